This design comes from an exercise in tuning for small area on the open sky130 flow, not from production work.
RTL that was checked went through simulation tests only; none was proved equivalent to the original.
Order is by start time. A run may have started before the one above it ended, and the first run may already hold edits.
The series may have gaps, and a smaller design here may also do less where the tests do not look.
For run 11, only the layout was checked, not whether the RTL still works.
Power figures rest on the tool's default switching activity, not on a simulated workload.

### design/flow/config.mk
export PLATFORM = sky130hd
export DESIGN_NAME = latched_clock_deadline_registers_core
export DESIGN_NICKNAME = latched_clock_deadline_registers_core
export VERILOG_FILES = /design/flow/design.v
export SDC_FILE = /design/flow/constraint.sdc
export NUM_CORES = 4
export LEC_CHECK = 0
export CAP_MARGIN = 20
export CORE_MARGIN = 2
export CORE_UTILIZATION = 45
export SLEW_MARGIN = 20
### design/flow/constraint.sdc
create_clock -name core_clock -period 7.0 [get_ports {clk}]
set_input_delay 1.4000 -clock core_clock [delete_from_list [all_inputs] [get_ports {clk}]]
set_output_delay 1.4000 -clock core_clock [all_outputs]
set_load 0.01 [all_outputs]
### design/flow/design.v
`timescale 1ns / 1ps
package lcdr_pkg;
  localparam logic [1:0] ST_TICK  = 2'd0;
  localparam logic [1:0] ST_WRITE = 2'd1;
  localparam logic [1:0] ST_READ  = 2'd2;
  localparam logic [1:0] ST_NONE  = 2'd3;
  localparam logic [31:0] LFSR_TAPS  = 32'h8020_0003;
endpackage
`timescale 1ns / 1ps
module lcdr_lfsr (
  input  logic        clk,
  input  logic        rst,
  input  logic        load,
  input  logic [31:0] seed,
  input  logic        advance,
  output logic [7:0]  rand_byte
);
  logic [31:0] state, stepped, seed_v;
  logic        sel_seed, sel_step, sel_hold;
  assign stepped   = {1'b0, state[31:1]} ^ (state[0] ? lcdr_pkg::LFSR_TAPS : 32'h0);
  assign rand_byte = stepped[7:0];
  assign seed_v    = {seed[31:1], seed[0] | ~|seed[31:1]};
  assign sel_seed = ~rst & load;
  assign sel_step = ~rst & ~load & advance;
  assign sel_hold = ~rst & ~load & ~advance;
  always_ff @(posedge clk) begin
    state <= ({32{sel_seed}} & seed_v) | ({32{sel_step}} & stepped) | ({32{sel_hold}} & state)
             | {31'b0, rst};
  end
endmodule
`timescale 1ns / 1ps
module lcdr_timebase (
  input  logic        clk,
  input  logic        rst,
  input  logic        tick,
  input  logic        wr_en,       
  input  logic [3:0]  wr_offset,
  input  logic [7:0]  wr_data,
  output logic [19:0] usec,
  output logic [31:0] sec,
  output logic [29:0] msec
);
  logic [9:0]  sub;
  logic [5:0]  wrap;
  logic [20:0] uc;
  logic [32:0] sc;
  logic [30:0] mc;
  logic [19:0] usec_inc;
  logic [31:0] sec_inc;
  logic [29:0] msec_inc;
  assign uc[0] = 1'b1;
  assign sc[0] = 1'b1;
  assign mc[0] = 1'b1;
  for (genvar i = 0; i < 20; i++) begin : g_u
    assign usec_inc[i] = usec[i] ^ uc[i];
    assign uc[i+1]     = usec[i] & uc[i];
  end
  for (genvar i = 0; i < 32; i++) begin : g_s
    assign sec_inc[i] = sec[i] ^ sc[i];
    assign sc[i+1]    = sec[i] & sc[i];
  end
  for (genvar i = 0; i < 30; i++) begin : g_m
    assign msec_inc[i] = msec[i] ^ mc[i];
    assign mc[i+1]     = msec[i] & mc[i];
  end
  logic [9:0] sub_step;
  logic [5:0] wrap_step;
  assign sub_step  = {sub[8:0], ~(sub[9] ^ sub[6])};
  assign wrap_step = {wrap[4:0], ~(wrap[5] ^ wrap[4])};
  logic usec_top, usec_ones, sec_ones, sub_last, wrap_last;
  assign usec_top  = &usec[19:16] & (usec[15] | usec[14] & (usec[13] | usec[12] | usec[11] | usec[10] |
                     usec[9] & (usec[8] | usec[7] | usec[6] | (&usec[5:0]))));
  assign usec_ones = &usec;
  assign sec_ones  = &sec;
  assign sub_last  = (sub == 10'b1010110010);
  assign wrap_last = (wrap == 6'b010100);
  logic t, sec_carry, restart;
  assign t         = tick & ~rst;
  assign sec_carry = t & usec_top & ~usec_ones;
  assign restart   = sec_carry & (sec_ones | wrap_last);
  logic [7:0] wd;
  assign wd = wr_data & {8{wr_en & ~rst}};
  logic [3:0] wbyte;
  logic       wu, ws, wm;
  assign wbyte = {wr_offset[1:0] == 2'd3, wr_offset[1:0] == 2'd2,
                  wr_offset[1:0] == 2'd1, wr_offset[1:0] == 2'd0};
  assign wu = wr_en & (wr_offset[3:2] == 2'd0);
  assign ws = wr_en & (wr_offset[3:2] == 2'd1);
  assign wm = wr_en & (wr_offset[3:2] == 2'd2);
  logic [3:0] cu, iu, hu, cs, is, hs, cm, im, hm;
  logic       cb, ib, cw, iw;
  for (genvar b = 0; b < 4; b++) begin : g_sel
    assign cu[b] = rst | wu & wbyte[b] | t & usec_top;
    assign iu[b] = t & ~usec_top;
    assign hu[b] = ~cu[b] & ~iu[b];
    assign cs[b] = rst | ws & wbyte[b];
    assign is[b] = sec_carry;
    assign hs[b] = ~cs[b] & ~is[b];
    assign cm[b] = rst | wm & wbyte[b] | restart;
    assign im[b] = t & sub_last & ~restart;
    assign hm[b] = ~cm[b] & ~im[b];
  end
  assign cb = rst | sec_carry | t & sub_last;
  assign ib = t & ~cb;
  assign cw = rst | restart;
  assign iw = sec_carry & ~restart;
  always_ff @(posedge clk) begin
    for (int i = 0; i < 20; i++)
      usec[i] <= cu[i/8] & wd[i%8] | iu[i/8] & usec_inc[i] | hu[i/8] & usec[i];
    for (int i = 0; i < 32; i++)
      sec[i]  <= cs[i/8] & wd[i%8] | is[i/8] & sec_inc[i] | hs[i/8] & sec[i];
    for (int i = 0; i < 30; i++)
      msec[i] <= cm[i/8] & wd[i%8] | im[i/8] & msec_inc[i] | hm[i/8] & msec[i];
    sub  <= cb ? 10'd0 : ib ? sub_step : sub;
    wrap <= cw ? 6'd0 : iw ? wrap_step : wrap;
  end
endmodule
`timescale 1ns / 1ps
module latched_clock_deadline_registers_core #(
  parameter int MS_WRAP_SECONDS = 60
) (
  input  logic        clk,
  input  logic        rst,
  input  logic        cmd_valid,
  output logic        cmd_stall,
  input  logic [1:0]  command,
  input  logic [3:0]  reg_offset,
  input  logic [7:0]  write_data,
  output logic        rsp_valid,
  input  logic        rsp_stall,
  output logic [7:0]  read_data,
  input  logic        cfg_valid,
  output logic        cfg_ready,
  input  logic [31:0] random_seed
);
  logic [1:0] stage_type;
  logic [3:0] stage_offset;
  logic [7:0] stage_data;
  logic st_tick, st_write, st_read, out_busy, fire_read;
  assign cfg_ready = 1'b1;
  assign st_tick   = (stage_type == lcdr_pkg::ST_TICK);
  assign st_write  = (stage_type == lcdr_pkg::ST_WRITE);
  assign st_read   = (stage_type == lcdr_pkg::ST_READ);
  assign out_busy  = rsp_valid & rsp_stall;
  assign cmd_stall = st_read & out_busy;
  assign fire_read = st_read & ~out_busy;
  always_ff @(posedge clk) begin
    if (rst) begin
      stage_type <= lcdr_pkg::ST_NONE;
    end else if (!cmd_stall) begin
      stage_type <= cmd_valid ? command : lcdr_pkg::ST_NONE;
    end
  end
  always_ff @(posedge clk) begin
    if (!cmd_stall) begin
      stage_offset <= reg_offset;
    end
    stage_data <= write_data;
  end
  logic [3:0] off_lo;
  logic [3:0] off_hi;
  assign off_lo = {stage_offset[1:0] == 2'd3, stage_offset[1:0] == 2'd2,
                   stage_offset[1:0] == 2'd1, stage_offset[1:0] == 2'd0};
  assign off_hi = {stage_offset[3:2] == 2'd3, stage_offset[3:2] == 2'd2,
                   stage_offset[3:2] == 2'd1, stage_offset[3:2] == 2'd0};
  logic [19:0] usec;
  logic [31:0] sec;
  logic [29:0] msec;
  lcdr_timebase u_timebase (
    .clk       (clk),
    .rst       (rst),
    .tick      (st_tick),
    .wr_en     (st_write & ~off_hi[3]),
    .wr_offset (stage_offset),
    .wr_data   (stage_data),
    .usec      (usec),
    .sec       (sec),
    .msec      (msec)
  );
  logic [7:0] rand_byte;
  lcdr_lfsr u_lfsr (
    .clk       (clk),
    .rst       (rst),
    .load      (cfg_valid),
    .seed      (random_seed),
    .advance   (fire_read & off_hi[3] & stage_offset[1]),
    .rand_byte (rand_byte)
  );
  logic [19:0] lat_usec;
  logic [31:0] lat_sec;
  logic [29:0] lat_msec;
  logic        zero_us, zero_ms;
  logic        latch_us, latch_ms;
  assign latch_us = fire_read & off_hi[0] & off_lo[3];
  assign latch_ms = fire_read & off_hi[2] & off_lo[3];
  always_ff @(posedge clk) begin
    if (latch_us) begin
      lat_usec <= usec;
      lat_sec  <= sec;
    end
    if (latch_ms) begin
      lat_msec <= msec;
    end
  end
  always_ff @(posedge clk) begin
    if (rst) begin
      zero_us <= 1'b1;
      zero_ms <= 1'b1;
    end else begin
      if (latch_us) zero_us <= 1'b0;
      if (latch_ms) zero_ms <= 1'b0;
    end
  end
  logic [29:0] snap;
  logic [31:0] deadline;
  logic        w_dl_lo, w_dl_hi, snap_ld;
  assign w_dl_lo = st_write & off_hi[3] & off_lo[0];
  assign w_dl_hi = st_write & off_hi[3] & off_lo[1];
  assign snap_ld = w_dl_lo | fire_read & off_hi[2] & off_lo[3] | fire_read & off_hi[3] & off_lo[0];
  logic after_rst;
  always_ff @(posedge clk) begin
    after_rst <= rst;
  end
  always_ff @(posedge clk) begin
    if (snap_ld | after_rst) begin
      snap <= msec;
    end
  end
  logic [31:0] dl_a, dl_b, dl_p, dl_s0, dl_sum;
  logic [32:0] dl_c;
  logic [32:16] dl_pp;
  assign dl_a    = deadline | {16'b0, stage_data, 8'b0};
  assign dl_b    = {2'b0, snap};
  assign dl_p    = dl_a ^ dl_b;
  for (genvar i = 0; i < 32; i++) begin : g_add
    if (i == 0 || i == 16) begin : g_c0
      assign dl_s0[i]  = dl_p[i];
      assign dl_c[i+1] = dl_a[i] & dl_b[i];
    end else begin : g_ci
      assign dl_s0[i]  = dl_a[i] ^ dl_b[i] ^ dl_c[i];
      assign dl_c[i+1] = dl_a[i] & dl_b[i] | dl_c[i] & (dl_a[i] ^ dl_b[i]);
    end
  end
  assign dl_pp[16] = 1'b1;
  for (genvar i = 16; i < 32; i++) begin : g_pp
    assign dl_pp[i+1] = dl_pp[i] & dl_s0[i];
  end
  assign dl_sum = {dl_s0[31:16] ^ (dl_pp[31:16] & {16{dl_c[16]}}), dl_s0[15:0]};
  logic dl_lo, dl_add, dl_h;
  assign dl_lo  = w_dl_lo & ~rst;
  assign dl_add = w_dl_hi & ~rst;
  assign dl_h   = ~rst & ~w_dl_lo & ~w_dl_hi;
  always_ff @(posedge clk) begin
    deadline <= ({32{dl_lo}} & {24'b0, stage_data}) | ({32{dl_add}} & dl_sum) | ({32{dl_h}} & deadline);
  end
  logic [30:0] gt_c;
  logic        ahead;
  assign gt_c[0] = 1'b0;
  for (genvar i = 0; i < 30; i++) begin : g_cmp
    assign gt_c[i+1] = deadline[i] & ~msec[i] | gt_c[i] & (deadline[i] | ~msec[i]);
  end
  assign ahead = gt_c[30] | deadline[30] | deadline[31];
  logic [7:0] rd_byte;
  always_comb begin
    rd_byte = 8'hFF;
    unique case (stage_offset)
      4'd0:  rd_byte = zero_us ? 8'h00 : lat_usec[7:0];
      4'd1:  rd_byte = zero_us ? 8'h00 : lat_usec[15:8];
      4'd2:  rd_byte = zero_us ? 8'h00 : {4'b0, lat_usec[19:16]};
      4'd3:  rd_byte = 8'h00;
      4'd4:  rd_byte = zero_us ? 8'h00 : lat_sec[7:0];
      4'd5:  rd_byte = zero_us ? 8'h00 : lat_sec[15:8];
      4'd6:  rd_byte = zero_us ? 8'h00 : lat_sec[23:16];
      4'd7:  rd_byte = zero_us ? 8'h00 : lat_sec[31:24];
      4'd8:  rd_byte = zero_ms ? 8'h00 : lat_msec[7:0];
      4'd9:  rd_byte = zero_ms ? 8'h00 : lat_msec[15:8];
      4'd10: rd_byte = zero_ms ? 8'h00 : lat_msec[23:16];
      4'd11: rd_byte = {2'b0, msec[29:24]};
      4'd12: rd_byte = {8{ahead}};
      4'd13: rd_byte = 8'hFF;
      default: rd_byte = rand_byte;
    endcase
  end
  always_ff @(posedge clk) begin
    if (rst) begin
      rsp_valid <= 1'b0;
    end else if (fire_read) begin
      rsp_valid <= 1'b1;
    end else if (!rsp_stall) begin
      rsp_valid <= 1'b0;
    end
  end
  always_ff @(posedge clk) begin
    if (fire_read) begin
      read_data <= rd_byte;
    end
  end
endmodule
### design/flow/flow/run.sh
#!/bin/bash
# Standard synthesis; its combinational logic re-mapped for area (registers, adders
# and tie cells kept as they are); then the standard layout with a lighter clock tree
# (no dummy loads, larger sink clusters) and the smallest buffer on the ports.
set -uo pipefail
F=$(cd "$(dirname "$0")" && pwd)
R=orfs/results/$FLOW_PLATFORM/latched_clock_deadline_registers_core/base
CTS="-sink_clustering_enable -repair_clock_nets -dont_use_dummy_load -sink_clustering_size 30 -sink_clustering_max_diameter 100"
bash standard.sh synth > synth.log 2>&1 || exit 1
cp $R/1_2_yosys.v standard_synth.v
bash $F/remap.sh $PWD/standard_synth.v $PWD/remapped.v $PWD/remap_stat.txt > remap.log 2>&1 || exit 1
cp remapped.v $R/1_2_yosys.v
rm -f $R/1_synth.odb $R/1_synth.sdc
bash standard.sh synth > synth_odb.log 2>&1 || exit 1
bash standard.sh finish "CTS_ARGS=$CTS" "BUFFER_PORTS_ARGS=-buffer_cell sky130_fd_sc_hd__buf_1" > finish.log 2>&1 || exit 1
### design/flow/flow/area.abc
strash
balance
rewrite
refactor
balance
rewrite
rewrite -z
balance
refactor -z
rewrite -z
balance
dch -f
amap
topo
### design/flow/flow/remap.sh
#!/bin/bash
# remap.sh IN OUT STAT: re-map IN's combinational logic for area into OUT
set -euo pipefail
H=$(cd "$(dirname "$0")" && pwd)
LIB=$FLOW_HOME/platforms/sky130hd/lib/sky130_fd_sc_hd__tt_025C_1v80.lib
DU=$(grep -oE "sky130_fd_sc_hd__(probe\w*|lpflow\w*)" $FLOW_HOME/platforms/sky130hd/config.mk | sort -u | sed 's/^/-dont_use /' | tr '\n' ' ')
W=$(mktemp -d)
printf 'set_driving_cell sky130_fd_sc_hd__buf_1\nset_load 5\n' > $W/abc.constr
sed -e "s#@LIB@#$LIB#g" -e "s#@IN@#$1#" -e "s#@OUT@#$2#" -e "s#@STAT@#$3#" -e "s#@TOP@#${FLOW_TOP}#g" \
    -e "s#@SCRIPT@#$H/area.abc#" -e "s#@DONTUSE@#$DU#" -e "s#@CONSTR@#$W/abc.constr#" $H/remap.ys > $W/remap.ys
yosys -s $W/remap.ys
rm -rf $W
### design/flow/flow/remap.ys
# Re-map the combinational logic of the standard synthesis netlist for area.
# Registers, half/full adders and tie cells are kept as they are (same names and cells).
read_liberty -ignore_miss_func -overwrite -setattr liberty_cell @LIB@
read_verilog @IN@
hierarchy -top @TOP@
setattr -mod -set keep_hierarchy 1 sky130_fd_sc_hd__dfxtp_1 sky130_fd_sc_hd__edfxtp_1 sky130_fd_sc_hd__ha_1 sky130_fd_sc_hd__fa_1 sky130_fd_sc_hd__conb_1
flatten
rename -hide w:_*_.*
opt_clean
blackbox sky130_fd_sc_hd__dfxtp_1 sky130_fd_sc_hd__edfxtp_1 sky130_fd_sc_hd__ha_1 sky130_fd_sc_hd__fa_1 sky130_fd_sc_hd__conb_1
select @TOP@
abc -script @SCRIPT@ -liberty @LIB@ @DONTUSE@ -constr @CONSTR@
select -clear
setundef -zero
splitnets
opt_clean -purge
hilomap -singleton -hicell sky130_fd_sc_hd__conb_1 HI -locell sky130_fd_sc_hd__conb_1 LO
insbuf -buf sky130_fd_sc_hd__buf_4 A X
opt_clean -purge
tee -o @STAT@ stat -liberty @LIB@
check
write_verilog -noattr -nohex -nodec @OUT@
### design/flow/standard.sh
#!/bin/bash
# synth_recipe.tcl (not shown) runs the flow's synth.tcl, then flattens the netlist and writes it again
# the make line also repeats each setting of config.mk as NAME=value (left out here)
make -C /OpenROAD-flow-scripts/flow DESIGN_CONFIG=/design/flow/config.mk WORK_HOME=/design/flow/orfs CLKGATE_MAP_FILE= SYNTH_SCRIPT=/design/flow/synth_recipe.tcl "${@:-finish}"
==> results of run 1 <==
[sequential cells by signal, indices dropped and copies added, names as in the netlist]
name and flops:
read_data 8, snap 30, lat_sec 32, zero_ms 1, after_rst 1, u_timebase.usec 20
zero_us 1, u_timebase.msec 30, u_timebase.sub 10, rsp_valid 1, lat_msec 24, stage_data 8
lat_usec 20, stage_type 2, stage_offset 4, u_lfsr.state 32, u_timebase.wrap 6, deadline 32
u_timebase.sec 32
[worst max-delay path by stage]
stage | slack, ps | start | endpoint
3_3_place_gp | -740 | snap[0] | deadline[31]
4_1_cts | -660 | snap[0] | deadline[31]
3_5_place_dp | -750 | deadline[0] | deadline[31]
5_1_grt | -920 | snap[0] | deadline[29]
2_1_floorplan | -550 | deadline[0] | deadline[31]
6_report | -670 | snap[0] | deadline[31]
[through the flow]
| step | hold WS (ps) | cell area (µm²) | setup TNS [ps] |
|---|---|---|---|
| 3_5_place_dp | 453 | 14300 | -2860 |
| 6_report | 450 | 14800 | -3100 |
| 2_1_floorplan | 434 | 13300 | -1410 |
| 3_3_place_gp | 450 | 14300 | -2640 |
| 4_1_cts | 445 | 14700 | -2990 |
| 5_1_grt | 467 | 14800 | -4770 |
[worst min-delay path, delay by kind of cell (launching register included)]
kind            cells  cell delay [ps]
compound gates      1               60
flops               1              320
simple gates        1               50
[what timing repair did]
action,CTS,global route
setup buffers,8,5
resized for setup,6,18
setup endpoints to repair,6,8
pin swaps,4,3
[routing by layer]
metal  up-vias  part of all wire
li1       4958                 -
met1      4973              0.45
met2       317              0.46
met3        58             0.058
met4         0             0.028
met5         -                 0
[power groups by stage]
| stage | clock network, mW | registers (mW) | logic (mW) |
|---|---|---|---|
| final | 0.885 | 1.83 | 0.165 |
| after global routing | 0.964 | 1.83 | 0.185 |
| after CTS | 0.905 | 1.83 | 0.163 |
| after detailed placement | 0 | 1.87 | 0.162 |
| after global placement | 0 | 1.87 | 0.159 |
| after floorplan | 0 | 1.86 | 0.0976 |
[cell usage in the layout (no fill, tap or decap), types with 11 or more instances in the layout]
cell / n
sky130_fd_sc_hd__a21oi_1: 39
sky130_fd_sc_hd__a221o_1: 22
sky130_fd_sc_hd__a222oi_1: 34
sky130_fd_sc_hd__a22oi_1: 30
sky130_fd_sc_hd__a31oi_1: 31
sky130_fd_sc_hd__buf_1: 60
sky130_fd_sc_hd__buf_4: 47
sky130_fd_sc_hd__clkbuf_16: 14
sky130_fd_sc_hd__clkinv_1: 157
sky130_fd_sc_hd__dfxtp_1: 175
sky130_fd_sc_hd__edfxtp_1: 118
sky130_fd_sc_hd__fa_1: 13
sky130_fd_sc_hd__fa_2: 15
sky130_fd_sc_hd__ha_1: 80
sky130_fd_sc_hd__nand2_1: 117
sky130_fd_sc_hd__nand3_1: 31
sky130_fd_sc_hd__nand4_1: 12
sky130_fd_sc_hd__nor2_1: 105
sky130_fd_sc_hd__nor3_1: 12
sky130_fd_sc_hd__o21ai_0: 89
sky130_fd_sc_hd__o221ai_1: 11
sky130_fd_sc_hd__o22ai_1: 47
sky130_fd_sc_hd__or4_1: 11
[final cells by class]
type / instances / share of cell area
clock buffer: 14 / 0.0237
inverter: 162 / 0.0416
multi-input combinational: 801 / 0.383
sequential: 294 / 0.477
tap: 384 / 0.0324
timing repair buffer: 111 / 0.0421
==> flow_summary.html, run 1 <==
<table>
<tr><th>Metric</th><th>Value</th></tr>
<tr><th colspan="2">Worst setup path</th></tr>
<tr><td>Flop-to-flop setup slack</td><td>-670 ps</td></tr>
<tr><td>CP arrival</td><td>8060 ps</td></tr>
<tr><td>Highest cell delay on the worst timing path</td><td>380 ps</td></tr>
<tr><td>End of the worst register-to-register path</td><td>deadline[31]</td></tr>
<tr><td>Cell mode on critical path</td><td>sky130_fd_sc_hd__fa_2</td></tr>
<tr><td>Category of the most critical setup path</td><td>reg2reg</td></tr>
<tr><td>Required time at the endpoint of the critical path</td><td>7400 ps</td></tr>
<tr><td>Critical-path top delay cell</td><td>sky130_fd_sc_hd__edfxtp_1</td></tr>
<tr><td>Kind of cell adding the most delay to the critical path</td><td>adder cells</td></tr>
<tr><td>Number of buffer and inverter stages on the critical path</td><td>4</td></tr>
<tr><td>Reg-to-Reg Start</td><td>snap[0]</td></tr>
<tr><td>Type of destination of the critical path</td><td>flip-flop</td></tr>
<tr><td>Crit path max fanout</td><td>3</td></tr>
<tr><td>Logic depth of the worst setup path including buffers</td><td>37</td></tr>
<tr><td>Launching element type of the critical path</td><td>flip-flop</td></tr>
<tr><td>Worst reg2reg path depth</td><td>37</td></tr>
<tr><th colspan="2">Synth</th></tr>
<tr><td>Synth Warn #</td><td>3</td></tr>
<tr><td>Instance count of the mapped netlist</td><td>1257</td></tr>
<tr><td>Netlist Area Pre-Place</td><td>0.0132 mm²</td></tr>
<tr><td>Nets in the synthesized netlist</td><td>1417</td></tr>
<tr><td>Mapped Avg Cell Area</td><td>10.5 µm²</td></tr>
<tr><th colspan="2">Clocking</th></tr>
<tr><td>Buffer levels on the longest clock path</td><td>3</td></tr>
<tr><td>Clock latency at the later pin of the worst-skew pair</td><td>510 ps</td></tr>
<tr><td>TritonCTS clock tree</td><td>built</td></tr>
<tr><td>CTS buffer count</td><td>14</td></tr>
<tr><td>Clock-pin slew on the worst setup and hold paths</td><td>110 ps</td></tr>
<tr><td>Cell at the root of the clock tree</td><td>sky130_fd_sc_hd__clkbuf_16</td></tr>
<tr><td>Number of sinks handled by clock tree synthesis</td><td>294</td></tr>
<tr><td>Clock H-tree levels</td><td>1</td></tr>
<tr><td>Post-CTS Hold Buffers</td><td>0</td></tr>
<tr><th colspan="2">Drt</th></tr>
<tr><td>Routed vias</td><td>10306</td></tr>
<tr><td>DRC violations left</td><td>0</td></tr>
<tr><td>Routed wire per std cell</td><td>19.9 µm</td></tr>
<tr><td>Detailed-routing iteration count for the pre-antenna-repair pass</td><td>6</td></tr>
<tr><td>Vias per std cell</td><td>5.84</td></tr>
<tr><td>DRT Wirelength</td><td>35.2 mm</td></tr>
<tr><td>Number of DRC markers in iteration 0</td><td>1105</td></tr>
<tr><td>Final antenna-violating net count</td><td>0</td></tr>
<tr><th colspan="2">Timing</th></tr>
<tr><td>Hold Fails Final Rpt</td><td>0</td></tr>
<tr><td>Total of endpoints with negative setup slack in the final report</td><td>6</td></tr>
<tr><td>Transition at the pin with the smallest max-transition slack</td><td>1010 ps</td></tr>
<tr><td>Part of the cycle the worst path needs</td><td>1.10</td></tr>
<tr><td>Fmax</td><td>130 MHz</td></tr>
<tr><td>Min cycle time layout</td><td>7670 ps</td></tr>
<tr><td>Slack of the critical path</td><td>-665 ps</td></tr>
<tr><td>Worst relative slew slack</td><td>0.323</td></tr>
<tr><td>Clock skew</td><td>65.0 ps</td></tr>
<tr><td>Final Max Tran Viols</td><td>0</td></tr>
<tr><td>Unrepaired setup endpoints after global routing</td><td>yes</td></tr>
<tr><th colspan="2">Pwr</th></tr>
<tr><td>Max rail drop VDD</td><td>0.124 mV</td></tr>
<tr><td>Cell Pwr Density</td><td>194 mW/mm²</td></tr>
<tr><td>Fraction of power spent switching nets</td><td>0.229</td></tr>
<tr><td>Power share of the clock group</td><td>0.308</td></tr>
<tr><td>Part of the power in registers</td><td>0.635</td></tr>
<tr><td>Static leakage</td><td>5.45 nW</td></tr>
<tr><td>Proportion of power drawn by combinational gates</td><td>0.057</td></tr>
<tr><td>Switching power total</td><td>658 µW</td></tr>
<tr><td>Int Pwr</td><td>2.22 mW</td></tr>
<tr><td>Power Total</td><td>2.88 mW</td></tr>
<tr><th colspan="2">GRT</th></tr>
<tr><td>Global-route track usage on met3</td><td>0.0279</td></tr>
<tr><td>Vias in the first global route</td><td>9859</td></tr>
<tr><td>Global-route usage over all layers</td><td>0.227</td></tr>
<tr><td>Pin count of the biggest net entering global routing</td><td>42</td></tr>
<tr><td>Number of antenna violations at the first check in global routing</td><td>0</td></tr>
<tr><td>Top Usage Layer GRT</td><td>met2</td></tr>
<tr><td>Global-route track usage on met1</td><td>0.319</td></tr>
<tr><td>Wire length of the first global-routing pass</td><td>55.0 mm</td></tr>
<tr><td>Met2 track demand over resource in global routing</td><td>0.369</td></tr>
<tr><td>GRT overflow</td><td>0</td></tr>
<tr><th colspan="2">Layout</th></tr>
<tr><td>Area taken by multi-input logic gates</td><td>0.00567 mm²</td></tr>
<tr><td>Fill cell instance count of the final layout</td><td>2647</td></tr>
<tr><td>Final standard cell count with taps included and fillers excluded</td><td>1766</td></tr>
<tr><td>Layout cell share with drive strength beyond 1</td><td>0.0760</td></tr>
<tr><td>Final-stage net count</td><td>1544</td></tr>
<tr><td>Growth of design area from synthesis to finish</td><td>12.1%</td></tr>
<tr><td>Antenna fix cells</td><td>0</td></tr>
<tr><td>Reg area</td><td>0.00707 mm²</td></tr>
<tr><td>Share of the core filled with cells</td><td>0.515</td></tr>
<tr><th colspan="2">Place</th></tr>
<tr><td>Detailed Place HPWL</td><td>25.3 mm</td></tr>
<tr><td>Post-placement worst setup slack</td><td>-747 ps</td></tr>
<tr><td>Cells after DPL</td><td>1741</td></tr>
<tr><td>Final weighted congestion in routability-driven placement</td><td>0.927</td></tr>
<tr><td>Number of buffers added on ports</td><td>60</td></tr>
<tr><th colspan="2">Worst hold path</th></tr>
<tr><td>Worst min-delay path category</td><td>reg2reg</td></tr>
<tr><td>Launch point of the worst hold path</td><td>u_lfsr.state[19]</td></tr>
<tr><td>Hold-critical path depth</td><td>2</td></tr>
<tr><td>Endpoint with the worst hold slack</td><td>u_lfsr.state[18]</td></tr>
<tr><th colspan="2">Floorplanning</th></tr>
<tr><td>Die height</td><td>175 µm</td></tr>
<tr><td>I/O pins</td><td>62</td></tr>
<tr><td>Core footprint</td><td>0.0288 mm²</td></tr>
<tr><td>Initial Utilization</td><td>0.459</td></tr>
<tr><td>Std-Cell Rows</td><td>62</td></tr>
<tr><td>Die width</td><td>175 µm</td></tr>
<tr><td>Die Footprint</td><td>0.0307 mm²</td></tr>
<tr><th colspan="2">Run status</th></tr>
<tr><td>List of failed layout checks</td><td>negative setup slack</td></tr>
<tr><td>Outcome</td><td>complete, but fails checks</td></tr>
<tr><th colspan="2">Run</th></tr>
<tr><td>Total of max-cap violations</td><td>0</td></tr>
</table>
==> run 2, diff against run 1 <==
--- a/design/flow/design.v
+++ b/design/flow/design.v
@@ -19,13 +19,12 @@
   logic        sel_seed, sel_step, sel_hold;
   assign stepped   = {1'b0, state[31:1]} ^ (state[0] ? lcdr_pkg::LFSR_TAPS : 32'h0);
   assign rand_byte = stepped[7:0];
-  assign seed_v    = {seed[31:1], seed[0] | ~|seed[31:1]};
-  assign sel_seed = ~rst & load;
-  assign sel_step = ~rst & ~load & advance;
-  assign sel_hold = ~rst & ~load & ~advance;
+  assign seed_v    = {seed[31:1] & {31{~rst}}, seed[0] | rst | ~|seed[31:1]};
+  assign sel_seed = rst | load;
+  assign sel_step = ~sel_seed & advance;
+  assign sel_hold = ~sel_seed & ~advance;
   always_ff @(posedge clk) begin
-    state <= ({32{sel_seed}} & seed_v) | ({32{sel_step}} & stepped) | ({32{sel_hold}} & state)
-             | {31'b0, rst};
+    state <= ({32{sel_seed}} & seed_v) | ({32{sel_step}} & stepped) | ({32{sel_hold}} & state);
   end
 endmodule
 `timescale 1ns / 1ps
@@ -45,12 +44,18 @@
   logic [20:0] uc;
   logic [32:0] sc;
   logic [30:0] mc;
+  logic [10:0] bc;
+  logic [6:0]  wc;
   logic [19:0] usec_inc;
   logic [31:0] sec_inc;
   logic [29:0] msec_inc;
+  logic [9:0]  sub_inc;
+  logic [5:0]  wrap_inc;
   assign uc[0] = 1'b1;
   assign sc[0] = 1'b1;
   assign mc[0] = 1'b1;
+  assign bc[0] = 1'b1;
+  assign wc[0] = 1'b1;
   for (genvar i = 0; i < 20; i++) begin : g_u
     assign usec_inc[i] = usec[i] ^ uc[i];
     assign uc[i+1]     = usec[i] & uc[i];
@@ -63,17 +68,21 @@
     assign msec_inc[i] = msec[i] ^ mc[i];
     assign mc[i+1]     = msec[i] & mc[i];
   end
-  logic [9:0] sub_step;
-  logic [5:0] wrap_step;
-  assign sub_step  = {sub[8:0], ~(sub[9] ^ sub[6])};
-  assign wrap_step = {wrap[4:0], ~(wrap[5] ^ wrap[4])};
+  for (genvar i = 0; i < 10; i++) begin : g_b
+    assign sub_inc[i] = sub[i] ^ bc[i];
+    assign bc[i+1]    = sub[i] & bc[i];
+  end
+  for (genvar i = 0; i < 6; i++) begin : g_w
+    assign wrap_inc[i] = wrap[i] ^ wc[i];
+    assign wc[i+1]     = wrap[i] & wc[i];
+  end
   logic usec_top, usec_ones, sec_ones, sub_last, wrap_last;
   assign usec_top  = &usec[19:16] & (usec[15] | usec[14] & (usec[13] | usec[12] | usec[11] | usec[10] |
                      usec[9] & (usec[8] | usec[7] | usec[6] | (&usec[5:0]))));
   assign usec_ones = &usec;
   assign sec_ones  = &sec;
-  assign sub_last  = (sub == 10'b1010110010);
-  assign wrap_last = (wrap == 6'b010100);
+  assign sub_last  = &sub[9:5] & &sub[2:0];
+  assign wrap_last = &wrap[5:3] & wrap[1] & wrap[0];
   logic t, sec_carry, restart;
   assign t         = tick & ~rst;
   assign sec_carry = t & usec_top & ~usec_ones;
@@ -111,8 +120,8 @@
       sec[i]  <= cs[i/8] & wd[i%8] | is[i/8] & sec_inc[i] | hs[i/8] & sec[i];
     for (int i = 0; i < 30; i++)
       msec[i] <= cm[i/8] & wd[i%8] | im[i/8] & msec_inc[i] | hm[i/8] & msec[i];
-    sub  <= cb ? 10'd0 : ib ? sub_step : sub;
-    wrap <= cw ? 6'd0 : iw ? wrap_step : wrap;
+    sub  <= cb ? 10'd0 : ib ? sub_inc : sub;
+    wrap <= cw ? 6'd0 : iw ? wrap_inc : wrap;
   end
 endmodule
 `timescale 1ns / 1ps
@@ -217,14 +226,11 @@
   assign w_dl_lo = st_write & off_hi[3] & off_lo[0];
   assign w_dl_hi = st_write & off_hi[3] & off_lo[1];
   assign snap_ld = w_dl_lo | fire_read & off_hi[2] & off_lo[3] | fire_read & off_hi[3] & off_lo[0];
-  logic after_rst;
-  always_ff @(posedge clk) begin
-    after_rst <= rst;
-  end
+  logic snap_c, snap_h;
+  assign snap_c = rst | snap_ld;
+  assign snap_h = ~snap_c;
   always_ff @(posedge clk) begin
-    if (snap_ld | after_rst) begin
-      snap <= msec;
-    end
+    snap <= ({30{snap_ld & ~rst}} & msec) | ({30{snap_h}} & snap);
   end
   logic [31:0] dl_a, dl_b, dl_p, dl_s0, dl_sum;
   logic [32:0] dl_c;
@@ -243,7 +249,7 @@
   end
   assign dl_pp[16] = 1'b1;
   for (genvar i = 16; i < 32; i++) begin : g_pp
-    assign dl_pp[i+1] = dl_pp[i] & dl_s0[i];
+    assign dl_pp[i+1] = dl_pp[i] & dl_p[i];
   end
   assign dl_sum = {dl_s0[31:16] ^ (dl_pp[31:16] & {16{dl_c[16]}}), dl_s0[15:0]};
   logic dl_lo, dl_add, dl_h;
==> design/flow/flow/run.sh (replaced) <==
#!/bin/bash
# Standard synthesis, then the standard layout with a lighter clock tree (no dummy
# loads, larger sink clusters) and the smallest buffer on the ports.
set -uo pipefail
CTS="-sink_clustering_enable -repair_clock_nets -dont_use_dummy_load -sink_clustering_size 30 -sink_clustering_max_diameter 100"
bash standard.sh synth > synth.log 2>&1 || exit 1
bash standard.sh finish "CTS_ARGS=$CTS" "BUFFER_PORTS_ARGS=-buffer_cell sky130_fd_sc_hd__buf_1" > finish.log 2>&1 || exit 1
--- a/design/flow/config.mk
+++ b/design/flow/config.mk
@@ -7,5 +7,6 @@
 export LEC_CHECK = 0
 export CAP_MARGIN = 20
 export CORE_MARGIN = 2
-export CORE_UTILIZATION = 45
+export CORE_UTILIZATION = 70
+export PLACE_DENSITY = 0.8
 export SLEW_MARGIN = 20
removed: design/flow/flow/area.abc
removed: design/flow/flow/remap.sh
removed: design/flow/flow/remap.ys
==> run 2 against run 1 <==
- now clean on timing, DRC and antenna
- synthesized cell count rose by 13%
- via count increased by 7.3%
- design area grew 2.3%
- clock-buffer cell count is 1 lower
- critical path type unchanged
- critical endpoint is now deadline[28]
==> flow_summary.html, run 2 <==
<table>
<tr><th>Metric</th><th>Value</th></tr>
<tr><th colspan="2">Pwr</th></tr>
<tr><td>Power share of the clock group</td><td>0.305 (-0.003)</td></tr>
<tr><td>Part of the power in registers</td><td>0.643 (+0.008)</td></tr>
<tr><td>Int Pwr</td><td>2.15 mW (-3.4%)</td></tr>
<tr><td>Static leakage</td><td>5.83 nW (+6.9%)</td></tr>
<tr><td>Cell Pwr Density</td><td>183 mW/mm² (-6.0%)</td></tr>
<tr><td>Switching power total</td><td>622 µW (-5.5%)</td></tr>
<tr><td>Max rail drop VDD</td><td>0.187 mV (+51%)</td></tr>
<tr><td>Proportion of power drawn by combinational gates</td><td>0.052 (-0.005)</td></tr>
<tr><td>Fraction of power spent switching nets</td><td>0.225 (-0.00378)</td></tr>
<tr><th colspan="2">Drt</th></tr>
<tr><td>Detailed-routing iteration count for the pre-antenna-repair pass</td><td>5 (-1)</td></tr>
<tr><td>DRC violations left</td><td>0 (unchanged)</td></tr>
<tr><td>Final antenna-violating net count</td><td>0 (unchanged)</td></tr>
<tr><td>Routed vias</td><td>11054 (+7.3%)</td></tr>
<tr><td>Number of DRC markers in iteration 0</td><td>1182 (+7.0%)</td></tr>
<tr><td>Vias per std cell</td><td>6.49 (+11%)</td></tr>
<tr><td>DRT Wirelength</td><td>35.1 mm (-0.17%)</td></tr>
<tr><td>Routed wire per std cell</td><td>20.6 µm (+3.5%)</td></tr>
<tr><th colspan="2">Synth</th></tr>
<tr><td>Biggest area consumer among synthesized cells</td><td>sky130_fd_sc_hd__dfxtp_1</td></tr>
<tr><td>Netlist Area Pre-Place</td><td>0.0144 mm² (+8.8%)</td></tr>
<tr><td>Post-synthesis share of cell area spent on xor and xnor gates</td><td>0.0128</td></tr>
<tr><td>Instance count of the mapped netlist</td><td>1416 (+13%)</td></tr>
<tr><td>Adder-Cell Fraction of Synth Area</td><td>0.134</td></tr>
<tr><td>Share of synthesized area spent on multiplexers</td><td>0.0376</td></tr>
<tr><td>Largest cells by area after synthesis</td><td>sky130_fd_sc_hd__dfxtp_1 29%, sky130_fd_sc_hd__edfxtp_1 18%, sky130_fd_sc_hd__ha_1 9.1%</td></tr>
<tr><td>Simple logic cell fraction of the synthesized area</td><td>0.141</td></tr>
<tr><td>Number of enable-type register cells in the synthesized netlist</td><td>88</td></tr>
<tr><td>Main synth FF type</td><td>sky130_fd_sc_hd__dfxtp_1</td></tr>
<tr><td>Mapped Avg Cell Area</td><td>10.1 µm² (-3.4%)</td></tr>
<tr><td>Nets in the synthesized netlist</td><td>1600 (+13%)</td></tr>
<tr><td>Portion of synthesized cell area occupied by the leading cell type</td><td>0.286</td></tr>
<tr><td>Dominant combinational cell family by area after synthesis</td><td>compound AO/OA/AOI/OAI gates</td></tr>
<tr><td>Number of synthesized register bits</td><td>293</td></tr>
<tr><td>Yosys cell types</td><td>74</td></tr>
<tr><td>Compound-cell area share of the yosys netlist</td><td>0.164</td></tr>
<tr><td>Most instantiated library cell after synthesis</td><td>sky130_fd_sc_hd__dfxtp_1</td></tr>
<tr><td>List of most frequent post-synthesis cells</td><td>205 x sky130_fd_sc_hd__dfxtp_1, 144 x sky130_fd_sc_hd__nor2_1, 136 x sky130_fd_sc_hd__nand2_1</td></tr>
<tr><td>Seq/Total Area, Yosys</td><td>0.470</td></tr>
<tr><td>Synth Warn #</td><td>3 (unchanged)</td></tr>
<tr><td>Async S/R FF share, synth</td><td>0</td></tr>
<tr><th colspan="2">Layout</th></tr>
<tr><td>Layout cell share with drive strength beyond 1</td><td>0.0495 (-0.0264)</td></tr>
<tr><td>Most common cell after layout, fill and taps aside</td><td>sky130_fd_sc_hd__dfxtp_1</td></tr>
<tr><td>Growth of design area from synthesis to finish</td><td>5.40%</td></tr>
<tr><td>Fill cell instance count of the final layout</td><td>1451 (-45%)</td></tr>
<tr><td>Final non-filler cell area</td><td>0.0151 mm² (+2.3%)</td></tr>
<tr><td>Share of the core filled with cells</td><td>0.751 (+0.236)</td></tr>
<tr><td>Most frequent cells in the layout</td><td>205 x sky130_fd_sc_hd__dfxtp_1, 142 x sky130_fd_sc_hd__nor2_1, 136 x sky130_fd_sc_hd__nand2_1</td></tr>
<tr><td>Final-stage net count</td><td>1619 (+4.9%)</td></tr>
<tr><td>Antenna fix cells</td><td>0 (unchanged)</td></tr>
<tr><th colspan="2">Floorplanning</th></tr>
<tr><td>Std-Cell Rows</td><td>52 (-16%)</td></tr>
<tr><td>Core footprint</td><td>0.0202 mm² (-30%)</td></tr>
<tr><td>Initial Utilization</td><td>0.712 (+0.253)</td></tr>
<tr><td>Die height</td><td>147 µm (-16%)</td></tr>
<tr><td>Die Footprint</td><td>0.0217 mm² (-29%)</td></tr>
<tr><td>Die width</td><td>147 µm (-16%)</td></tr>
<tr><td>I/O pins</td><td>62 (unchanged)</td></tr>
<tr><th colspan="2">Clocking</th></tr>
<tr><td>Post-CTS Hold Buffers</td><td>0 (unchanged)</td></tr>
<tr><td>Clock-pin slew on the worst setup and hold paths</td><td>110 ps (about the same)</td></tr>
<tr><td>CTS buffer count</td><td>13 (-1)</td></tr>
<tr><td>TritonCTS clock tree</td><td>built</td></tr>
<tr><td>Number of sinks handled by clock tree synthesis</td><td>293 (-0.34%)</td></tr>
<tr><td>Clock H-tree levels</td><td>1 (unchanged)</td></tr>
<tr><td>Buffer levels on the longest clock path</td><td>3 (unchanged)</td></tr>
<tr><td>Clock latency at the later pin of the worst-skew pair</td><td>500 ps (about the same)</td></tr>
<tr><td>Cell at the root of the clock tree</td><td>sky130_fd_sc_hd__clkbuf_16</td></tr>
<tr><th colspan="2">Place</th></tr>
<tr><td>Final weighted congestion in routability-driven placement</td><td>0.868 (-6.4%)</td></tr>
<tr><td>Placed standard-cell area</td><td>0.0148 mm² (+3.3%)</td></tr>
<tr><td>Post-placement worst setup slack</td><td>275 ps (+1020 ps)</td></tr>
<tr><td>Number of buffers added on ports</td><td>60 (unchanged)</td></tr>
<tr><td>Detailed Place HPWL</td><td>24.2 mm (-4.4%)</td></tr>
<tr><th colspan="2">Worst setup path</th></tr>
<tr><td>Worst reg2reg path depth</td><td>25 (-32%)</td></tr>
<tr><td>Crit path max fanout</td><td>3 (unchanged)</td></tr>
<tr><td>Type of destination of the critical path</td><td>flip-flop</td></tr>
<tr><td>CP arrival</td><td>7130 ps (-930 ps)</td></tr>
<tr><td>Capture point of the worst path</td><td>deadline[28]</td></tr>
<tr><td>Crit. Startpoint</td><td>deadline[0]</td></tr>
<tr><td>Reg-to-Reg Start</td><td>deadline[0]</td></tr>
<tr><td>Category of the most critical setup path</td><td>reg2reg</td></tr>
<tr><td>End of the worst register-to-register path</td><td>deadline[28]</td></tr>
<tr><td>Launching element type of the critical path</td><td>flip-flop</td></tr>
<tr><td>Required time at the endpoint of the critical path</td><td>7400 ps (about the same)</td></tr>
<tr><td>Flop-to-flop setup slack</td><td>280 ps (+940 ps)</td></tr>
<tr><th colspan="2">GRT</th></tr>
<tr><td>Pin count of the biggest net entering global routing</td><td>79 (+88%)</td></tr>
<tr><td>Wire length of the first global-routing pass</td><td>56.5 mm (+2.8%)</td></tr>
<tr><td>GRT overflow</td><td>0 (unchanged)</td></tr>
<tr><td>Number of antenna violations at the first check in global routing</td><td>0 (unchanged)</td></tr>
<tr><td>Global-route usage over all layers</td><td>0.328 (+0.101)</td></tr>
<tr><td>Vias in the first global route</td><td>10586 (+7.4%)</td></tr>
<tr><th colspan="2">Timing</th></tr>
<tr><td>Clock skew</td><td>20.1 ps (-45.0 ps)</td></tr>
<tr><td>Worst relative slew slack</td><td>0.253 (-0.0702)</td></tr>
<tr><td>Slack of the critical path</td><td>276 ps (+942 ps)</td></tr>
<tr><td>Final Max Tran Viols</td><td>0 (unchanged)</td></tr>
<tr><td>Hold Fails Final Rpt</td><td>0 (unchanged)</td></tr>
<tr><td>Fmax</td><td>149 MHz (+14%)</td></tr>
<tr><td>Unrepaired setup endpoints after global routing</td><td>no</td></tr>
<tr><td>Final worst hold slack</td><td>469 ps (+18.6 ps)</td></tr>
<tr><td>Post-route setup TNS</td><td>0 ps (+3100 ps)</td></tr>
<tr><td>Part of the cycle the worst path needs</td><td>0.961 (-0.135)</td></tr>
<tr><td>Transition at the pin with the smallest max-transition slack</td><td>1090 ps (+83.3 ps)</td></tr>
<tr><td>Min cycle time layout</td><td>6720 ps (-942 ps)</td></tr>
<tr><td>Total of endpoints with negative setup slack in the final report</td><td>0 (-6)</td></tr>
<tr><th colspan="2">Worst hold path</th></tr>
<tr><td>Worst min-delay path category</td><td>reg2reg</td></tr>
<tr><th colspan="2">Run</th></tr>
<tr><td>Total of max-cap violations</td><td>0 (unchanged)</td></tr>
<tr><th colspan="2">Run status</th></tr>
<tr><td>Outcome</td><td>timing/DRC/antenna clean</td></tr>
</table>
==> run 2: cell count changes in the layout (fill, tap and decap cells not counted), sizes merged, moves of 24 or more <==
cell    change
a21oi      +78
a221o      +39
a222oi     -32
a31oi      -24
buf        -35
clkinv    -159
dfxtp      +29
edfxtp     -30
ha         +24
inv        +67
mux2i      +45
nor2       +34
o21ai      -44
o22ai      -41
==> run 2: how the worst min path moves through the flow <==
stage | cells after the start | end | from
after floorplan | 0 | lat_usec[1] | u_timebase.usec[1]
after global placement | 0 | lat_sec[1] | u_timebase.sec[1]
after detailed placement | 0 | lat_usec[1] | u_timebase.usec[1]
after CTS | 2 | u_timebase.sub[1] | u_timebase.sub[1]
after global routing | 0 | lat_usec[1] | u_timebase.usec[1]
final | 2 | u_timebase.sub[2] | u_timebase.sub[2]
==> run 2: layout make-up <==
type | instances | area (µm²) | area share
Sequential cell | 293 | 6750 | 0.445
Tap cell | 270 | 338 | 0.0223
Multi-Input combinational cell | 981 | 7120 | 0.470
Timing Repair Buffer | 76 | 355 | 0.0235
Clock buffer | 13 | 325 | 0.0215
Inverter | 70 | 263 | 0.0173
==> run 2: cells by family after synthesis <==
group / after synthesis
compound gates: 337
xor+xnor: 21
fa+ha+maj: 138
buf+inv: 142
flops: 293
mux: 53
other cells: 1
simple gates: 431
==> run 2: routing by layer <==
metal / routed length, µm / track usage / vias to the layer above
met5: 0 / 0 / -
met2: 15900 / 0.511 / 493
met3: 2990 / 0.0593 / 78
met4: 1120 / 0.108 / 0
met1: 15100 / 0.468 / 5318
li1: - / - / 5165
==> run 2: worst max-delay path, cell delays in order (launching register included) <==
cell	delay, ps
sky130_fd_sc_hd__dfxtp_1	370
sky130_fd_sc_hd__ha_1	160
sky130_fd_sc_hd__inv_1	50
sky130_fd_sc_hd__fa_1	400
sky130_fd_sc_hd__fa_1	400
sky130_fd_sc_hd__fa_1	390
sky130_fd_sc_hd__fa_1	390
sky130_fd_sc_hd__fa_2	370
sky130_fd_sc_hd__fa_1	400
sky130_fd_sc_hd__fa_1	390
sky130_fd_sc_hd__inv_1	80
sky130_fd_sc_hd__fa_1	180
sky130_fd_sc_hd__fa_1	200
sky130_fd_sc_hd__fa_1	220
sky130_fd_sc_hd__fa_1	210
sky130_fd_sc_hd__fa_1	200
sky130_fd_sc_hd__fa_1	190
sky130_fd_sc_hd__fa_1	180
sky130_fd_sc_hd__inv_1	50
sky130_fd_sc_hd__fa_1	410
sky130_fd_sc_hd__nand4b_1	260
sky130_fd_sc_hd__or4_4	530
sky130_fd_sc_hd__nor2_2	150
sky130_fd_sc_hd__nand2_1	80
sky130_fd_sc_hd__xor2_1	140
sky130_fd_sc_hd__a22o_1	200
==> run 2: through the flow <==
stage	std cells	power, mW
floorplan	1416	1.91
global placement	1689	1.95
detailed placement	1689	1.96
CTS	1702	2.77
global route	1703	2.84
finish	1703	2.77
==> run 2: power groups by stage <==
stage               registers (mW)  clock network [mW]  logic [mW]
CTS                           1.78               0.855       0.141
global placement              1.82                   0       0.137
floorplan                     1.81                   0      0.0976
detailed placement            1.82                   0       0.141
finish                        1.78               0.844       0.144
global route                  1.78               0.905       0.159
==> run 2: what timing repair did <==
action / in CTS / in global routing
endpoints found under the setup margin: 0 / 3
resized for setup: 0 / 5
setup buffers: 0 / 0
==> run 3, diff against run 2 <==
==> design/flow/design.v: back to that of run 1 <==
==> design/flow/flow/run.sh (replaced) <==
#!/bin/bash
# Standard synthesis; its combinational logic re-mapped for area (registers, adders
# and tie cells kept as they are); then the standard layout with a lighter clock tree
# (no dummy loads, larger sink clusters) and the smallest buffer on the ports.
set -uo pipefail
F=$(cd "$(dirname "$0")" && pwd)
R=orfs/results/$FLOW_PLATFORM/latched_clock_deadline_registers_core/base
CTS="-sink_clustering_enable -repair_clock_nets -dont_use_dummy_load -sink_clustering_size 30 -sink_clustering_max_diameter 100"
bash standard.sh synth > synth.log 2>&1 || exit 1
cp $R/1_2_yosys.v standard_synth.v
bash $F/remap.sh $PWD/standard_synth.v $PWD/remapped.v $PWD/remap_stat.txt > remap.log 2>&1 || exit 1
cp remapped.v $R/1_2_yosys.v
rm -f $R/1_synth.odb $R/1_synth.sdc
bash standard.sh synth > synth_odb.log 2>&1 || exit 1
bash standard.sh finish "CTS_ARGS=$CTS" "BUFFER_PORTS_ARGS=-buffer_cell sky130_fd_sc_hd__buf_1" > finish.log 2>&1 || exit 1
==> design/flow/flow/area.abc (new file) <==
strash
&get -n
&deepsyn -T 90
&put
dch -f
amap
topo
==> design/flow/flow/remap.sh (new file) <==
#!/bin/bash
# remap.sh IN OUT STAT: re-map IN's combinational logic for area into OUT
set -euo pipefail
H=$(cd "$(dirname "$0")" && pwd)
LIB=$FLOW_HOME/platforms/sky130hd/lib/sky130_fd_sc_hd__tt_025C_1v80.lib
DU=$(grep -oE "sky130_fd_sc_hd__(probe\w*|lpflow\w*)" $FLOW_HOME/platforms/sky130hd/config.mk | sort -u | sed 's/^/-dont_use /' | tr '\n' ' ')
W=$(mktemp -d)
printf 'set_driving_cell sky130_fd_sc_hd__buf_1\nset_load 5\n' > $W/abc.constr
sed -e "s#@LIB@#$LIB#g" -e "s#@IN@#$1#" -e "s#@OUT@#$2#" -e "s#@STAT@#$3#" -e "s#@TOP@#${FLOW_TOP}#g" \
    -e "s#@SCRIPT@#$H/area.abc#" -e "s#@DONTUSE@#$DU#" -e "s#@KEEP@#${KEEP:-c:deadline*}#" -e "s#@CONSTR@#$W/abc.constr#" $H/remap.ys > $W/remap.ys
yosys -s $W/remap.ys
rm -rf $W
==> design/flow/flow/remap.ys (new file) <==
# Re-map the combinational logic of the standard synthesis netlist for area.
# Registers, half/full adders, tie cells and the logic feeding the deadline register
# (its fast adder) are kept as they are (same names and cells).
read_liberty -ignore_miss_func -overwrite -setattr liberty_cell @LIB@
read_verilog @IN@
hierarchy -top @TOP@
setattr -mod -set keep_hierarchy 1 sky130_fd_sc_hd__dfxtp_1 sky130_fd_sc_hd__edfxtp_1 sky130_fd_sc_hd__ha_1 sky130_fd_sc_hd__fa_1 sky130_fd_sc_hd__conb_1
cd @TOP@
select -set keep @KEEP@ %ci*:-sky130_fd_sc_hd__dfxtp_1[Q]:-sky130_fd_sc_hd__edfxtp_1[Q]
setattr -set keep_hierarchy 1 @keep
cd
flatten
rename -hide w:_*_.*
opt_clean
blackbox A:liberty_cell
select @TOP@
abc -script @SCRIPT@ -liberty @LIB@ @DONTUSE@ -constr @CONSTR@
select -clear
setundef -zero
splitnets
opt_clean -purge
hilomap -singleton -hicell sky130_fd_sc_hd__conb_1 HI -locell sky130_fd_sc_hd__conb_1 LO
insbuf -buf sky130_fd_sc_hd__buf_4 A X
opt_clean -purge
tee -o @STAT@ stat -liberty @LIB@
write_verilog -noattr -nohex -nodec @OUT@
--- a/design/flow/config.mk
+++ b/design/flow/config.mk
@@ -7,6 +7,5 @@
 export LEC_CHECK = 0
 export CAP_MARGIN = 20
 export CORE_MARGIN = 2
-export CORE_UTILIZATION = 70
-export PLACE_DENSITY = 0.8
+export CORE_UTILIZATION = 45
 export SLEW_MARGIN = 20
==> run 3 against run 2 <==
- still clean
- clock skew fell by 7.7 ps
- worst hold slack improved by 8.5 ps
- register-to-register slack got worse by 110 ps
- design area fell by 5.2%
- power rose by 2.3%
- sequential share of layout area rose by 4.7 points
- clock-buffer cell count did not move
- critical endpoint is now deadline[31]
==> flow_summary.html, run 3 <==
<table>
<tr><th>Metric</th><th>Value</th></tr>
<tr><th colspan="2">Run status</th></tr>
<tr><td>Outcome</td><td>timing/DRC/antenna clean</td></tr>
<tr><th colspan="2">Timing</th></tr>
<tr><td>Fmax</td><td>146 MHz (-1.6%)</td></tr>
<tr><td>Unrepaired setup endpoints after global routing</td><td>yes</td></tr>
<tr><td>Hold Fails Final Rpt</td><td>0 (unchanged)</td></tr>
<tr><td>Total of endpoints with negative setup slack in the final report</td><td>0 (unchanged)</td></tr>
<tr><td>Worst relative slew slack</td><td>0.245 (-0.00773)</td></tr>
<tr><td>Post-route setup TNS</td><td>0 ps (unchanged)</td></tr>
<tr><td>Final Max Tran Viols</td><td>0 (unchanged)</td></tr>
<tr><td>Min cycle time layout</td><td>6830 ps (+107 ps)</td></tr>
<tr><td>Clock skew</td><td>12.4 ps (-7.65 ps)</td></tr>
<tr><td>Transition at the pin with the smallest max-transition slack</td><td>1130 ps (+34.6 ps)</td></tr>
<tr><td>Part of the cycle the worst path needs</td><td>0.976 (+0.0153)</td></tr>
<tr><td>Slack of the critical path</td><td>170 ps (-107 ps)</td></tr>
<tr><th colspan="2">Synth</th></tr>
<tr><td>Nets in the synthesized netlist</td><td>1334 (-17%)</td></tr>
<tr><td>Netlist Area Pre-Place</td><td>0.0131 mm² (-8.8%)</td></tr>
<tr><td>Mapped Avg Cell Area</td><td>11.2 µm² (+10%)</td></tr>
<tr><td>Instance count of the mapped netlist</td><td>1174 (-17%)</td></tr>
<tr><td>Synth Warn #</td><td>3 (unchanged)</td></tr>
<tr><th colspan="2">GRT</th></tr>
<tr><td>Global-route usage over all layers</td><td>0.220 (-0.107)</td></tr>
<tr><td>Vias in the first global route</td><td>9261 (-13%)</td></tr>
<tr><td>GRT overflow</td><td>0 (unchanged)</td></tr>
<tr><td>Wire length of the first global-routing pass</td><td>52.8 mm (-6.7%)</td></tr>
<tr><td>Pin count of the biggest net entering global routing</td><td>54 (-32%)</td></tr>
<tr><td>Number of antenna violations at the first check in global routing</td><td>0 (unchanged)</td></tr>
<tr><th colspan="2">Worst setup path</th></tr>
<tr><td>Flop-to-flop setup slack</td><td>170 ps (-110 ps)</td></tr>
<tr><td>Critical-path top delay cell</td><td>sky130_fd_sc_hd__or4b_4</td></tr>
<tr><td>End of the worst register-to-register path</td><td>deadline[31]</td></tr>
<tr><td>Highest cell delay on the worst timing path</td><td>540 ps (about the same)</td></tr>
<tr><td>CP arrival</td><td>7220 ps (+90 ps)</td></tr>
<tr><td>Required time at the endpoint of the critical path</td><td>7390 ps (about the same)</td></tr>
<tr><td>Type of destination of the critical path</td><td>flip-flop</td></tr>
<tr><td>Launching element type of the critical path</td><td>flip-flop</td></tr>
<tr><td>Reg-to-Reg Start</td><td>snap[0]</td></tr>
<tr><td>Crit path max fanout</td><td>3 (unchanged)</td></tr>
<tr><td>Worst reg2reg path depth</td><td>28 (+12%)</td></tr>
<tr><td>Cell mode on critical path</td><td>sky130_fd_sc_hd__fa_2</td></tr>
<tr><td>Category of the most critical setup path</td><td>reg2reg</td></tr>
<tr><th colspan="2">Clocking</th></tr>
<tr><td>TritonCTS clock tree</td><td>built</td></tr>
<tr><td>Clock latency at the later pin of the worst-skew pair</td><td>490 ps (about the same)</td></tr>
<tr><td>Buffer levels on the longest clock path</td><td>3 (unchanged)</td></tr>
<tr><td>CTS buffer count</td><td>13 (unchanged)</td></tr>
<tr><td>Cell at the root of the clock tree</td><td>sky130_fd_sc_hd__clkbuf_16</td></tr>
<tr><td>Clock-pin slew on the worst setup and hold paths</td><td>110 ps (about the same)</td></tr>
<tr><td>Post-CTS Hold Buffers</td><td>0 (unchanged)</td></tr>
<tr><td>Number of sinks handled by clock tree synthesis</td><td>294 (+0.34%)</td></tr>
<tr><td>Clock H-tree levels</td><td>1 (unchanged)</td></tr>
<tr><th colspan="2">Floorplanning</th></tr>
<tr><td>Die Footprint</td><td>0.0305 mm² (+41%)</td></tr>
<tr><td>Core footprint</td><td>0.0287 mm² (+42%)</td></tr>
<tr><td>I/O pins</td><td>62 (unchanged)</td></tr>
<tr><td>Initial Utilization</td><td>0.457 (-0.256)</td></tr>
<tr><td>Std-Cell Rows</td><td>62 (+19%)</td></tr>
<tr><td>Die width</td><td>175 µm (+19%)</td></tr>
<tr><td>Die height</td><td>175 µm (+19%)</td></tr>
<tr><th colspan="2">Drt</th></tr>
<tr><td>Number of DRC markers in iteration 0</td><td>976 (-17%)</td></tr>
<tr><td>Met2 Routed Length</td><td>14.7 mm (-7.8%)</td></tr>
<tr><td>Detailed-routing iteration count for the pre-antenna-repair pass</td><td>7 (+2)</td></tr>
<tr><td>DRT met1 WL</td><td>15.4 mm (+2.2%)</td></tr>
<tr><td>DRC violations left</td><td>0 (unchanged)</td></tr>
<tr><td>DRT Wirelength</td><td>33.6 mm (-4.2%)</td></tr>
<tr><td>Routed vias</td><td>9706 (-12%)</td></tr>
<tr><td>Routed wire per std cell</td><td>20.5 µm (-0.56%)</td></tr>
<tr><td>Sum of met3 wire segment lengths after detailed routing</td><td>2.42 mm (-19%)</td></tr>
<tr><td>Highest metal layer with signal wires</td><td>met4</td></tr>
<tr><td>Vias per std cell</td><td>5.92 (-8.8%)</td></tr>
<tr><td>Final antenna-violating net count</td><td>0 (unchanged)</td></tr>
<tr><th colspan="2">Worst hold path</th></tr>
<tr><td>Worst min-delay path category</td><td>reg2reg</td></tr>
<tr><td>Hold-critical path depth</td><td>0 (-2)</td></tr>
<tr><td>Launch point of the worst hold path</td><td>u_timebase.usec[1]</td></tr>
<tr><td>Endpoint with the worst hold slack</td><td>lat_usec[1]</td></tr>
<tr><th colspan="2">Layout</th></tr>
<tr><td>Final non-filler cell area</td><td>0.0144 mm² (-5.2%)</td></tr>
<tr><td>Share of the core filled with cells</td><td>0.500 (-0.251)</td></tr>
<tr><td>Most frequent cells in the layout</td><td>175 x sky130_fd_sc_hd__dfxtp_1, 120 x sky130_fd_sc_hd__clkinv_1, 118 x sky130_fd_sc_hd__edfxtp_1</td></tr>
<tr><td>Most common cell after layout, fill and taps aside</td><td>sky130_fd_sc_hd__dfxtp_1</td></tr>
<tr><td>Layout cell share with drive strength beyond 1</td><td>0.0645 (+0.0149)</td></tr>
<tr><td>Growth of design area from synthesis to finish</td><td>9.52%</td></tr>
<tr><td>Antenna fix cells</td><td>0 (unchanged)</td></tr>
<tr><td>Final-stage net count</td><td>1418 (-12%)</td></tr>
<tr><th colspan="2">Place</th></tr>
<tr><td>Placed standard-cell area</td><td>0.0140 mm² (-5.6%)</td></tr>
<tr><td>Number of buffers added on ports</td><td>60 (unchanged)</td></tr>
<tr><td>Final weighted congestion in routability-driven placement</td><td>0.897 (+3.4%)</td></tr>
<tr><td>Post-placement worst setup slack</td><td>-206 ps (-481 ps)</td></tr>
<tr><td>Detailed Place HPWL</td><td>24.1 mm (-0.46%)</td></tr>
<tr><th colspan="2">Run</th></tr>
<tr><td>Total of max-cap violations</td><td>0 (unchanged)</td></tr>
<tr><th colspan="2">Pwr</th></tr>
<tr><td>Static leakage</td><td>5.12 nW (-12%)</td></tr>
<tr><td>Cell Pwr Density</td><td>197 mW/mm² (+7.9%)</td></tr>
<tr><td>Max rail drop VDD</td><td>0.138 mV (-26%)</td></tr>
<tr><td>Power Total</td><td>2.83 mW (+2.3%)</td></tr>
</table>
run 3: cell types whose count changed in the layout (fill, tap and decap cells not counted), sizes merged, moves of 35 or more:
cell,change
mux2i,-45
a21oi,-94
nand2,-80
nor2,-68
a222oi,+42
a221o,-52
clkinv,+120
o221ai,+35
run 3: layout make-up:
type,count,area [µm²]
inverter,166,623
sequential,294,7070
multi-input combinational,698,5450
tap,384,480
clock buffer,13,325
fill,2619,14300
timing repair buffer,85,413
run 3: repair_timing:
item                                    CTS  global route
endpoints found under the hold margin     0             0
resized for setup                        18             3
pin swaps                                 5             5
setup buffers                             1             3
endpoints found under the setup margin    5             5
run 3: power breakdown:
part	internal [mW]	switching, mW
combinational	0.0541	0.102
clock	0.339	0.510
sequential	1.80	0.0240
run 3: per-stage QoR:
stage,instances,hold WS (ps)
floorplan,1174,425
global placement,1623,439
detailed placement,1623,451
CTS,1637,478
global route,1640,495
finish,1640,477
run 3: worst max path at each step:
stage	to	startpoint	cells past startpoint	slack, ps
after global placement	deadline[31]	deadline[0]	28	-180
after floorplan	deadline[31]	deadline[0]	28	250
after CTS	deadline[31]	snap[0]	28	-20
after global routing	deadline[31]	snap[0]	28	-160
after detailed placement	deadline[31]	deadline[0]	28	-210
final	deadline[31]	snap[0]	28	170
run 3: critical path: cells and delay by family, from the launching register on:
kind            cells  cell delay, ps
fa+ha+maj          16            4350
simple gates        6            1490
flops               1             350
xor+xnor            1             200
compound gates      2             200
buf+inv             3             140
run 3: metal layers:
layer  GRT usage  vias up
met1       0.318     4682
met5           0        -
met3      0.0387       56
li1            -     4611
met2       0.335      357
met4      0.0781        0
==> run 4, diff against run 3 <==
--- a/design/flow/flow/remap.ys
+++ b/design/flow/flow/remap.ys
@@ -1,10 +1,10 @@
 # Re-map the combinational logic of the standard synthesis netlist for area.
-# Registers, half/full adders, tie cells and the logic feeding the deadline register
+# Registers, tie cells and the logic feeding the deadline register
 # (its fast adder) are kept as they are (same names and cells).
 read_liberty -ignore_miss_func -overwrite -setattr liberty_cell @LIB@
 read_verilog @IN@
 hierarchy -top @TOP@
-setattr -mod -set keep_hierarchy 1 sky130_fd_sc_hd__dfxtp_1 sky130_fd_sc_hd__edfxtp_1 sky130_fd_sc_hd__ha_1 sky130_fd_sc_hd__fa_1 sky130_fd_sc_hd__conb_1
+setattr -mod -set keep_hierarchy 1 sky130_fd_sc_hd__dfxtp_1 sky130_fd_sc_hd__edfxtp_1 sky130_fd_sc_hd__conb_1
 cd @TOP@
 select -set keep @KEEP@ %ci*:-sky130_fd_sc_hd__dfxtp_1[Q]:-sky130_fd_sc_hd__edfxtp_1[Q]
 setattr -set keep_hierarchy 1 @keep
==> run 4 against run 3 <==
- still clean
- non-clock buffer count grew 7
- first-iteration DRC count increased by 13%
- fmax rose by 0.52%
- global-route usage up 0.41 points
- design area is 0.29% lower
- sequential share of layout area rose by 0.16 points
- wire length is 2.5% higher
- via count up 3.6%
- worst hold slack got worse by 58 ps
- sequential power about the same
- clock-buffer cell count rose by 1
- critical path type unchanged
- highest routed layer unchanged
==> flow_summary.html, run 4 <==
<table>
<tr><th>Metric</th><th>Value</th></tr>
<tr><th colspan="2">Place</th></tr>
<tr><td>Placed standard-cell area</td><td>0.0138 mm² (-0.93%)</td></tr>
<tr><td>Final weighted congestion in routability-driven placement</td><td>0.923 (+2.9%)</td></tr>
<tr><td>Detailed Place HPWL</td><td>24.9 mm (+3.4%)</td></tr>
<tr><td>Number of buffers added on ports</td><td>60 (unchanged)</td></tr>
<tr><th colspan="2">Drt</th></tr>
<tr><td>Vias per std cell</td><td>5.68 (-4.0%)</td></tr>
<tr><td>Detailed-routing iteration count for the pre-antenna-repair pass</td><td>6 (-1)</td></tr>
<tr><td>Final antenna-violating net count</td><td>0 (unchanged)</td></tr>
<tr><td>Routed vias</td><td>10053 (+3.6%)</td></tr>
<tr><td>DRT Wirelength</td><td>34.4 mm (+2.5%)</td></tr>
<tr><td>DRC violations left</td><td>0 (unchanged)</td></tr>
<tr><td>Routed wire per std cell</td><td>19.5 µm (-5.0%)</td></tr>
<tr><td>Number of DRC markers in iteration 0</td><td>1106 (+13%)</td></tr>
<tr><th colspan="2">Worst setup path</th></tr>
<tr><td>CP arrival</td><td>7190 ps (-30 ps)</td></tr>
<tr><td>Kind of cell adding the most delay to the critical path</td><td>adder cells</td></tr>
<tr><td>Worst reg2reg path depth</td><td>28 (unchanged)</td></tr>
<tr><td>Flop-to-flop setup slack</td><td>210 ps (+40 ps)</td></tr>
<tr><td>Type of destination of the critical path</td><td>flip-flop</td></tr>
<tr><td>End of the worst register-to-register path</td><td>deadline[31]</td></tr>
<tr><td>Category of the most critical setup path</td><td>reg2reg</td></tr>
<tr><td>Highest cell delay on the worst timing path</td><td>520 ps (-20 ps)</td></tr>
<tr><td>Critical-path top delay cell</td><td>sky130_fd_sc_hd__or4b_4</td></tr>
<tr><td>Number of buffer and inverter stages on the critical path</td><td>3 (unchanged)</td></tr>
<tr><td>Launching element type of the critical path</td><td>flip-flop</td></tr>
<tr><td>Cell mode on critical path</td><td>sky130_fd_sc_hd__fa_2</td></tr>
<tr><td>Crit. Startpoint</td><td>deadline[0]</td></tr>
<tr><td>Crit path max fanout</td><td>2 (-1)</td></tr>
<tr><td>Required time at the endpoint of the critical path</td><td>7400 ps (about the same)</td></tr>
<tr><td>Logic depth of the worst setup path including buffers</td><td>28 (unchanged)</td></tr>
<tr><td>Reg-to-Reg Start</td><td>deadline[0]</td></tr>
<tr><th colspan="2">Floorplanning</th></tr>
<tr><td>I/O pins</td><td>62 (unchanged)</td></tr>
<tr><td>Die Footprint</td><td>0.0301 mm² (-1.2%)</td></tr>
<tr><td>Die height</td><td>174 µm (-0.62%)</td></tr>
<tr><td>Die width</td><td>174 µm (-0.62%)</td></tr>
<tr><td>Std-Cell Rows</td><td>62 (unchanged)</td></tr>
<tr><td>Initial Utilization</td><td>0.453 (-0.00335)</td></tr>
<tr><td>Core footprint</td><td>0.0285 mm² (-0.54%)</td></tr>
<tr><th colspan="2">Synth</th></tr>
<tr><td>Instance count of the mapped netlist</td><td>1295 (+10%)</td></tr>
<tr><td>Mapped Avg Cell Area</td><td>10.0 µm² (-10%)</td></tr>
<tr><td>Nets in the synthesized netlist</td><td>1378 (+3.3%)</td></tr>
<tr><td>Netlist Area Pre-Place</td><td>0.0129 mm² (-1.3%)</td></tr>
<tr><td>Synth Warn #</td><td>3 (unchanged)</td></tr>
<tr><th colspan="2">Timing</th></tr>
<tr><td>Unrepaired setup endpoints after global routing</td><td>yes</td></tr>
<tr><td>Final Max Tran Viols</td><td>0 (unchanged)</td></tr>
<tr><td>Min cycle time layout</td><td>6790 ps (-35.4 ps)</td></tr>
<tr><td>Part of the cycle the worst path needs</td><td>0.971 (-0.00506)</td></tr>
<tr><td>Post-route setup TNS</td><td>0 ps (unchanged)</td></tr>
<tr><td>Total of endpoints with negative setup slack in the final report</td><td>0 (unchanged)</td></tr>
<tr><td>Clock skew</td><td>56.2 ps (+43.8 ps)</td></tr>
<tr><td>Hold Fails Final Rpt</td><td>0 (unchanged)</td></tr>
<tr><td>Worst relative slew slack</td><td>0.282 (+0.0362)</td></tr>
<tr><td>Transition at the pin with the smallest max-transition slack</td><td>1050 ps (-76.2 ps)</td></tr>
<tr><td>Fmax</td><td>147 MHz (+0.52%)</td></tr>
<tr><th colspan="2">Pwr</th></tr>
<tr><td>Static leakage</td><td>4.64 nW (-9.5%)</td></tr>
<tr><td>Proportion of power drawn by combinational gates</td><td>0.057 (+0.002)</td></tr>
<tr><td>Cell Pwr Density</td><td>201 mW/mm² (+2.1%)</td></tr>
<tr><td>Fraction of power spent switching nets</td><td>0.228 (+0.00365)</td></tr>
<tr><td>Int Pwr</td><td>2.22 mW (+1.4%)</td></tr>
<tr><td>Max rail drop VDD</td><td>0.139 mV (+0.79%)</td></tr>
<tr><td>Part of the power in registers</td><td>0.634 (-0.011)</td></tr>
<tr><td>Switching power total</td><td>658 µW (+3.5%)</td></tr>
<tr><td>Power Total</td><td>2.88 mW (+1.9%)</td></tr>
<tr><td>Power share of the clock group</td><td>0.309 (+0.009)</td></tr>
<tr><th colspan="2">Clocking</th></tr>
<tr><td>Cell at the root of the clock tree</td><td>sky130_fd_sc_hd__clkbuf_16</td></tr>
<tr><td>TritonCTS clock tree</td><td>built</td></tr>
<tr><td>Clock-pin slew on the worst setup and hold paths</td><td>110 ps (about the same)</td></tr>
<tr><td>CTS buffer count</td><td>14 (+1)</td></tr>
<tr><td>Clock H-tree levels</td><td>1 (unchanged)</td></tr>
<tr><td>Clock latency at the later pin of the worst-skew pair</td><td>520 ps (+30 ps)</td></tr>
<tr><td>Buffer levels on the longest clock path</td><td>3 (unchanged)</td></tr>
<tr><td>Number of sinks handled by clock tree synthesis</td><td>294 (unchanged)</td></tr>
<tr><th colspan="2">Layout</th></tr>
<tr><td>Most frequent cells in the layout</td><td>173 x sky130_fd_sc_hd__clkinv_1, 173 x sky130_fd_sc_hd__dfxtp_1, 146 x sky130_fd_sc_hd__nor2_1</td></tr>
<tr><td>Layout cell share with drive strength beyond 1</td><td>0.0708 (+0.00627)</td></tr>
<tr><td>Final-stage net count</td><td>1470 (+3.7%)</td></tr>
<tr><td>Final non-filler cell area</td><td>0.0143 mm² (-0.29%)</td></tr>
<tr><td>Share of the core filled with cells</td><td>0.502 (+0.00127)</td></tr>
<tr><td>Antenna fix cells</td><td>0 (unchanged)</td></tr>
<tr><td>Growth of design area from synthesis to finish</td><td>10.6%</td></tr>
<tr><th colspan="2">Worst hold path</th></tr>
<tr><td>Hold-critical path depth</td><td>0 (unchanged)</td></tr>
<tr><td>Worst min-delay path category</td><td>reg2reg</td></tr>
<tr><td>Endpoint with the worst hold slack</td><td>lat_sec[20]</td></tr>
<tr><td>Launch point of the worst hold path</td><td>u_timebase.sec[20]</td></tr>
<tr><th colspan="2">GRT</th></tr>
<tr><td>GRT overflow</td><td>0 (unchanged)</td></tr>
<tr><td>Vias in the first global route</td><td>9257 (-0.043%)</td></tr>
<tr><td>Number of antenna violations at the first check in global routing</td><td>0 (unchanged)</td></tr>
<tr><td>Pin count of the biggest net entering global routing</td><td>54 (unchanged)</td></tr>
<tr><td>Wire length of the first global-routing pass</td><td>53.1 mm (+0.59%)</td></tr>
<tr><td>Global-route usage over all layers</td><td>0.224 (+0.00410)</td></tr>
<tr><th colspan="2">Run</th></tr>
<tr><td>Total of max-cap violations</td><td>0 (unchanged)</td></tr>
<tr><th colspan="2">Run status</th></tr>
<tr><td>Outcome</td><td>timing/DRC/antenna clean</td></tr>
</table>
## run 4: routing by layer
metal	vias up	track usage	wire, µm
met5	-	0	0
met4	0	0.0581	908
met3	52	0.0283	1680
met2	270	0.371	16100
met1	4842	0.314	15800
li1	4889	-	-
## run 4: power by group through the flow
stage,Clock (mW),Combinational [mW],Sequential [mW]
after global routing,0.966,0.182,1.83
after detailed placement,0,0.160,1.87
final,0.891,0.165,1.83
after CTS,0.919,0.162,1.83
after floorplan,0,0.104,1.86
after global placement,0,0.158,1.87
## run 4: worst max path at each step
stage                   end  slack (ps)
2_1_floorplan  deadline[31]         250
5_1_grt        deadline[30]         -90
6_report       deadline[31]         210
4_1_cts        deadline[31]           6
3_5_place_dp   deadline[31]        -190
3_3_place_gp   deadline[31]        -130
## run 4: what timing repair did
| item | in CTS | in global routing |
|---|---|---|
| hold buffers | 0 | 0 |
| pin swaps | 5 | 10 |
| cloned | 0 | 0 |
| setup buffers | 2 | 3 |
| endpoints found under the setup margin | 4 | 36 |
| resized for setup | 8 | 27 |
## run 4: worst reg2reg max path: cells and delay by family, from the launching register on
family                     cells  cell delay, ps
adders and majority gates     16            4310
xor gates and xnor gates       1             190
DFF                            1             340
and+or+nand+nor                6            1490
buffers and inverters          3             160
AOI/OAI and AO/OA              2             210
## run 4: area by class of cell
class | instances | area (µm²)
Fill cell | 2710 | 14200
Sequential cell | 294 | 7070
Multi-Input combinational cell | 765 | 5120
Inverter | 220 | 826
Tap cell | 384 | 480
Timing Repair Buffer | 92 | 469
Clock buffer | 14 | 350
## run 4: per-stage QoR
stage | hold slack, ps | setup WS (ps) | std cells
2_1_floorplan | 416 | 250 | 1295
3_3_place_gp | 422 | -128 | 1750
3_5_place_dp | 427 | -193 | 1750
4_1_cts | 427 | 6.40 | 1766
5_1_grt | 440 | -86.7 | 1769
6_report | 420 | 205 | 1769
==> run 5, diff against run 4 <==
--- a/design/flow/config.mk
+++ b/design/flow/config.mk
@@ -5,7 +5,7 @@
 export SDC_FILE = /design/flow/constraint.sdc
 export NUM_CORES = 4
 export LEC_CHECK = 0
-export CAP_MARGIN = 20
+export CAP_MARGIN = 5
 export CORE_MARGIN = 2
 export CORE_UTILIZATION = 45
-export SLEW_MARGIN = 20
+export SLEW_MARGIN = 5
==> run 5 against run 4 <==
- via count grew 0.27%
- area after synthesis is the same
- power shrank 0.10%
- setup slack gained 1.2 ps
- clock power is essentially flat
- die area is the same
- global-route usage is the same
- wire length shrank 0.24%
- sequential power is essentially flat
- clock skew is essentially flat
- non-clock buffer count is the same
- sequential share of layout area is essentially flat
- highest routed layer unchanged
==> flow_summary.html, run 5 <==
<table>
<tr><th>Metric</th><th>Value</th></tr>
<tr><th colspan="2">Worst hold path</th></tr>
<tr><td>Worst min-delay path category</td><td>reg2reg</td></tr>
<tr><td>Launch point of the worst hold path</td><td>u_timebase.sec[20]</td></tr>
<tr><td>Hold-critical path depth</td><td>0 (unchanged)</td></tr>
<tr><td>Endpoint with the worst hold slack</td><td>lat_sec[20]</td></tr>
<tr><th colspan="2">Pwr</th></tr>
<tr><td>Part of the power in registers</td><td>0.634 (about the same)</td></tr>
<tr><td>Cell Pwr Density</td><td>201 mW/mm² (about the same)</td></tr>
<tr><td>Proportion of power drawn by combinational gates</td><td>0.057 (about the same)</td></tr>
<tr><td>Static leakage</td><td>4.64 nW (about the same)</td></tr>
<tr><td>Fraction of power spent switching nets</td><td>0.228 (-0.000716)</td></tr>
<tr><td>Int Pwr</td><td>2.22 mW (about the same)</td></tr>
<tr><td>Switching power total</td><td>656 µW (-0.42%)</td></tr>
<tr><td>Power share of the clock group</td><td>0.309 (about the same)</td></tr>
<tr><td>Max rail drop VDD</td><td>0.139 mV (about the same)</td></tr>
<tr><th colspan="2">Floorplanning</th></tr>
<tr><td>Initial Utilization</td><td>0.453 (unchanged)</td></tr>
<tr><td>I/O pins</td><td>62 (unchanged)</td></tr>
<tr><td>Std-Cell Rows</td><td>62 (unchanged)</td></tr>
<tr><td>Die height</td><td>174 µm (unchanged)</td></tr>
<tr><td>Die Footprint</td><td>0.0301 mm² (unchanged)</td></tr>
<tr><td>Die width</td><td>174 µm (unchanged)</td></tr>
<tr><td>Core footprint</td><td>0.0285 mm² (unchanged)</td></tr>
<tr><th colspan="2">Layout</th></tr>
<tr><td>Growth of design area from synthesis to finish</td><td>10.6% (about the same)</td></tr>
<tr><td>Layout cell share with drive strength beyond 1</td><td>0.0700 (-0.000722)</td></tr>
<tr><td>Antenna fix cells</td><td>0 (unchanged)</td></tr>
<tr><td>Share of the core filled with cells</td><td>0.501 (about the same)</td></tr>
<tr><td>Most frequent cells in the layout</td><td>173 x sky130_fd_sc_hd__clkinv_1, 173 x sky130_fd_sc_hd__dfxtp_1, 146 x sky130_fd_sc_hd__nor2_1</td></tr>
<tr><td>Final-stage net count</td><td>1470 (unchanged)</td></tr>
<tr><th colspan="2">GRT</th></tr>
<tr><td>Wire length of the first global-routing pass</td><td>53.1 mm (unchanged)</td></tr>
<tr><td>Vias in the first global route</td><td>9257 (unchanged)</td></tr>
<tr><td>GRT overflow</td><td>0 (unchanged)</td></tr>
<tr><td>Global-route usage over all layers</td><td>0.224 (unchanged)</td></tr>
<tr><td>Pin count of the biggest net entering global routing</td><td>54 (unchanged)</td></tr>
<tr><td>Number of antenna violations at the first check in global routing</td><td>0 (unchanged)</td></tr>
<tr><th colspan="2">Synth</th></tr>
<tr><td>Netlist Area Pre-Place</td><td>0.0129 mm² (unchanged)</td></tr>
<tr><td>Synth Warn #</td><td>3 (unchanged)</td></tr>
<tr><td>Nets in the synthesized netlist</td><td>1378 (unchanged)</td></tr>
<tr><td>Mapped Avg Cell Area</td><td>10.0 µm² (unchanged)</td></tr>
<tr><td>Instance count of the mapped netlist</td><td>1295 (unchanged)</td></tr>
<tr><th colspan="2">Drt</th></tr>
<tr><td>Vias per std cell</td><td>5.70 (+0.27%)</td></tr>
<tr><td>DRC violations left</td><td>0 (unchanged)</td></tr>
<tr><td>Detailed-routing iteration count for the pre-antenna-repair pass</td><td>9 (+3)</td></tr>
<tr><td>DRT Wirelength</td><td>34.4 mm (-0.24%)</td></tr>
<tr><td>Number of DRC markers in iteration 0</td><td>1110 (+0.36%)</td></tr>
<tr><td>Routed vias</td><td>10080 (+0.27%)</td></tr>
<tr><td>Routed wire per std cell</td><td>19.4 µm (-0.24%)</td></tr>
<tr><td>Final antenna-violating net count</td><td>0 (unchanged)</td></tr>
<tr><th colspan="2">Timing</th></tr>
<tr><td>Clock skew</td><td>56.0 ps (-0.145 ps)</td></tr>
<tr><td>Final worst hold slack</td><td>421 ps (+1.38 ps)</td></tr>
<tr><td>Transition at the pin with the smallest max-transition slack</td><td>1210 ps (+162 ps)</td></tr>
<tr><td>Part of the cycle the worst path needs</td><td>0.971 (about the same)</td></tr>
<tr><td>Fmax</td><td>147 MHz (about the same)</td></tr>
<tr><td>Min cycle time layout</td><td>6790 ps (-1.18 ps)</td></tr>
<tr><td>Post-route setup TNS</td><td>0 ps (unchanged)</td></tr>
<tr><td>Final Max Tran Viols</td><td>0 (unchanged)</td></tr>
<tr><td>Unrepaired setup endpoints after global routing</td><td>yes</td></tr>
<tr><td>Worst relative slew slack</td><td>0.191 (-0.0906)</td></tr>
<tr><td>Total of endpoints with negative setup slack in the final report</td><td>0 (unchanged)</td></tr>
<tr><td>Hold Fails Final Rpt</td><td>0 (unchanged)</td></tr>
<tr><th colspan="2">Clocking</th></tr>
<tr><td>Buffer levels on the longest clock path</td><td>3 (unchanged)</td></tr>
<tr><td>Post-CTS Hold Buffers</td><td>0 (unchanged)</td></tr>
<tr><td>Cell at the root of the clock tree</td><td>sky130_fd_sc_hd__clkbuf_16</td></tr>
<tr><td>CTS buffer count</td><td>14 (unchanged)</td></tr>
<tr><td>Clock-pin slew on the worst setup and hold paths</td><td>110 ps (about the same)</td></tr>
<tr><td>Clock H-tree levels</td><td>1 (unchanged)</td></tr>
<tr><td>TritonCTS clock tree</td><td>built</td></tr>
<tr><td>Clock latency at the later pin of the worst-skew pair</td><td>520 ps (about the same)</td></tr>
<tr><td>Number of sinks handled by clock tree synthesis</td><td>294 (unchanged)</td></tr>
<tr><th colspan="2">Worst setup path</th></tr>
<tr><td>Worst reg2reg path depth</td><td>28 (unchanged)</td></tr>
<tr><td>Critical-path top delay cell</td><td>sky130_fd_sc_hd__or4b_4</td></tr>
<tr><td>Flop-to-flop setup slack</td><td>210 ps (about the same)</td></tr>
<tr><td>Highest cell delay on the worst timing path</td><td>520 ps (about the same)</td></tr>
<tr><td>Cell mode on critical path</td><td>sky130_fd_sc_hd__fa_2</td></tr>
<tr><td>End of the worst register-to-register path</td><td>deadline[31]</td></tr>
<tr><td>Launching element type of the critical path</td><td>flip-flop</td></tr>
<tr><td>Type of destination of the critical path</td><td>flip-flop</td></tr>
<tr><td>Reg-to-Reg Start</td><td>deadline[0]</td></tr>
<tr><td>Required time at the endpoint of the critical path</td><td>7400 ps (about the same)</td></tr>
<tr><td>Category of the most critical setup path</td><td>reg2reg</td></tr>
<tr><td>CP arrival</td><td>7190 ps (about the same)</td></tr>
<tr><td>Crit path max fanout</td><td>2 (unchanged)</td></tr>
<tr><th colspan="2">Place</th></tr>
<tr><td>Detailed Place HPWL</td><td>24.9 mm (unchanged)</td></tr>
<tr><td>Number of buffers added on ports</td><td>60 (unchanged)</td></tr>
<tr><td>Final weighted congestion in routability-driven placement</td><td>0.923 (unchanged)</td></tr>
<tr><th colspan="2">Run status</th></tr>
<tr><td>Outcome</td><td>timing/DRC/antenna clean</td></tr>
<tr><th colspan="2">Run</th></tr>
<tr><td>Total of max-cap violations</td><td>0 (unchanged)</td></tr>
</table>
==> run 5: power by group through the flow <==
stage	Clock, mW	Sequential [mW]	Combinational (mW)
final	0.888	1.83	0.164
after floorplan	0	1.86	0.104
after global routing	0.966	1.83	0.182
after detailed placement	0	1.87	0.160
after CTS	0.919	1.83	0.162
after global placement	0	1.87	0.158
==> run 5: how the worst max path moves through the flow <==
| stage | to | depth (start not counted) | start |
|---|---|---|---|
| detailed placement | deadline[31] | 28 | deadline[0] |
| CTS | deadline[31] | 28 | deadline[0] |
| global route | deadline[30] | 28 | deadline[0] |
| finish | deadline[31] | 28 | deadline[0] |
| global placement | deadline[31] | 28 | deadline[0] |
| floorplan | deadline[31] | 28 | deadline[0] |
==> run 5: worst max-delay path, delay by kind of cell (launching register included) <==
family	cells	cell delay, ps
adder cells (fa/ha/maj)	16	4310
AND/OR/NAND/NOR	6	1480
flip-flops	1	340
AO/OA/AOI/OAI	2	210
XOR/XNOR	1	190
buffers and inverters	3	160
==> run 5: final cells by class <==
cell class              instances  area (µm²)
well taps                     384         480
multi-input cells             765        5110
flip-flops and latches        294        7070
clock buffers                  14         350
inverters                     220         826
fillers                      2710       14200
repair buffers                 92         469
==> run 5: routing by layer <==
metal	part of all wire	wire length (µm)	vias up	GRT usage
met4	0.027	919	0	0.0581
met5	0	0	-	0
met2	0.47	16000	291	0.371
met3	0.052	1800	52	0.0283
met1	0.45	15600	4849	0.314
li1	-	-	4888	-
==> run 5: metrics by stage <==
step,setup slack [ps],cells,total power [mW],area (µm²)
2_1_floorplan,250,1295,1.96,12900
3_3_place_gp,-128,1750,2.02,13800
3_5_place_dp,-193,1750,2.03,13800
4_1_cts,6.40,1766,2.91,14200
5_1_grt,-86.7,1769,2.98,14300
6_report,206,1769,2.88,14300
==> run 5: what timing repair did <==
action | CTS | global route
setup buffers | 2 | 3
endpoints found under the hold margin | 0 | 0
pin swaps | 5 | 10
endpoints found under the setup margin | 4 | 36
resized for setup | 8 | 27
==> run 6, diff against run 5 <==
--- a/design/flow/flow/run.sh
+++ b/design/flow/flow/run.sh
@@ -8,7 +8,7 @@
 CTS="-sink_clustering_enable -repair_clock_nets -dont_use_dummy_load -sink_clustering_size 30 -sink_clustering_max_diameter 100"
 bash standard.sh synth > synth.log 2>&1 || exit 1
 cp $R/1_2_yosys.v standard_synth.v
-bash $F/remap.sh $PWD/standard_synth.v $PWD/remapped.v $PWD/remap_stat.txt > remap.log 2>&1 || exit 1
+KEEP=c:none_kept bash $F/remap.sh $PWD/standard_synth.v $PWD/remapped.v $PWD/remap_stat.txt > remap.log 2>&1 || exit 1
 cp remapped.v $R/1_2_yosys.v
 rm -f $R/1_synth.odb $R/1_synth.sdc
 bash standard.sh synth > synth_odb.log 2>&1 || exit 1
==> design/flow/flow/area.abc (replaced) <==
strash
&get -n
&deepsyn -T 60
&put
dch -f
map -D 5000
topo
--- a/design/flow/config.mk
+++ b/design/flow/config.mk
@@ -5,7 +5,7 @@
 export SDC_FILE = /design/flow/constraint.sdc
 export NUM_CORES = 4
 export LEC_CHECK = 0
-export CAP_MARGIN = 5
+export CAP_MARGIN = 20
 export CORE_MARGIN = 2
 export CORE_UTILIZATION = 45
-export SLEW_MARGIN = 5
+export SLEW_MARGIN = 20
==> run 6 against run 5 <==
- largest power group unchanged
- critical path type unchanged
- via count grew 5.9%
- still clean
- setup slack gained 380 ps
- critical path depth grew 16
==> flow_summary.html, run 6 <==
<table>
<tr><th>Metric</th><th>Value</th></tr>
<tr><th colspan="2">Run status</th></tr>
<tr><td>Outcome</td><td>timing/DRC/antenna clean</td></tr>
<tr><th colspan="2">Worst setup path</th></tr>
<tr><td>Launching element type of the critical path</td><td>flip-flop</td></tr>
<tr><td>Critical-path top delay cell</td><td>sky130_fd_sc_hd__edfxtp_1</td></tr>
<tr><td>Category of the most critical setup path</td><td>reg2reg</td></tr>
<tr><td>Number of buffer and inverter stages on the critical path</td><td>1 (-2)</td></tr>
<tr><td>Kind of cell adding the most delay to the critical path</td><td>compound AO/OA/AOI/OAI gates</td></tr>
<tr><td>Crit path max fanout</td><td>3 (+1)</td></tr>
<tr><td>Cell mode on critical path</td><td>sky130_fd_sc_hd__nor2_1</td></tr>
<tr><td>Type of destination of the critical path</td><td>flip-flop</td></tr>
<tr><td>Required time at the endpoint of the critical path</td><td>7430 ps (+30 ps)</td></tr>
<tr><td>Crit. Startpoint</td><td>snap[2]</td></tr>
<tr><td>Reg-to-Reg Start</td><td>snap[2]</td></tr>
<tr><td>Worst reg2reg path depth</td><td>44 (+57%)</td></tr>
<tr><td>End of the worst register-to-register path</td><td>deadline[31]</td></tr>
<tr><td>Flop-to-flop setup slack</td><td>590 ps (+380 ps)</td></tr>
<tr><td>CP arrival</td><td>6840 ps (-350 ps)</td></tr>
<tr><td>Highest cell delay on the worst timing path</td><td>400 ps (-120 ps)</td></tr>
<tr><th colspan="2">Timing</th></tr>
<tr><td>Clock skew</td><td>24.2 ps (-31.8 ps)</td></tr>
<tr><td>Unrepaired setup endpoints after global routing</td><td>no</td></tr>
<tr><td>Slack of the critical path</td><td>589 ps (+383 ps)</td></tr>
<tr><td>Min cycle time layout</td><td>6410 ps (-383 ps)</td></tr>
<tr><td>Part of the cycle the worst path needs</td><td>0.916 (-0.0548)</td></tr>
<tr><td>Hold Fails Final Rpt</td><td>0 (unchanged)</td></tr>
<tr><td>Final Max Tran Viols</td><td>0 (unchanged)</td></tr>
<tr><td>Transition at the pin with the smallest max-transition slack</td><td>1140 ps (-69.9 ps)</td></tr>
<tr><td>Worst relative slew slack</td><td>0.233 (+0.0416)</td></tr>
<tr><td>Total of endpoints with negative setup slack in the final report</td><td>0 (unchanged)</td></tr>
<tr><td>Fmax</td><td>156 MHz (+6.0%)</td></tr>
<tr><th colspan="2">Floorplanning</th></tr>
<tr><td>Initial Utilization</td><td>0.456 (+0.00285)</td></tr>
<tr><td>Die width</td><td>172 µm (-1.1%)</td></tr>
<tr><td>Die Footprint</td><td>0.0294 mm² (-2.3%)</td></tr>
<tr><td>Std-Cell Rows</td><td>61 (-1.6%)</td></tr>
<tr><td>Core footprint</td><td>0.0277 mm² (-2.9%)</td></tr>
<tr><td>Die height</td><td>172 µm (-1.1%)</td></tr>
<tr><td>I/O pins</td><td>62 (unchanged)</td></tr>
<tr><th colspan="2">Drt</th></tr>
<tr><td>Detailed-routing iteration count for the pre-antenna-repair pass</td><td>5 (-4)</td></tr>
<tr><td>Final antenna-violating net count</td><td>0 (unchanged)</td></tr>
<tr><td>DRT Wirelength</td><td>35.3 mm (+2.8%)</td></tr>
<tr><td>Number of DRC markers in iteration 0</td><td>969 (-13%)</td></tr>
<tr><td>Routed vias</td><td>10674 (+5.9%)</td></tr>
<tr><td>Routed wire per std cell</td><td>18.6 µm (-4.2%)</td></tr>
<tr><td>DRC violations left</td><td>0 (unchanged)</td></tr>
<tr><td>Vias per std cell</td><td>5.62 (-1.4%)</td></tr>
<tr><th colspan="2">Clocking</th></tr>
<tr><td>Post-CTS Hold Buffers</td><td>0 (unchanged)</td></tr>
<tr><td>Clock H-tree levels</td><td>1 (unchanged)</td></tr>
<tr><td>Number of sinks handled by clock tree synthesis</td><td>294 (unchanged)</td></tr>
<tr><td>TritonCTS clock tree</td><td>built</td></tr>
<tr><td>Cell at the root of the clock tree</td><td>sky130_fd_sc_hd__clkbuf_16</td></tr>
<tr><td>Buffer levels on the longest clock path</td><td>3 (unchanged)</td></tr>
<tr><td>Clock-pin slew on the worst setup and hold paths</td><td>120 ps (about the same)</td></tr>
<tr><td>CTS buffer count</td><td>13 (-1)</td></tr>
<tr><td>Clock latency at the later pin of the worst-skew pair</td><td>490 ps (-30 ps)</td></tr>
<tr><th colspan="2">Layout</th></tr>
<tr><td>Most frequent cells in the layout</td><td>241 x sky130_fd_sc_hd__clkinv_1, 176 x sky130_fd_sc_hd__dfxtp_1, 169 x sky130_fd_sc_hd__nor2_1</td></tr>
<tr><td>Share of the core filled with cells</td><td>0.510 (+0.00824)</td></tr>
<tr><td>Final-stage net count</td><td>1574 (+7.1%)</td></tr>
<tr><td>Most common cell after layout, fill and taps aside</td><td>sky130_fd_sc_hd__clkinv_1</td></tr>
<tr><td>Layout cell share with drive strength beyond 1</td><td>0.0644 (-0.00560)</td></tr>
<tr><td>Antenna fix cells</td><td>0 (unchanged)</td></tr>
<tr><td>Growth of design area from synthesis to finish</td><td>11.7%</td></tr>
<tr><td>Final standard cell count with taps included and fillers excluded</td><td>1899 (+7.3%)</td></tr>
<tr><th colspan="2">GRT</th></tr>
<tr><td>GRT overflow</td><td>0 (unchanged)</td></tr>
<tr><td>Pin count of the biggest net entering global routing</td><td>38 (-30%)</td></tr>
<tr><td>Vias in the first global route</td><td>9759 (+5.4%)</td></tr>
<tr><td>Wire length of the first global-routing pass</td><td>54.6 mm (+2.8%)</td></tr>
<tr><td>Global-route usage over all layers</td><td>0.241 (+0.0164)</td></tr>
<tr><td>Number of antenna violations at the first check in global routing</td><td>1 (+1)</td></tr>
<tr><th colspan="2">Synth</th></tr>
<tr><td>Synth Warn #</td><td>3 (unchanged)</td></tr>
<tr><td>Nets in the synthesized netlist</td><td>1454 (+5.5%)</td></tr>
<tr><td>Netlist Area Pre-Place</td><td>0.0126 mm² (-2.3%)</td></tr>
<tr><td>Mapped Avg Cell Area</td><td>9.01 µm² (-9.9%)</td></tr>
<tr><td>Instance count of the mapped netlist</td><td>1403 (+8.3%)</td></tr>
<tr><th colspan="2">Worst hold path</th></tr>
<tr><td>Worst min-delay path category</td><td>reg2reg</td></tr>
<tr><td>Endpoint with the worst hold slack</td><td>lat_usec[19]</td></tr>
<tr><td>Launch point of the worst hold path</td><td>u_timebase.usec[19]</td></tr>
<tr><td>Hold-critical path depth</td><td>0 (unchanged)</td></tr>
<tr><th colspan="2">Place</th></tr>
<tr><td>Number of buffers added on ports</td><td>60 (unchanged)</td></tr>
<tr><td>Cells after DPL</td><td>1879 (+7.4%)</td></tr>
<tr><td>Post-placement worst setup slack</td><td>-339 ps (-146 ps)</td></tr>
<tr><td>Final weighted congestion in routability-driven placement</td><td>0.928 (+0.61%)</td></tr>
<tr><td>Detailed Place HPWL</td><td>25.7 mm (+3.0%)</td></tr>
<tr><th colspan="2">Run</th></tr>
<tr><td>Total of max-cap violations</td><td>0 (unchanged)</td></tr>
<tr><th colspan="2">Pwr</th></tr>
<tr><td>Cell Pwr Density</td><td>220 mW/mm² (+9.3%)</td></tr>
<tr><td>Max rail drop VDD</td><td>0.140 mV (+0.36%)</td></tr>
<tr><td>Static leakage</td><td>4.70 nW (+1.4%)</td></tr>
</table>
[run 6: cell types whose count changed in the layout (fill, tap and decap cells not counted), moves of 30 or more]
cell	delta
sky130_fd_sc_hd__a21oi_1	+30
sky130_fd_sc_hd__a222oi_1	-47
sky130_fd_sc_hd__clkinv_1	+68
sky130_fd_sc_hd__inv_1	-44
sky130_fd_sc_hd__nand2_1	+54
sky130_fd_sc_hd__nand3_1	+41
[run 6: how the worst max path moves through the flow]
stage / end / slack, ps / cells past startpoint
after floorplan: deadline[31] / 440 / 43
after global placement: deadline[31] / -80 / 44
after detailed placement: deadline[31] / -340 / 44
after CTS: deadline[31] / 30 / 44
after global routing: deadline[31] / 1 / 44
final: deadline[31] / 590 / 44
[run 6: metal layers]
metal / vias to the layer above / track usage / part of all wire
li1: 5229 / - / -
met1: 5087 / 0.345 / 0.47
met4: 0 / 0.0560 / 0.019
met3: 48 / 0.0272 / 0.060
met5: - / 0 / 0
met2: 310 / 0.392 / 0.45
[run 6: what timing repair did]
item / 4_1_cts / 5_1_grt
setup endpoints to repair: 3 / 25
setup buffers: 0 / 6
resized for setup: 4 / 29
pin swaps: 0 / 16
[run 6: power breakdown]
part           internal [mW]  switching, mW  total [mW]
sequential              1.87         0.0713        1.94
clock                  0.339          0.512       0.851
combinational          0.116          0.199       0.315
[run 6: area by class of cell]
type | count | area, µm²
multi-input cells | 868 | 4780
flip-flops and latches | 294 | 7070
fillers | 2633 | 13600
repair buffers | 105 | 563
clock buffers | 13 | 325
well taps | 378 | 473
inverters | 241 | 905
[run 6: per-stage QoR]
step	hold slack, ps	total power, mW	TNS (ps)	instance area [µm²]
after CTS	449	3.12	0	14000
final	449	3.10	0	14100
after global routing	464	3.24	0	14100
after detailed placement	422	2.28	-671	13600
after global placement	423	2.27	-83.9	13600
after floorplan	416	2.15	0	12600
==> run 7, diff against run 6 <==
==> design/flow/flow/area.abc (replaced) <==
strash
&get -n
&deepsyn -T 60
&put
&get -n
&dch -f
&nf -p -F 8 -A 4 -D 5000
&put
topo
==> run 7 against run 6 <==
- critical path type unchanged
- setup slack worse by 450 ps
- wire length down 3.3%
- via count down 5.9%
- cell count down 12%
- non-clock buffer count up 8
- die area down 1.6%
==> flow_summary.html, run 7 <==
<table>
<tr><th>Metric</th><th>Value</th></tr>
<tr><th colspan="2">Layout</th></tr>
<tr><td>Final standard cell count with taps included and fillers excluded</td><td>1673 (-12%)</td></tr>
<tr><td>Area taken by multi-input logic gates</td><td>0.00520 mm² (+8.8%)</td></tr>
<tr><td>Antenna fix cells</td><td>0 (unchanged)</td></tr>
<tr><td>Growth of design area from synthesis to finish</td><td>12.3%</td></tr>
<tr><td>Share of the core filled with cells</td><td>0.516 (+0.00674)</td></tr>
<tr><td>Fill cell instance count of the final layout</td><td>2484 (-5.7%)</td></tr>
<tr><td>Final non-filler cell area</td><td>0.0140 mm² (-1.2%)</td></tr>
<tr><td>Final-stage net count</td><td>1385 (-12%)</td></tr>
<tr><td>Layout cell share with drive strength beyond 1</td><td>0.0751 (+0.0106)</td></tr>
<tr><td>Most frequent cells in the layout</td><td>176 x sky130_fd_sc_hd__dfxtp_1, 118 x sky130_fd_sc_hd__edfxtp_1, 117 x sky130_fd_sc_hd__nand2_1</td></tr>
<tr><td>Reg area</td><td>0.00707 mm² (unchanged)</td></tr>
<tr><td>Most common cell after layout, fill and taps aside</td><td>sky130_fd_sc_hd__dfxtp_1</td></tr>
<tr><th colspan="2">GRT</th></tr>
<tr><td>Global-route track usage on met3</td><td>0.0421 (+0.0149)</td></tr>
<tr><td>Number of antenna violations at the first check in global routing</td><td>0 (-1)</td></tr>
<tr><td>Global-route usage over all layers</td><td>0.237 (-0.00357)</td></tr>
<tr><td>Global-route track usage on met1</td><td>0.334 (-0.0107)</td></tr>
<tr><td>Wire length of the first global-routing pass</td><td>53.0 mm (-2.9%)</td></tr>
<tr><td>Met2 track demand over resource in global routing</td><td>0.373 (-0.0182)</td></tr>
<tr><td>Vias in the first global route</td><td>9268 (-5.0%)</td></tr>
<tr><td>Pin count of the biggest net entering global routing</td><td>34 (-11%)</td></tr>
<tr><td>GRT overflow</td><td>0 (unchanged)</td></tr>
<tr><td>Top Usage Layer GRT</td><td>met2</td></tr>
<tr><th colspan="2">Worst setup path</th></tr>
<tr><td>Type of destination of the critical path</td><td>flip-flop</td></tr>
<tr><td>Required time at the endpoint of the critical path</td><td>7390 ps (-40 ps)</td></tr>
<tr><td>Cell mode on critical path</td><td>sky130_fd_sc_hd__maj3_2</td></tr>
<tr><td>Category of the most critical setup path</td><td>reg2reg</td></tr>
<tr><td>Flop-to-flop setup slack</td><td>140 ps (-450 ps)</td></tr>
<tr><td>Launching element type of the critical path</td><td>flip-flop</td></tr>
<tr><td>Critical-path top delay cell</td><td>sky130_fd_sc_hd__edfxtp_1</td></tr>
<tr><td>Crit path max fanout</td><td>2 (-1)</td></tr>
<tr><td>CP arrival</td><td>7250 ps (+410 ps)</td></tr>
<tr><td>Highest cell delay on the worst timing path</td><td>440 ps (+40 ps)</td></tr>
<tr><th colspan="2">Place</th></tr>
<tr><td>Final weighted congestion in routability-driven placement</td><td>0.840 (-9.6%)</td></tr>
<tr><td>Cells after DPL</td><td>1642 (-13%)</td></tr>
<tr><td>Number of buffers added on ports</td><td>60 (unchanged)</td></tr>
<tr><td>Detailed Place HPWL</td><td>23.9 mm (-6.9%)</td></tr>
<tr><td>Placed standard-cell area</td><td>0.0134 mm² (-1.7%)</td></tr>
<tr><th colspan="2">Synth</th></tr>
<tr><td>Nets in the synthesized netlist</td><td>1256 (-14%)</td></tr>
<tr><td>Mapped Avg Cell Area</td><td>10.3 µm² (+14%)</td></tr>
<tr><td>Synth Warn #</td><td>3 (unchanged)</td></tr>
<tr><td>Instance count of the mapped netlist</td><td>1205 (-14%)</td></tr>
<tr><td>Netlist Area Pre-Place</td><td>0.0124 mm² (-1.7%)</td></tr>
<tr><th colspan="2">Drt</th></tr>
<tr><td>DRT Wirelength</td><td>34.2 mm (-3.3%)</td></tr>
<tr><td>Routed vias</td><td>10043 (-5.9%)</td></tr>
<tr><td>Routed wire per std cell</td><td>20.4 µm (+9.8%)</td></tr>
<tr><td>Detailed-routing iteration count for the pre-antenna-repair pass</td><td>6 (+1)</td></tr>
<tr><td>DRC violations left</td><td>0 (unchanged)</td></tr>
<tr><td>Vias per std cell</td><td>6.00 (+6.8%)</td></tr>
<tr><td>Number of DRC markers in iteration 0</td><td>1022 (+5.5%)</td></tr>
<tr><td>Final antenna-violating net count</td><td>0 (unchanged)</td></tr>
<tr><th colspan="2">Floorplanning</th></tr>
<tr><td>Std-Cell Rows</td><td>60 (-1.6%)</td></tr>
<tr><td>Core footprint</td><td>0.0270 mm² (-2.5%)</td></tr>
<tr><td>I/O pins</td><td>62 (unchanged)</td></tr>
<tr><td>Die height</td><td>170 µm (-0.82%)</td></tr>
<tr><td>Die width</td><td>170 µm (-0.82%)</td></tr>
<tr><td>Die Footprint</td><td>0.0290 mm² (-1.6%)</td></tr>
<tr><td>Initial Utilization</td><td>0.460 (+0.00365)</td></tr>
<tr><th colspan="2">Timing</th></tr>
<tr><td>Worst relative slew slack</td><td>0.300 (+0.0670)</td></tr>
<tr><td>Hold Fails Final Rpt</td><td>0 (unchanged)</td></tr>
<tr><td>Fmax</td><td>146 MHz (-6.5%)</td></tr>
<tr><td>Final Max Tran Viols</td><td>0 (unchanged)</td></tr>
<tr><td>Unrepaired setup endpoints after global routing</td><td>yes</td></tr>
<tr><td>Post-route setup TNS</td><td>0 ps (unchanged)</td></tr>
<tr><td>Total of endpoints with negative setup slack in the final report</td><td>0 (unchanged)</td></tr>
<tr><td>Clock skew</td><td>56.0 ps (+31.7 ps)</td></tr>
<tr><td>Part of the cycle the worst path needs</td><td>0.980 (+0.0641)</td></tr>
<tr><td>Min cycle time layout</td><td>6860 ps (+449 ps)</td></tr>
<tr><td>Transition at the pin with the smallest max-transition slack</td><td>1040 ps (-99.8 ps)</td></tr>
<tr><th colspan="2">Clocking</th></tr>
<tr><td>Clock-pin slew on the worst setup and hold paths</td><td>100 ps (-20 ps)</td></tr>
<tr><td>Clock H-tree levels</td><td>1 (unchanged)</td></tr>
<tr><td>Post-CTS Hold Buffers</td><td>0 (unchanged)</td></tr>
<tr><td>Buffer levels on the longest clock path</td><td>3 (unchanged)</td></tr>
<tr><td>Clock latency at the later pin of the worst-skew pair</td><td>510 ps (+20 ps)</td></tr>
<tr><td>CTS buffer count</td><td>14 (+1)</td></tr>
<tr><td>Number of sinks handled by clock tree synthesis</td><td>294 (unchanged)</td></tr>
<tr><td>TritonCTS clock tree</td><td>built</td></tr>
<tr><td>Cell at the root of the clock tree</td><td>sky130_fd_sc_hd__clkbuf_16</td></tr>
<tr><th colspan="2">Run</th></tr>
<tr><td>Total of max-cap violations</td><td>0 (unchanged)</td></tr>
<tr><th colspan="2">Pwr</th></tr>
<tr><td>Power share of the clock group</td><td>0.281 (+0.007)</td></tr>
<tr><td>Static leakage</td><td>4.83 nW (+2.9%)</td></tr>
<tr><td>Proportion of power drawn by combinational gates</td><td>0.098 (-0.004)</td></tr>
<tr><td>Int Pwr</td><td>2.36 mW (+1.7%)</td></tr>
<tr><td>Power Total</td><td>3.14 mW (+1.3%)</td></tr>
<tr><td>Switching power total</td><td>783 µW (about the same)</td></tr>
<tr><td>Part of the power in registers</td><td>0.621 (-0.003)</td></tr>
<tr><td>Cell Pwr Density</td><td>225 mW/mm² (+2.4%)</td></tr>
<tr><td>Max rail drop VDD</td><td>0.126 mV (-10%)</td></tr>
<tr><td>Fraction of power spent switching nets</td><td>0.249 (-0.00297)</td></tr>
<tr><th colspan="2">Run status</th></tr>
<tr><td>Outcome</td><td>timing/DRC/antenna clean</td></tr>
<tr><th colspan="2">Worst hold path</th></tr>
<tr><td>Worst min-delay path category</td><td>reg2reg</td></tr>
</table>
[run 7: repair_timing]
item	CTS	global route
setup endpoints to repair	5	6
resized for setup	11	10
setup buffers	8	9
pin swaps	17	27
[run 7: final timing paths]
check | cells after the start | startpoint | to
worst max register to register | 31 | snap[2] | deadline[29]
worst max-delay path | 31 | snap[2] | deadline[29]
worst min-delay path | 2 | u_lfsr.state[11] | u_lfsr.state[10]
worst min register to register | 2 | u_lfsr.state[11] | u_lfsr.state[10]
[run 7: per-layer routing]
metal	routed length [µm]	vias to the layer above
met4	938	0
li1	-	4816
met3	2530	57
met2	15000	355
met1	15700	4815
met5	0	-
[run 7: through the flow]
step | hold slack [ps] | setup WS (ps)
2_1_floorplan | 417 | -11.5
3_3_place_gp | 426 | -359
3_5_place_dp | 441 | -460
4_1_cts | 474 | 3.35
5_1_grt | 490 | -195
6_report | 471 | 141
[run 7: final cells by class]
type | instances | area share
tap | 341 | 0.0306
clock buffer | 14 | 0.0251
timing repair buffer | 113 | 0.0447
sequential | 294 | 0.506
inverter | 75 | 0.0202
multi-input combinational | 836 | 0.373
[run 7: critical path, delay by kind of cell (launching register included)]
kind,cells,cell delay [ps]
AO/OA/AOI/OAI,18,2620
XOR/XNOR,1,180
adder cells (fa/ha/maj),10,3300
buffers and inverters,1,140
flip-flops,1,440
AND/OR/NAND/NOR,1,80
[run 7: power groups by stage]
stage	Sequential, mW	Clock [mW]	Combinational (mW)
final	1.95	0.884	0.307
after global routing	1.96	0.956	0.344
after CTS	1.95	0.906	0.294
after detailed placement	1.99	0	0.283
after global placement	1.99	0	0.279
after floorplan	1.96	0	0.192
==> run 8, diff against run 7 <==
==> design/flow/flow/run.sh (replaced) <==
#!/bin/bash
# Standard synthesis; its combinational logic re-mapped for area (registers and tie
# cells kept as they are); then the standard layout with a lighter clock tree (no dummy
# loads, larger sink clusters) and the smallest buffer on the ports. If the layout's
# setup slack comes out too small, the logic feeding the deadline register keeps the
# standard synthesis's mapping and the layout is made again.
set -uo pipefail
F=$(cd "$(dirname "$0")" && pwd)
R=orfs/results/$FLOW_PLATFORM/latched_clock_deadline_registers_core/base
CTS="-sink_clustering_enable -repair_clock_nets -dont_use_dummy_load -sink_clustering_size 30 -sink_clustering_max_diameter 100"
bash standard.sh synth > synth.log 2>&1 || exit 1
cp $R/1_2_yosys.v standard_synth.v

layout() {  # $1: selection of registers whose input logic keeps its mapping; $2: tag
  KEEP="$1" bash $F/remap.sh $PWD/standard_synth.v $PWD/remapped_$2.v $PWD/remap_stat_$2.txt > remap_$2.log 2>&1 || return 1
  cp remapped_$2.v $R/1_2_yosys.v
  rm -f $R/1_synth.odb $R/1_synth.sdc $R/2_* $R/3_* $R/4_* $R/5_* $R/6_*
  bash standard.sh synth > synth_odb_$2.log 2>&1 || return 1
  bash standard.sh finish "CTS_ARGS=$CTS" "BUFFER_PORTS_ARGS=-buffer_cell sky130_fd_sc_hd__buf_1" > finish_$2.log 2>&1 || return 1
}

ok=0
if layout c:none_kept all; then
  s=$(awk '/worst slack max/ {print $4}' orfs/reports/$FLOW_PLATFORM/latched_clock_deadline_registers_core/base/6_finish.rpt | tail -1)
  if [ -n "$s" ] && awk -v s="$s" 'BEGIN {exit !(s >= 0.1)}'; then ok=1; fi
  echo "full re-map: worst slack $s" >> slack.log
fi
if [ $ok = 0 ]; then
  cp -r orfs/logs orfs_logs_all 2>/dev/null || true
  layout 'c:deadline*' keepdl || exit 1
  echo "re-map keeping the deadline logic" >> slack.log
fi
--- a/design/flow/config.mk
+++ b/design/flow/config.mk
@@ -8,4 +8,5 @@
 export CAP_MARGIN = 20
 export CORE_MARGIN = 2
 export CORE_UTILIZATION = 45
+export SETUP_SLACK_MARGIN = 0.15
 export SLEW_MARGIN = 20
==> run 8 against run 7 <==
- still clean
- sequential power fell by 6%
- first-iteration DRC count up 2.3%
- die area grew 3.5%
- wire length rose by 0.67%
- power fell by 8.6%
- sequential share of layout area fell by 0.65 points
- global-route usage decreased by 1.2 points
- setup slack improved by 19 ps
- critical endpoint is now deadline[31]
- largest power group unchanged
==> flow_summary.html, run 8 <==
<table>
<tr><th>Metric</th><th>Value</th></tr>
<tr><th colspan="2">Run status</th></tr>
<tr><td>Outcome</td><td>timing/DRC/antenna clean</td></tr>
<tr><th colspan="2">Run</th></tr>
<tr><td>Total of max-cap violations</td><td>0 (unchanged)</td></tr>
<tr><th colspan="2">Pwr</th></tr>
<tr><td>Fraction of power spent switching nets</td><td>0.227 (-0.0217)</td></tr>
<tr><td>Proportion of power drawn by combinational gates</td><td>0.055 (-0.043)</td></tr>
<tr><td>Power Total</td><td>2.87 mW (-8.6%)</td></tr>
<tr><td>Part of the power in registers</td><td>0.637 (+0.016)</td></tr>
<tr><td>Max rail drop VDD</td><td>0.146 mV (+16%)</td></tr>
<tr><td>Static leakage</td><td>4.57 nW (-5.5%)</td></tr>
<tr><td>Int Pwr</td><td>2.22 mW (-5.9%)</td></tr>
<tr><td>Power share of the clock group</td><td>0.309 (+0.028)</td></tr>
<tr><td>Cell Pwr Density</td><td>203 mW/mm² (-9.8%)</td></tr>
<tr><td>Switching power total</td><td>653 µW (-17%)</td></tr>
<tr><th colspan="2">Floorplanning</th></tr>
<tr><td>Die width</td><td>173 µm (+1.7%)</td></tr>
<tr><td>Die Footprint</td><td>0.0300 mm² (+3.5%)</td></tr>
<tr><td>Std-Cell Rows</td><td>61 (+1.7%)</td></tr>
<tr><td>Initial Utilization</td><td>0.460 (about the same)</td></tr>
<tr><td>I/O pins</td><td>62 (unchanged)</td></tr>
<tr><td>Core footprint</td><td>0.0280 mm² (+3.6%)</td></tr>
<tr><td>Die height</td><td>173 µm (+1.7%)</td></tr>
<tr><th colspan="2">Worst setup path</th></tr>
<tr><td>Type of destination of the critical path</td><td>flip-flop</td></tr>
<tr><td>CP arrival</td><td>7230 ps (-20 ps)</td></tr>
<tr><td>Cell mode on critical path</td><td>sky130_fd_sc_hd__fa_2</td></tr>
<tr><td>Launching element type of the critical path</td><td>flip-flop</td></tr>
<tr><td>Critical-path top delay cell</td><td>sky130_fd_sc_hd__or4b_4</td></tr>
<tr><td>Category of the most critical setup path</td><td>reg2reg</td></tr>
<tr><td>Highest cell delay on the worst timing path</td><td>530 ps (+90 ps)</td></tr>
<tr><td>Required time at the endpoint of the critical path</td><td>7390 ps (about the same)</td></tr>
<tr><td>Crit path max fanout</td><td>3 (+1)</td></tr>
<tr><th colspan="2">Drt</th></tr>
<tr><td>DRC violations left</td><td>0 (unchanged)</td></tr>
<tr><td>Number of DRC markers in iteration 0</td><td>1045 (+2.3%)</td></tr>
<tr><td>DRT Wirelength</td><td>34.4 mm (+0.67%)</td></tr>
<tr><td>Final antenna-violating net count</td><td>0 (unchanged)</td></tr>
<tr><td>Routed wire per std cell</td><td>20.7 µm (+1.4%)</td></tr>
<tr><td>Detailed-routing iteration count for the pre-antenna-repair pass</td><td>8 (+2)</td></tr>
<tr><td>Vias per std cell</td><td>5.98 (-0.34%)</td></tr>
<tr><td>Routed vias</td><td>9937 (-1.1%)</td></tr>
<tr><th colspan="2">Timing</th></tr>
<tr><td>Unrepaired setup endpoints after global routing</td><td>yes</td></tr>
<tr><td>Slack of the critical path</td><td>160 ps (+19.5 ps)</td></tr>
<tr><td>Part of the cycle the worst path needs</td><td>0.977 (-0.00278)</td></tr>
<tr><td>Fmax</td><td>146 MHz (+0.28%)</td></tr>
<tr><td>Transition at the pin with the smallest max-transition slack</td><td>1110 ps (+63.1 ps)</td></tr>
<tr><td>Min cycle time layout</td><td>6840 ps (-19.5 ps)</td></tr>
<tr><td>Total of endpoints with negative setup slack in the final report</td><td>0 (unchanged)</td></tr>
<tr><td>Final worst hold slack</td><td>452 ps (-19.0 ps)</td></tr>
<tr><td>Final Max Tran Viols</td><td>0 (unchanged)</td></tr>
<tr><td>Worst relative slew slack</td><td>0.257 (-0.0424)</td></tr>
<tr><td>Clock skew</td><td>54.9 ps (-1.03 ps)</td></tr>
<tr><td>Hold Fails Final Rpt</td><td>0 (unchanged)</td></tr>
<tr><th colspan="2">Synth</th></tr>
<tr><td>Synth Warn #</td><td>3 (unchanged)</td></tr>
<tr><td>Nets in the synthesized netlist</td><td>1282 (+2.1%)</td></tr>
<tr><td>Netlist Area Pre-Place</td><td>0.0129 mm² (+3.6%)</td></tr>
<tr><td>Mapped Avg Cell Area</td><td>10.7 µm² (+4.1%)</td></tr>
<tr><td>Instance count of the mapped netlist</td><td>1199 (-0.50%)</td></tr>
<tr><th colspan="2">GRT</th></tr>
<tr><td>Pin count of the biggest net entering global routing</td><td>54 (+59%)</td></tr>
<tr><td>Wire length of the first global-routing pass</td><td>53.3 mm (+0.53%)</td></tr>
<tr><td>GRT overflow</td><td>0 (unchanged)</td></tr>
<tr><td>Vias in the first global route</td><td>9205 (-0.68%)</td></tr>
<tr><td>Number of antenna violations at the first check in global routing</td><td>1 (+1)</td></tr>
<tr><td>Global-route usage over all layers</td><td>0.225 (-0.0118)</td></tr>
<tr><th colspan="2">Clocking</th></tr>
<tr><td>CTS buffer count</td><td>14 (unchanged)</td></tr>
<tr><td>Post-CTS Hold Buffers</td><td>0 (unchanged)</td></tr>
<tr><td>Clock-pin slew on the worst setup and hold paths</td><td>110 ps (about the same)</td></tr>
<tr><td>Number of sinks handled by clock tree synthesis</td><td>294 (unchanged)</td></tr>
<tr><td>Clock latency at the later pin of the worst-skew pair</td><td>500 ps (about the same)</td></tr>
<tr><td>TritonCTS clock tree</td><td>built</td></tr>
<tr><td>Clock H-tree levels</td><td>1 (unchanged)</td></tr>
<tr><td>Cell at the root of the clock tree</td><td>sky130_fd_sc_hd__clkbuf_16</td></tr>
<tr><td>Buffer levels on the longest clock path</td><td>3 (unchanged)</td></tr>
<tr><th colspan="2">Layout</th></tr>
<tr><td>Area taken by multi-input logic gates</td><td>0.00542 mm² (+4.1%)</td></tr>
<tr><td>Growth of design area from synthesis to finish</td><td>9.82%</td></tr>
<tr><td>Layout cell share with drive strength beyond 1</td><td>0.0608 (-0.0143)</td></tr>
<tr><td>Most common cell after layout, fill and taps aside</td><td>sky130_fd_sc_hd__dfxtp_1</td></tr>
<tr><td>Final standard cell count with taps included and fillers excluded</td><td>1661 (-0.72%)</td></tr>
<tr><td>Most frequent cells in the layout</td><td>175 x sky130_fd_sc_hd__dfxtp_1, 118 x sky130_fd_sc_hd__edfxtp_1, 85 x sky130_fd_sc_hd__nand2_1</td></tr>
<tr><td>Final-stage net count</td><td>1368 (-1.2%)</td></tr>
<tr><td>Reg area</td><td>0.00707 mm² (about the same)</td></tr>
<tr><td>Fill cell instance count of the final layout</td><td>2571 (+3.5%)</td></tr>
<tr><td>Antenna fix cells</td><td>0 (unchanged)</td></tr>
<tr><th colspan="2">Place</th></tr>
<tr><td>Post-placement worst setup slack</td><td>-118 ps (+342 ps)</td></tr>
<tr><td>Detailed Place HPWL</td><td>24.1 mm (+0.93%)</td></tr>
<tr><td>Number of buffers added on ports</td><td>60 (unchanged)</td></tr>
<tr><td>Cells after DPL</td><td>1644 (+0.12%)</td></tr>
<tr><td>Final weighted congestion in routability-driven placement</td><td>0.934 (+11%)</td></tr>
<tr><th colspan="2">Worst hold path</th></tr>
<tr><td>Worst min-delay path category</td><td>reg2reg</td></tr>
</table>
-- run 8: path summary, 6_finish.rpt --
path | from | to | slack [ps] | cells after the start
worst max-delay path | deadline[0] | deadline[31] | 160 | 28
worst min-delay path | u_timebase.sec[6] | lat_sec[6] | 450 | 0
worst max register to register | deadline[0] | deadline[31] | 160 | 28
worst min register to register | u_timebase.sec[6] | lat_sec[6] | 450 | 0
-- run 8: power groups by stage --
stage	Clock [mW]	Combinational [mW]	Sequential (mW)
floorplan	0	0.100	1.86
global placement	0	0.150	1.87
detailed placement	0	0.154	1.87
CTS	0.915	0.155	1.83
global route	0.968	0.175	1.83
finish	0.887	0.157	1.83
-- run 8: repair_timing --
action | 4_1_cts | 5_1_grt
resized for setup | 10 | 9
setup buffers | 2 | 1
setup endpoints to repair | 6 | 7
pin swaps | 1 | 1
-- run 8: per-stage QoR --
step | util | setup TNS (ps) | cell area [µm²]
after global placement | 0.489 | -193 | 13700
final | 0.505 | 0 | 14100
after CTS | 0.504 | 0 | 14100
after floorplan | - | 0 | 12900
after detailed placement | 0.489 | -364 | 13700
after global routing | 0.505 | -486 | 14100
-- run 8: metal layers --
layer	track usage	wire, µm	vias to the layer above
met2	0.351	15600	331
met1	0.324	15800	4849
met5	0	0	-
met4	0.0780	1190	0
li1	-	-	4688
met3	0.0292	1830	69
-- run 8: cell type report --
cell class	instances	area share
Multi-Input combinational cell	780	0.383
Sequential cell	294	0.500
Clock buffer	14	0.0248
Timing Repair Buffer	86	0.0297
Inverter	109	0.0289
Tap cell	378	0.0335
-- run 8: worst max-delay path, delay by kind of cell (launching register included) --
family	cells	cell delay, ps
buffers and inverters	3	180
DFF	1	340
adders and majority gates	16	4440
and+or+nand+nor	6	1440
xor gates and xnor gates	1	180
AOI/OAI and AO/OA	2	190
==> run 9, diff against run 8 <==
==> design/flow/flow/run.sh (replaced) <==
#!/bin/bash
# Standard synthesis; its combinational logic re-mapped for area (registers, adders
# and tie cells kept as they are); then the standard layout with a lighter clock tree
# (no dummy loads, larger sink clusters) and the smallest buffer on the ports.
set -uo pipefail
F=$(cd "$(dirname "$0")" && pwd)
R=orfs/results/$FLOW_PLATFORM/latched_clock_deadline_registers_core/base
CTS="-sink_clustering_enable -repair_clock_nets -dont_use_dummy_load -sink_clustering_size 30 -sink_clustering_max_diameter 100"
bash standard.sh synth > synth.log 2>&1 || exit 1
cp $R/1_2_yosys.v standard_synth.v
KEEP=c:none_kept bash $F/remap.sh $PWD/standard_synth.v $PWD/remapped.v $PWD/remap_stat.txt > remap.log 2>&1 || exit 1
cp remapped.v $R/1_2_yosys.v
rm -f $R/1_synth.odb $R/1_synth.sdc
bash standard.sh synth > synth_odb.log 2>&1 || exit 1
bash standard.sh finish "CTS_ARGS=$CTS" "BUFFER_PORTS_ARGS=-buffer_cell sky130_fd_sc_hd__buf_1" > finish.log 2>&1 || exit 1
==> design/flow/flow/area.abc (replaced) <==
strash
&get -n
&deepsyn -T 60
&put
dch -f
map -D 5000
topo
--- a/design/flow/config.mk
+++ b/design/flow/config.mk
@@ -7,6 +7,6 @@
 export LEC_CHECK = 0
 export CAP_MARGIN = 20
 export CORE_MARGIN = 2
-export CORE_UTILIZATION = 45
-export SETUP_SLACK_MARGIN = 0.15
+export CORE_UTILIZATION = 55
+export PLACE_DENSITY = 0.68
 export SLEW_MARGIN = 20
==> run 9 against run 8 <==
- design area decreased by 0.72%
- via count increased by 8.8%
- area after synthesis down 1.7%
- combinational power increased by 110%
- critical path type unchanged
- die area fell by 19%
- clock power shrank 4.5%
- first-iteration DRC count is 5.3% lower
==> flow_summary.html, run 9 <==
<table>
<tr><th>Metric</th><th>Value</th></tr>
<tr><th colspan="2">Worst setup path</th></tr>
<tr><td>Cell mode on critical path</td><td>sky130_fd_sc_hd__o21ai_2</td></tr>
<tr><td>Crit path max fanout</td><td>4 (+1)</td></tr>
<tr><td>Highest cell delay on the worst timing path</td><td>420 ps (-110 ps)</td></tr>
<tr><td>Number of buffer and inverter stages on the critical path</td><td>1 (-2)</td></tr>
<tr><td>Type of destination of the critical path</td><td>flip-flop</td></tr>
<tr><td>CP arrival</td><td>6790 ps (-440 ps)</td></tr>
<tr><td>Critical-path top delay cell</td><td>sky130_fd_sc_hd__edfxtp_1</td></tr>
<tr><td>Kind of cell adding the most delay to the critical path</td><td>compound AO/OA/AOI/OAI gates</td></tr>
<tr><td>Category of the most critical setup path</td><td>reg2reg</td></tr>
<tr><td>Launching element type of the critical path</td><td>flip-flop</td></tr>
<tr><td>Required time at the endpoint of the critical path</td><td>7430 ps (+40 ps)</td></tr>
<tr><th colspan="2">Layout</th></tr>
<tr><td>Final non-filler cell area</td><td>0.0140 mm² (-0.72%)</td></tr>
<tr><td>Growth of design area from synthesis to finish</td><td>10.9%</td></tr>
<tr><td>Final-stage net count</td><td>1593 (+16%)</td></tr>
<tr><td>Most frequent cells in the layout</td><td>239 x sky130_fd_sc_hd__clkinv_1, 191 x sky130_fd_sc_hd__nand2_1, 189 x sky130_fd_sc_hd__nor2_1</td></tr>
<tr><td>Layout cell share with drive strength beyond 1</td><td>0.0708 (+0.00998)</td></tr>
<tr><td>Antenna fix cells</td><td>0 (unchanged)</td></tr>
<tr><td>Area taken by multi-input logic gates</td><td>0.00483 mm² (-11%)</td></tr>
<tr><td>Most common cell after layout, fill and taps aside</td><td>sky130_fd_sc_hd__clkinv_1</td></tr>
<tr><td>Fill cell instance count of the final layout</td><td>1982 (-23%)</td></tr>
<tr><td>Reg area</td><td>0.00707 mm² (about the same)</td></tr>
<tr><th colspan="2">Pwr</th></tr>
<tr><td>Static leakage</td><td>4.74 nW (+3.8%)</td></tr>
<tr><td>Proportion of power drawn by combinational gates</td><td>0.104 (+0.049)</td></tr>
<tr><td>Cell Pwr Density</td><td>222 mW/mm² (+9.1%)</td></tr>
<tr><td>Power share of the clock group</td><td>0.272 (-0.037)</td></tr>
<tr><td>Fraction of power spent switching nets</td><td>0.252 (+0.0252)</td></tr>
<tr><td>Part of the power in registers</td><td>0.624 (-0.013)</td></tr>
<tr><td>Switching power total</td><td>786 µW (+20%)</td></tr>
<tr><td>Int Pwr</td><td>2.33 mW (+4.8%)</td></tr>
<tr><td>Max rail drop VDD</td><td>0.142 mV (-2.4%)</td></tr>
<tr><th colspan="2">Clocking</th></tr>
<tr><td>Clock-pin slew on the worst setup and hold paths</td><td>110 ps (about the same)</td></tr>
<tr><td>CTS buffer count</td><td>13 (-1)</td></tr>
<tr><td>Clock H-tree levels</td><td>1 (unchanged)</td></tr>
<tr><td>Clock latency at the later pin of the worst-skew pair</td><td>500 ps (about the same)</td></tr>
<tr><td>Post-CTS Hold Buffers</td><td>0 (unchanged)</td></tr>
<tr><td>Number of sinks handled by clock tree synthesis</td><td>294 (unchanged)</td></tr>
<tr><td>Cell at the root of the clock tree</td><td>sky130_fd_sc_hd__clkbuf_16</td></tr>
<tr><td>TritonCTS clock tree</td><td>built</td></tr>
<tr><td>Buffer levels on the longest clock path</td><td>3 (unchanged)</td></tr>
<tr><th colspan="2">Timing</th></tr>
<tr><td>Fmax</td><td>157 MHz (+7.6%)</td></tr>
<tr><td>Part of the cycle the worst path needs</td><td>0.908 (-0.0690)</td></tr>
<tr><td>Slack of the critical path</td><td>643 ps (+483 ps)</td></tr>
<tr><td>Worst relative slew slack</td><td>0.282 (+0.0246)</td></tr>
<tr><td>Hold Fails Final Rpt</td><td>0 (unchanged)</td></tr>
<tr><td>Post-route setup TNS</td><td>0 ps (unchanged)</td></tr>
<tr><td>Transition at the pin with the smallest max-transition slack</td><td>1070 ps (-32.4 ps)</td></tr>
<tr><td>Total of endpoints with negative setup slack in the final report</td><td>0 (unchanged)</td></tr>
<tr><td>Min cycle time layout</td><td>6360 ps (-483 ps)</td></tr>
<tr><td>Clock skew</td><td>20.6 ps (-34.3 ps)</td></tr>
<tr><td>Final Max Tran Viols</td><td>0 (unchanged)</td></tr>
<tr><th colspan="2">Drt</th></tr>
<tr><td>Number of DRC markers in iteration 0</td><td>990 (-5.3%)</td></tr>
<tr><td>Routed wire per std cell</td><td>18.7 µm (-9.7%)</td></tr>
<tr><td>DRT Wirelength</td><td>34.1 mm (-0.76%)</td></tr>
<tr><td>Detailed-routing iteration count for the pre-antenna-repair pass</td><td>6 (-2)</td></tr>
<tr><td>Vias per std cell</td><td>5.92 (-1.0%)</td></tr>
<tr><td>Final antenna-violating net count</td><td>0 (unchanged)</td></tr>
<tr><td>Routed vias</td><td>10809 (+8.8%)</td></tr>
<tr><td>DRC violations left</td><td>0 (unchanged)</td></tr>
<tr><th colspan="2">Floorplanning</th></tr>
<tr><td>Die height</td><td>156 µm (-10%)</td></tr>
<tr><td>I/O pins</td><td>62 (unchanged)</td></tr>
<tr><td>Die Footprint</td><td>0.0242 mm² (-19%)</td></tr>
<tr><td>Std-Cell Rows</td><td>55 (-9.8%)</td></tr>
<tr><td>Core footprint</td><td>0.0226 mm² (-19%)</td></tr>
<tr><td>Initial Utilization</td><td>0.559 (+0.0995)</td></tr>
<tr><td>Die width</td><td>156 µm (-10%)</td></tr>
<tr><th colspan="2">GRT</th></tr>
<tr><td>GRT overflow</td><td>0 (unchanged)</td></tr>
<tr><td>Wire length of the first global-routing pass</td><td>53.0 mm (-0.56%)</td></tr>
<tr><td>Pin count of the biggest net entering global routing</td><td>49 (-9.3%)</td></tr>
<tr><td>Number of antenna violations at the first check in global routing</td><td>0 (-1)</td></tr>
<tr><td>Global-route usage over all layers</td><td>0.280 (+0.0544)</td></tr>
<tr><td>Vias in the first global route</td><td>9937 (+8.0%)</td></tr>
<tr><th colspan="2">Synth</th></tr>
<tr><td>Instance count of the mapped netlist</td><td>1423 (+19%)</td></tr>
<tr><td>Netlist Area Pre-Place</td><td>0.0127 mm² (-1.7%)</td></tr>
<tr><td>Mapped Avg Cell Area</td><td>8.90 µm² (-17%)</td></tr>
<tr><td>Nets in the synthesized netlist</td><td>1474 (+15%)</td></tr>
<tr><td>Synth Warn #</td><td>3 (unchanged)</td></tr>
<tr><th colspan="2">Run</th></tr>
<tr><td>Total of max-cap violations</td><td>0 (unchanged)</td></tr>
<tr><th colspan="2">Run status</th></tr>
<tr><td>Outcome</td><td>timing/DRC/antenna clean</td></tr>
<tr><th colspan="2">Place</th></tr>
<tr><td>Placed standard-cell area</td><td>0.0135 mm² (-1.7%)</td></tr>
<tr><td>Detailed Place HPWL</td><td>24.9 mm (+3.2%)</td></tr>
<tr><td>Final weighted congestion in routability-driven placement</td><td>0.928 (-0.67%)</td></tr>
<tr><td>Number of buffers added on ports</td><td>60 (unchanged)</td></tr>
<tr><td>Post-placement worst setup slack</td><td>-740 ps (-622 ps)</td></tr>
<tr><th colspan="2">Worst hold path</th></tr>
<tr><td>Worst min-delay path category</td><td>reg2reg</td></tr>
</table>
[run 9: layer usage]
metal  vias up  part of all wire  global-route usage
li1       5267                 -                   -
met1      5070              0.45               0.400
met2       418              0.46               0.464
met3        54             0.071              0.0267
met4         0             0.022              0.0682
met5         -                 0                   0
[run 9: worst paths after layout]
kind	endpoint	slack (ps)	cells past startpoint	from
setup reg to reg	deadline[31]	640	47	snap[2]
hold / removal	lat_sec[24]	450	0	u_timebase.sec[24]
setup / recovery	deadline[31]	640	47	snap[2]
hold reg to reg	lat_sec[24]	450	0	u_timebase.sec[24]
[run 9: cell type report]
cell class / count / area share
Clock buffer: 13 / 0.0232
Inverter: 240 / 0.0644
Multi-Input combinational cell: 889 / 0.344
Sequential cell: 294 / 0.503
Tap cell: 285 / 0.0254
Timing Repair Buffer: 104 / 0.0396
[run 9: what timing repair did]
item | CTS | global route
pin swaps | 5 | 21
cloned | 0 | 0
gates resized for setup | 11 | 33
setup buffers | 5 | 11
endpoints found under the setup margin | 5 | 16
[run 9: metrics by stage]
stage          hold WS [ps]  utilization  instances  total power, mW
3_3_place_gp            421        0.595       1796             2.27
4_1_cts                 455        0.612       1814             3.11
3_5_place_dp            427        0.595       1796             2.28
5_1_grt                 464        0.620       1825             3.23
6_report                455        0.620       1825             3.11
2_1_floorplan           416            -       1423             2.16
[run 9: power by group through the flow]
stage	combinational, mW	sequential, mW	clock (mW)
finish	0.325	1.94	0.847
global route	0.366	1.95	0.913
CTS	0.306	1.94	0.862
detailed placement	0.298	1.98	0
global placement	0.292	1.97	0
floorplan	0.203	1.95	0
==> run 10, diff against run 9 <==
--- a/design/flow/config.mk
+++ b/design/flow/config.mk
@@ -7,6 +7,6 @@
 export LEC_CHECK = 0
 export CAP_MARGIN = 20
 export CORE_MARGIN = 2
-export CORE_UTILIZATION = 55
-export PLACE_DENSITY = 0.68
+export CORE_UTILIZATION = 65
+export PLACE_DENSITY = 0.76
 export SLEW_MARGIN = 20
==> run 10 against run 9 <==
- setup slack lost 190 ps
- via count is 0.46% higher
- clock skew decreased by 5.3 ps
- still clean
- critical path depth unchanged
- die area is 15% lower
- utilization grew 11 points
- sequential power about the same
- sequential cell count unchanged
- clock power is 0.5% lower
==> flow_summary.html, run 10 <==
<table>
<tr><th>Metric</th><th>Value</th></tr>
<tr><th colspan="2">Layout</th></tr>
<tr><td>Final standard cell count with taps included and fillers excluded</td><td>1800 (-1.4%)</td></tr>
<tr><td>Most frequent cells in the layout</td><td>239 x sky130_fd_sc_hd__clkinv_1, 190 x sky130_fd_sc_hd__nand2_1, 187 x sky130_fd_sc_hd__nor2_1</td></tr>
<tr><td>Antenna fix cells</td><td>0 (unchanged)</td></tr>
<tr><td>Final-stage net count</td><td>1588 (-0.31%)</td></tr>
<tr><td>Fill cell instance count of the final layout</td><td>1529 (-23%)</td></tr>
<tr><td>Growth of design area from synthesis to finish</td><td>10.5%</td></tr>
<tr><td>Layout cell share with drive strength beyond 1</td><td>0.0710 (+0.000231)</td></tr>
<tr><td>Most common cell after layout, fill and taps aside</td><td>sky130_fd_sc_hd__clkinv_1</td></tr>
<tr><th colspan="2">Clocking</th></tr>
<tr><td>Post-CTS Hold Buffers</td><td>0 (unchanged)</td></tr>
<tr><td>Clock latency at the later pin of the worst-skew pair</td><td>490 ps (about the same)</td></tr>
<tr><td>Buffer levels on the longest clock path</td><td>3 (unchanged)</td></tr>
<tr><td>CTS buffer count</td><td>13 (unchanged)</td></tr>
<tr><td>Number of sinks handled by clock tree synthesis</td><td>294 (unchanged)</td></tr>
<tr><td>Cell at the root of the clock tree</td><td>sky130_fd_sc_hd__clkbuf_16</td></tr>
<tr><td>Clock-pin slew on the worst setup and hold paths</td><td>120 ps (about the same)</td></tr>
<tr><td>TritonCTS clock tree</td><td>built</td></tr>
<tr><td>Clock H-tree levels</td><td>1 (unchanged)</td></tr>
<tr><th colspan="2">Drt</th></tr>
<tr><td>DRC violations left</td><td>0 (unchanged)</td></tr>
<tr><td>Number of DRC markers in iteration 0</td><td>1018 (+2.8%)</td></tr>
<tr><td>Detailed-routing iteration count for the pre-antenna-repair pass</td><td>8 (+2)</td></tr>
<tr><td>Final antenna-violating net count</td><td>0 (unchanged)</td></tr>
<tr><td>Routed wire per std cell</td><td>18.8 µm (+0.30%)</td></tr>
<tr><td>Vias per std cell</td><td>6.03 (+1.9%)</td></tr>
<tr><td>Routed vias</td><td>10859 (+0.46%)</td></tr>
<tr><td>DRT Wirelength</td><td>33.8 mm (-1.1%)</td></tr>
<tr><th colspan="2">Worst setup path</th></tr>
<tr><td>Required time at the endpoint of the critical path</td><td>7420 ps (about the same)</td></tr>
<tr><td>Critical-path top delay cell</td><td>sky130_fd_sc_hd__edfxtp_1</td></tr>
<tr><td>Number of buffer and inverter stages on the critical path</td><td>1 (unchanged)</td></tr>
<tr><td>Highest cell delay on the worst timing path</td><td>420 ps (about the same)</td></tr>
<tr><td>Type of destination of the critical path</td><td>flip-flop</td></tr>
<tr><td>Kind of cell adding the most delay to the critical path</td><td>compound AO/OA/AOI/OAI gates</td></tr>
<tr><td>CP arrival</td><td>6970 ps (+180 ps)</td></tr>
<tr><td>Cell mode on critical path</td><td>sky130_fd_sc_hd__o21ai_2</td></tr>
<tr><td>Launching element type of the critical path</td><td>flip-flop</td></tr>
<tr><td>Crit path max fanout</td><td>4 (unchanged)</td></tr>
<tr><td>Category of the most critical setup path</td><td>reg2reg</td></tr>
<tr><th colspan="2">GRT</th></tr>
<tr><td>Number of antenna violations at the first check in global routing</td><td>1 (+1)</td></tr>
<tr><td>Global-route usage over all layers</td><td>0.326 (+0.0465)</td></tr>
<tr><td>GRT overflow</td><td>0 (unchanged)</td></tr>
<tr><td>Vias in the first global route</td><td>9805 (-1.3%)</td></tr>
<tr><td>Wire length of the first global-routing pass</td><td>51.8 mm (-2.3%)</td></tr>
<tr><td>Pin count of the biggest net entering global routing</td><td>36 (-27%)</td></tr>
<tr><th colspan="2">Pwr</th></tr>
<tr><td>Proportion of power drawn by combinational gates</td><td>0.103 (about the same)</td></tr>
<tr><td>Static leakage</td><td>4.73 nW (-0.29%)</td></tr>
<tr><td>Power share of the clock group</td><td>0.272 (about the same)</td></tr>
<tr><td>Cell Pwr Density</td><td>222 mW/mm² (about the same)</td></tr>
<tr><td>Max rail drop VDD</td><td>0.209 mV (+47%)</td></tr>
<tr><td>Switching power total</td><td>781 µW (-0.58%)</td></tr>
<tr><td>Part of the power in registers</td><td>0.625 (about the same)</td></tr>
<tr><td>Power Total</td><td>3.10 mW (-0.38%)</td></tr>
<tr><td>Int Pwr</td><td>2.32 mW (-0.31%)</td></tr>
<tr><td>Fraction of power spent switching nets</td><td>0.252 (-0.000528)</td></tr>
<tr><th colspan="2">Timing</th></tr>
<tr><td>Worst relative slew slack</td><td>0.256 (-0.0262)</td></tr>
<tr><td>Final Max Tran Viols</td><td>0 (unchanged)</td></tr>
<tr><td>Min cycle time layout</td><td>6550 ps (+190 ps)</td></tr>
<tr><td>Fmax</td><td>153 MHz (-2.9%)</td></tr>
<tr><td>Part of the cycle the worst path needs</td><td>0.935 (+0.0272)</td></tr>
<tr><td>Total of endpoints with negative setup slack in the final report</td><td>0 (unchanged)</td></tr>
<tr><td>Hold Fails Final Rpt</td><td>0 (unchanged)</td></tr>
<tr><td>Clock skew</td><td>15.4 ps (-5.26 ps)</td></tr>
<tr><td>Transition at the pin with the smallest max-transition slack</td><td>1110 ps (+39.2 ps)</td></tr>
<tr><th colspan="2">Floorplanning</th></tr>
<tr><td>Die Footprint</td><td>0.0206 mm² (-15%)</td></tr>
<tr><td>Core footprint</td><td>0.0193 mm² (-15%)</td></tr>
<tr><td>Std-Cell Rows</td><td>51 (-7.3%)</td></tr>
<tr><td>Die height</td><td>144 µm (-7.8%)</td></tr>
<tr><td>Die width</td><td>144 µm (-7.8%)</td></tr>
<tr><td>Initial Utilization</td><td>0.657 (+0.0978)</td></tr>
<tr><td>I/O pins</td><td>62 (unchanged)</td></tr>
<tr><th colspan="2">Synth</th></tr>
<tr><td>Synth Warn #</td><td>3 (unchanged)</td></tr>
<tr><td>Instance count of the mapped netlist</td><td>1423 (unchanged)</td></tr>
<tr><td>Nets in the synthesized netlist</td><td>1474 (unchanged)</td></tr>
<tr><td>Netlist Area Pre-Place</td><td>0.0127 mm² (unchanged)</td></tr>
<tr><td>Mapped Avg Cell Area</td><td>8.90 µm² (unchanged)</td></tr>
<tr><th colspan="2">Place</th></tr>
<tr><td>Detailed Place HPWL</td><td>24.3 mm (-2.3%)</td></tr>
<tr><td>Number of buffers added on ports</td><td>60 (unchanged)</td></tr>
<tr><td>Final weighted congestion in routability-driven placement</td><td>0.958 (+3.3%)</td></tr>
<tr><td>Cells after DPL</td><td>1780 (-0.89%)</td></tr>
<tr><th colspan="2">Worst hold path</th></tr>
<tr><td>Worst min-delay path category</td><td>reg2reg</td></tr>
<tr><th colspan="2">Run</th></tr>
<tr><td>Total of max-cap violations</td><td>0 (unchanged)</td></tr>
<tr><th colspan="2">Run status</th></tr>
<tr><td>Outcome</td><td>timing/DRC/antenna clean</td></tr>
</table>
==> run 10: metrics by stage <==
step / setup WS [ps] / setup TNS (ps) / area [µm²] / hold slack, ps / util
after floorplan: 371 / 0 / 12700 / 416 / -
after detailed placement: -670 / -2090 / 13500 / 422 / 0.699
after CTS: 2.48 / 0 / 13800 / 450 / 0.717
after global placement: -287 / -666 / 13500 / 417 / 0.699
final: 453 / 0 / 14000 / 449 / 0.726
after global routing: -195 / -494 / 14000 / 455 / 0.726
==> run 10: path summary, 6_finish.rpt <==
path                        from           end  slack (ps)  depth (start not counted)
min          u_timebase.msec[28]      snap[28]         450                          0
min reg2reg  u_timebase.msec[28]      snap[28]         450                          0
max                      snap[2]  deadline[31]         450                         47
max reg2reg              snap[2]  deadline[31]         450                         47
==> run 10: timing repair <==
action / in CTS / in global routing
resized for setup: 10 / 37
pin swaps: 1 / 19
setup buffers: 1 / 6
setup endpoints to repair: 5 / 9
==> run 10: layout make-up <==
class,count,area [µm²],share of cell area
tap,265,332,0.0237
clock buffer,13,325,0.0233
multi-input combinational,889,4840,0.346
sequential,294,7070,0.505
timing repair buffer,99,515,0.0369
inverter,240,901,0.0644
==> run 10: layer usage <==
metal / share of wire / track usage
met5: 0.00038 / 0
met4: 0.038 / 0.116
met3: 0.093 / 0.0666
met2: 0.44 / 0.510
met1: 0.43 / 0.455
==> run 10: power by group through the flow <==
stage          Combinational [mW]  Clock, mW  Sequential, mW
6_report                    0.321      0.843            1.94
5_1_grt                     0.360      0.892            1.95
4_1_cts                     0.301      0.845            1.93
3_5_place_dp                0.297          0            1.97
3_3_place_gp                0.288          0            1.97
2_1_floorplan               0.203          0            1.95
==> run 11, diff against run 10 <==
--- a/design/flow/design.v
+++ b/design/flow/design.v
@@ -15,17 +15,17 @@
   input  logic        advance,
   output logic [7:0]  rand_byte
 );
-  logic [31:0] state, stepped, seed_v;
+  logic [31:0] state_n, stepped_n, seed_n;
   logic        sel_seed, sel_step, sel_hold;
-  assign stepped   = {1'b0, state[31:1]} ^ (state[0] ? lcdr_pkg::LFSR_TAPS : 32'h0);
-  assign rand_byte = stepped[7:0];
-  assign seed_v    = {seed[31:1], seed[0] | ~|seed[31:1]};
+  assign stepped_n = {1'b1, state_n[31:1]} ^ (state_n[0] ? 32'h0 : lcdr_pkg::LFSR_TAPS);
+  assign rand_byte = ~stepped_n[7:0];
+  assign seed_n    = ~{seed[31:1], seed[0] | ~|seed[31:1]};
   assign sel_seed = ~rst & load;
   assign sel_step = ~rst & ~load & advance;
   assign sel_hold = ~rst & ~load & ~advance;
   always_ff @(posedge clk) begin
-    state <= ({32{sel_seed}} & seed_v) | ({32{sel_step}} & stepped) | ({32{sel_hold}} & state)
-             | {31'b0, rst};
+    state_n <= ({32{sel_seed}} & seed_n) | ({32{sel_step}} & stepped_n) | ({32{sel_hold}} & state_n)
+               | {{31{rst}}, 1'b0};
   end
 endmodule
 `timescale 1ns / 1ps
@@ -65,15 +65,15 @@
   end
   logic [9:0] sub_step;
   logic [5:0] wrap_step;
-  assign sub_step  = {sub[8:0], ~(sub[9] ^ sub[6])};
-  assign wrap_step = {wrap[4:0], ~(wrap[5] ^ wrap[4])};
+  assign sub_step  = {sub[8:0], sub[9] ^ sub[6]};
+  assign wrap_step = {wrap[4:0], wrap[5] ^ wrap[4]};
   logic usec_top, usec_ones, sec_ones, sub_last, wrap_last;
   assign usec_top  = &usec[19:16] & (usec[15] | usec[14] & (usec[13] | usec[12] | usec[11] | usec[10] |
                      usec[9] & (usec[8] | usec[7] | usec[6] | (&usec[5:0]))));
   assign usec_ones = &usec;
   assign sec_ones  = &sec;
-  assign sub_last  = (sub == 10'b1010110010);
-  assign wrap_last = (wrap == 6'b010100);
+  assign sub_last  = (sub == ~10'b1010110010);
+  assign wrap_last = (wrap == ~6'b010100);
   logic t, sec_carry, restart;
   assign t         = tick & ~rst;
   assign sec_carry = t & usec_top & ~usec_ones;
@@ -111,8 +111,8 @@
       sec[i]  <= cs[i/8] & wd[i%8] | is[i/8] & sec_inc[i] | hs[i/8] & sec[i];
     for (int i = 0; i < 30; i++)
       msec[i] <= cm[i/8] & wd[i%8] | im[i/8] & msec_inc[i] | hm[i/8] & msec[i];
-    sub  <= cb ? 10'd0 : ib ? sub_step : sub;
-    wrap <= cw ? 6'd0 : iw ? wrap_step : wrap;
+    sub  <= cb ? 10'h3FF : ib ? sub_step : sub;
+    wrap <= cw ? 6'h3F : iw ? wrap_step : wrap;
   end
 endmodule
 `timescale 1ns / 1ps
--- a/design/flow/config.mk
+++ b/design/flow/config.mk
@@ -7,6 +7,5 @@
 export LEC_CHECK = 0
 export CAP_MARGIN = 20
 export CORE_MARGIN = 2
-export CORE_UTILIZATION = 65
-export PLACE_DENSITY = 0.76
+export CORE_UTILIZATION = 45
 export SLEW_MARGIN = 20
==> run 11 against run 10 <==
- die area rose by 42%
- sequential share of layout area about the same
- sequential cell count is the same
- setup slack improved by 200 ps
- clock-buffer cell count is 1 higher
- still clean on timing, DRC and antenna
- via count shrank 1.6%
- highest routed layer is now met4
- register-to-register slack better by 200 ps
- global-route usage is 8.7 points lower
- fmax increased by 3.2%
- non-clock buffer count down 5
- cell count grew 5.4%
==> flow_summary.html, run 11 <==
<table>
<tr><th>Metric</th><th>Value</th></tr>
<tr><th colspan="2">Worst setup path</th></tr>
<tr><td>Critical-path top delay cell</td><td>sky130_fd_sc_hd__edfxtp_1</td></tr>
<tr><td>Flop-to-flop setup slack</td><td>660 ps (+200 ps)</td></tr>
<tr><td>Reg-to-Reg Start</td><td>snap[1]</td></tr>
<tr><td>CP arrival</td><td>6780 ps (-190 ps)</td></tr>
<tr><td>Cell mode on critical path</td><td>sky130_fd_sc_hd__o21ai_2</td></tr>
<tr><td>Kind of cell adding the most delay to the critical path</td><td>compound AO/OA/AOI/OAI gates</td></tr>
<tr><td>Category of the most critical setup path</td><td>reg2reg</td></tr>
<tr><td>Highest cell delay on the worst timing path</td><td>420 ps (about the same)</td></tr>
<tr><td>Number of buffer and inverter stages on the critical path</td><td>0 (-1)</td></tr>
<tr><td>Type of destination of the critical path</td><td>flip-flop</td></tr>
<tr><td>Crit path max fanout</td><td>4 (unchanged)</td></tr>
<tr><td>Launching element type of the critical path</td><td>flip-flop</td></tr>
<tr><td>End of the worst register-to-register path</td><td>deadline[31]</td></tr>
<tr><td>Required time at the endpoint of the critical path</td><td>7430 ps (about the same)</td></tr>
<tr><td>Worst reg2reg path depth</td><td>45 (-4.3%)</td></tr>
<tr><th colspan="2">Synth</th></tr>
<tr><td>Netlist Area Pre-Place</td><td>0.0125 mm² (-1.0%)</td></tr>
<tr><td>Nets in the synthesized netlist</td><td>1461 (-0.88%)</td></tr>
<tr><td>Synth Warn #</td><td>3 (unchanged)</td></tr>
<tr><td>Instance count of the mapped netlist</td><td>1410 (-0.91%)</td></tr>
<tr><td>Mapped Avg Cell Area</td><td>8.88 µm² (-0.14%)</td></tr>
<tr><th colspan="2">Clocking</th></tr>
<tr><td>Clock H-tree levels</td><td>1 (unchanged)</td></tr>
<tr><td>Clock-pin slew on the worst setup and hold paths</td><td>120 ps (about the same)</td></tr>
<tr><td>CTS buffer count</td><td>14 (+1)</td></tr>
<tr><td>Clock latency at the later pin of the worst-skew pair</td><td>510 ps (+20 ps)</td></tr>
<tr><td>TritonCTS clock tree</td><td>built</td></tr>
<tr><td>Cell at the root of the clock tree</td><td>sky130_fd_sc_hd__clkbuf_16</td></tr>
<tr><td>Number of sinks handled by clock tree synthesis</td><td>294 (unchanged)</td></tr>
<tr><td>Buffer levels on the longest clock path</td><td>3 (unchanged)</td></tr>
<tr><th colspan="2">GRT</th></tr>
<tr><td>Wire length of the first global-routing pass</td><td>53.7 mm (+3.7%)</td></tr>
<tr><td>Vias in the first global route</td><td>9615 (-1.9%)</td></tr>
<tr><td>GRT overflow</td><td>0 (unchanged)</td></tr>
<tr><td>Global-route usage over all layers</td><td>0.240 (-0.0867)</td></tr>
<tr><td>Pin count of the biggest net entering global routing</td><td>35 (-2.8%)</td></tr>
<tr><td>Number of antenna violations at the first check in global routing</td><td>1 (unchanged)</td></tr>
<tr><th colspan="2">Place</th></tr>
<tr><td>Post-placement worst setup slack</td><td>-372 ps (+298 ps)</td></tr>
<tr><td>Number of buffers added on ports</td><td>60 (unchanged)</td></tr>
<tr><td>Cells after DPL</td><td>1876 (+5.4%)</td></tr>
<tr><td>Detailed Place HPWL</td><td>25.5 mm (+5.0%)</td></tr>
<tr><td>Placed standard-cell area</td><td>0.0134 mm² (-0.22%)</td></tr>
<tr><td>Final weighted congestion in routability-driven placement</td><td>0.889 (-7.2%)</td></tr>
<tr><th colspan="2">Timing</th></tr>
<tr><td>Transition at the pin with the smallest max-transition slack</td><td>1050 ps (-65.4 ps)</td></tr>
<tr><td>Fmax</td><td>158 MHz (+3.2%)</td></tr>
<tr><td>Min cycle time layout</td><td>6340 ps (-204 ps)</td></tr>
<tr><td>Hold Fails Final Rpt</td><td>0 (unchanged)</td></tr>
<tr><td>Final worst hold slack</td><td>444 ps (-5.67 ps)</td></tr>
<tr><td>Clock skew</td><td>79.1 ps (+63.7 ps)</td></tr>
<tr><td>Total of endpoints with negative setup slack in the final report</td><td>0 (unchanged)</td></tr>
<tr><td>Slack of the critical path</td><td>657 ps (+204 ps)</td></tr>
<tr><td>Part of the cycle the worst path needs</td><td>0.906 (-0.0292)</td></tr>
<tr><td>Final Max Tran Viols</td><td>0 (unchanged)</td></tr>
<tr><td>Worst relative slew slack</td><td>0.297 (+0.0410)</td></tr>
<tr><td>Post-route setup TNS</td><td>0 ps (unchanged)</td></tr>
<tr><th colspan="2">Layout</th></tr>
<tr><td>Fill cell instance count of the final layout</td><td>2698 (+76%)</td></tr>
<tr><td>Final standard cell count with taps included and fillers excluded</td><td>1898 (+5.4%)</td></tr>
<tr><td>Growth of design area from synthesis to finish</td><td>11.8%</td></tr>
<tr><td>Area taken by multi-input logic gates</td><td>0.00480 mm² (-0.83%)</td></tr>
<tr><td>Share of the core filled with cells</td><td>0.507 (-0.219)</td></tr>
<tr><td>Final-stage net count</td><td>1571 (-1.1%)</td></tr>
<tr><td>Reg area</td><td>0.00707 mm² (about the same)</td></tr>
<tr><td>Final non-filler cell area</td><td>0.0140 mm² (+0.11%)</td></tr>
<tr><td>Most frequent cells in the layout</td><td>218 x sky130_fd_sc_hd__clkinv_1, 175 x sky130_fd_sc_hd__dfxtp_1, 173 x sky130_fd_sc_hd__nand2_1</td></tr>
<tr><td>Most common cell after layout, fill and taps aside</td><td>sky130_fd_sc_hd__clkinv_1</td></tr>
<tr><td>Layout cell share with drive strength beyond 1</td><td>0.0652 (-0.00579)</td></tr>
<tr><th colspan="2">Drt</th></tr>
<tr><td>Routed wire per std cell</td><td>18.7 µm (-0.48%)</td></tr>
<tr><td>Sum of met3 wire segment lengths after detailed routing</td><td>2.81 mm (-11%)</td></tr>
<tr><td>DRT met1 WL</td><td>16.0 mm (+11%)</td></tr>
<tr><td>Final antenna-violating net count</td><td>0 (unchanged)</td></tr>
<tr><td>Vias per std cell</td><td>5.63 (-6.7%)</td></tr>
<tr><td>DRC violations left</td><td>0 (unchanged)</td></tr>
<tr><td>DRT Wirelength</td><td>35.4 mm (+4.9%)</td></tr>
<tr><td>Routed vias</td><td>10683 (-1.6%)</td></tr>
<tr><td>Number of DRC markers in iteration 0</td><td>1029 (+1.1%)</td></tr>
<tr><td>Detailed-routing iteration count for the pre-antenna-repair pass</td><td>5 (-3)</td></tr>
<tr><td>Highest metal layer with signal wires</td><td>met4</td></tr>
<tr><td>Met2 Routed Length</td><td>15.6 mm (+4.9%)</td></tr>
<tr><th colspan="2">Floorplanning</th></tr>
<tr><td>Initial Utilization</td><td>0.453 (-0.204)</td></tr>
<tr><td>Core footprint</td><td>0.0276 mm² (+43%)</td></tr>
<tr><td>Die width</td><td>171 µm (+19%)</td></tr>
<tr><td>Die height</td><td>171 µm (+19%)</td></tr>
<tr><td>Std-Cell Rows</td><td>61 (+20%)</td></tr>
<tr><td>I/O pins</td><td>62 (unchanged)</td></tr>
<tr><td>Die Footprint</td><td>0.0292 mm² (+42%)</td></tr>
<tr><th colspan="2">Pwr</th></tr>
<tr><td>Cell Pwr Density</td><td>227 mW/mm² (+2.3%)</td></tr>
<tr><td>Max rail drop VDD</td><td>0.121 mV (-42%)</td></tr>
<tr><td>Static leakage</td><td>4.69 nW (-0.80%)</td></tr>
<tr><td>Power Total</td><td>3.18 mW (+2.4%)</td></tr>
<tr><th colspan="2">Worst hold path</th></tr>
<tr><td>Endpoint with the worst hold slack</td><td>lat_usec[16]</td></tr>
<tr><td>Launch point of the worst hold path</td><td>u_timebase.usec[16]</td></tr>
<tr><td>Hold-critical path depth</td><td>0 (unchanged)</td></tr>
<tr><td>Worst min-delay path category</td><td>reg2reg</td></tr>
<tr><th colspan="2">Run status</th></tr>
<tr><td>Outcome</td><td>timing/DRC/antenna clean</td></tr>
<tr><th colspan="2">Run</th></tr>
<tr><td>Total of max-cap violations</td><td>0 (unchanged)</td></tr>
</table>
## run 11: cell count changes in the layout (fill, tap and decap cells not counted), sizes merged, moves of 18 or more
cell / change
o221ai: -31
nand2: -18
o22ai: +38
nor2: -18
clkinv: -21
a21oi: +44
## run 11: power by group
| group | internal (mW) | switching (mW) | total (mW) |
|---|---|---|---|
| registers | 1.87 | 0.0769 | 1.95 |
| clock network | 0.363 | 0.525 | 0.888 |
| logic | 0.124 | 0.217 | 0.342 |
| total | 2.36 | 0.819 | 3.18 |
## run 11: final cells by class
class,count,share of cell area
Timing Repair Buffer,94,0.0343
Inverter,218,0.0585
Antenna cell,2,0.000357
Sequential cell,294,0.505
Multi-Input combinational cell,898,0.343
Tap cell,378,0.0338
Clock buffer,14,0.0250
## run 11: worst register-to-register path: cells and delay by family, from the launching register on
| kind | cells | cell delay, ps |
|---|---|---|
| flops | 1 | 420 |
| xor+xnor | 2 | 370 |
| compound gates | 24 | 3650 |
| simple gates | 19 | 1850 |
## run 11: worst max-delay path by stage
stage	start	cells past startpoint	endpoint	slack, ps
floorplan	snap[1]	48	deadline[31]	570
global placement	snap[1]	48	deadline[31]	-90
detailed placement	deadline[1]	48	deadline[31]	-370
CTS	snap[1]	48	deadline[31]	30
global route	snap[1]	45	deadline[31]	-50
finish	snap[1]	45	deadline[31]	660
## run 11: what timing repair did
| action | in CTS | in global routing |
|---|---|---|
| hold buffers | 0 | 0 |
| setup endpoints to repair | 5 | 14 |
| pin swaps | 0 | 19 |
| gates resized for setup | 7 | 38 |
| setup buffers | 0 | 6 |
## run 11: routing by layer
metal  GRT usage  up-vias
li1            -     5239
met1       0.333     5003
met2       0.379      386
met3      0.0446       55
met4      0.0781        0
met5           0        -
==> run 12, diff against run 11 <==
--- a/design/flow/design.v
+++ b/design/flow/design.v
@@ -65,15 +65,15 @@
   end
   logic [9:0] sub_step;
   logic [5:0] wrap_step;
-  assign sub_step  = {sub[8:0], sub[9] ^ sub[6]};
-  assign wrap_step = {wrap[4:0], wrap[5] ^ wrap[4]};
+  assign sub_step  = {sub[8:0], ~(sub[9] ^ sub[6])};
+  assign wrap_step = {wrap[4:0], ~(wrap[5] ^ wrap[4])};
   logic usec_top, usec_ones, sec_ones, sub_last, wrap_last;
   assign usec_top  = &usec[19:16] & (usec[15] | usec[14] & (usec[13] | usec[12] | usec[11] | usec[10] |
                      usec[9] & (usec[8] | usec[7] | usec[6] | (&usec[5:0]))));
   assign usec_ones = &usec;
   assign sec_ones  = &sec;
-  assign sub_last  = (sub == ~10'b1010110010);
-  assign wrap_last = (wrap == ~6'b010100);
+  assign sub_last  = (sub == 10'b1010110010);
+  assign wrap_last = (wrap == 6'b010100);
   logic t, sec_carry, restart;
   assign t         = tick & ~rst;
   assign sec_carry = t & usec_top & ~usec_ones;
@@ -111,8 +111,8 @@
       sec[i]  <= cs[i/8] & wd[i%8] | is[i/8] & sec_inc[i] | hs[i/8] & sec[i];
     for (int i = 0; i < 30; i++)
       msec[i] <= cm[i/8] & wd[i%8] | im[i/8] & msec_inc[i] | hm[i/8] & msec[i];
-    sub  <= cb ? 10'h3FF : ib ? sub_step : sub;
-    wrap <= cw ? 6'h3F : iw ? wrap_step : wrap;
+    sub  <= cb ? 10'd0 : ib ? sub_step : sub;
+    wrap <= cw ? 6'd0 : iw ? wrap_step : wrap;
   end
 endmodule
 `timescale 1ns / 1ps
==> run 12 against run 11 <==
- still clean on timing, DRC and antenna
- worst hold slack got worse by 1.2 ps
- combinational power fell by 31%
- wire length shrank 2.1%
- non-clock buffer count fell by 22
- global-route usage decreased by 0.22 points
- sequential cell count stayed put
- setup slack better by 65 ps
- design area down 1.8%
- via count is 1.9% lower
- cell count is 2.6% lower
- sequential share of layout area rose by 0.94 points
==> flow_summary.html, run 12 <==
<table>
<tr><th>Metric</th><th>Value</th></tr>
<tr><th colspan="2">Run status</th></tr>
<tr><td>Outcome</td><td>timing/DRC/antenna clean</td></tr>
<tr><th colspan="2">Floorplanning</th></tr>
<tr><td>Die width</td><td>171 µm (-0.11%)</td></tr>
<tr><td>Die Footprint</td><td>0.0291 mm² (-0.23%)</td></tr>
<tr><td>Die height</td><td>171 µm (-0.11%)</td></tr>
<tr><td>Initial Utilization</td><td>0.454 (about the same)</td></tr>
<tr><td>Core footprint</td><td>0.0276 mm² (-0.28%)</td></tr>
<tr><td>Std-Cell Rows</td><td>61 (unchanged)</td></tr>
<tr><td>I/O pins</td><td>62 (unchanged)</td></tr>
<tr><th colspan="2">GRT</th></tr>
<tr><td>Wire length of the first global-routing pass</td><td>53.4 mm (-0.51%)</td></tr>
<tr><td>Pin count of the biggest net entering global routing</td><td>54 (+54%)</td></tr>
<tr><td>Global-route usage over all layers</td><td>0.237 (-0.00219)</td></tr>
<tr><td>GRT overflow</td><td>0 (unchanged)</td></tr>
<tr><td>Number of antenna violations at the first check in global routing</td><td>0 (-1)</td></tr>
<tr><td>Vias in the first global route</td><td>9468 (-1.5%)</td></tr>
<tr><th colspan="2">Clocking</th></tr>
<tr><td>Clock H-tree levels</td><td>1 (unchanged)</td></tr>
<tr><td>Post-CTS Hold Buffers</td><td>0 (unchanged)</td></tr>
<tr><td>Clock latency at the later pin of the worst-skew pair</td><td>500 ps (about the same)</td></tr>
<tr><td>Buffer levels on the longest clock path</td><td>3 (unchanged)</td></tr>
<tr><td>CTS buffer count</td><td>14 (unchanged)</td></tr>
<tr><td>Number of sinks handled by clock tree synthesis</td><td>294 (unchanged)</td></tr>
<tr><td>Clock-pin slew on the worst setup and hold paths</td><td>110 ps (about the same)</td></tr>
<tr><td>Cell at the root of the clock tree</td><td>sky130_fd_sc_hd__clkbuf_16</td></tr>
<tr><td>TritonCTS clock tree</td><td>built</td></tr>
<tr><th colspan="2">Timing</th></tr>
<tr><td>Clock skew</td><td>44.1 ps (-35.0 ps)</td></tr>
<tr><td>Hold Fails Final Rpt</td><td>0 (unchanged)</td></tr>
<tr><td>Slack of the critical path</td><td>721 ps (+64.6 ps)</td></tr>
<tr><td>Fmax</td><td>159 MHz (+1.0%)</td></tr>
<tr><td>Total of endpoints with negative setup slack in the final report</td><td>0 (unchanged)</td></tr>
<tr><td>Final Max Tran Viols</td><td>0 (unchanged)</td></tr>
<tr><td>Worst relative slew slack</td><td>0.304 (+0.00710)</td></tr>
<tr><td>Transition at the pin with the smallest max-transition slack</td><td>1040 ps (-5.12 ps)</td></tr>
<tr><td>Part of the cycle the worst path needs</td><td>0.897 (-0.00923)</td></tr>
<tr><td>Min cycle time layout</td><td>6280 ps (-64.6 ps)</td></tr>
<tr><td>Post-route setup TNS</td><td>0 ps (unchanged)</td></tr>
<tr><th colspan="2">Worst setup path</th></tr>
<tr><td>Number of buffer and inverter stages on the critical path</td><td>0 (unchanged)</td></tr>
<tr><td>Kind of cell adding the most delay to the critical path</td><td>simple AND/OR/NAND/NOR gates</td></tr>
<tr><td>Critical-path top delay cell</td><td>sky130_fd_sc_hd__dfxtp_1</td></tr>
<tr><td>Crit path max fanout</td><td>4 (unchanged)</td></tr>
<tr><td>CP arrival</td><td>6620 ps (-160 ps)</td></tr>
<tr><td>Type of destination of the critical path</td><td>flip-flop</td></tr>
<tr><td>Highest cell delay on the worst timing path</td><td>400 ps (-20 ps)</td></tr>
<tr><td>Cell mode on critical path</td><td>sky130_fd_sc_hd__nor2_1</td></tr>
<tr><td>Launching element type of the critical path</td><td>flip-flop</td></tr>
<tr><td>Required time at the endpoint of the critical path</td><td>7340 ps (-90 ps)</td></tr>
<tr><td>Category of the most critical setup path</td><td>reg2reg</td></tr>
<tr><th colspan="2">Pwr</th></tr>
<tr><td>Max rail drop VDD</td><td>0.149 mV (+24%)</td></tr>
<tr><td>Static leakage</td><td>4.49 nW (-4.2%)</td></tr>
<tr><td>Power Total</td><td>3.01 mW (-5.3%)</td></tr>
<tr><td>Cell Pwr Density</td><td>219 mW/mm² (-3.5%)</td></tr>
<tr><th colspan="2">Synth</th></tr>
<tr><td>Netlist Area Pre-Place</td><td>0.0125 mm² (-0.23%)</td></tr>
<tr><td>Mapped Avg Cell Area</td><td>9.02 µm² (+1.6%)</td></tr>
<tr><td>Synth Warn #</td><td>3 (unchanged)</td></tr>
<tr><td>Nets in the synthesized netlist</td><td>1436 (-1.7%)</td></tr>
<tr><td>Instance count of the mapped netlist</td><td>1385 (-1.8%)</td></tr>
<tr><th colspan="2">Layout</th></tr>
<tr><td>Growth of design area from synthesis to finish</td><td>9.96%</td></tr>
<tr><td>Most frequent cells in the layout</td><td>197 x sky130_fd_sc_hd__clkinv_1, 188 x sky130_fd_sc_hd__nor2_1, 176 x sky130_fd_sc_hd__dfxtp_1</td></tr>
<tr><td>Final non-filler cell area</td><td>0.0137 mm² (-1.8%)</td></tr>
<tr><td>Most common cell after layout, fill and taps aside</td><td>sky130_fd_sc_hd__clkinv_1</td></tr>
<tr><td>Final-stage net count</td><td>1524 (-3.0%)</td></tr>
<tr><td>Antenna fix cells</td><td>0 (-2)</td></tr>
<tr><td>Layout cell share with drive strength beyond 1</td><td>0.0496 (-0.0156)</td></tr>
<tr><th colspan="2">Worst hold path</th></tr>
<tr><td>Worst min-delay path category</td><td>reg2reg</td></tr>
<tr><th colspan="2">Drt</th></tr>
<tr><td>DRC violations left</td><td>0 (unchanged)</td></tr>
<tr><td>Number of DRC markers in iteration 0</td><td>960 (-6.7%)</td></tr>
<tr><td>Routed vias</td><td>10479 (-1.9%)</td></tr>
<tr><td>Vias per std cell</td><td>5.67 (+0.69%)</td></tr>
<tr><td>DRT Wirelength</td><td>34.7 mm (-2.1%)</td></tr>
<tr><td>Routed wire per std cell</td><td>18.8 µm (+0.51%)</td></tr>
<tr><td>Final antenna-violating net count</td><td>0 (unchanged)</td></tr>
<tr><td>Detailed-routing iteration count for the pre-antenna-repair pass</td><td>7 (+2)</td></tr>
<tr><th colspan="2">Run</th></tr>
<tr><td>Total of max-cap violations</td><td>0 (unchanged)</td></tr>
<tr><th colspan="2">Place</th></tr>
<tr><td>Placed standard-cell area</td><td>0.0133 mm² (-1.1%)</td></tr>
<tr><td>Number of buffers added on ports</td><td>60 (unchanged)</td></tr>
<tr><td>Detailed Place HPWL</td><td>25.0 mm (-2.1%)</td></tr>
<tr><td>Final weighted congestion in routability-driven placement</td><td>0.897 (+0.92%)</td></tr>
<tr><td>Post-placement worst setup slack</td><td>550 ps (+922 ps)</td></tr>
</table>
run 12: changes by cell type in the layout (fill, tap and decap cells not counted), moves of 8 or more:
cell | before | now
sky130_fd_sc_hd__a21oi_1 | 124 | 100
sky130_fd_sc_hd__buf_4 | 34 | 12
sky130_fd_sc_hd__clkinv_1 | 218 | 197
sky130_fd_sc_hd__nand2_1 | 173 | 159
sky130_fd_sc_hd__nor2_1 | 168 | 188
sky130_fd_sc_hd__o21ai_2 | 9 | 0
sky130_fd_sc_hd__o22ai_1 | 73 | 81
sky130_fd_sc_hd__xor2_1 | 7 | 19
run 12: layout make-up:
class	count	area [µm²]
Timing Repair Buffer	72	315
Sequential cell	294	7070
Clock buffer	14	350
Tap cell	378	473
Multi-Input combinational cell	893	4790
Inverter	198	747
Fill cell	2663	13800
run 12: worst paths after layout:
check	startpoint	end	slack, ps	cells after the start
hold reg to reg	u_timebase.usec[10]	lat_usec[10]	440	0
hold / removal	u_timebase.usec[10]	lat_usec[10]	440	0
setup / recovery	deadline[1]	deadline[31]	720	47
setup reg to reg	deadline[1]	deadline[31]	720	47
run 12: metal layers:
| metal | track usage | vias to the layer above | share of wire |
|---|---|---|---|
| li1 | - | 5119 | - |
| met1 | 0.352 | 4931 | 0.47 |
| met2 | 0.361 | 380 | 0.43 |
| met3 | 0.0331 | 49 | 0.075 |
| met4 | 0.0706 | 0 | 0.031 |
| met5 | 0 | - | 0 |
run 12: what timing repair did:
item                       CTS  global route
hold endpoints to repair     0             0
gates resized for setup      0            21
setup endpoints to repair    0            19
setup buffers                0             1
run 12: power breakdown:
group / switching [mW] / total (mW) / internal (mW)
logic: 0.152 / 0.236 / 0.0843
clock network: 0.521 / 0.884 / 0.363
registers: 0.0509 / 1.89 / 1.84
run 12: per-stage QoR:
stage	utilization	hold slack [ps]	cells
finish	0.499	442	1849
global route	0.499	442	1849
CTS	0.495	433	1848
detailed placement	0.482	432	1834
global placement	0.482	423	1834
floorplan	-	416	1385

-- separate check: timing with driven ports --
How much do the figures lean on ideal ports? The routed layouts below were timed once more, with nothing changed but the port constraints.
Step 1 assumes that a clkbuf_16 drives the clock port and a buf_2 every other input.
Step 2 moves the port delays by t, midway between the first and last clock arrival at a register: inputs arrive t later, outputs are due t later. That takes back most of the time a late clock gives input paths.
Slacks: ideal ports / drivers / drivers and shift; pairs: ideal ports / drivers.
run | t, ns | setup WS [ns] | worst hold slack (ns) | worst setup path at the end | worst slew at a driven data input, ns
run 1 | 0.531 | -0.665 / -0.665 / -0.665 | 0.450 / 0.450 / 0.450 | register to register | 0.04
run 2 | 0.545 | 0.276 / 0.276 / 0.276 | 0.469 / 0.469 / 0.469 | register to register | 0.05
run 3 | 0.534 | 0.170 / 0.170 / 0.170 | 0.477 / 0.477 / 0.477 | register to register | 0.07
run 4 | 0.536 | 0.205 / 0.205 / 0.205 | 0.420 / 0.420 / 0.420 | register to register | 0.04
run 5 | 0.536 | 0.206 / 0.206 / 0.206 | 0.421 / 0.421 / 0.421 | register to register | 0.04
run 6 | 0.530 | 0.589 / 0.589 / 0.589 | 0.449 / 0.449 / 0.449 | register to register | 0.04
run 7 | 0.526 | 0.141 / 0.141 / 0.141 | 0.471 / 0.471 / 0.471 | register to register | 0.04
run 8 | 0.526 | 0.160 / 0.160 / 0.160 | 0.452 / 0.452 / 0.452 | register to register | 0.04
run 9 | 0.536 | 0.643 / 0.643 / 0.643 | 0.455 / 0.455 / 0.455 | register to register | 0.05
run 10 | 0.532 | 0.453 / 0.453 / 0.453 | 0.449 / 0.449 / 0.449 | register to register | 0.05
run 11 | 0.522 | 0.657 / 0.657 / 0.657 | 0.444 / 0.444 / 0.444 | register to register | 0.04
run 12 | 0.526 | 0.721 / 0.721 / 0.721 | 0.442 / 0.442 / 0.442 | register to register | 0.05
